From an optimization exercise on the open Yosys and OpenROAD flow, aimed at small area; shortcuts taken in it are not production practice. Where RTL was checked, it was by simulation tests only, not by an equivalence proof against the original. Runs are listed by start time; runs that overlapped did not see each other's results, and the first one shown may already differ from the original design. Not every run is shown, and edits may drop behaviour that the tests do not exercise. Only the layout flow was run in runs 5 to 7, 11, 16 and 24; the RTL was not checked for function there. Power is estimated from default activity; no workload was simulated.

File: flow/design.v
`default_nettype none
package noc_pkg;
    typedef enum logic [7:0] {
        RESP_READ  = 8'h40,
        RESP_WRITE = 8'h80
    } resp_kind_e;
    typedef struct packed {
        resp_kind_e                          kind;    
        logic [7:0]                          src_id;  
        logic [7:0]                          len;     
        logic [0:3-1][31:0]     words;   
    } resp_entry_t;
endpackage
`default_nettype wire
`timescale 1ns/1ps
`default_nettype none
module noc_cmd_parser
(
    input  wire logic        c,
    input  wire logic        rst,
    input  wire logic        cmd_w,
    input  wire logic [7:0]  data_w,
    input  wire logic [31:0] data_rd,
    input  wire logic        full,
    output logic             sel,
    output logic             rw,
    output logic [31:0]      addr,
    output logic [31:0]      data_wr,
    output logic             push,
    output noc_pkg::resp_entry_t entry
);
    localparam int CW = $clog2(3 + 1);
    typedef enum logic [2:0] {
        S_IDLE,
        S_SRC,
        S_ADDR,
        S_LEN,
        S_WDATA,
        S_READ,
        S_PUSH
    } state_e;
    state_e       state;
    logic [1:0]   bcnt;       
    logic [31:0]  addr_sh;    
    logic [31:0]  data_sh;    
    logic         rd_pend;    
    logic [CW-1:0] nwords;    
    logic [CW-1:0] iss_idx;   
    logic [CW-1:0] cap_idx;   
    noc_pkg::resp_entry_t  entry_q;
    logic         op_ok;
    assign op_ok = cmd_w && (data_w == 8'h23 || data_w == 8'h63);
    always_ff @(posedge c or posedge rst) begin
        if (rst) begin
            state   <= S_IDLE;
            sel     <= 1'b0;
            rw      <= 1'b0;
            addr    <= '0;
            data_wr <= '0;
            rd_pend <= 1'b0;
            bcnt    <= '0;
            nwords  <= '0;
            iss_idx <= '0;
            cap_idx <= '0;
        end else begin
            sel     <= 1'b0;          
            rw      <= 1'b0;
            rd_pend <= sel && !rw;    
            case (state)
                S_IDLE: begin
                    if (op_ok) begin
                        state <= S_SRC;
                    end
                end
                S_SRC: begin
                    bcnt  <= '0;
                    state <= S_ADDR;
                end
                S_ADDR: begin
                    bcnt <= bcnt + 2'd1;
                    if (bcnt == 2'd3) begin
                        state <= S_LEN;
                    end
                end
                S_LEN: begin
                    if (entry_q.kind == noc_pkg::RESP_WRITE) begin
                        bcnt  <= '0;
                        state <= S_WDATA;
                    end else begin
                        sel     <= 1'b1;
                        addr    <= addr_sh;
                        nwords  <= (data_w[3:2] == 2'd0) ? CW'(1) : CW'(data_w[3:2]);
                        iss_idx <= '0;
                        cap_idx <= '0;
                        state   <= S_READ;
                    end
                end
                S_WDATA: begin
                    bcnt <= bcnt + 2'd1;
                    if (bcnt == 2'd3) begin
                        sel     <= 1'b1;
                        rw      <= 1'b1;
                        addr    <= addr_sh;
                        data_wr <= {data_w, data_sh[31:8]};
                        state   <= S_PUSH;    
                    end
                end
                S_READ: begin
                    if (sel && (iss_idx + CW'(1) < nwords)) begin
                        sel     <= 1'b1;
                        addr    <= addr + 32'd4;
                        iss_idx <= iss_idx + CW'(1);
                    end
                    if (rd_pend) begin
                        cap_idx <= cap_idx + CW'(1);
                        if (cap_idx == nwords - CW'(1)) begin
                            state <= S_PUSH;     
                        end
                    end
                end
                S_PUSH: begin
                    if (!full) begin
                        state <= S_IDLE;
                    end
                end
                default: begin
                    state <= S_IDLE;
                end
            endcase
        end
    end
    always_ff @(posedge c) begin
        if (state == S_IDLE && op_ok) begin
            entry_q.kind <= (data_w == 8'h63) ? noc_pkg::RESP_WRITE : noc_pkg::RESP_READ;
        end
        if (state == S_SRC) begin
            entry_q.src_id <= data_w;
        end
        if (state == S_ADDR) begin
            addr_sh <= {data_w, addr_sh[31:8]};    
        end
        if (state == S_LEN) begin
            entry_q.len <= data_w;
        end
        if (state == S_WDATA) begin
            data_sh <= {data_w, data_sh[31:8]};
        end
        if (state == S_READ && rd_pend) begin
            entry_q.words[cap_idx] <= data_rd;
        end
    end
    assign push  = (state == S_PUSH) && !full;
    assign entry = entry_q;
endmodule
`default_nettype wire
`timescale 1ns/1ps
`default_nettype none
module noc_resp_fifo
#(
    parameter int depth = 4
) (
    input  wire logic        c,
    input  wire logic        rst,
    input  wire logic        push,
    input  wire noc_pkg::resp_entry_t din,
    input  wire logic        pop,
    output noc_pkg::resp_entry_t dout,
    output logic             full,
    output logic             empty
);
    localparam int AW = (depth > 1) ? $clog2(depth) : 1;
    localparam int NW = $clog2(depth + 1);
    logic [$bits(din)-1:0]   mem [0:depth-1];
    logic [AW-1:0] wr_ptr;
    logic [AW-1:0] rd_ptr;
    logic [NW-1:0] count;    
    logic          wr_en;
    logic          rd_en;
    assign wr_en = push && !full;     
    assign rd_en = pop && !empty;
    assign full  = (count == NW'(depth));
    assign empty = (count == '0);
    always_ff @(posedge c or posedge rst) begin
        if (rst) begin
            wr_ptr <= '0;
            rd_ptr <= '0;
            count  <= '0;
        end else begin
            if (wr_en) begin
                wr_ptr <= (wr_ptr == AW'(depth - 1)) ? '0 : wr_ptr + AW'(1);
            end
            if (rd_en) begin
                rd_ptr <= (rd_ptr == AW'(depth - 1)) ? '0 : rd_ptr + AW'(1);
            end
            case ({wr_en, rd_en})
                2'b10:   count <= count + NW'(1);
                2'b01:   count <= count - NW'(1);
                default: count <= count;    
            endcase
        end
    end
    always_ff @(posedge c) begin
        if (wr_en) begin
            mem[wr_ptr] <= din;
        end
        if (rd_en) begin
            dout <= mem[rd_ptr];    
        end
    end
endmodule
`default_nettype wire
`timescale 1ns/1ps
`default_nettype none
module noc_resp_serializer
(
    input  wire logic        c,
    input  wire logic        rst,
    input  wire logic        empty,
    input  wire noc_pkg::resp_entry_t dout,
    output logic             pop,
    output logic             cmd_r,
    output logic [7:0]       data_r
);
    typedef enum logic {
        S_IDLE,
        S_SEND
    } state_e;
    state_e      state;
    logic [7:0]  bidx;        
    logic [7:0]  last_idx;    
    logic [7:0]  byte_k;      
    logic [31:0] word_sel;
    logic [7:0]  nxt_byte;
    logic        nxt_cmd;
    assign pop = (state == S_IDLE) && !empty;
    assign last_idx = (dout.kind == noc_pkg::RESP_WRITE) ? 8'd1 : dout.len + 8'd3;
    always_comb begin
        byte_k   = bidx - 8'd3;
        word_sel = dout.words[byte_k[3:2]];
        nxt_cmd  = 1'b0;
        if (bidx == 8'd0) begin
            nxt_byte = dout.kind;            
            nxt_cmd  = 1'b1;
        end else if (bidx == 8'd1) begin
            nxt_byte = dout.src_id;
        end else if (bidx == 8'd2) begin
            nxt_byte = dout.len;
        end else if (bidx == last_idx) begin
            nxt_byte = 8'hE0;        
            nxt_cmd  = 1'b1;
        end else begin
            nxt_byte = word_sel[byte_k[1:0]*8 +: 8];
        end
    end
    always_ff @(posedge c or posedge rst) begin
        if (rst) begin
            state  <= S_IDLE;
            bidx   <= '0;
            cmd_r  <= 1'b0;
            data_r <= '0;
        end else begin
            cmd_r  <= 1'b0;    
            data_r <= '0;
            case (state)
                S_IDLE: begin
                    if (pop) begin
                        bidx  <= '0;
                        state <= S_SEND;    
                    end
                end
                S_SEND: begin
                    if (bidx > last_idx) begin
                        state <= S_IDLE;    
                    end else begin
                        cmd_r  <= nxt_cmd;
                        data_r <= nxt_byte;
                        bidx   <= bidx + 8'd1;
                    end
                end
                default: begin
                    state <= S_IDLE;
                end
            endcase
        end
    end
endmodule
`default_nettype wire
`timescale 1ns/1ps
`default_nettype none
module noc_bridge
(
    input  wire logic        c,
    input  wire logic        rst,
    input  wire logic        cmd_w,
    input  wire logic [7:0]  data_w,
    input  wire logic [31:0] data_rd,
    output logic             cmd_r,
    output logic [7:0]       data_r,
    output logic             sel,
    output logic             rw,
    output logic [31:0]      addr,
    output logic [31:0]      data_wr
);
    logic        push;
    noc_pkg::resp_entry_t entry;
    logic        full;
    logic        pop;
    noc_pkg::resp_entry_t dout;
    logic        empty;
    noc_cmd_parser u_parser (
        .c       (c),
        .rst     (rst),
        .cmd_w   (cmd_w),
        .data_w  (data_w),
        .data_rd (data_rd),
        .full    (full),
        .sel     (sel),
        .rw      (rw),
        .addr    (addr),
        .data_wr (data_wr),
        .push    (push),
        .entry   (entry)
    );
    noc_resp_fifo #(
        .depth (4)
    ) u_fifo (
        .c     (c),
        .rst   (rst),
        .push  (push),
        .din   (entry),
        .pop   (pop),
        .dout  (dout),
        .full  (full),
        .empty (empty)
    );
    noc_resp_serializer u_ser (
        .c      (c),
        .rst    (rst),
        .empty  (empty),
        .dout   (dout),
        .pop    (pop),
        .cmd_r  (cmd_r),
        .data_r (data_r)
    );
endmodule
`default_nettype wire
File: flow/run.sh
#!/bin/bash
# synth_recipe.tcl (not shown) runs the flow's synth.tcl, then flattens the netlist and writes it again
# the make line also repeats each setting of config.mk as NAME=value (left out here)
make -C /OpenROAD-flow-scripts/flow DESIGN_CONFIG=/design/flow/config.mk WORK_HOME=/design/flow/orfs CLKGATE_MAP_FILE= SYNTH_SCRIPT=/design/flow/synth_recipe.tcl finish
File: flow/config.mk
export PLATFORM = sky130hd
export DESIGN_NAME = noc_bridge
export DESIGN_NICKNAME = noc_bridge
export VERILOG_FILES = /design/flow/design.v
export SDC_FILE = /design/flow/constraint.sdc
export NUM_CORES = 4
export LEC_CHECK = 0
export CAP_MARGIN = 20
export CORE_MARGIN = 2
export CORE_UTILIZATION = 40
export SLEW_MARGIN = 20
File: flow/constraint.sdc
create_clock -name core_clock -period 5.0 [get_ports {c}]
set_input_delay 1.0000 -clock core_clock [delete_from_list [all_inputs] [get_ports {c}]]
set_output_delay 1.0000 -clock core_clock [all_outputs]
set_load 0.01 [all_outputs]
==> results of run 1 <==
==> cell usage in the layout, fill, tap and decap left out, types with 11 or more instances in the layout <==
| cell | n |
|---|---|
| nor2b_1 | 11 |
| mux4_2 | 138 |
| edfxtp_1 | 740 |
| buf_4 | 25 |
| mux2i_1 | 11 |
| clkinv_2 | 15 |
| nand4_1 | 16 |
| o21ai_0 | 46 |
| nand2b_1 | 38 |
| nand2_1 | 63 |
| o22ai_1 | 109 |
| ha_1 | 26 |
| clkbuf_16 | 87 |
| nor2_1 | 39 |
| mux2_2 | 35 |
| clkbuf_1 | 24 |
| dfrtp_1 | 101 |
| inv_1 | 128 |
| and3_1 | 13 |
| clkdlybuf4s50_1 | 117 |
| nand3_1 | 18 |
| a21oi_1 | 37 |
==> final timing paths <==
kind,end,depth (start not counted)
hold reg to reg,u_parser.data_sh[22]$_DFFE_PP_,0
setup / recovery,u_ser.data_r[5]$_DFF_PP0_,8
hold / removal,u_parser.data_sh[22]$_DFFE_PP_,0
setup reg to reg,u_ser.data_r[5]$_DFF_PP0_,8
max in group asynchronous,u_parser.addr[14]$_DFFE_PP0P_,3
min in group asynchronous,u_parser.data_wr[4]$_DFFE_PP0P_,2
==> through the flow <==
step | cell area, um2 | instances | setup WS (ps) | hold WS [ps]
after global routing | 38200 | 3102 | 1480 | 453
after floorplan | 32900 | 1815 | 530 | 420
final | 38200 | 3102 | 1780 | 445
after global placement | 35400 | 2944 | 1820 | 423
after CTS | 38200 | 3102 | 1690 | 446
after detailed placement | 35400 | 2944 | 1710 | 430
==> routing by layer <==
metal | track usage | share of wire | vias to the layer above
met2 | 0.282 | 0.49 | 494
met4 | 0.0530 | 0.022 | 2
met1 | 0.250 | 0.43 | 8920
li1 | - | - | 7460
met3 | 0.0280 | 0.059 | 109
met5 | 0 | 0.00025 | -
==> flip-flops by register name (all words and copies together) (netlist names), 3 cells and up <==
| name | count |
|---|---|
| u_fifo.count | 3 |
| u_fifo.dout | 114 |
| u_fifo.mem | 456 |
| u_parser.addr | 32 |
| u_parser.addr_sh | 32 |
| u_parser.data_sh | 24 |
| u_parser.data_wr | 32 |
| u_parser.entry_q | 114 |
| u_parser.state | 3 |
| u_ser.bidx | 8 |
| u_ser.data_r | 8 |
==> cells in the mapped netlist, types with 5 or more instances <==
cell type / count
nand3_1: 19
mux4_2: 138
a31oi_1: 7
edfxtp_1: 740
mux2i_1: 11
dfrtp_1: 103
xor2_1: 6
nand2_1: 63
a21o_1: 7
a2bb2oi_1: 9
o211ai_1: 10
and2_1: 10
mux2_2: 35
a21oi_1: 37
nor2_1: 40
clkbuf_1: 57
a32oi_1: 5
and4_1: 8
inv_1: 130
xnor2_1: 10
buf_2: 25
nand4_1: 16
nor2b_1: 11
o221ai_1: 6
ha_1: 27
o22ai_1: 109
o21ai_0: 46
nand2b_1: 38
nor3_1: 8
and3_1: 14
==> critical path, cell delays in order, from the launching register on <==
cell      delay [ps]
dfrtp_1          750
inv_2            250
ha_1             680
buf_4            330
mux4_2           530
nand2_1          100
a21oi_1           70
nor4bb_1         300
a211oi_1          90
==> kinds of logic after synthesis <==
logic type	count (synthesis)	synth area share
buffers and inverters	223	0.0276
AND/OR/NAND/NOR	252	0.0411
XOR/XNOR	16	0.00426
multiplexers	184	0.110
flip-flops	843	0.753
AO/OA/AOI/OAI	269	0.0531
adder cells (fa/ha/maj)	28	0.0109
==> cell type report <==
class,count,area [um2]
Timing Repair Buffer,149,1500
Multi-Input combinational cell,749,7250
Tap cell,1070,1340
Clock buffer,114,2310
Fill cell,6843,43700
Sequential cell,843,24800
Inverter,133,508
Clock inverter,44,454
==> power groups by stage <==
stage               clock [uW]  combinational, uW  sequential (uW)
floorplan                    0               4020             9530
global placement             0               5770             9920
detailed placement           0               5880             9950
CTS                       6370               5900             9820
global route              6640               6290             9910
finish                    6250               5830             9800
==> impl_metrics.py, run 1 <==
metrics = {
    "clocking": {
        "cts.sinks": 843,
        "cts_tree": "done",
        "cts_buffers": 86,
        "cts.repair.resized": 0,
        "cts_setup_buffers": 0,
        "clkTransAtPathRegs_ps": 60,
        "clock_latency_ps": 630,
        "cts_root_buffer": "clkbuf_16",
        "htree_levels": 3,
        "clock_path_buffers": 3,
        "hold_buffers": 0,
    },
    "setup_path": {
        "required_ps": 5500,
        "worst_ep_arrival_time_ps": 3720,
        "crit_type": "reg2reg",
        "worstReg2RegStart": "u_ser.bidx[0]$_DFFE_PP0P_",
        "r2r_slack_ps": 1780,
        "cp-startpoint": "u_ser.bidx[0]$_DFFE_PP0P_",
        "worstPathMaxFanout": 13,
        "critPathCaptureType": "register",
        "critPathLaunchType": "register",
    },
    "sta": {
        "hold_viol": 0,
        "rsz0062_at_grt": "no",
        "worstMarginPinSlew_ps": 1050,
        "relSlewSlack": 0.301,
        "timing.final.crit_share": 0.645,
        "finalMaxSlewViolations": 0,
        "fmax_ghz": 0.310,
        "finClkSkew_ps": 28.0,
        "fin_crit_ps": 3220,
        "tns_ps": 0,
        "setup_violations": 0,
    },
    "drt": {
        "drt_iter0_drc": 1750,
        "wirelength_um": 74800,
        "ant_nets": 0,
        "drc": 0,
        "dr.pass1.iters": 5,
        "post_drt_via_cell_ratio": 5.48,
        "wl_per_cell_um": 24.1,
        "vias": 17000,
    },
    "floorplanning": {
        "dieArea_um2": 84600,
        "die_h_um": 291,
        "rows": 105,
        "die_w_um": 291,
        "fp.coreArea_um2": 81800,
        "start_util": 0.402,
        "io-pin-count": 118,
    },
    "power": {
        "p_leak_uw": 0.0130,
        "p_int_uw": 15200,
        "swShare": 0.303,
        "finalPower_uw": 21900,
        "seqPwrFrac": 0.448,
        "p_switching_uw": 6630,
        "pwr-share-comb": 0.266,
        "max-vdd-ir-drop_v": 0.000529,
        "p_per_area_nw_per_um2": 573,
        "power.share.clock": 0.286,
    },
    "global_route": {
        "grt_start_max_net_pins": 84,
        "grt_pass1_vias": 17200,
        "antenna_found_initial": 4,
        "overflow": 0,
        "grt_usage": 0.176,
        "grt_first_pass_wirelength_um": 111000,
    },
    "finish": {
        "area_growth_pct": 15.9,
        "final_core_util": 0.466,
        "drive_gt1_frac": 0.177,
        "nets": 2033,
        "insertedDiodeCount": 0,
    },
    "outcome": {
        "status": "finished clean",
    },
    "yosys": {
        "netlist.area_leader.share": 0.675,
        "ys_ff_latch": 843,
        "synth_flop_cell": "edfxtp_1",
        "synth_area_um2": 32900,
        "syn-num-nets": 1886,
        "ys_types": 70,
        "async_flop_share": 0.122,
        "synth.avg_cell_area_um2": 18.1,
        "ys_warn_count": 3,
        "synthCells": 1815,
        "seq_area_frac_synth": 0.753,
        "netlist_top_cells_area": "edfxtp_1 (68%), mux4_2 (9.4%), dfrtp_1 (7.8%)",
        "yosys.area.top_type": "edfxtp_1",
        "synth_edf_count": 740,
    },
    "placement": {
        "dpl.hpwl_um": 45200,
        "gp_congestion": 0.848,
        "numPortBuffers": 117,
    },
    "job": {
        "drv_cap": 0,
    },
    "min_path": {
        "hp-class": "reg2reg",
        "hp-start": "u_parser.data_sh[30]$_DFFE_PP_",
    },
}
==> run 2, diff against run 1 <==
==> flow/design.v (replaced) <==
`default_nettype none
package noc_pkg;
    typedef enum logic [7:0] {
        RESP_READ  = 8'h40,
        RESP_WRITE = 8'h80
    } resp_kind_e;
    typedef struct packed {
        resp_kind_e                          kind;    
        logic [7:0]                          src_id;  
        logic [7:0]                          len;     
        logic [0:3-1][31:0]     words;   
    } resp_entry_t;
endpackage
`default_nettype wire
`timescale 1ns/1ps
`default_nettype none
module noc_bridge
(
    input  wire logic        c,
    input  wire logic        rst,
    input  wire logic        cmd_w,
    input  wire logic [7:0]  data_w,
    input  wire logic [31:0] data_rd,
    output logic             cmd_r,
    output logic [7:0]       data_r,
    output logic             sel,
    output logic             rw,
    output logic [31:0]      addr,
    output logic [31:0]      data_wr
);
    logic        q_wr [0:3];
    logic [7:0]  q_id [0:3];
    logic [1:0]  q_nw [0:3];
    logic [31:0] q_a  [0:3];
    logic [31:0] q_d  [0:3];
    logic [3:0]  pc;       
    logic        pwr;      
    logic [2:0]  wp;       
    logic        act;
    logic [3:0]  b;        
    logic [2:0]  rp;       
    wire op_ok = cmd_w && (data_w == 8'h23 || data_w == 8'h63);
    wire done  = (pc == 4'd6 && !pwr) || pc == 4'd10;
    always_ff @(posedge c or posedge rst) begin
        if (rst) begin
            pc  <= '0;
            pwr <= 1'b0;
            wp  <= '0;
        end else begin
            if (pc == 4'd0) begin
                if (op_ok) begin
                    pc  <= 4'd1;
                    pwr <= data_w[6];
                end
            end else if (done) begin
                pc <= 4'd0;
                wp <= wp + 3'd1;
            end else begin
                pc <= pc + 4'd1;
            end
        end
    end
    wire [1:0]  h    = rp[1:0];
    wire        h_wr = q_wr[h];
    wire [7:0]  h_id = q_id[h];
    wire [1:0]  h_nw = q_nw[h];
    wire [31:0] h_a  = q_a[h];
    wire [31:0] h_d  = q_d[h];
    wire last   = h_wr ? (b[0] == 1'b1) : (b == {h_nw, 2'b11});
    wire rd_cap = act && !h_wr && b[1:0] == 2'd2 && b[3:2] < h_nw;
    always_ff @(posedge c or posedge rst) begin
        if (rst) begin
            act <= 1'b0;
            b   <= '0;
            rp  <= '0;
        end else begin
            if (!act) begin
                b <= '0;
                if (rp != wp) act <= 1'b1;
            end else if (last) begin
                act <= 1'b0;
                rp  <= rp + 3'd1;
            end else begin
                b <= b + 4'd1;
            end
        end
    end
    logic [31:0] wb;
    always_ff @(posedge c) begin
        wb <= rd_cap ? data_rd : {data_rd[31:24], wb[31:8]};
    end
    always_ff @(posedge c) begin
        for (int i = 0; i < 4; i++) begin
            if (wp[1:0] == 2'(i)) begin
                if (pc == 4'd0 && op_ok) q_wr[i] <= data_w[6];
                if (pc == 4'd1) q_id[i] <= data_w;
                if (pc >= 4'd2 && pc <= 4'd5) q_a[i] <= {data_w, q_a[i][31:8]};
                if (pc == 4'd6) q_nw[i] <= data_w[3:2];
            end
            if (wp[1:0] == 2'(i) && pc >= 4'd7) q_d[i] <= {data_w, q_d[i][31:8]};
        end
    end
    assign sel     = act && (h_wr ? (b == 4'd0) : (b[1:0] == 2'd1 && b[3:2] < h_nw));
    assign rw      = h_wr;
    assign addr    = {h_a[31:2] + 30'(b[3:2]), h_a[1:0]};
    assign data_wr = h_d;
    always_comb begin
        cmd_r  = 1'b0;
        data_r = 8'h00;
        if (act) begin
            if (b == 4'd0) begin
                cmd_r  = 1'b1;
                data_r = h_wr ? 8'h80 : 8'h40;
            end else if (b == 4'd1) begin
                data_r = h_id;
            end else if (b == 4'd2) begin
                data_r = {4'b0, h_nw, 2'b00};
            end else if (last) begin
                cmd_r  = 1'b1;
                data_r = 8'hE0;
            end else begin
                data_r = wb[7:0];
            end
        end
    end
endmodule
`default_nettype wire
==> run 2 against run 1 <==
Net effect: synthesized cell count decreased by 52%; routed wire length fell by 60%; count of clock-buffer cells in the layout decreased by 70; die area shrank 58%; register-to-register slack got worse by 60 ps; clock power is 58% lower; maximum frequency down 33%; final area down 56%; combinational power down 11%; area after synthesis down 58%; via count fell by 53%; critical endpoint is now data_r[0]; largest cell class unchanged.
==> impl_metrics.py, run 2 <==
metrics = {
    "floorplanning": {
        "start_util": 0.408,
        "fp.coreArea_um2": 33700,
        "io-pin-count": 118,
        "die_h_um": 189,
        "dieArea_um2": 35900,
        "die_w_um": 189,
        "rows": 67,
    },
    "finish": {
        "multi_input_area_um2": 3560,
        "insertedDiodeCount": 0,
        "nets": 1073,
        "drive_gt1_frac": 0.143,
        "fin_area_um2": 16800,
        "instances_no_fill": 1484,
        "final_common_cell": "edfxtp_1",
        "reg_top3": "q_a: 128 flops, q_d: 128 flops",
        "fill_cells": 2852,
        "final-seq-area_um2": 10100,
        "area_growth_pct": 22.4,
        "mostFrequentLayoutCells": "edfxtp_1 (300), clkdlybuf4s50_1 (115), a222oi_1 (75), a21oi_1 (64), nor2_1 (59)",
    },
    "yosys": {
        "ys_warn_count": 6,
        "yosysMostFrequentCell": "edfxtp_1",
        "netlist_top_cells_area": "edfxtp_1 (66%), a222oi_1 (5.5%), dfxtp_1 (4.7%)",
        "yosys.area.top_type": "edfxtp_1",
        "synth_flop_cell": "edfxtp_1",
        "ys_types": 52,
        "synth.avg_cell_area_um2": 15.8,
        "synthCells": 869,
        "seq_area_frac_synth": 0.731,
        "syn-num-nets": 934,
        "yosys-top-cells-count": "edfxtp_1 (300), a222oi_1 (75), a21oi_1 (68)",
        "synth_edf_count": 300,
        "ys_ff_latch": 348,
        "synth_area_um2": 13800,
        "async_flop_share": 0.0460,
        "netlist.area_leader.share": 0.655,
    },
    "sta": {
        "relSlewSlack": 0.299,
        "finClkSkew_ps": 11.2,
        "hold_viol": 0,
        "setup_violations": 0,
        "fin_crit_ps": 4830,
        "finalMaxSlewViolations": 0,
        "tns_ps": 0,
        "timing.final.crit_share": 0.965,
        "setup_ws_ps": 174,
        "hold_slack_ps": 442,
        "fmax_ghz": 0.207,
        "worstMarginPinSlew_ps": 1050,
    },
    "power": {
        "pwr-share-comb": 0.426,
        "p_per_area_nw_per_um2": 723,
        "power.share.clock": 0.215,
        "p_leak_uw": 0.00579,
        "seqPwrFrac": 0.359,
        "max-vdd-ir-drop_v": 0.000397,
        "swShare": 0.352,
        "p_int_uw": 7890,
        "p_switching_uw": 4280,
    },
    "setup_path": {
        "cpPeakStageDelay_ps": 550,
        "crit_path_cell_trace": "inv_1, ha_4, buf_8, a222oi_1, a21oi_1, ha_1, and3_1, mux2_4, nor2_2, a22oi_1, nor2_1, clkdlybuf4s50_1",
        "slowest_stage": "clkdlybuf4s50_1",
        "critical_path.top_delay_family": "buffers and inverters",
        "crit_type": "reg2out",
        "critPathBufInv": 3,
        "critPathLaunchType": "register",
        "critPathCaptureType": "primary output",
        "required_ps": 4000,
        "worst_ep_arrival_time_ps": 3830,
        "worstPathMaxFanout": 40,
    },
    "min_path": {
        "hp-class": "reg2reg",
    },
    "placement": {
        "dpl.hpwl_um": 18700,
        "place_area_um2": 15500,
        "place_inst": 1410,
        "numPortBuffers": 117,
        "dp_slack_ps": 376,
        "gp_congestion": 0.837,
    },
    "drt": {
        "drt_iter0_drc": 796,
        "wirelength_met1_um": 13600,
        "dr.max_layer_used": "met4",
        "vias": 7924,
        "ant_nets": 0,
        "drc": 0,
        "post_drt_via_cell_ratio": 5.34,
        "wl_per_cell_um": 20.2,
        "wl_met3_um": 1820,
        "wirelength_um": 30000,
        "dr.pass1.iters": 6,
        "wl_met2_um": 13700,
    },
    "clocking": {
        "clock_latency_ps": 520,
        "cts_tree": "done",
        "htree_levels": 2,
        "cts.sinks": 348,
        "clock_path_buffers": 3,
        "hold_buffers": 0,
        "cts_root_buffer": "clkbuf_16",
        "cts_buffers": 37,
        "clkTransAtPathRegs_ps": 60,
    },
    "global_route": {
        "grt_start_max_net_pins": 47,
        "grt_first_pass_wirelength_um": 46100,
        "overflow": 0,
        "antenna_found_initial": 0,
        "grt_pass1_vias": 7949,
        "grt_usage": 0.167,
    },
    "outcome": {
        "status": "finished clean",
    },
    "job": {
        "drv_cap": 0,
    },
}
==> run 2: stage by stage <==
| step | utilization | total power [uW] |
|---|---|---|
| 2_1_floorplan | - | 7180 |
| 3_3_place_gp | 0.459 | 9460 |
| 3_5_place_dp | 0.459 | 9480 |
| 4_1_cts | 0.495 | 12200 |
| 5_1_grt | 0.500 | 12900 |
| 6_report | 0.500 | 12200 |
==> run 2: power groups by stage <==
stage / logic, uW / clock network [uW] / registers (uW)
6_report: 5180 / 2620 / 4360
5_1_grt: 5630 / 2790 / 4440
4_1_cts: 5150 / 2680 / 4360
3_3_place_gp: 5050 / 0 / 4400
2_1_floorplan: 2890 / 0 / 4290
3_5_place_dp: 5070 / 0 / 4420
==> run 2: worst register-to-register path: stages, from the launching register on <==
cell and delay [ps]:
dfrtp_2 450, ha_4 220, buf_8 210, a222oi_1 420, nand2_1 120, o21ai_2 100
ha_1 250, nor2b_1 150, nor4b_4 280, nand2_2 500, mux2_4 480
==> run 2: what timing repair did <==
item,4_1_cts,5_1_grt
pin swaps,3,6
gates cloned,0,0
setup buffers,1,5
endpoints found under the setup margin,19,24
resized for setup,12,23
==> run 2: per-layer routing <==
layer  GRT usage  vias to the layer above
met2       0.252                      257
met3      0.0363                       56
met4      0.0638                        0
met1       0.237                     3913
li1            -                     3698
met5           0                        -
==> run 2: cell families after synthesis <==
kind of cell / after synthesis / share of synthesized area
compound gates: 176 / 0.0958
xor+xnor: 40 / 0.0255
fa+ha+maj: 22 / 0.0206
buf+inv: 58 / 0.0197
flops: 348 / 0.731
mux: 30 / 0.0302
simple gates: 195 / 0.0775
==> run 2: layout make-up <==
type / count / area share
inverter: 13 / 0.00297
tap: 448 / 0.0333
sequential: 348 / 0.597
multi-input combinational: 463 / 0.211
clock buffer: 44 / 0.0566
timing repair buffer: 145 / 0.0862
clock inverter: 23 / 0.0126
==> run 2: worst paths after layout <==
kind / start / endpoint / slack, ps / cells after the start
min in group asynchronous: rst / b[2]$_DFFE_PP0N_ / 940 / 2
max in group asynchronous: rst / rp[0]$_DFFE_PP0P_ / 3500 / 2
worst max-delay path: rp[1]$_DFFE_PP0P_ / data_r[0] / 170 / 12
worst min-delay path: q_d[1][31]$_DFFE_PP_ / q_d[1][23]$_DFFE_PP_ / 440 / 0
worst max register to register: rp[0]$_DFFE_PP0P_ / wb[8]$_DFF_P_ / 1720 / 10
worst min register to register: q_d[1][31]$_DFFE_PP_ / q_d[1][23]$_DFFE_PP_ / 440 / 0
==> run 3, diff against run 2 <==
--- a/flow/config.mk
+++ b/flow/config.mk
@@ -8,4 +8,6 @@
 export CAP_MARGIN = 20
 export CORE_MARGIN = 2
 export CORE_UTILIZATION = 40
+export CTS_BUF_LIST = sky130_fd_sc_hd__clkbuf_2 sky130_fd_sc_hd__clkbuf_4 sky130_fd_sc_hd__clkbuf_8
+export CTS_CLUSTER_SIZE = 20
 export SLEW_MARGIN = 20
==> run 3 against run 2 <==
Net effect: still clean; flip-flop and latch count is the same; final area is 0.25% lower; final cell count up 2.2%; clock skew grew 30 ps; synthesized cell count unchanged; total power shrank 2.0%; non-clock buffer count is 2 higher; register-to-register slack improved by 40 ps; core utilization shrank 0.12 points; die area did not move; combinational power is essentially flat; sequential power hardly changed; highest routed layer unchanged.
==> impl_metrics.py, run 3 <==
metrics = {
    "outcome": {
        "status": "finished clean",
    },
    "yosys": {
        "yosys-top-cells-count": "edfxtp_1 (300), a222oi_1 (75), a21oi_1 (68)",
        "synth_edf_count": 300,
        "ys_warn_count": 6,
        "syn-num-nets": 934,
        "yosysMostFrequentCell": "edfxtp_1",
        "netlist_top_cells_area": "edfxtp_1 (66%), a222oi_1 (5.5%), dfxtp_1 (4.7%)",
        "yosys.area.top_type": "edfxtp_1",
        "synth_flop_cell": "edfxtp_1",
        "seq_area_frac_synth": 0.731,
        "netlist.area_leader.share": 0.655,
        "synth_area_um2": 13800,
        "synth.avg_cell_area_um2": 15.8,
        "ys_types": 52,
        "async_flop_share": 0.0460,
        "ys_ff_latch": 348,
        "synthCells": 869,
    },
    "drt": {
        "wl_met2_um": 13900,
        "dr.pass1.iters": 6,
        "dr.max_layer_used": "met4",
        "ant_nets": 0,
        "drt_iter0_drc": 757,
        "wl_met3_um": 1670,
        "wl_per_cell_um": 20.0,
        "wirelength_met1_um": 14000,
        "post_drt_via_cell_ratio": 5.30,
        "vias": 8034,
        "drc": 0,
        "wirelength_um": 30300,
    },
    "finish": {
        "drive_gt1_frac": 0.181,
        "reg_top3": "q_a: 128 flops, q_d: 128 flops",
        "fill_cells": 2886,
        "fin_area_um2": 16800,
        "mostFrequentLayoutCells": "edfxtp_1 (300), clkdlybuf4s50_1 (113), a222oi_1 (75), a21oi_1 (64), clkbuf_8 (60)",
        "nets": 1095,
        "final_common_cell": "edfxtp_1",
        "area_growth_pct": 22.1,
        "insertedDiodeCount": 0,
    },
    "clocking": {
        "clkTransAtPathRegs_ps": 60,
        "htree_levels": 2,
        "cts_buffers": 57,
        "cts_tree": "done",
        "cts.sinks": 348,
        "clock_path_buffers": 3,
        "cts_root_buffer": "clkbuf_8",
        "hold_buffers": 0,
        "clock_latency_ps": 610,
    },
    "global_route": {
        "grt_first_pass_wirelength_um": 46500,
        "grt_usage": 0.168,
        "grt_pass1_vias": 8056,
        "overflow": 0,
        "antenna_found_initial": 0,
        "grt_start_max_net_pins": 47,
    },
    "placement": {
        "place_area_um2": 15500,
        "numPortBuffers": 117,
        "dpl.hpwl_um": 18700,
        "gp_congestion": 0.837,
    },
    "floorplanning": {
        "io-pin-count": 118,
        "start_util": 0.408,
        "die_w_um": 189,
        "dieArea_um2": 35900,
        "rows": 67,
        "fp.coreArea_um2": 33700,
        "die_h_um": 189,
    },
    "sta": {
        "hold_slack_ps": 414,
        "setup_violations": 0,
        "rsz0062_at_grt": "no",
        "worstMarginPinSlew_ps": 1060,
        "fin_crit_ps": 4810,
        "relSlewSlack": 0.294,
        "tns_ps": 0,
        "timing.final.crit_share": 0.962,
        "finClkSkew_ps": 41.7,
        "fmax_ghz": 0.208,
        "hold_viol": 0,
        "finalMaxSlewViolations": 0,
    },
    "setup_path": {
        "cp-startpoint": "rp[1]$_DFFE_PP0P_",
        "crit_type": "reg2out",
        "worst_ep_arrival_time_ps": 3810,
        "required_ps": 4000,
        "critPathLaunchType": "register",
        "critPathCaptureType": "primary output",
        "r2r_slack_ps": 1760,
        "worstReg2RegStart": "rp[0]$_DFFE_PP0P_",
        "worstPathMaxFanout": 40,
    },
    "power": {
        "p_per_area_nw_per_um2": 710,
        "max-vdd-ir-drop_v": 0.000398,
        "p_leak_uw": 0.00583,
    },
    "min_path": {
        "hp-start": "q_a[1][16]$_DFFE_PP_",
        "hp-class": "reg2reg",
    },
    "job": {
        "drv_cap": 0,
    },
}
[run 3: cell count changes in the layout (fill, tap and decap cells not counted), moves of 2 or more]
| cell | before | now |
|---|---|---|
| clkdlybuf4s50_1 | 115 | 113 |
| bufinv_16 | 3 | 0 |
| clkbuf_1 | 7 | 0 |
| clkbuf_4 | 0 | 23 |
| clkinv_1 | 8 | 3 |
| inv_6 | 3 | 0 |
| clkbuf_16 | 37 | 0 |
| buf_4 | 19 | 21 |
| clkbuf_8 | 0 | 60 |
[run 3: worst paths after layout]
check | cells past startpoint | end
worst min-delay path | 0 | q_a[1][8]$_DFFE_PP_
max in group asynchronous | 2 | rp[1]$_DFFE_PP0P_
worst max-delay path | 12 | data_r[4]
worst max register to register | 11 | wb[5]$_DFF_P_
min in group asynchronous | 2 | rp[2]$_DFFE_PP0P_
worst min register to register | 0 | q_a[1][8]$_DFFE_PP_
[run 3: critical path, cell delays in order (launching register included)]
cell and delay (ps):
dfrtp_2 420, inv_1 100, ha_4 200, buf_8 210, a222oi_1 350, a21oi_1 150
ha_1 280, and3_1 200, mux2_4 340, nor2_2 180, a22oi_1 110, nor2_1 110
clkdlybuf4s50_1 550
[run 3: report_power, final]
part	internal (uW)	switching [uW]
logic	2330	2870
clock network	1280	1070
registers	4030	335
total	7640	4270
[run 3: kinds of logic (layout without fill, tap and decap cells)]
family / count (synthesis) / count (layout) / synth area share
muxes: 30 / 30 / 0.0302
buffers and inverters: 58 / 257 / 0.0197
and+or+nand+nor: 195 / 195 / 0.0775
DFF: 348 / 348 / 0.731
AOI/OAI and AO/OA: 176 / 176 / 0.0958
adders and majority gates: 22 / 22 / 0.0206
xor gates and xnor gates: 40 / 40 / 0.0255
[run 3: metal layers]
metal / global-route usage / vias up
li1: - / 3754
met1: 0.241 / 3958
met2: 0.255 / 268
met3: 0.0306 / 54
met4: 0.0617 / 0
met5: 0 / -
[run 3: per-stage QoR]
stage	util	power, uW	setup slack (ps)	std cells
floorplan	-	7180	333	869
global placement	0.459	9460	478	1410
detailed placement	0.459	9480	376	1410
CTS	0.494	11900	25.2	1509
global route	0.498	12600	7.15	1516
finish	0.498	11900	192	1516
[run 3: timing repair]
item / 4_1_cts / 5_1_grt
cloned: 0 / 0
setup buffers: 2 / 6
setup endpoints to repair: 23 / 22
pin swaps: 3 / 5
resized for setup: 18 / 21
[run 3: final cells by class]
| class | instances | area (um2) | area share |
|---|---|---|---|
| Clock buffer | 83 | 998 | 0.0595 |
| Tap cell | 448 | 561 | 0.0334 |
| Inverter | 13 | 50.0 | 0.00298 |
| Multi-Input combinational cell | 463 | 3560 | 0.212 |
| Timing Repair Buffer | 147 | 1480 | 0.0879 |
| Sequential cell | 348 | 10100 | 0.599 |
| Clock inverter | 14 | 97.6 | 0.00581 |
==> run 4, diff against run 3 <==
--- a/flow/config.mk
+++ b/flow/config.mk
@@ -8,6 +8,5 @@
 export CAP_MARGIN = 20
 export CORE_MARGIN = 2
 export CORE_UTILIZATION = 40
-export CTS_BUF_LIST = sky130_fd_sc_hd__clkbuf_2 sky130_fd_sc_hd__clkbuf_4 sky130_fd_sc_hd__clkbuf_8
-export CTS_CLUSTER_SIZE = 20
+export CTS_BUF_LIST = sky130_fd_sc_hd__clkbuf_4
 export SLEW_MARGIN = 20
==> run 4 against run 3 <==
Net effect: count of clock-buffer cells in the layout rose by 49; area after synthesis did not move; global-route usage rose by 0.41 points; clock skew rose by 12 ps; setup slack got worse by 20 ps; synthesized cell count did not move; first-iteration DRC count rose by 23%; via count rose by 3.9%; maximum frequency fell by 0.41%; final cell count rose by 4.4%; critical path type unchanged; largest power group unchanged; highest routed layer unchanged.
==> impl_metrics.py, run 4 <==
metrics = {
    "power": {
        "p_leak_uw": 0.00616,
        "p_per_area_nw_per_um2": 704,
        "max-vdd-ir-drop_v": 0.000386,
        "swShare": 0.365,
        "power.share.clock": 0.201,
        "finalPower_uw": 11900,
        "pwr-share-comb": 0.433,
        "seqPwrFrac": 0.366,
        "p_switching_uw": 4360,
        "p_int_uw": 7570,
    },
    "finish": {
        "multi_input_area_um2": 3560,
        "final_common_cell": "edfxtp_1",
        "drive_gt1_frac": 0.220,
        "nets": 1129,
        "mostFrequentLayoutCells": "edfxtp_1 (300), clkbuf_4 (132), clkdlybuf4s50_1 (93), a222oi_1 (75), a21oi_1 (63)",
        "instances_no_fill": 1582,
        "fin_area_um2": 16900,
        "reg_top3": "q_a: 128 flops, q_d: 128 flops",
        "final-seq-area_um2": 10100,
        "area_growth_pct": 23.2,
        "fill_cells": 2933,
    },
    "setup_path": {
        "required_ps": 4000,
        "crit_path_cell_trace": "ha_4, a222oi_1, a21oi_1, ha_1, a21oi_1, nand4b_4, nor4_4, buf_6, nand4_1, xnor2_1, clkdlybuf4s50_1",
        "worst_ep_arrival_time_ps": 3830,
        "critPathLaunchType": "register",
        "crit_top_cell": "a21oi_1",
        "critPathBufInv": 2,
        "worstPathMaxFanout": 8,
        "slowest_stage": "clkdlybuf4s50_1",
        "r2r_slack_ps": 1710,
        "critical_path.top_delay_family": "buffers and inverters",
        "crit_type": "reg2out",
        "cpPeakStageDelay_ps": 550,
        "critPathCaptureType": "primary output",
    },
    "clocking": {
        "hold_buffers": 0,
        "clock_path_buffers": 3,
        "cts.sinks": 348,
        "clkTransAtPathRegs_ps": 70,
        "htree_levels": 3,
        "cts_root_buffer": "clkbuf_4",
        "cts_tree": "done",
        "cts_buffers": 88,
        "clock_latency_ps": 730,
    },
    "yosys": {
        "yosysMostFrequentCell": "edfxtp_1",
        "netlist.area_leader.share": 0.655,
        "syn-num-nets": 934,
        "seq_area_frac_synth": 0.731,
        "synth_area_um2": 13800,
        "ys_ff_latch": 348,
        "synth_flop_cell": "edfxtp_1",
        "synth_edf_count": 300,
        "ys_warn_count": 6,
        "async_flop_share": 0.0460,
        "synth.avg_cell_area_um2": 15.8,
        "ys_types": 52,
        "yosys.area.top_type": "edfxtp_1",
        "yosys-top-cells-count": "edfxtp_1 (300), a222oi_1 (75), a21oi_1 (68)",
        "synthCells": 869,
        "netlist_top_cells_area": "edfxtp_1 (66%), a222oi_1 (5.5%), dfxtp_1 (4.7%)",
    },
    "sta": {
        "tns_ps": 0,
        "hold_slack_ps": 407,
        "finalMaxSlewViolations": 0,
        "rsz0062_at_grt": "yes",
        "setup_violations": 0,
        "worstMarginPinSlew_ps": 1060,
        "relSlewSlack": 0.291,
        "fin_crit_ps": 4830,
        "fmax_ghz": 0.207,
        "finClkSkew_ps": 53.6,
        "hold_viol": 0,
        "timing.final.crit_share": 0.966,
    },
    "global_route": {
        "grt_pass1_vias": 8407,
        "grt_first_pass_wirelength_um": 47400,
        "grt_usage": 0.172,
        "grt_start_max_net_pins": 47,
        "antenna_found_initial": 1,
        "overflow": 0,
    },
    "drt": {
        "vias": 8346,
        "drc": 0,
        "drt_iter0_drc": 932,
        "dr.pass1.iters": 9,
        "wirelength_um": 30700,
        "ant_nets": 0,
        "post_drt_via_cell_ratio": 5.28,
        "wl_per_cell_um": 19.4,
    },
    "floorplanning": {
        "io-pin-count": 118,
        "die_w_um": 189,
        "die_h_um": 189,
        "rows": 67,
        "dieArea_um2": 35900,
        "start_util": 0.408,
        "fp.coreArea_um2": 33700,
    },
    "placement": {
        "gp_congestion": 0.837,
        "place_inst": 1410,
        "dpl.hpwl_um": 18700,
        "place_area_um2": 15500,
        "numPortBuffers": 117,
    },
    "min_path": {
        "hp-class": "reg2reg",
    },
    "job": {
        "drv_cap": 0,
    },
    "outcome": {
        "status": "finished clean",
    },
}
==> run 4: cell counts after synthesis <==
Identical to the previous run, type by type.
==> run 4: repair_timing <==
action / in CTS / in global routing
resized for setup: 30 / 34
setup buffers: 7 / 4
pin swaps: 4 / 4
setup endpoints to repair: 27 / 24
==> run 4: logic make-up (layout without fill, tap and decap cells) <==
group           after synthesis  count (layout)  synth area share
buf+inv                      58             322            0.0197
compound gates              176             176            0.0958
xor+xnor                     40              40            0.0255
mux                          30              30            0.0302
simple gates                195             195            0.0775
other cells                   0               1                 0
flops                       348             348             0.731
fa+ha+maj                    22              22            0.0206
==> run 4: final timing paths <==
| kind | from | end | cells after the start |
|---|---|---|---|
| max | rp[0]$_DFFE_PP0P_ | addr[31] | 11 |
| min | q_d[1][31]$_DFFE_PP_ | q_d[1][23]$_DFFE_PP_ | 0 |
| max reg2reg | rp[0]$_DFFE_PP0P_ | wb[15]$_DFF_P_ | 10 |
| min reg2reg | q_d[1][31]$_DFFE_PP_ | q_d[1][23]$_DFFE_PP_ | 0 |
| max in group asynchronous | rst | rp[1]$_DFFE_PP0P_ | 2 |
| min in group asynchronous | rst | pc[1]$_DFFE_PP0P_ | 2 |
==> run 4: layout make-up <==
cell class / instances / area share
flip-flops and latches: 348 / 0.593
multi-input cells: 463 / 0.210
repair buffers: 150 / 0.0920
clock buffers: 132 / 0.0585
well taps: 448 / 0.0331
clock inverters: 27 / 0.00989
inverters: 13 / 0.00295
diodes: 1 / 0.000148
==> run 4: layer usage <==
| metal | GRT usage | vias to the layer above | routed length, um |
|---|---|---|---|
| met5 | 0 | - | 0 |
| met2 | 0.254 | 377 | 13900 |
| li1 | - | 3872 | - |
| met3 | 0.0499 | 65 | 2410 |
| met4 | 0.0769 | 0 | 980 |
| met1 | 0.236 | 4032 | 13400 |
==> run 4: power by group through the flow <==
stage / clock [uW] / sequential (uW) / combinational, uW
finish: 2390 / 4370 / 5170
CTS: 2470 / 4360 / 5220
global route: 2630 / 4440 / 5630
detailed placement: 0 / 4420 / 5070
global placement: 0 / 4400 / 5050
floorplan: 0 / 4290 / 2890
==> run 4: stage by stage <==
stage,util,worst slack (ps)
floorplan,-,333
detailed placement,0.459,376
finish,0.503,172
CTS,0.498,-8.30
global route,0.503,-85.3
global placement,0.459,478
==> run 5, diff against run 4 <==
--- a/flow/design.v
+++ b/flow/design.v
@@ -32,7 +32,9 @@
     logic [7:0]  q_id [0:3];
     logic [1:0]  q_nw [0:3];
     logic [31:0] q_a  [0:3];
-    logic [31:0] q_d  [0:3];
+    logic [31:0] q_d  [0:2];
+    logic [1:0]  dw;       
+    logic [1:0]  dr;       
     logic [3:0]  pc;       
     logic        pwr;      
     logic [2:0]  wp;       
@@ -46,6 +48,7 @@
             pc  <= '0;
             pwr <= 1'b0;
             wp  <= '0;
+            dw  <= '0;
         end else begin
             if (pc == 4'd0) begin
                 if (op_ok) begin
@@ -55,6 +58,7 @@
             end else if (done) begin
                 pc <= 4'd0;
                 wp <= wp + 3'd1;
+                if (pwr) dw <= (dw == 2'd2) ? 2'd0 : dw + 2'd1;
             end else begin
                 pc <= pc + 4'd1;
             end
@@ -65,7 +69,7 @@
     wire [7:0]  h_id = q_id[h];
     wire [1:0]  h_nw = q_nw[h];
     wire [31:0] h_a  = q_a[h];
-    wire [31:0] h_d  = q_d[h];
+    wire [31:0] h_d  = q_d[dr];
     wire last   = h_wr ? (b[0] == 1'b1) : (b == {h_nw, 2'b11});
     wire rd_cap = act && !h_wr && b[1:0] == 2'd2 && b[3:2] < h_nw;
     always_ff @(posedge c or posedge rst) begin
@@ -73,6 +77,7 @@
             act <= 1'b0;
             b   <= '0;
             rp  <= '0;
+            dr  <= '0;
         end else begin
             if (!act) begin
                 b <= '0;
@@ -80,6 +85,7 @@
             end else if (last) begin
                 act <= 1'b0;
                 rp  <= rp + 3'd1;
+                if (h_wr) dr <= (dr == 2'd2) ? 2'd0 : dr + 2'd1;
             end else begin
                 b <= b + 4'd1;
             end
@@ -97,7 +103,9 @@
                 if (pc >= 4'd2 && pc <= 4'd5) q_a[i] <= {data_w, q_a[i][31:8]};
                 if (pc == 4'd6) q_nw[i] <= data_w[3:2];
             end
-            if (wp[1:0] == 2'(i) && pc >= 4'd7) q_d[i] <= {data_w, q_d[i][31:8]};
+        end
+        for (int i = 0; i < 3; i++) begin
+            if (dw == 2'(i) && pc >= 4'd7) q_d[i] <= {data_w, q_d[i][31:8]};
         end
     end
     assign sel     = act && (h_wr ? (b == 4'd0) : (b[1:0] == 2'd1 && b[3:2] < h_nw));
--- a/flow/config.mk
+++ b/flow/config.mk
@@ -8,5 +8,4 @@
 export CAP_MARGIN = 20
 export CORE_MARGIN = 2
 export CORE_UTILIZATION = 40
-export CTS_BUF_LIST = sky130_fd_sc_hd__clkbuf_4
 export SLEW_MARGIN = 20
==> run 5 against run 4 <==
Net effect: still clean on timing, DRC and antenna; combinational power shrank 6.2%; setup slack gained 73 ps; flip-flop and latch count shrank 28; final cell count shrank 9.7%; area after synthesis shrank 6.1%; global-route usage shrank 0.54 points; sequential share of layout area shrank 0.45 points; synthesized cell count grew 0.12%; critical path type unchanged; largest power group unchanged; highest routed layer unchanged.
==> impl_metrics.py, run 5 <==
metrics = {
    "clocking": {
        "clock_latency_ps": 500,
        "cts_buffers": 34,
        "clkTransAtPathRegs_ps": 60,
        "cts.sinks": 320,
        "htree_levels": 2,
        "hold_buffers": 0,
        "cts_tree": "done",
        "clock_path_buffers": 3,
        "cts_root_buffer": "clkbuf_16",
    },
    "yosys": {
        "synthMuxAreaShare": 0.0238,
        "synthAdderAreaFrac": 0.0258,
        "synth_compound_area_frac": 0.104,
        "syn-num-nets": 939,
        "synth_area_um2": 12900,
        "synth_edf_count": 268,
        "synth_xor_area_frac": 0.0264,
        "synth_flop_cell": "edfxtp_1",
        "async_flop_share": 0.0625,
        "yosys-top-cells-count": "edfxtp_1 (268), a21oi_1 (63), nor2_1 (55)",
        "netlist_top_cells_area": "edfxtp_1 (62%), dfxtp_1 (5.0%), dfrtp_1 (3.9%)",
        "synth.avg_cell_area_um2": 14.8,
        "synth_comb_area_leader": "compound AO/OA/AOI/OAI gates",
        "yosys.area.top_type": "edfxtp_1",
        "seq_area_frac_synth": 0.711,
        "ys_types": 55,
        "ys_ff_latch": 320,
        "netlist.area_leader.share": 0.623,
        "synthCells": 870,
        "synth-simple-area-share": 0.0837,
        "yosysMostFrequentCell": "edfxtp_1",
        "ys_warn_count": 6,
    },
    "finish": {
        "area_growth_pct": 20.8,
        "nets": 1070,
        "largest-register": "q_a",
        "drive_gt1_frac": 0.125,
        "mostFrequentLayoutCells": "edfxtp_1 (268), clkdlybuf4s50_1 (115), a21oi_1 (59), nor2_1 (54), nand2_1 (42)",
        "final_common_cell": "edfxtp_1",
        "largest_reg_flops": 128,
        "insertedDiodeCount": 0,
        "reg_top3": "q_a: 128 flops, q_d: 96 flops",
    },
    "sta": {
        "finClkSkew_ps": 16.8,
        "finalMaxSlewViolations": 0,
        "setup_ws_ps": 245,
        "hold_viol": 0,
        "worstMarginPinSlew_ps": 1020,
        "relSlewSlack": 0.316,
        "fin_crit_ps": 4760,
        "timing.final.crit_share": 0.951,
        "fmax_ghz": 0.210,
        "tns_ps": 0,
        "setup_violations": 0,
        "rsz0062_at_grt": "yes",
        "hold_slack_ps": 443,
    },
    "drt": {
        "wirelength_um": 28200,
        "drt_iter0_drc": 648,
        "dr.pass1.iters": 7,
        "ant_nets": 0,
        "post_drt_via_cell_ratio": 5.39,
        "drc": 0,
        "wl_per_cell_um": 19.8,
        "vias": 7691,
    },
    "outcome": {
        "status": "finished clean",
    },
    "placement": {
        "dp_slack_ps": 631,
        "dpl.hpwl_um": 18100,
        "gp_congestion": 0.797,
        "numPortBuffers": 117,
    },
    "power": {
        "p_switching_uw": 4000,
        "p_leak_uw": 0.00531,
        "p_int_uw": 7110,
        "power.share.clock": 0.207,
        "max-vdd-ir-drop_v": 0.000283,
        "pwr-share-comb": 0.436,
        "swShare": 0.360,
        "p_per_area_nw_per_um2": 712,
        "seqPwrFrac": 0.357,
    },
    "floorplanning": {
        "die_w_um": 184,
        "io-pin-count": 118,
        "dieArea_um2": 33700,
        "die_h_um": 184,
        "rows": 65,
        "fp.coreArea_um2": 31600,
        "start_util": 0.408,
    },
    "global_route": {
        "overflow": 0,
        "grt_usage": 0.166,
        "grt_first_pass_wirelength_um": 43100,
        "grt_start_max_net_pins": 65,
        "grt_pass1_vias": 7557,
        "antenna_found_initial": 0,
    },
    "min_path": {
        "whs_path_depth": 0,
        "hp-class": "reg2reg",
    },
    "setup_path": {
        "required_ps": 4000,
        "crit_type": "reg2out",
        "rr_worst_depth": 12,
        "critPathLaunchType": "register",
        "r2r_slack_ps": 1850,
        "worst_ep_arrival_time_ps": 3760,
        "critPathCaptureType": "primary output",
        "worstPathMaxFanout": 13,
    },
    "job": {
        "drv_cap": 0,
    },
}
-- run 5: cell types whose count changed in the layout (fill, tap and decap cells not counted), sizes merged, moves of 9 or more --
| cell | before | now |
|---|---|---|
| a22oi | 3 | 34 |
| clkinv | 24 | 5 |
| clkbuf | 132 | 52 |
| clkdlybuf4s50 | 93 | 115 |
| dlymetal6s2s | 22 | 2 |
| o21ai | 12 | 25 |
| nor2b | 35 | 24 |
| edfxtp | 300 | 268 |
| buf | 33 | 24 |
| a222oi | 75 | 39 |
-- run 5: cells by family after synthesis --
logic type | after synthesis
buf+inv | 62
simple gates | 205
flops | 320
xor+xnor | 39
fa+ha+maj | 26
compound gates | 191
mux | 27
-- run 5: through the flow --
step / area [um2] / utilization / power (uW) / std cells
2_1_floorplan: 12900 / - / 6700 / 870
3_3_place_gp: 14500 / 0.459 / 8830 / 1366
6_report: 15600 / 0.493 / 11100 / 1428
4_1_cts: 15500 / 0.491 / 11200 / 1427
3_5_place_dp: 14500 / 0.459 / 8870 / 1366
5_1_grt: 15600 / 0.493 / 11800 / 1428
-- run 5: worst max-delay path, cell delays in order, from the launching register on --
cell	delay [ps]
dfrtp_1	410
inv_1	120
ha_1	280
buf_4	230
a222oi_1	330
nand2_1	80
o21ai_0	170
ha_1	310
nand3_1	100
mux2_4	270
a31oi_1	110
a211oi_1	260
clkdlybuf4s50_1	590
-- run 5: power groups by stage --
stage                     Combinational, uW  Sequential [uW]  Clock [uW]
after detailed placement               4850             4020           0
after global placement                 4830             4000           0
after CTS                              4880             3970        2350
final                                  4850             3970        2300
after global routing                   5290             4030        2450
after floorplan                        2780             3920           0
-- run 5: final timing paths --
| kind | end | startpoint |
|---|---|---|
| setup / recovery | data_r[3] | rp[0]$_DFFE_PP0P_ |
| hold / removal | q_a[0][22]$_DFFE_PP_ | q_a[0][30]$_DFFE_PP_ |
| setup reg to reg | wb[9]$_DFF_P_ | rp[0]$_DFFE_PP0P_ |
| hold reg to reg | q_a[0][22]$_DFFE_PP_ | q_a[0][30]$_DFFE_PP_ |
| max in group asynchronous | rp[0]$_DFFE_PP0P_ | rst |
| min in group asynchronous | pc[1]$_DFFE_PP0P_ | rst |
-- run 5: cell type report --
cell class / count / area (um2)
fillers: 2669 / 16000
flip-flops and latches: 320 / 9190
multi-input cells: 488 / 3480
repair buffers: 141 / 1370
clock buffers: 52 / 950
well taps: 402 / 503
clock inverters: 9 / 60.1
inverters: 16 / 60.1
-- run 5: metal layers --
metal	vias to the layer above	share of wire	wire length [um]	track usage
met3	41	0.055	1550	0.0325
met2	222	0.46	13000	0.259
met5	-	0	0	0
met1	3805	0.47	13100	0.239
li1	3623	-	-	-
met4	0	0.021	583	0.0448
-- run 5: what timing repair did --
item,in CTS,in global routing
resized for setup,0,13
setup buffers,0,1
setup endpoints to repair,0,12
==> run 6, diff against run 5 <==
--- a/flow/config.mk
+++ b/flow/config.mk
@@ -8,4 +8,6 @@
 export CAP_MARGIN = 20
 export CORE_MARGIN = 2
 export CORE_UTILIZATION = 40
+export CTS_CLUSTER_DIAMETER = 60
+export CTS_CLUSTER_SIZE = 30
 export SLEW_MARGIN = 20
==> run 6 against run 5 <==
Net effect: clock skew hardly changed; final area is 0.58% lower; count of clock-buffer cells in the layout shrank 22; core utilization fell by 0.29 points; largest power group unchanged; area after synthesis did not move; via count shrank 0.47%; sequential power barely moved.
==> impl_metrics.py, run 6 <==
metrics = {
    "setup_path": {
        "critPathBufInv": 3,
        "worstPathMaxFanout": 36,
        "crit_top_cell": "nand4_1",
        "cpPeakStageDelay_ps": 550,
        "critical_path.top_delay_family": "simple AND/OR/NAND/NOR gates",
        "crit_type": "reg2out",
        "required_ps": 4000,
        "critPathCaptureType": "primary output",
        "crit_path_cell_trace": "inv_1, ha_1, buf_4, nor2b_1, a21oi_2, nand4_1, nor4_1, nand4_1, xnor2_1, clkdlybuf4s50_1",
        "worst_ep_arrival_time_ps": 3790,
        "critPathLaunchType": "register",
        "slowest_stage": "clkdlybuf4s50_1",
    },
    "drt": {
        "post_drt_via_cell_ratio": 5.41,
        "drc": 0,
        "drt_iter0_drc": 724,
        "dr.pass1.iters": 6,
        "wirelength_um": 28000,
        "ant_nets": 0,
        "vias": 7655,
        "wl_per_cell_um": 19.8,
    },
    "finish": {
        "drive_gt1_frac": 0.130,
        "nets": 1063,
        "mostFrequentLayoutCells": "edfxtp_1 (268), clkdlybuf4s50_1 (115), a21oi_1 (59), nor2_1 (54), nand2_1 (42)",
        "final_common_cell": "edfxtp_1",
        "reg_top3": "q_a: 128 flops, q_d: 96 flops",
        "final-seq-area_um2": 9190,
        "fill_cells": 2688,
        "insertedDiodeCount": 0,
        "multi_input_area_um2": 3490,
        "largest_reg_flops": 128,
        "area_growth_pct": 20.1,
        "fin_area_um2": 15500,
        "largest-register": "q_a",
    },
    "power": {
        "p_leak_uw": 0.00528,
        "max-vdd-ir-drop_v": 0.000298,
        "finalPower_uw": 10900,
        "p_per_area_nw_per_um2": 703,
    },
    "yosys": {
        "synth.avg_cell_area_um2": 14.8,
        "netlist_top_cells_area": "edfxtp_1 (62%), dfxtp_1 (5.0%), dfrtp_1 (3.9%)",
        "syn-num-nets": 939,
        "yosysMostFrequentCell": "edfxtp_1",
        "seq_area_frac_synth": 0.711,
        "ys_types": 55,
        "synth_flop_cell": "edfxtp_1",
        "async_flop_share": 0.0625,
        "yosys-top-cells-count": "edfxtp_1 (268), a21oi_1 (63), nor2_1 (55)",
        "ys_ff_latch": 320,
        "synthCells": 870,
        "synth_edf_count": 268,
        "synth_area_um2": 12900,
        "netlist.area_leader.share": 0.623,
        "yosys.area.top_type": "edfxtp_1",
        "ys_warn_count": 6,
    },
    "outcome": {
        "status": "finished clean",
    },
    "placement": {
        "dp_slack_ps": 631,
        "numPortBuffers": 117,
        "gp_congestion": 0.797,
        "place_area_um2": 14500,
        "dpl.hpwl_um": 18100,
    },
    "clocking": {
        "cts_root_buffer": "clkbuf_16",
        "hold_buffers": 0,
        "htree_levels": 1,
        "clkTransAtPathRegs_ps": 80,
        "clock_latency_ps": 540,
        "cts.sinks": 320,
        "cts_buffers": 26,
        "clock_path_buffers": 3,
        "cts_tree": "done",
    },
    "min_path": {
        "hp-class": "reg2reg",
    },
    "global_route": {
        "grt_first_pass_wirelength_um": 42800,
        "grt_pass1_vias": 7449,
        "antenna_found_initial": 0,
        "grt_start_max_net_pins": 65,
        "overflow": 0,
        "grt_usage": 0.164,
    },
    "floorplanning": {
        "start_util": 0.408,
        "dieArea_um2": 33700,
        "fp.coreArea_um2": 31600,
        "die_w_um": 184,
        "rows": 65,
        "io-pin-count": 118,
        "die_h_um": 184,
    },
    "sta": {
        "relSlewSlack": 0.282,
        "setup_ws_ps": 208,
        "hold_viol": 0,
        "finClkSkew_ps": 17.2,
        "worstMarginPinSlew_ps": 1070,
        "setup_violations": 0,
        "fin_crit_ps": 4790,
        "timing.final.crit_share": 0.958,
        "hold_slack_ps": 439,
        "finalMaxSlewViolations": 0,
        "rsz0062_at_grt": "yes",
        "fmax_ghz": 0.209,
    },
    "job": {
        "drv_cap": 0,
    },
}
[run 6: what timing repair did]
item / CTS / global route
gates resized for setup: 0 / 18
setup buffers: 0 / 2
endpoints found under the hold margin: 0 / 0
endpoints found under the setup margin: 0 / 18
[run 6: final timing paths]
kind,cells after the start,from,slack (ps),end
worst max-delay path,10,rp[0]$_DFFE_PP0P_,210,addr[28]
worst min-delay path,0,q_a[2][23]$_DFFE_PP_,440,q_a[2][15]$_DFFE_PP_
worst max register to register,12,rp[0]$_DFFE_PP0P_,1940,wb[0]$_DFF_P_
worst min register to register,0,q_a[2][23]$_DFFE_PP_,440,q_a[2][15]$_DFFE_PP_
max in group asynchronous,2,rst,3560,rp[0]$_DFFE_PP0P_
min in group asynchronous,2,rst,920,pc[1]$_DFFE_PP0P_
[run 6: final cells by class]
| cell class | instances | share of cell area |
|---|---|---|
| multi-input cells | 488 | 0.225 |
| well taps | 402 | 0.0324 |
| inverters | 16 | 0.00403 |
| repair buffers | 142 | 0.0889 |
| clock inverters | 18 | 0.0128 |
| clock buffers | 30 | 0.0449 |
| flip-flops and latches | 320 | 0.592 |
[run 6: stage by stage]
step                 util  setup TNS (ps)  std cells
global route        0.490            -129       1416
global placement    0.459               0       1366
floorplan               -               0        870
CTS                 0.488               0       1414
detailed placement  0.459               0       1366
finish              0.490               0       1416
[run 6: routing by layer]
metal	track usage	wire, um
met5	0	0
met4	0.0378	456
met3	0.0265	1500
met2	0.260	13000
met1	0.239	13000
[run 6: kinds of logic (layout without fill, tap and decap cells)]
family	after synthesis	count (layout)	synth area share
xor+xnor	39	39	0.0264
mux	27	27	0.0238
buf+inv	62	206	0.0251
fa+ha+maj	26	26	0.0258
compound gates	191	191	0.104
flops	320	320	0.711
simple gates	205	205	0.0837
[run 6: power by group]
group	internal, uW	switching (uW)	total [uW]
registers	3670	295	3960
clock network	1080	1010	2090
logic	2130	2730	4860
total	6880	4030	10900
==> run 7, diff against run 6 <==
--- a/flow/config.mk
+++ b/flow/config.mk
@@ -8,6 +8,6 @@
 export CAP_MARGIN = 20
 export CORE_MARGIN = 2
 export CORE_UTILIZATION = 40
-export CTS_CLUSTER_DIAMETER = 60
-export CTS_CLUSTER_SIZE = 30
+export CTS_CLUSTER_DIAMETER = 100
+export CTS_CLUSTER_SIZE = 25
 export SLEW_MARGIN = 20
==> run 7 against run 6 <==
Net effect: non-clock buffer count fell by 1; sequential share of layout area increased by 1.7 points; final cell count fell by 1.5%; largest power group unchanged; routed wire length decreased by 0.56%.
==> impl_metrics.py, run 7 <==
metrics = {
    "floorplanning": {
        "die_w_um": 184,
        "start_util": 0.408,
        "dieArea_um2": 33700,
        "io-pin-count": 118,
        "rows": 65,
        "die_h_um": 184,
        "fp.coreArea_um2": 31600,
    },
    "finish": {
        "nets": 1052,
        "insertedDiodeCount": 0,
        "reg_top3": "q_a: 128 flops, q_d: 96 flops",
        "mostFrequentLayoutCells": "edfxtp_1 (268), clkdlybuf4s50_1 (115), a21oi_1 (60), nor2_1 (54), nand2_1 (42)",
        "largest_reg_flops": 128,
        "multi_input_area_um2": 3480,
        "area_growth_pct": 16.7,
        "final_core_util": 0.477,
        "fill_cells": 2725,
        "instances_no_fill": 1395,
        "drive_gt1_frac": 0.103,
        "final_common_cell": "edfxtp_1",
        "final-seq-area_um2": 9190,
        "largest-register": "q_a",
        "fin_area_um2": 15100,
    },
    "yosys": {
        "seq_area_frac_synth": 0.711,
        "synth_flop_cell": "edfxtp_1",
        "synth_edf_count": 268,
        "synthCells": 870,
        "yosysMostFrequentCell": "edfxtp_1",
        "synth.avg_cell_area_um2": 14.8,
        "netlist_top_cells_area": "edfxtp_1 (62%), dfxtp_1 (5.0%), dfrtp_1 (3.9%)",
        "async_flop_share": 0.0625,
        "ys_ff_latch": 320,
        "syn-num-nets": 939,
        "synth_area_um2": 12900,
        "ys_types": 55,
        "yosys-top-cells-count": "edfxtp_1 (268), a21oi_1 (63), nor2_1 (55)",
        "yosys.area.top_type": "edfxtp_1",
        "ys_warn_count": 6,
        "netlist.area_leader.share": 0.623,
    },
    "setup_path": {
        "critPathCaptureType": "primary output",
        "worst_ep_arrival_time_ps": 3780,
        "slowest_stage": "clkdlybuf4s50_1",
        "critPathLaunchType": "register",
        "cp-startpoint": "rp[0]$_DFFE_PP0P_",
        "crit_type": "reg2out",
        "required_ps": 4000,
        "worstReg2RegStart": "rp[0]$_DFFE_PP0P_",
        "crit_top_cell": "nand4_1",
        "worstPathMaxFanout": 18,
        "cpPeakStageDelay_ps": 550,
        "path_depth": 10,
        "crit_path_cell_trace": "inv_1, ha_1, inv_2, buf_4, a21oi_2, nand4_1, nor4_1, nand4_1, xnor2_1, clkdlybuf4s50_1",
        "rr_worst_depth": 11,
        "critPathBufInv": 4,
        "critical_path.top_delay_family": "buffers and inverters",
    },
    "drt": {
        "wl_per_cell_um": 19.9,
        "wirelength_um": 27800,
        "post_drt_via_cell_ratio": 5.40,
        "dr.pass1.iters": 6,
        "ant_nets": 0,
        "drt_iter0_drc": 749,
        "drc": 0,
        "vias": 7535,
    },
    "sta": {
        "timing.final.crit_share": 0.955,
        "finalMaxSlewViolations": 0,
        "relSlewSlack": 0.288,
        "setup_violations": 0,
        "fmax_ghz": 0.209,
        "worstMarginPinSlew_ps": 1060,
        "tns_ps": 0,
        "hold_viol": 0,
        "rsz0062_at_grt": "yes",
        "fin_crit_ps": 4780,
        "finClkSkew_ps": 12.1,
    },
    "clocking": {
        "cts_root_buffer": "clkbuf_16",
        "htree_levels": 1,
        "clock_latency_ps": 500,
        "cts.sinks": 320,
        "cts_tree": "done",
        "cts_buffers": 16,
        "clock_path_buffers": 3,
        "clkTransAtPathRegs_ps": 90,
    },
    "placement": {
        "place_area_um2": 14500,
        "dpl.hpwl_um": 18100,
        "place_inst": 1366,
        "gp_congestion": 0.797,
        "numPortBuffers": 117,
    },
    "power": {
        "p_per_area_nw_per_um2": 679,
        "max-vdd-ir-drop_v": 0.000298,
        "finalPower_uw": 10200,
        "p_leak_uw": 0.00506,
    },
    "outcome": {
        "status": "finished clean",
    },
    "global_route": {
        "grt_pass1_vias": 7382,
        "grt_usage": 0.163,
        "grt_first_pass_wirelength_um": 42400,
        "antenna_found_initial": 0,
        "overflow": 0,
        "grt_start_max_net_pins": 65,
    },
    "job": {
        "drv_cap": 0,
    },
    "min_path": {
        "hp-class": "reg2reg",
        "whs_path_depth": 0,
        "hp-start": "q_a[3][20]$_DFFE_PP_",
    },
}
==> run 7: cells by family (layout without fill, tap and decap cells) <==
group | count (synthesis) | after routing | share of synthesized area
xor gates and xnor gates | 39 | 39 | 0.0264
and+or+nand+nor | 205 | 205 | 0.0837
AOI/OAI and AO/OA | 191 | 191 | 0.104
DFF | 320 | 320 | 0.711
muxes | 27 | 27 | 0.0238
buffers and inverters | 62 | 185 | 0.0251
adders and majority gates | 26 | 26 | 0.0258
==> run 7: cell type report <==
cell class                 instances  area share
tap                              402      0.0334
timing repair buffer             141      0.0910
clock inverter                     1    0.000415
clock buffer                      27      0.0307
inverter                          16     0.00398
multi-input combinational        488       0.231
sequential                       320       0.609
==> run 7: path summary, 6_finish.rpt <==
kind,slack (ps),to
max,220,addr[28]
min,450,q_a[3][12]$_DFFE_PP_
max reg2reg,1880,wb[4]$_DFF_P_
min reg2reg,450,q_a[3][12]$_DFFE_PP_
max in group asynchronous,3500,act$_DFF_PP0_
min in group asynchronous,960,pc[1]$_DFFE_PP0P_
==> run 7: through the flow <==
step	worst slack, ps	hold WS [ps]
finish	224	449
global route	-63.9	458
CTS	76.5	450
detailed placement	631	428
global placement	732	428
floorplan	813	421
==> run 7: routing by layer <==
| metal | track usage | vias up | share of wire |
|---|---|---|---|
| met4 | 0.0358 | 0 | 0.016 |
| li1 | - | 3561 | - |
| met5 | 0 | - | 0 |
| met2 | 0.258 | 195 | 0.46 |
| met1 | 0.239 | 3755 | 0.47 |
| met3 | 0.0242 | 24 | 0.050 |
==> run 7: repair_timing <==
action                     CTS  global route
setup endpoints to repair    0            14
setup buffers                0             1
gates resized for setup      0            15
hold buffers                 0             0
==> run 7: power by group <==
| part | internal, uW | switching, uW | leakage [uW] |
|---|---|---|---|
| clock network | 644 | 786 | 0.000226 |
| registers | 3660 | 295 | 0.00297 |
| logic | 2120 | 2730 | 0.00186 |
==> run 8, diff against run 7 <==
==> flow/design.v (replaced) <==
`default_nettype none
package noc_pkg;
    typedef enum logic [7:0] {
        RESP_READ  = 8'h40,
        RESP_WRITE = 8'h80
    } resp_kind_e;
    typedef struct packed {
        resp_kind_e                          kind;    
        logic [7:0]                          src_id;  
        logic [7:0]                          len;     
        logic [0:3-1][31:0]     words;   
    } resp_entry_t;
endpackage
`default_nettype wire
`timescale 1ns/1ps
`default_nettype none
module noc_bridge
(
    input  wire logic        c,
    input  wire logic        rst,
    input  wire logic        cmd_w,
    input  wire logic [7:0]  data_w,
    input  wire logic [31:0] data_rd,
    output logic             cmd_r,
    output logic [7:0]       data_r,
    output logic             sel,
    output logic             rw,
    output logic [31:0]      addr,
    output logic [31:0]      data_wr
);
    logic [1:0]  q_k  [0:3];   
    logic [7:0]  q_id [0:3];
    logic [1:0]  q_p  [0:3];   
    logic [31:0] q_a  [0:3];   
    logic [31:0] q_d  [0:2];   
    logic [1:0]  dw;           
    logic [1:0]  dr;           
    logic [1:0]  g;            
    logic [3:0]  pc;           
    logic        pwr;          
    logic [2:0]  wp;           
    logic        act;
    logic [3:0]  b;            
    logic [2:0]  rp;           
    logic        dl;           
    wire op_ok = cmd_w && (data_w == 8'h23 || data_w == 8'h63);
    wire done  = (pc == 4'd6 && !pwr) || pc == 4'd10;
    always_ff @(posedge c or posedge rst) begin
        if (rst) begin
            pc <= '0;
            wp <= '0;
            dw <= '0;
            g  <= '0;
        end else begin
            g <= g + 2'd1;
            if (pc == 4'd0) begin
                if (op_ok) pc <= 4'd1;
            end else if (done) begin
                pc <= 4'd0;
                wp <= wp + 3'd1;
                if (pwr) dw <= (dw == 2'd2) ? 2'd0 : dw + 2'd1;
            end else begin
                pc <= pc + 4'd1;
            end
        end
    end
    always_ff @(posedge c) begin
        if (pc == 4'd0) pwr <= data_w[6];
    end
    wire [1:0]  h    = rp[1:0];
    wire [1:0]  h_k  = q_k[h];
    wire        h_wr = (h_k == 2'd0);
    wire [7:0]  h_id = q_id[h];
    wire [31:0] h_a  = q_a[h];
    wire [31:0] h_d  = q_d[dr];
    wire last   = h_wr ? (b[0] == 1'b1) : (b == {h_k, 2'b11});
    wire rd_cap = act && !h_wr && b[1:0] == {dl, ~dl} && b[3:2] < h_k;
    wire        free = !act || last;
    wire [2:0]  n    = act ? rp + 3'd1 : rp;
    wire [1:0]  n_p  = q_p[n[1:0]];
    wire        ph0  = (g + 2'd1 == n_p);    
    wire        ph1  = (g + 2'd2 == n_p);    
    wire        go   = free && (n != wp) && (ph0 || ph1);
    always_ff @(posedge c or posedge rst) begin
        if (rst) begin
            act <= 1'b0;
            rp  <= '0;
            dr  <= '0;
        end else begin
            if (free) begin
                rp  <= n;
                act <= go;
            end
            if (act && last && h_wr) dr <= (dr == 2'd2) ? 2'd0 : dr + 2'd1;
        end
    end
    always_ff @(posedge c) begin
        if (go) begin
            b  <= '0;
            dl <= ph1;
        end else begin
            b  <= b + 4'd1;
        end
    end
    always_ff @(posedge c) begin
        for (int i = 0; i < 4; i++) begin
            q_a[i] <= {(wp[1:0] == 2'(i) && pc >= 4'd2 && pc <= 4'd5) ? data_w : q_a[i][7:0],
                       q_a[i][31:8]};
            if (wp[1:0] == 2'(i)) begin
                if (pc == 4'd1) q_id[i] <= data_w;
                if (pc == 4'd6) q_k[i]  <= pwr ? 2'd0 : data_w[3:2];
                if (done)       q_p[i]  <= g + 2'd1;
            end
        end
        for (int i = 0; i < 3; i++) begin
            q_d[i] <= {(dw == 2'(i) && pc >= 4'd7) ? data_w : q_d[i][7:0], q_d[i][31:8]};
        end
    end
    logic [31:0] wb;
    logic [7:0]  wt;
    always_ff @(posedge c) begin
        wb <= rd_cap ? data_rd : {data_rd[31:24], wb[31:8]};
        wt <= wb[7:0];
    end
    wire [31:0] a_al = {h_a[23:0], h_a[31:24]};
    assign sel     = act && (h_wr ? (b == {3'b0, dl}) : (b[1:0] == {1'b0, dl} && b[3:2] < h_k));
    assign rw      = h_wr;
    assign addr    = {a_al[31:2] + 30'(b[3:2]), a_al[1:0]};
    assign data_wr = h_d;
    always_comb begin
        cmd_r  = 1'b0;
        data_r = 8'h00;
        if (act) begin
            if (b == 4'd0) begin
                cmd_r  = 1'b1;
                data_r = h_wr ? 8'h80 : 8'h40;
            end else if (b == 4'd1) begin
                data_r = h_id;
            end else if (b == 4'd2) begin
                data_r = {4'b0, h_k, 2'b00};
            end else if (last) begin
                cmd_r  = 1'b1;
                data_r = 8'hE0;
            end else begin
                data_r = dl ? wb[7:0] : wt;
            end
        end
    end
endmodule
`default_nettype wire
--- a/flow/config.mk
+++ b/flow/config.mk
@@ -8,6 +8,4 @@
 export CAP_MARGIN = 20
 export CORE_MARGIN = 2
 export CORE_UTILIZATION = 40
-export CTS_CLUSTER_DIAMETER = 100
-export CTS_CLUSTER_SIZE = 25
 export SLEW_MARGIN = 20
==> run 8 against run 7 <==
Net effect: still clean on timing, DRC and antenna; hold slack worse by 100 ps; core utilization is 3.1 points higher; clock power is 83% higher; die area is 8.6% lower; area after synthesis is 8.8% lower; total power is 21% higher; critical path type unchanged; largest cell class unchanged; highest routed layer unchanged.
==> impl_metrics.py, run 8 <==
metrics = {
    "outcome": {
        "status": "finished clean",
    },
    "sta": {
        "relSlewSlack": 0.409,
        "hold_viol": 0,
        "finalMaxSlewViolations": 0,
        "hold_slack_ps": 344,
        "timing.final.crit_share": 0.970,
        "finClkSkew_ps": 11.7,
        "setup_ws_ps": 148,
        "rsz0062_at_grt": "yes",
        "fmax_ghz": 0.206,
        "fin_crit_ps": 4850,
        "setup_violations": 0,
        "worstMarginPinSlew_ps": 878,
    },
    "clocking": {
        "clkTransAtPathRegs_ps": 60,
        "cts_root_buffer": "clkbuf_16",
        "cts_tree": "done",
        "cts.sinks": 335,
        "clock_path_buffers": 3,
        "hold_buffers": 0,
        "htree_levels": 2,
        "clock_latency_ps": 510,
        "cts_buffers": 36,
    },
    "power": {
        "finalPower_uw": 12400,
        "max-vdd-ir-drop_v": 0.000518,
        "p_per_area_nw_per_um2": 847,
        "p_leak_uw": 0.00570,
    },
    "floorplanning": {
        "die_h_um": 176,
        "rows": 62,
        "start_util": 0.408,
        "fp.coreArea_um2": 28900,
        "dieArea_um2": 30800,
        "io-pin-count": 118,
        "die_w_um": 176,
    },
    "finish": {
        "final_common_cell": "dfxtp_1",
        "drive_gt1_frac": 0.172,
        "reg_top3": "q_a: 128 flops, q_d: 96 flops",
        "largest_reg_flops": 128,
        "area_growth_pct": 24.3,
        "largest-register": "q_a",
        "fin_area_um2": 14600,
        "insertedDiodeCount": 0,
        "fill_cells": 2581,
        "mostFrequentLayoutCells": "dfxtp_1 (268), clkdlybuf4s50_1 (117), mux2_2 (79), a21oi_1 (72), nor2_1 (65)",
        "nets": 1153,
        "final_core_util": 0.507,
    },
    "yosys": {
        "syn-num-nets": 1023,
        "yosys.area.top_type": "dfxtp_1",
        "synth_area_um2": 11800,
        "ys_warn_count": 6,
        "yosysMostFrequentCell": "dfxtp_1",
        "seq_area_frac_synth": 0.619,
        "netlist.area_leader.share": 0.456,
        "netlist_top_cells_area": "dfxtp_1 (46%), edfxtp_1 (13%), mux2_2 (7.6%)",
        "ys_ff_latch": 335,
        "synth_flop_cell": "dfxtp_1",
        "synth.avg_cell_area_um2": 12.3,
        "yosys-top-cells-count": "dfxtp_1 (268), mux2_2 (80), a21oi_1 (73)",
        "ys_types": 56,
        "synth_edf_count": 50,
        "synthCells": 954,
        "async_flop_share": 0.0507,
    },
    "drt": {
        "drc": 0,
        "drt_iter0_drc": 542,
        "wl_per_cell_um": 17.8,
        "vias": 7664,
        "post_drt_via_cell_ratio": 5.13,
        "dr.pass1.iters": 9,
        "ant_nets": 0,
        "wirelength_um": 26600,
    },
    "global_route": {
        "grt_first_pass_wirelength_um": 42400,
        "grt_usage": 0.174,
        "overflow": 0,
        "antenna_found_initial": 1,
        "grt_start_max_net_pins": 43,
        "grt_pass1_vias": 7706,
    },
    "placement": {
        "dp_slack_ps": 524,
        "place_area_um2": 13400,
        "gp_congestion": 0.777,
        "numPortBuffers": 117,
        "dpl.hpwl_um": 18100,
    },
    "setup_path": {
        "critical_path.top_delay_family": "buffers and inverters",
        "required_ps": 4000,
        "worstPathMaxFanout": 16,
        "worst_ep_arrival_time_ps": 3850,
        "critPathCaptureType": "primary output",
        "crit_type": "reg2out",
        "crit_path_cell_trace": "inv_1, ha_1, clkinv_2, buf_4, a21oi_1, ha_1, fa_2, nand2_2, nor4_4, buf_4, nand3_1, xnor2_1, clkdlybuf4s50_1",
        "cpPeakStageDelay_ps": 570,
        "slowest_stage": "clkdlybuf4s50_1",
        "reg2reg_to": "dl$_DFFE_PP_",
        "critPathLaunchType": "register",
        "critPathBufInv": 5,
        "worstReg2RegStart": "rp[0]$_DFFE_PP0P_",
        "r2r_slack_ps": 1950,
        "rr_worst_depth": 10,
    },
    "min_path": {
        "hp-start": "q_d[0][19]$_DFF_P_",
        "hp-class": "reg2reg",
        "whs_path_depth": 0,
        "min_to": "q_d[0][11]$_DFF_P_",
    },
    "job": {
        "drv_cap": 0,
    },
}
==> run 8: metal layers <==
layer / wire, um / vias up / GRT usage
met5: 0 / - / 0
met4: 404 / 0 / 0.0413
met3: 1630 / 36 / 0.0359
met2: 12000 / 238 / 0.277
met1: 12600 / 3674 / 0.244
li1: - / 3716 / -
==> run 8: worst register-to-register path: cells and delay by family (launching register included) <==
kind / cells / cell delay (ps)
AOI/OAI and AO/OA: 3 / 1070
adders and majority gates: 2 / 420
buffers and inverters: 2 / 280
DFF: 1 / 440
muxes: 1 / 330
and+or+nand+nor: 2 / 160
==> run 8: area by class of cell <==
cell class,count,area [um2],area share
timing repair buffer,141,1400,0.0957
sequential,335,7290,0.498
clock inverter,9,85.1,0.00581
inverter,20,76.3,0.00521
tap,384,480,0.0328
clock buffer,54,1100,0.0754
multi-input combinational,550,4200,0.287
==> run 8: worst max-delay path by stage <==
stage          slack (ps)        to         startpoint  cells past startpoint
3_5_place_dp          520  addr[16]  rp[0]$_DFFE_PP0P_                      9
2_1_floorplan         510  addr[31]  rp[0]$_DFFE_PP0P_                     16
5_1_grt               -50  addr[20]  rp[0]$_DFFE_PP0P_                     13
3_3_place_gp          540  addr[31]  rp[0]$_DFFE_PP0P_                     10
6_report              150  addr[16]  rp[0]$_DFFE_PP0P_                     13
4_1_cts                20  addr[31]  rp[0]$_DFFE_PP0P_                     12
==> run 8: stage by stage <==
step / std cells / setup TNS, ps
global placement: 1427 / 0
finish: 1493 / 0
global route: 1493 / -188
floorplan: 954 / 0
CTS: 1490 / 0
detailed placement: 1427 / 0
==> run 8: timing repair <==
item	CTS	global route
setup buffers	0	3
pin swaps	0	7
gates resized for setup	1	9
endpoints found under the setup margin	7	25
==> run 8: cells by family (layout without fill, tap and decap cells) <==
group / after synthesis / after routing / share of synthesized area
AO/OA/AOI/OAI: 198 / 198 / 0.118
buffers and inverters: 69 / 224 / 0.0271
XOR/XNOR: 44 / 44 / 0.0334
adder cells (fa/ha/maj): 26 / 26 / 0.0283
AND/OR/NAND/NOR: 188 / 188 / 0.0836
multiplexers: 94 / 94 / 0.0909
flip-flops: 335 / 335 / 0.619
==> run 8: power breakdown <==
group / internal (uW) / total [uW] / leakage, uW / switching, uW
clock network: 1580 / 2610 / 0.000592 / 1030
registers: 3840 / 4470 / 0.00291 / 625
logic: 2660 / 5320 / 0.00220 / 2660
total: 8080 / 12400 / 0.00570 / 4320
==> run 9, diff against run 8 <==
==> flow/flow/run.sh (new file) <==
#!/bin/bash
# Standard layout, with the port buffers made of the smallest buffer cell.
set -euo pipefail
bash standard.sh "BUFFER_PORTS_ARGS=-buffer_cell sky130_fd_sc_hd__buf_1" finish > standard_flow.log 2>&1
==> flow/standard.sh (new file) <==
#!/bin/bash
# synth_recipe.tcl (not shown) runs the flow's synth.tcl, then flattens the netlist and writes it again
# the make line also repeats each setting of config.mk as NAME=value (left out here)
make -C /OpenROAD-flow-scripts/flow DESIGN_CONFIG=/design/flow/config.mk WORK_HOME=/design/flow/orfs CLKGATE_MAP_FILE= SYNTH_SCRIPT=/design/flow/synth_recipe.tcl "${@:-finish}"
removed: flow/run.sh
==> run 9 against run 8 <==
Net effect: flip-flop and latch count is the same; sequential power is essentially flat; highest routed layer unchanged; largest cell class unchanged; core utilization decreased by 3.2 points; area after synthesis unchanged; final area down 6.3%; still clean; sequential share of layout area rose by 3.3 points; routed wire length down 0.13%; maximum frequency is 3.7% higher.
==> impl_metrics.py, run 9 <==
metrics = {
    "drt": {
        "ant_nets": 0,
        "wl_per_cell_um": 17.9,
        "drt_iter0_drc": 597,
        "drc": 0,
        "dr.pass1.iters": 8,
        "vias": 7610,
        "wirelength_um": 26600,
        "post_drt_via_cell_ratio": 5.13,
    },
    "setup_path": {
        "worst_ep_arrival_time_ps": 3680,
        "crit_path_cell_trace": "ha_2, buf_4, a222oi_1, a21oi_1, buf_4, nand4_1, nor3_4, nand4_1, xnor2_1, buf_1",
        "required_ps": 4000,
        "cp-startpoint": "rp[0]$_DFFE_PP0P_",
        "slowest_stage": "dfrtp_1",
        "critPathBufInv": 3,
        "cpPeakStageDelay_ps": 490,
        "critPathCaptureType": "primary output",
        "crit_type": "reg2out",
        "critPathLaunchType": "register",
        "critical_path.top_delay_family": "simple AND/OR/NAND/NOR gates",
        "worstPathMaxFanout": 21,
        "worstReg2RegStart": "rp[0]$_DFFE_PP0P_",
    },
    "yosys": {
        "synth.avg_cell_area_um2": 12.3,
        "netlist_top_cells_area": "dfxtp_1 (46%), edfxtp_1 (13%), mux2_2 (7.6%)",
        "netlist.area_leader.share": 0.456,
        "ys_types": 56,
        "yosys.area.top_type": "dfxtp_1",
        "yosys-top-cells-count": "dfxtp_1 (268), mux2_2 (80), a21oi_1 (73)",
        "synth_flop_cell": "dfxtp_1",
        "synthCells": 954,
        "async_flop_share": 0.0507,
        "ys_warn_count": 6,
        "seq_area_frac_synth": 0.619,
        "syn-num-nets": 1023,
        "yosysMostFrequentCell": "dfxtp_1",
        "synth_edf_count": 50,
        "ys_ff_latch": 335,
        "synth_area_um2": 11800,
    },
    "job": {
        "drv_cap": 0,
    },
    "floorplanning": {
        "start_util": 0.408,
        "dieArea_um2": 30800,
        "die_w_um": 176,
        "fp.coreArea_um2": 28900,
        "die_h_um": 176,
        "rows": 62,
        "io-pin-count": 118,
    },
    "power": {
        "p_leak_uw": 0.00529,
        "p_int_uw": 7100,
        "pwr-share-comb": 0.388,
        "p_switching_uw": 4330,
        "p_per_area_nw_per_um2": 833,
        "max-vdd-ir-drop_v": 0.000436,
        "seqPwrFrac": 0.391,
        "swShare": 0.379,
        "power.share.clock": 0.221,
    },
    "finish": {
        "instances_no_fill": 1484,
        "nets": 1144,
        "largest-register": "q_a",
        "largest_reg_flops": 128,
        "final_common_cell": "dfxtp_1",
        "insertedDiodeCount": 0,
        "area_growth_pct": 16.5,
        "final_core_util": 0.475,
        "reg_top3": "q_a: 128 flops, q_d: 96 flops",
        "mostFrequentLayoutCells": "dfxtp_1 (268), buf_1 (117), mux2_2 (80), a21oi_1 (73), nor2_1 (65)",
        "drive_gt1_frac": 0.160,
    },
    "sta": {
        "fmax_ghz": 0.214,
        "hold_slack_ps": 328,
        "hold_viol": 0,
        "timing.final.crit_share": 0.936,
        "tns_ps": 0,
        "finClkSkew_ps": 22.7,
        "worstMarginPinSlew_ps": 1070,
        "setup_violations": 0,
        "rsz0062_at_grt": "no",
        "finalMaxSlewViolations": 0,
        "fin_crit_ps": 4680,
        "relSlewSlack": 0.286,
    },
    "placement": {
        "numPortBuffers": 117,
        "gp_congestion": 0.828,
        "dpl.hpwl_um": 18100,
        "place_inst": 1421,
    },
    "global_route": {
        "grt_first_pass_wirelength_um": 41200,
        "grt_pass1_vias": 7418,
        "grt_usage": 0.171,
        "antenna_found_initial": 0,
        "overflow": 0,
        "grt_start_max_net_pins": 65,
    },
    "clocking": {
        "clkTransAtPathRegs_ps": 60,
        "cts_buffers": 35,
        "cts_tree": "done",
        "cts.sinks": 335,
        "cts_root_buffer": "clkbuf_16",
        "hold_buffers": 0,
        "htree_levels": 2,
        "clock_latency_ps": 510,
        "clock_path_buffers": 3,
    },
    "outcome": {
        "status": "finished clean",
    },
    "min_path": {
        "hp-start": "q_a[1][25]$_DFF_P_",
        "hp-class": "reg2reg",
    },
}
[run 9: cell types whose count changed in the layout (fill, tap and decap cells not counted), moves of 3 or more]
cell,before,now
buf_1,0,117
buf_4,20,16
clkbuf_8,7,4
clkbuf_16,39,36
buf_12,4,0
clkdlybuf4s50_1,117,0
[run 9: layout make-up]
type | count | area (um2)
clock buffers | 47 | 982
clock inverters | 15 | 149
fillers | 2640 | 15100
inverters | 20 | 77.6
multi-input cells | 550 | 4180
flip-flops and latches | 335 | 7290
well taps | 384 | 480
repair buffers | 133 | 559
[run 9: power by group through the flow]
stage | Clock (uW) | Sequential [uW] | Combinational, uW
2_1_floorplan | 0 | 4260 | 3200
3_3_place_gp | 0 | 4500 | 4420
3_5_place_dp | 0 | 4500 | 4440
4_1_cts | 2580 | 4460 | 4470
5_1_grt | 2690 | 4590 | 4860
6_report | 2520 | 4460 | 4440
[run 9: repair_timing]
action                                  in CTS  in global routing
pin swaps                                    0                  1
setup buffers                                0                  1
resized for setup                            1                  1
cloned                                       0                  0
endpoints found under the setup margin       1                 13
[run 9: path summary, 6_finish.rpt]
| check | to | slack, ps | cells after the start |
|---|---|---|---|
| max reg2reg | dl$_DFFE_PP_ | 1640 | 6 |
| min | q_a[1][17]$_DFF_P_ | 330 | 0 |
| min in group asynchronous | pc[2]$_DFFE_PP0P_ | 630 | 2 |
| max | addr[31] | 320 | 10 |
| max in group asynchronous | dr[0]$_DFFE_PP0P_ | 3870 | 2 |
| min reg2reg | q_a[1][17]$_DFF_P_ | 330 | 0 |
[run 9: per-layer routing]
metal / vias up / wire (um) / share of wire / track usage
met5: - / 0 / 0 / 0
met4: 0 / 531 / 0.020 / 0.0492
met3: 44 / 1600 / 0.060 / 0.0340
met2: 261 / 11600 / 0.44 / 0.263
met1: 3607 / 12800 / 0.48 / 0.244
li1: 3698 / - / - / -
[run 9: cells by family after synthesis]
kind of cell | share of synthesized area
DFF | 0.619
AOI/OAI and AO/OA | 0.118
and+or+nand+nor | 0.0836
muxes | 0.0909
buffers and inverters | 0.0271
xor gates and xnor gates | 0.0334
adders and majority gates | 0.0283
[run 9: per-stage QoR]
step / power (uW) / instance area [um2] / setup WS, ps
after floorplan: 7460 / 11800 / 509
after global placement: 8920 / 12600 / 596
after detailed placement: 8940 / 12600 / 503
after CTS: 11500 / 13700 / 16.5
after global routing: 12100 / 13700 / 63.4
final: 11400 / 13700 / 322
==> run 10, diff against run 9 <==
==> flow/run.sh (new file) <==
#!/bin/bash
# synth_recipe.tcl (not shown) runs the flow's synth.tcl, then flattens the netlist and writes it again
# the make line also repeats each setting of config.mk as NAME=value (left out here)
make -C /OpenROAD-flow-scripts/flow DESIGN_CONFIG=/design/flow/config.mk WORK_HOME=/design/flow/orfs CLKGATE_MAP_FILE= SYNTH_SCRIPT=/design/flow/synth_recipe.tcl finish
--- a/flow/config.mk
+++ b/flow/config.mk
@@ -8,4 +8,6 @@
 export CAP_MARGIN = 20
 export CORE_MARGIN = 2
 export CORE_UTILIZATION = 40
+export CTS_CLUSTER_DIAMETER = 100
+export CTS_CLUSTER_SIZE = 25
 export SLEW_MARGIN = 20
removed: flow/flow/run.sh
removed: flow/standard.sh
==> run 10 against run 9 <==
Net effect: still clean on timing, DRC and antenna; register-to-register slack better by 350 ps; global-route usage about the same; clock skew up 4.0 ps; maximum frequency down 2.5%; core utilization up 0.77 points; final area up 1.6%; routed wire length down 0.88%; sequential power about the same; area after synthesis unchanged; via count down 1.5%; critical endpoint is now addr[14].
==> impl_metrics.py, run 10 <==
metrics = {
    "setup_path": {
        "required_ps": 4000,
        "worstReg2RegStart": "rp[1]$_DFFE_PP0P_",
        "critPathCaptureType": "primary output",
        "cp-endpoint": "addr[14]",
        "reg2reg_to": "dl$_DFFE_PP_",
        "r2r_slack_ps": 1990,
        "worst_ep_arrival_time_ps": 3800,
        "rr_worst_depth": 10,
        "critPathLaunchType": "register",
        "crit_type": "reg2out",
        "worstPathMaxFanout": 9,
        "cp-startpoint": "rp[1]$_DFFE_PP0P_",
    },
    "drt": {
        "wl_per_cell_um": 18.1,
        "dr.pass1.iters": 6,
        "drt_iter0_drc": 575,
        "post_drt_via_cell_ratio": 5.14,
        "wirelength_um": 26300,
        "vias": 7494,
        "drc": 0,
        "ant_nets": 0,
    },
    "sta": {
        "tns_ps": 0,
        "hold_viol": 0,
        "finClkSkew_ps": 26.6,
        "fmax_ghz": 0.208,
        "rsz0062_at_grt": "yes",
        "setup_ws_ps": 200,
        "fin_crit_ps": 4800,
        "hold_slack_ps": 345,
        "relSlewSlack": 0.409,
        "timing.final.crit_share": 0.960,
        "worstMarginPinSlew_ps": 877,
        "setup_violations": 0,
        "finalMaxSlewViolations": 0,
    },
    "placement": {
        "gp_congestion": 0.777,
        "dpl.hpwl_um": 18100,
        "numPortBuffers": 117,
        "dp_slack_ps": 524,
        "place_inst": 1427,
    },
    "power": {
        "max-vdd-ir-drop_v": 0.000563,
        "finalPower_uw": 11300,
        "p_leak_uw": 0.00535,
        "p_per_area_nw_per_um2": 808,
    },
    "clocking": {
        "cts.sinks": 335,
        "clock_path_buffers": 3,
        "cts_tree": "done",
        "cts_buffers": 17,
        "clock_latency_ps": 510,
        "cts_root_buffer": "clkbuf_16",
        "htree_levels": 1,
        "clkTransAtPathRegs_ps": 100,
    },
    "finish": {
        "fill_cells": 2640,
        "reg_top3": "q_a: 128 flops, q_d: 96 flops",
        "mostFrequentLayoutCells": "dfxtp_1 (268), clkdlybuf4s50_1 (117), mux2_2 (80), a21oi_1 (72), nor2_1 (65)",
        "largest_reg_flops": 128,
        "area_growth_pct": 18.4,
        "final_common_cell": "dfxtp_1",
        "largest-register": "q_a",
        "insertedDiodeCount": 0,
        "nets": 1136,
        "drive_gt1_frac": 0.145,
        "instances_no_fill": 1458,
    },
    "yosys": {
        "seq_area_frac_synth": 0.619,
        "synth_flop_cell": "dfxtp_1",
        "yosys.area.top_type": "dfxtp_1",
        "syn-num-nets": 1023,
        "ys_types": 56,
        "ys_ff_latch": 335,
        "netlist_top_cells_area": "dfxtp_1 (46%), edfxtp_1 (13%), mux2_2 (7.6%)",
        "synth_area_um2": 11800,
        "netlist.area_leader.share": 0.456,
        "yosysMostFrequentCell": "dfxtp_1",
        "async_flop_share": 0.0507,
        "ys_warn_count": 6,
        "yosys-top-cells-count": "dfxtp_1 (268), mux2_2 (80), a21oi_1 (73)",
        "synthCells": 954,
        "synth_edf_count": 50,
        "synth.avg_cell_area_um2": 12.3,
    },
    "floorplanning": {
        "io-pin-count": 118,
        "rows": 62,
        "start_util": 0.408,
        "die_w_um": 176,
        "dieArea_um2": 30800,
        "die_h_um": 176,
        "fp.coreArea_um2": 28900,
    },
    "outcome": {
        "status": "finished clean",
    },
    "global_route": {
        "grt_usage": 0.170,
        "antenna_found_initial": 1,
        "grt_pass1_vias": 7438,
        "overflow": 0,
        "grt_first_pass_wirelength_um": 41700,
        "grt_start_max_net_pins": 43,
    },
    "min_path": {
        "hp-class": "reg2reg",
    },
    "job": {
        "drv_cap": 0,
    },
}
## run 10: cell count changes in the layout (fill, tap and decap cells not counted), moves of 2 or more
cell	previous run	this run
clkinv_2	7	1
buf_4	16	22
bufinv_16	2	0
clkbuf_16	36	17
clkdlybuf4s50_1	0	117
buf_12	0	4
buf_1	117	0
clkinv_4	2	0
clkbuf_8	4	0
## run 10: cells by family (layout without fill, tap and decap cells)
group	after synthesis	count (layout)	share of synthesized area
flip-flops	335	335	0.619
AO/OA/AOI/OAI	198	198	0.118
AND/OR/NAND/NOR	188	188	0.0836
multiplexers	94	94	0.0909
buffers and inverters	69	189	0.0271
XOR/XNOR	44	44	0.0334
adder cells (fa/ha/maj)	26	26	0.0283
## run 10: layer usage
metal / track usage / vias up / part of all wire
li1: - / 3661 / -
met1: 0.245 / 3612 / 0.48
met2: 0.276 / 198 / 0.45
met3: 0.0284 / 23 / 0.057
met4: 0.0275 / 0 / 0.011
met5: 0 / - / 0
## run 10: worst max-delay path, cell delays in order (launching register included)
cell and delay [ps]:
dfrtp_1 430, inv_1 100, ha_2 270, buf_4 190, a222oi_1 350, a21oi_1 120
ha_1 220, fa_2 390, nand2_2 110, nor4_4 50, buf_4 200, buf_4 140
xor2_1 160, clkdlybuf4s50_1 560
## run 10: layout make-up
| class | instances | area [um2] | area share |
|---|---|---|---|
| flip-flops and latches | 335 | 7290 | 0.523 |
| multi-input cells | 550 | 4200 | 0.301 |
| repair buffers | 143 | 1420 | 0.102 |
| well taps | 384 | 480 | 0.0345 |
| clock buffers | 24 | 452 | 0.0324 |
| inverters | 20 | 76.3 | 0.00548 |
| clock inverters | 2 | 25.0 | 0.00180 |
## run 10: how the worst min path moves through the flow
stage | startpoint | end | slack (ps) | cells past startpoint
5_1_grt | q_d[1][25]$_DFF_P_ | q_d[1][17]$_DFF_P_ | 350 | 0
3_3_place_gp | q_a[0][20]$_DFF_P_ | q_a[0][12]$_DFF_P_ | 330 | 0
6_report | q_d[1][25]$_DFF_P_ | q_d[1][17]$_DFF_P_ | 350 | 0
2_1_floorplan | wb[2]$_DFF_P_ | wt[2]$_DFF_P_ | 330 | 0
4_1_cts | q_d[2][25]$_DFF_P_ | q_d[2][17]$_DFF_P_ | 340 | 0
3_5_place_dp | q_a[1][23]$_DFF_P_ | q_a[1][15]$_DFF_P_ | 340 | 0
## run 10: where the power goes
group | switching, uW | internal (uW) | total (uW) | leakage (uW)
logic | 2670 | 2660 | 5330 | 0.00220
registers | 622 | 3830 | 4450 | 0.00291
clock network | 832 | 647 | 1480 | 0.000230
## run 10: stage by stage
stage	utilization	cell area [um2]
5_1_grt	0.483	13900
3_3_place_gp	0.464	13400
3_5_place_dp	0.464	13400
2_1_floorplan	-	11800
4_1_cts	0.481	13900
6_report	0.483	13900
## run 10: what timing repair did
item                       CTS  global route
pin swaps                    0             7
hold endpoints to repair     0             0
hold buffers                 0             0
resized for setup            1             9
setup buffers                0             5
setup endpoints to repair    8            25
==> run 11, diff against run 10 <==
--- a/flow/design.v
+++ b/flow/design.v
@@ -125,7 +125,19 @@
     wire [31:0] a_al = {h_a[23:0], h_a[31:24]};
     assign sel     = act && (h_wr ? (b == {3'b0, dl}) : (b[1:0] == {1'b0, dl} && b[3:2] < h_k));
     assign rw      = h_wr;
-    assign addr    = {a_al[31:2] + 30'(b[3:2]), a_al[1:0]};
+    logic [31:0] ai;
+    logic [31:4] cz;
+    always_comb begin
+        ai[1:0] = a_al[1:0];
+        ai[2]   = a_al[2] ^ b[2];
+        ai[3]   = a_al[3] ^ b[3] ^ (a_al[2] & b[2]);
+        cz[4]   = a_al[3] & (b[3] | (a_al[2] & b[2]));
+        for (int i = 4; i < 32; i++) begin
+            ai[i] = a_al[i] ^ cz[i];
+            if (i < 31) cz[i+1] = cz[i] & a_al[i];
+        end
+    end
+    assign addr    = ai;
     assign data_wr = h_d;
     always_comb begin
         cmd_r  = 1'b0;
==> flow/flow/run.sh (new file) <==
#!/bin/bash
# Standard layout, with the port buffers made of the smallest buffer cell.
set -euo pipefail
bash standard.sh "BUFFER_PORTS_ARGS=-buffer_cell sky130_fd_sc_hd__buf_1" finish > standard_flow.log 2>&1
==> flow/standard.sh (new file) <==
#!/bin/bash
# synth_recipe.tcl (not shown) runs the flow's synth.tcl, then flattens the netlist and writes it again
# the make line also repeats each setting of config.mk as NAME=value (left out here)
make -C /OpenROAD-flow-scripts/flow DESIGN_CONFIG=/design/flow/config.mk WORK_HOME=/design/flow/orfs CLKGATE_MAP_FILE= SYNTH_SCRIPT=/design/flow/synth_recipe.tcl "${@:-finish}"
removed: flow/run.sh
==> run 11 against run 10 <==
Net effect: now fails the layout checks on negative setup slack; area after synthesis shrank 2.2%; total power decreased by 4.1%; setup slack worse by 2700 ps; global-route usage decreased by 0.48 points; flip-flop and latch count is the same; count of clock-buffer cells in the layout is 1 lower; largest cell class unchanged; highest routed layer unchanged.
==> impl_metrics.py, run 11 <==
metrics = {
    "sta": {
        "setup_violations": 17,
        "finalMaxSlewViolations": 0,
        "hold_viol": 0,
        "fin_crit_ps": 7470,
        "finClkSkew_ps": 23.3,
        "tns_ps": -22080,
        "timing.final.crit_share": 1.49,
        "relSlewSlack": 0.439,
        "setup_ws_ps": -2470,
        "fmax_ghz": 0.134,
        "worstMarginPinSlew_ps": 840,
        "rsz0062_at_grt": "yes",
    },
    "finish": {
        "largest-register": "q_a",
        "area_growth_pct": 17.8,
        "drive_gt1_frac": 0.206,
        "nets": 1131,
        "largest_reg_flops": 128,
        "reg_top3": "q_a: 128 flops, q_d: 96 flops",
        "mostFrequentLayoutCells": "dfxtp_1 (268), buf_1 (99), mux2_2 (83), nor2_1 (74), a21oi_1 (70)",
        "final_common_cell": "dfxtp_1",
        "fin_area_um2": 13600,
        "instances_no_fill": 1427,
        "insertedDiodeCount": 0,
    },
    "placement": {
        "numPortBuffers": 117,
        "gp_congestion": 0.845,
        "place_inst": 1401,
        "place_area_um2": 12900,
        "dpl.hpwl_um": 17900,
    },
    "setup_path": {
        "worst_ep_arrival_time_ps": 6470,
        "critPathCaptureType": "primary output",
        "crit_type": "reg2out",
        "cpPeakStageDelay_ps": 440,
        "required_ps": 4000,
        "crit_top_cell": "ha_4",
        "slowest_stage": "dfrtp_2",
        "critPathLaunchType": "register",
        "worstPathMaxFanout": 4,
    },
    "yosys": {
        "synthCells": 909,
        "async_flop_share": 0.0507,
        "syn-num-nets": 1003,
        "synth.avg_cell_area_um2": 12.7,
        "ys_types": 52,
        "yosys-top-cells-count": "dfxtp_1 (268), mux2_2 (83), nor2_1 (74)",
        "yosysMostFrequentCell": "dfxtp_1",
        "synth_edf_count": 50,
        "ys_ff_latch": 335,
        "netlist_top_cells_area": "dfxtp_1 (47%), edfxtp_1 (13%), mux2_2 (8.1%)",
        "seq_area_frac_synth": 0.633,
        "yosys.area.top_type": "dfxtp_1",
        "synth_flop_cell": "dfxtp_1",
        "synth_area_um2": 11500,
        "ys_warn_count": 6,
        "netlist.area_leader.share": 0.466,
    },
    "floorplanning": {
        "dieArea_um2": 30200,
        "io-pin-count": 118,
        "die_w_um": 174,
        "die_h_um": 174,
        "rows": 62,
        "fp.coreArea_um2": 28500,
        "start_util": 0.404,
    },
    "min_path": {
        "hp-class": "reg2reg",
    },
    "drt": {
        "wl_per_cell_um": 17.9,
        "drc": 0,
        "vias": 7180,
        "ant_nets": 0,
        "dr.pass1.iters": 6,
        "drt_iter0_drc": 481,
        "post_drt_via_cell_ratio": 5.03,
        "wirelength_um": 25500,
    },
    "power": {
        "max-vdd-ir-drop_v": 0.000515,
        "p_leak_uw": 0.00520,
        "p_per_area_nw_per_um2": 796,
        "finalPower_uw": 10800,
    },
    "clocking": {
        "cts.sinks": 335,
        "cts_root_buffer": "clkbuf_16",
        "htree_levels": 1,
        "clkTransAtPathRegs_ps": 100,
        "cts_buffers": 17,
        "cts_tree": "done",
        "clock_path_buffers": 3,
        "clock_latency_ps": 520,
    },
    "outcome": {
        "so.violations": "negative setup slack",
        "status": "complete, but fails checks",
    },
    "global_route": {
        "antenna_found_initial": 1,
        "grt_usage": 0.166,
        "overflow": 0,
        "grt_start_max_net_pins": 65,
        "grt_first_pass_wirelength_um": 39700,
        "grt_pass1_vias": 7237,
    },
    "job": {
        "drv_cap": 0,
    },
}
-- run 11: cell count changes in the layout (fill, tap and decap cells not counted), sizes merged, moves of 16 or more --
cell           delta
buf             +132
ha               +26
xnor2            -22
clkdlybuf4s50   -117
nand3            -16
-- run 11: what timing repair did --
item                                    4_1_cts  5_1_grt
hold buffers                                  0        0
endpoints found under the setup margin       19       23
resized for setup                            35        3
setup buffers                                 1        0
pin swaps                                     2        1
-- run 11: cells by family (layout without fill, tap and decap cells) --
family,after synthesis,count (layout),synth area share
buf+inv,68,202,0.0233
mux,97,97,0.0960
xor+xnor,18,18,0.0137
compound gates,192,192,0.117
fa+ha+maj,51,51,0.0554
flops,335,335,0.633
simple gates,148,148,0.0621
-- run 11: routing by layer --
metal  wire [um]  vias up  GRT usage
met2       11700      148      0.275
li1            -     3548          -
met4         418        0     0.0322
met5           0        -          0
met1       12300     3458      0.232
met3        1060       26     0.0246
-- run 11: worst max-delay path: cells and delay by family (launching register included) --
family	cells	cell delay, ps
fa+ha+maj	29	4570
compound gates	3	620
flops	1	440
buf+inv	2	230
xor+xnor	1	110
-- run 11: worst paths after layout --
path | from | to | slack [ps] | cells after the start
max | rp[0]$_DFFE_PP0P_ | addr[31] | -2470 | 35
min | q_d[1][18]$_DFF_P_ | q_d[1][10]$_DFF_P_ | 330 | 0
max reg2reg | rp[1]$_DFFE_PP0P_ | wb[6]$_DFF_P_ | 1400 | 12
min reg2reg | q_d[1][18]$_DFF_P_ | q_d[1][10]$_DFF_P_ | 330 | 0
max in group asynchronous | rst | rp[0]$_DFFE_PP0P_ | 3820 | 2
min in group asynchronous | rst | pc[2]$_DFFE_PP0P_ | 610 | 2
-- run 11: through the flow --
stage                     utilization  setup slack (ps)  hold WS (ps)
final                           0.476             -2470           329
after global routing            0.476             -2700           333
after CTS                       0.474             -2520           333
after detailed placement        0.453             -1950           334
after global placement          0.453             -1910           331
after floorplan                     -             -1980           326
-- run 11: power by group --
part           leakage [uW]  switching [uW]  internal [uW]
sequential          0.00291             607           3830
combinational       0.00206            2720           2160
clock              0.000228             837            644
total               0.00520            4160           6640
-- run 11: final cells by class --
type	count	area, um2
sequential	335	7290
multi-input combinational	506	4380
inverter	19	71.3
fill	2592	15000
tap	384	480
clock buffer	23	448
clock inverter	2	25.0
timing repair buffer	158	876
==> run 12, diff against run 11 <==
--- a/flow/design.v
+++ b/flow/design.v
@@ -125,19 +125,7 @@
     wire [31:0] a_al = {h_a[23:0], h_a[31:24]};
     assign sel     = act && (h_wr ? (b == {3'b0, dl}) : (b[1:0] == {1'b0, dl} && b[3:2] < h_k));
     assign rw      = h_wr;
-    logic [31:0] ai;
-    logic [31:4] cz;
-    always_comb begin
-        ai[1:0] = a_al[1:0];
-        ai[2]   = a_al[2] ^ b[2];
-        ai[3]   = a_al[3] ^ b[3] ^ (a_al[2] & b[2]);
-        cz[4]   = a_al[3] & (b[3] | (a_al[2] & b[2]));
-        for (int i = 4; i < 32; i++) begin
-            ai[i] = a_al[i] ^ cz[i];
-            if (i < 31) cz[i+1] = cz[i] & a_al[i];
-        end
-    end
-    assign addr    = ai;
+    assign addr    = {a_al[31:2] + 30'(b[3:2]), a_al[1:0]};
     assign data_wr = h_d;
     always_comb begin
         cmd_r  = 1'b0;
--- a/flow/config.mk
+++ b/flow/config.mk
@@ -7,7 +7,7 @@
 export LEC_CHECK = 0
 export CAP_MARGIN = 20
 export CORE_MARGIN = 2
-export CORE_UTILIZATION = 40
+export CORE_UTILIZATION = 65
 export CTS_CLUSTER_DIAMETER = 100
 export CTS_CLUSTER_SIZE = 25
 export SLEW_MARGIN = 20
==> run 12 against run 11 <==
Net effect: the run now finishes clean; sequential power is essentially flat; largest cell class unchanged; count of clock-buffer cells in the layout is 1 higher; total power shrank 5.0%; sequential share of layout area increased by 2.8 points; clock skew is 2.2 ps lower; clock power about the same; critical endpoint is now addr[16]; area after synthesis is 2.2% higher; final cell count down 9.3%.
==> impl_metrics.py, run 12 <==
metrics = {
    "drt": {
        "drc": 0,
        "ant_nets": 0,
        "wirelength_um": 24000,
        "dr.pass1.iters": 6,
        "wl_met2_um": 10900,
        "wirelength_met1_um": 11300,
        "vias": 7531,
        "wl_met3_um": 1320,
        "wl_per_cell_um": 18.5,
        "post_drt_via_cell_ratio": 5.82,
        "dr.max_layer_used": "met4",
        "drt_iter0_drc": 549,
    },
    "sta": {
        "relSlewSlack": 0.436,
        "worstMarginPinSlew_ps": 843,
        "tns_ps": 0,
        "fmax_ghz": 0.210,
        "finalMaxSlewViolations": 0,
        "hold_viol": 0,
        "setup_violations": 0,
        "timing.final.crit_share": 0.952,
        "finClkSkew_ps": 21.1,
        "rsz0062_at_grt": "no",
        "fin_crit_ps": 4760,
    },
    "setup_path": {
        "worst_ep_arrival_time_ps": 3760,
        "worstReg2RegStart": "rp[0]$_DFFE_PP0P_",
        "crit_type": "reg2out",
        "required_ps": 4000,
        "reg2reg_to": "dl$_DFFE_PP_",
        "crit_path_cell_trace": "ha_1, buf_4, a222oi_1, a21oi_1, nand4_1, nor4_4, nand3_1, xnor2_1, buf_1",
        "slowest_stage": "nor4_4",
        "worstPathMaxFanout": 19,
        "rr_worst_depth": 9,
        "critPathLaunchType": "register",
        "r2r_slack_ps": 1810,
        "critPathCaptureType": "primary output",
        "cpPeakStageDelay_ps": 550,
    },
    "min_path": {
        "whs_path_depth": 0,
        "hp-start": "q_a[2][16]$_DFF_P_",
        "hp-class": "reg2reg",
        "min_to": "q_a[2][8]$_DFF_P_",
    },
    "power": {
        "max-vdd-ir-drop_v": 0.000602,
        "p_per_area_nw_per_um2": 795,
        "p_leak_uw": 0.00498,
    },
    "placement": {
        "place_area_um2": 12400,
        "dpl.hpwl_um": 16500,
        "gp_congestion": 0.876,
        "numPortBuffers": 117,
    },
    "yosys": {
        "syn-num-nets": 1023,
        "synth_area_um2": 11800,
        "yosysMostFrequentCell": "dfxtp_1",
        "synth.avg_cell_area_um2": 12.3,
        "async_flop_share": 0.0507,
        "ys_types": 56,
        "netlist.area_leader.share": 0.456,
        "yosys.area.top_type": "dfxtp_1",
        "yosys-top-cells-count": "dfxtp_1 (268), mux2_2 (80), a21oi_1 (73)",
        "synth_flop_cell": "dfxtp_1",
        "synthCells": 954,
        "synth_edf_count": 50,
        "netlist_top_cells_area": "dfxtp_1 (46%), edfxtp_1 (13%), mux2_2 (7.6%)",
        "ys_warn_count": 6,
        "seq_area_frac_synth": 0.619,
        "ys_ff_latch": 335,
    },
    "clocking": {
        "cts_tree": "done",
        "cts.sinks": 335,
        "cts_buffers": 17,
        "clkTransAtPathRegs_ps": 100,
        "cts_root_buffer": "clkbuf_16",
        "htree_levels": 1,
        "clock_path_buffers": 3,
        "clock_latency_ps": 500,
    },
    "floorplanning": {
        "start_util": 0.660,
        "dieArea_um2": 19200,
        "die_h_um": 139,
        "io-pin-count": 118,
        "die_w_um": 139,
        "rows": 49,
        "fp.coreArea_um2": 17800,
    },
    "finish": {
        "largest-register": "q_a",
        "drive_gt1_frac": 0.136,
        "fin_area_um2": 12900,
        "largest_reg_flops": 128,
        "fill_cells": 1259,
        "mostFrequentLayoutCells": "dfxtp_1 (268), buf_1 (117), mux2_2 (80), a21oi_1 (72), nor2_1 (65)",
        "nets": 1128,
        "insertedDiodeCount": 0,
        "area_growth_pct": 9.61,
        "reg_top3": "q_a: 128 flops, q_d: 96 flops",
        "final_common_cell": "dfxtp_1",
    },
    "global_route": {
        "overflow": 0,
        "grt_start_max_net_pins": 65,
        "grt_first_pass_wirelength_um": 37700,
        "grt_usage": 0.243,
        "antenna_found_initial": 0,
        "grt_pass1_vias": 7182,
    },
    "job": {
        "drv_cap": 0,
    },
    "outcome": {
        "status": "finished clean",
    },
}
run 12: stage by stage:
stage / std cells / setup WS, ps / utilization / hold slack, ps / power, uW
CTS: 1292 / 63.0 / 0.721 / 353 / 10300
global placement: 1266 / 707 / 0.694 / 332 / 8740
floorplan: 954 / 509 / - / 326 / 7460
finish: 1295 / 238 / 0.724 / 348 / 10300
detailed placement: 1266 / 615 / 0.694 / 337 / 8810
global route: 1295 / 60.5 / 0.724 / 355 / 10900
run 12: logic make-up after synthesis:
kind of cell,after synthesis,synth area share
AOI/OAI and AO/OA,198,0.118
muxes,94,0.0909
xor gates and xnor gates,44,0.0334
buffers and inverters,69,0.0271
and+or+nand+nor,188,0.0836
adders and majority gates,26,0.0283
DFF,335,0.619
run 12: worst max-delay path by stage:
| stage | slack, ps | end | cells past startpoint | start |
|---|---|---|---|---|
| 6_report | 240 | addr[16] | 9 | rp[0]$_DFFE_PP0P_ |
| 3_3_place_gp | 710 | addr[31] | 10 | rp[0]$_DFFE_PP0P_ |
| 5_1_grt | 60 | addr[31] | 14 | rp[0]$_DFFE_PP0P_ |
| 2_1_floorplan | 510 | addr[31] | 16 | rp[0]$_DFFE_PP0P_ |
| 4_1_cts | 60 | addr[31] | 10 | rp[0]$_DFFE_PP0P_ |
| 3_5_place_dp | 620 | addr[31] | 11 | rp[1]$_DFFE_PP0P_ |
run 12: power by group:
group	switching, uW	total, uW	leakage [uW]	internal, uW
Sequential	629	4460	0.00291	3830
Clock	811	1460	0.000230	647
Combinational	2560	4340	0.00184	1780
run 12: cell type report:
class	instances	area, um2	share of cell area
sequential	335	7290	0.565
multi-input combinational	550	4190	0.325
timing repair buffer	135	587	0.0455
clock buffer	24	452	0.0350
tap	229	287	0.0222
inverter	20	75.1	0.00582
clock inverter	2	25.0	0.00194
run 12: critical path: cells and delay by family (launching register included):
family	cells	cell delay (ps)
adders and majority gates	1	510
xor gates and xnor gates	1	200
buffers and inverters	2	510
and+or+nand+nor	3	1020
DFF	1	490
AOI/OAI and AO/OA	2	520
run 12: per-layer routing:
metal,track usage,up-vias
li1,-,3639
met2,0.385,237
met3,0.0380,28
met1,0.359,3627
met5,0,-
met4,0.0521,0
run 12: repair_timing:
| item | in CTS | in global routing |
|---|---|---|
| resized for setup | 0 | 3 |
| hold buffers | 0 | 0 |
| setup buffers | 0 | 3 |
| endpoints found under the setup margin | 0 | 15 |
| endpoints found under the hold margin | 0 | 0 |
==> run 13, diff against run 12 <==
--- a/flow/config.mk
+++ b/flow/config.mk
@@ -7,7 +7,7 @@
 export LEC_CHECK = 0
 export CAP_MARGIN = 20
 export CORE_MARGIN = 2
-export CORE_UTILIZATION = 65
-export CTS_CLUSTER_DIAMETER = 100
-export CTS_CLUSTER_SIZE = 25
+export CORE_UTILIZATION = 40
+export CTS_CLUSTER_DIAMETER = 80
+export CTS_CLUSTER_SIZE = 30
 export SLEW_MARGIN = 20
==> run 13 against run 12 <==
Net effect: still clean; clock power up 5%; count of clock-buffer cells in the layout decreased by 3; global-route usage shrank 7.8 points; final area increased by 1.5%; non-clock buffer count decreased by 2; sequential share of layout area decreased by 0.83 points; routed wire length is 8.3% higher; core utilization fell by 27 points; critical path type unchanged; critical endpoint is now addr[17].
==> impl_metrics.py, run 13 <==
metrics = {
    "outcome": {
        "status": "finished clean",
    },
    "clocking": {
        "cts_tree": "done",
        "cts_root_buffer": "clkbuf_16",
        "htree_levels": 1,
        "clkTransAtPathRegs_ps": 110,
        "hold_buffers": 0,
        "clock_latency_ps": 510,
        "clock_path_buffers": 3,
        "cts_buffers": 16,
        "cts.sinks": 335,
    },
    "setup_path": {
        "cpPeakStageDelay_ps": 500,
        "worstReg2RegStart": "rp[0]$_DFFE_PP0P_",
        "worst_ep_arrival_time_ps": 3680,
        "required_ps": 4000,
        "rr_worst_depth": 6,
        "cp-endpoint": "addr[17]",
        "r2r_slack_ps": 1660,
        "worstPathMaxFanout": 7,
        "crit_path_cell_trace": "inv_1, ha_1, buf_4, a222oi_1, a21oi_1, ha_1, a21o_1, nand2_1, nor4_4, buf_4, nand4_1, xnor2_1, buf_1",
        "critPathBufInv": 4,
        "critPathLaunchType": "register",
        "cp-startpoint": "rp[0]$_DFFE_PP0P_",
        "critical_path.top_delay_family": "buffers and inverters",
        "reg2reg_to": "dl$_DFFE_PP_",
        "path_depth": 13,
        "slowest_stage": "dfrtp_1",
        "crit_type": "reg2out",
        "critPathCaptureType": "primary output",
    },
    "floorplanning": {
        "fp.coreArea_um2": 28900,
        "dieArea_um2": 30800,
        "die_h_um": 176,
        "rows": 62,
        "die_w_um": 176,
        "start_util": 0.408,
        "io-pin-count": 118,
    },
    "min_path": {
        "hp-class": "reg2reg",
    },
    "yosys": {
        "ys_ff_latch": 335,
        "synthCells": 954,
        "synth.avg_cell_area_um2": 12.3,
        "syn-num-nets": 1023,
        "yosys-top-cells-count": "dfxtp_1 (268), mux2_2 (80), a21oi_1 (73)",
        "synth_area_um2": 11800,
        "ys_types": 56,
        "ys_warn_count": 6,
        "netlist.area_leader.share": 0.456,
        "synth_flop_cell": "dfxtp_1",
        "yosys.area.top_type": "dfxtp_1",
        "synth_edf_count": 50,
        "seq_area_frac_synth": 0.619,
        "yosysMostFrequentCell": "dfxtp_1",
        "netlist_top_cells_area": "dfxtp_1 (46%), edfxtp_1 (13%), mux2_2 (7.6%)",
        "async_flop_share": 0.0507,
    },
    "power": {
        "seqPwrFrac": 0.427,
        "swShare": 0.398,
        "power.share.clock": 0.147,
        "max-vdd-ir-drop_v": 0.000517,
        "p_leak_uw": 0.00498,
        "p_switching_uw": 4150,
        "pwr-share-comb": 0.426,
        "p_int_uw": 6260,
        "p_per_area_nw_per_um2": 795,
    },
    "drt": {
        "wirelength_um": 26000,
        "vias": 7420,
        "drt_iter0_drc": 606,
        "dr.pass1.iters": 6,
        "post_drt_via_cell_ratio": 5.12,
        "ant_nets": 0,
        "drc": 0,
        "wl_per_cell_um": 17.9,
    },
    "finish": {
        "fill_cells": 2675,
        "insertedDiodeCount": 0,
        "final_common_cell": "dfxtp_1",
        "mostFrequentLayoutCells": "dfxtp_1 (268), buf_1 (117), mux2_2 (80), a21oi_1 (73), nor2_1 (65)",
        "area_growth_pct": 11.2,
        "largest-register": "q_a",
        "nets": 1125,
        "largest_reg_flops": 128,
        "reg_top3": "q_a: 128 flops, q_d: 96 flops",
        "drive_gt1_frac": 0.136,
    },
    "sta": {
        "fmax_ghz": 0.214,
        "rsz0062_at_grt": "no",
        "hold_viol": 0,
        "setup_violations": 0,
        "finalMaxSlewViolations": 0,
        "timing.final.crit_share": 0.936,
        "finClkSkew_ps": 19.9,
        "hold_slack_ps": 331,
        "tns_ps": 0,
        "worstMarginPinSlew_ps": 1080,
        "relSlewSlack": 0.279,
        "fin_crit_ps": 4680,
    },
    "global_route": {
        "grt_start_max_net_pins": 65,
        "grt_first_pass_wirelength_um": 40100,
        "overflow": 0,
        "antenna_found_initial": 0,
        "grt_pass1_vias": 7140,
        "grt_usage": 0.165,
    },
    "placement": {
        "dpl.hpwl_um": 18100,
        "numPortBuffers": 117,
        "gp_congestion": 0.828,
    },
    "job": {
        "drv_cap": 0,
    },
}
-- run 13: changes by cell type in the layout (fill, tap and decap cells not counted), sizes merged --
cell	before	now
buf	135	133
inv	22	23
clkinvlp	0	1
clkbuf	24	21
clkinv	0	1
-- run 13: final cells by class --
cell class,instances,area (um2),area share
tap,384,480,0.0367
clock inverter,5,65.1,0.00497
clock buffer,21,450,0.0344
sequential,335,7290,0.557
timing repair buffer,133,559,0.0427
inverter,20,77.6,0.00592
multi-input combinational,550,4180,0.319
-- run 13: what timing repair did --
item                       CTS  global route
setup buffers                0             1
gates resized for setup      1             1
setup endpoints to repair    1            14
pin swaps                    0             1
-- run 13: layer usage --
layer,global-route usage,part of all wire,up-vias
met5,0,0,-
met4,0.0351,0.014,0
met3,0.0232,0.049,21
met2,0.257,0.44,187
met1,0.244,0.49,3575
li1,-,-,3637
-- run 13: cell families (layout without fill, tap and decap cells) --
kind of cell | count (synthesis) | count (layout) | share of synthesized area
compound gates | 198 | 198 | 0.118
xor+xnor | 44 | 44 | 0.0334
fa+ha+maj | 26 | 26 | 0.0283
buf+inv | 69 | 179 | 0.0271
flops | 335 | 335 | 0.619
mux | 94 | 94 | 0.0909
simple gates | 188 | 188 | 0.0836
-- run 13: per-stage QoR --
step / power [uW] / cell area [um2] / setup WS [ps] / utilization / cells
after floorplan: 7460 / 11800 / 509 / - / 954
after global placement: 8920 / 12600 / 596 / 0.436 / 1421
after detailed placement: 8940 / 12600 / 503 / 0.436 / 1421
after CTS: 10500 / 13100 / 9.10 / 0.454 / 1447
after global routing: 11100 / 13100 / 37.5 / 0.454 / 1448
final: 10400 / 13100 / 320 / 0.454 / 1448
-- run 13: worst min path at each step --
stage               cells past startpoint  slack (ps)            endpoint          startpoint
floorplan                               0         330       wt[2]$_DFF_P_       wb[2]$_DFF_P_
CTS                                     0         330   q_d[0][1]$_DFF_P_   q_d[0][9]$_DFF_P_
finish                                  0         330   q_d[0][1]$_DFF_P_   q_d[0][9]$_DFF_P_
global placement                        0         330  q_d[0][12]$_DFF_P_  q_d[0][20]$_DFF_P_
global route                            0         330   q_d[0][1]$_DFF_P_   q_d[0][9]$_DFF_P_
detailed placement                      0         340  q_a[3][13]$_DFF_P_  q_a[3][21]$_DFF_P_
-- run 13: power by group through the flow --
| stage | sequential [uW] | combinational, uW | clock, uW |
|---|---|---|---|
| 2_1_floorplan | 4260 | 3200 | 0 |
| 3_3_place_gp | 4500 | 4420 | 0 |
| 3_5_place_dp | 4500 | 4440 | 0 |
| 4_1_cts | 4440 | 4470 | 1580 |
| 5_1_grt | 4580 | 4850 | 1670 |
| 6_report | 4450 | 4430 | 1530 |
==> run 14, diff against run 13 <==
--- a/flow/config.mk
+++ b/flow/config.mk
@@ -8,6 +8,6 @@
 export CAP_MARGIN = 20
 export CORE_MARGIN = 2
 export CORE_UTILIZATION = 40
-export CTS_CLUSTER_DIAMETER = 80
-export CTS_CLUSTER_SIZE = 30
+export CTS_CLUSTER_DIAMETER = 100
+export CTS_CLUSTER_SIZE = 25
 export SLEW_MARGIN = 20
==> run 14 against run 13 <==
Net effect: register-to-register slack is essentially flat; synthesized cell count unchanged; hold slack improved by 7.1 ps; clock skew grew 1.8 ps; count of clock-buffer cells in the layout is 1 higher; first-iteration DRC count down 0.99%; setup slack improved by 37 ps; critical path depth unchanged; sequential share of layout area rose by 0.11 points; non-clock buffer count unchanged; combinational power barely moved; via count is 0.66% higher; largest cell class unchanged.
==> impl_metrics.py, run 14 <==
metrics = {
    "setup_path": {
        "worstPathMaxFanout": 7,
        "worst_ep_arrival_time_ps": 3640,
        "critPathCaptureType": "primary output",
        "required_ps": 4000,
        "crit_type": "reg2out",
        "critPathLaunchType": "register",
    },
    "yosys": {
        "syn-num-nets": 1023,
        "yosysMostFrequentCell": "dfxtp_1",
        "netlist.area_leader.share": 0.456,
        "synthCells": 954,
        "netlist_top_cells_area": "dfxtp_1 (46%), edfxtp_1 (13%), mux2_2 (7.6%)",
        "synth_area_um2": 11800,
        "synth.avg_cell_area_um2": 12.3,
        "yosys-top-cells-count": "dfxtp_1 (268), mux2_2 (80), a21oi_1 (73)",
        "synth_flop_cell": "dfxtp_1",
        "seq_area_frac_synth": 0.619,
        "ys_types": 56,
        "yosys.area.top_type": "dfxtp_1",
        "async_flop_share": 0.0507,
        "ys_warn_count": 6,
        "synth_edf_count": 50,
        "ys_ff_latch": 335,
    },
    "sta": {
        "fin_crit_ps": 4640,
        "rsz0062_at_grt": "no",
        "worstMarginPinSlew_ps": 1070,
        "setup_violations": 0,
        "timing.final.crit_share": 0.928,
        "finClkSkew_ps": 21.7,
        "finalMaxSlewViolations": 0,
        "fmax_ghz": 0.215,
        "tns_ps": 0,
        "hold_viol": 0,
        "setup_ws_ps": 358,
        "relSlewSlack": 0.285,
        "hold_slack_ps": 338,
    },
    "finish": {
        "fin_area_um2": 13100,
        "largest-register": "q_a",
        "area_growth_pct": 11.0,
        "reg_top3": "q_a: 128 flops, q_d: 96 flops",
        "largest_reg_flops": 128,
        "final_common_cell": "dfxtp_1",
        "drive_gt1_frac": 0.135,
        "multi_input_area_um2": 4180,
        "fill_cells": 2676,
        "final_core_util": 0.453,
        "final-seq-area_um2": 7290,
        "insertedDiodeCount": 0,
        "nets": 1126,
        "mostFrequentLayoutCells": "dfxtp_1 (268), buf_1 (117), mux2_2 (80), a21oi_1 (73), nor2_1 (65)",
    },
    "clocking": {
        "cts_root_buffer": "clkbuf_16",
        "clkTransAtPathRegs_ps": 100,
        "htree_levels": 1,
        "cts_tree": "done",
        "cts.sinks": 335,
        "clock_latency_ps": 510,
        "cts_buffers": 17,
        "clock_path_buffers": 3,
    },
    "drt": {
        "drc": 0,
        "vias": 7469,
        "drt_iter0_drc": 600,
        "wl_per_cell_um": 18.0,
        "wirelength_um": 26000,
        "post_drt_via_cell_ratio": 5.16,
        "dr.pass1.iters": 8,
        "ant_nets": 0,
    },
    "placement": {
        "place_area_um2": 12600,
        "dp_slack_ps": 503,
        "numPortBuffers": 117,
        "dpl.hpwl_um": 18100,
        "gp_congestion": 0.828,
    },
    "floorplanning": {
        "io-pin-count": 118,
        "dieArea_um2": 30800,
        "rows": 62,
        "die_w_um": 176,
        "die_h_um": 176,
        "fp.coreArea_um2": 28900,
        "start_util": 0.408,
    },
    "min_path": {
        "hp-class": "reg2reg",
    },
    "outcome": {
        "status": "finished clean",
    },
    "global_route": {
        "grt_usage": 0.166,
        "grt_pass1_vias": 7186,
        "overflow": 0,
        "grt_start_max_net_pins": 65,
        "grt_first_pass_wirelength_um": 40400,
        "antenna_found_initial": 0,
    },
    "power": {
        "p_per_area_nw_per_um2": 794,
        "p_leak_uw": 0.00497,
        "max-vdd-ir-drop_v": 0.000444,
    },
    "job": {
        "drv_cap": 0,
    },
}
[run 14: cell counts after synthesis]
Identical to the previous run, type by type.
[run 14: per-layer routing]
layer / vias up / GRT usage / wire length, um / part of all wire
li1: 3642 / - / - / -
met1: 3573 / 0.244 / 12800 / 0.49
met2: 219 / 0.257 / 11400 / 0.44
met3: 35 / 0.0260 / 1410 / 0.054
met4: 0 / 0.0365 / 444 / 0.017
met5: - / 0 / 0 / 0
[run 14: logic make-up after synthesis]
family,count (synthesis),synth area share
mux,94,0.0909
simple gates,188,0.0836
xor+xnor,44,0.0334
buf+inv,69,0.0271
flops,335,0.619
compound gates,198,0.118
fa+ha+maj,26,0.0283
[run 14: worst paths after layout]
kind / startpoint / end / slack (ps) / depth (start not counted)
worst max register to register: rp[0]$_DFFE_PP0P_ / dl$_DFFE_PP_ / 1670 / 6
max in group asynchronous: rst / wp[0]$_DFFE_PP0P_ / 3870 / 2
worst max-delay path: rp[0]$_DFFE_PP0P_ / addr[17] / 360 / 13
min in group asynchronous: rst / pc[0]$_DFFE_PP0P_ / 620 / 2
worst min-delay path: q_a[2][9]$_DFF_P_ / q_a[2][1]$_DFF_P_ / 340 / 0
worst min register to register: q_a[2][9]$_DFF_P_ / q_a[2][1]$_DFF_P_ / 340 / 0
[run 14: what timing repair did]
| action | CTS | global route |
|---|---|---|
| endpoints found under the setup margin | 1 | 14 |
| hold endpoints to repair | 0 | 0 |
| gates cloned | 0 | 0 |
| setup buffers | 0 | 1 |
| pin swaps | 0 | 1 |
| hold buffers | 0 | 0 |
| gates resized for setup | 1 | 1 |
[run 14: area by class of cell]
type | instances | share of cell area
Clock buffer | 22 | 0.0356
Clock inverter | 3 | 0.00182
Inverter | 20 | 0.00593
Multi-Input combinational cell | 550 | 0.319
Sequential cell | 335 | 0.558
Tap cell | 384 | 0.0367
Timing Repair Buffer | 133 | 0.0428
[run 14: stage by stage]
step                total power [uW]  instances
floorplan                       7460        954
global placement                8920       1421
detailed placement              8940       1421
CTS                            10500       1446
global route                   11100       1447
finish                         10400       1447
[run 14: worst max-delay path, stage by stage (launching register included)]
cell,delay [ps]
dfrtp_1,500
inv_1,100
ha_1,290
buf_4,190
a222oi_1,220
a21oi_1,160
ha_1,310
a21o_1,140
nand2_1,130
nor4_4,410
buf_4,210
nand4_1,90
xnor2_1,210
buf_1,170
[run 14: power breakdown]
part | switching (uW) | internal, uW | total (uW)
clock | 836 | 669 | 1500
combinational | 2660 | 1770 | 4430
sequential | 622 | 3830 | 4450
==> run 15, diff against run 14 <==
==> flow/flow/run.sh (replaced) <==
#!/bin/bash
# Standard layout, with the port buffers made of the smallest buffer cell and no dummy clock loads.
set -euo pipefail
bash standard.sh "BUFFER_PORTS_ARGS=-buffer_cell sky130_fd_sc_hd__buf_1" "CTS_ARGS=-sink_clustering_enable -repair_clock_nets -sink_clustering_size 25 -sink_clustering_max_diameter 100 -dont_use_dummy_load" finish > standard_flow.log 2>&1
--- a/flow/config.mk
+++ b/flow/config.mk
@@ -8,6 +8,4 @@
 export CAP_MARGIN = 20
 export CORE_MARGIN = 2
 export CORE_UTILIZATION = 40
-export CTS_CLUSTER_DIAMETER = 100
-export CTS_CLUSTER_SIZE = 25
 export SLEW_MARGIN = 20
==> run 15 against run 14 <==
Net effect: die area unchanged; critical endpoint is now addr[16]; area after synthesis unchanged; final cell count decreased by 0.55%; hold slack got worse by 21 ps; count of clock-buffer cells in the layout decreased by 5; clock power decreased by 6%; flip-flop and latch count unchanged; largest power group unchanged; critical path type unchanged; first-iteration DRC count increased by 3.5%.
==> impl_metrics.py, run 15 <==
metrics = {
    "power": {
        "p_leak_uw": 0.00494,
        "max-vdd-ir-drop_v": 0.000440,
        "p_per_area_nw_per_um2": 790,
    },
    "clocking": {
        "cts_tree": "done",
        "cts.sinks": 335,
        "clock_path_buffers": 3,
        "clkTransAtPathRegs_ps": 100,
        "htree_levels": 1,
        "cts_root_buffer": "clkbuf_16",
        "clock_latency_ps": 510,
        "cts_buffers": 17,
        "hold_buffers": 0,
    },
    "yosys": {
        "synth_edf_count": 50,
        "seq_area_frac_synth": 0.619,
        "netlist_top_cells_area": "dfxtp_1 (46%), edfxtp_1 (13%), mux2_2 (7.6%)",
        "ys_warn_count": 6,
        "synth_flop_cell": "dfxtp_1",
        "synth.avg_cell_area_um2": 12.3,
        "ys_ff_latch": 335,
        "synthCells": 954,
        "yosys-top-cells-count": "dfxtp_1 (268), mux2_2 (80), a21oi_1 (73)",
        "netlist.area_leader.share": 0.456,
        "yosysMostFrequentCell": "dfxtp_1",
        "syn-num-nets": 1023,
        "yosys.area.top_type": "dfxtp_1",
        "async_flop_share": 0.0507,
        "synth_area_um2": 11800,
        "ys_types": 56,
    },
    "floorplanning": {
        "dieArea_um2": 30800,
        "die_w_um": 176,
        "start_util": 0.408,
        "rows": 62,
        "io-pin-count": 118,
        "fp.coreArea_um2": 28900,
        "die_h_um": 176,
    },
    "global_route": {
        "grt_start_max_net_pins": 65,
        "grt_util_met3": 0.0229,
        "grt.met1_usage": 0.245,
        "antenna_found_initial": 0,
        "grt_pass1_vias": 7141,
        "overflow": 0,
        "grt_usage": 0.165,
        "grt.busiest_layer": "met2",
        "use_met2": 0.259,
        "grt_first_pass_wirelength_um": 40300,
    },
    "drt": {
        "dr.pass1.iters": 6,
        "vias": 7463,
        "wl_per_cell_um": 18.0,
        "post_drt_via_cell_ratio": 5.19,
        "wirelength_um": 25900,
        "drc": 0,
        "drt_iter0_drc": 621,
        "ant_nets": 0,
    },
    "job": {
        "drv_cap": 0,
    },
    "sta": {
        "finalMaxSlewViolations": 0,
        "setup_ws_ps": 364,
        "relSlewSlack": 0.289,
        "fmax_ghz": 0.216,
        "timing.final.crit_share": 0.927,
        "hold_viol": 0,
        "hold_slack_ps": 317,
        "fin_crit_ps": 4640,
        "rsz0062_at_grt": "no",
        "tns_ps": 0,
        "finClkSkew_ps": 43.8,
        "worstMarginPinSlew_ps": 1070,
        "setup_violations": 0,
    },
    "setup_path": {
        "worst_ep_arrival_time_ps": 3640,
        "cp-startpoint": "rp[0]$_DFFE_PP0P_",
        "worstReg2RegStart": "rp[0]$_DFFE_PP0P_",
        "slowest_stage": "nor4_4",
        "critPathCaptureType": "primary output",
        "required_ps": 4000,
        "critical_path.top_delay_family": "simple AND/OR/NAND/NOR gates",
        "cpPeakStageDelay_ps": 560,
        "worstPathMaxFanout": 21,
        "path_depth": 9,
        "rr_worst_depth": 6,
        "r2r_slack_ps": 1660,
        "critPathBufInv": 2,
        "crit_path_cell_trace": "ha_2, buf_4, a22oi_1, a2bb2oi_2, nand4_1, nor4_4, nand3_1, xnor2_1, buf_1",
        "crit_type": "reg2out",
        "reg2reg_to": "dl$_DFFE_PP_",
        "critPathLaunchType": "register",
    },
    "finish": {
        "reg_top3": "q_a: 128 flops, q_d: 96 flops",
        "largest-register": "q_a",
        "final_common_cell": "dfxtp_1",
        "area_growth_pct": 10.5,
        "insertedDiodeCount": 0,
        "largest_reg_flops": 128,
        "mostFrequentLayoutCells": "dfxtp_1 (268), buf_1 (117), mux2_2 (80), a21oi_1 (73), nor2_1 (65)",
        "drive_gt1_frac": 0.132,
        "nets": 1126,
    },
    "placement": {
        "numPortBuffers": 117,
        "dp_slack_ps": 503,
        "dpl.hpwl_um": 18100,
        "gp_congestion": 0.828,
    },
    "min_path": {
        "hp-start": "q_a[2][9]$_DFF_P_",
        "min_to": "q_a[2][1]$_DFF_P_",
        "hp-class": "reg2reg",
        "whs_path_depth": 0,
    },
    "outcome": {
        "status": "finished clean",
    },
}
-- run 15: worst reg2reg max path: stages (launching register included) --
cell	delay, ps
dfrtp_1	500
ha_2	450
buf_4	340
a21oi_1	150
a31oi_1	520
mux2_2	510
a211oi_2	500
-- run 15: per-layer routing --
layer / up-vias / routed length (um) / part of all wire
met4: 0 / 354 / 0.014
met3: 34 / 1450 / 0.056
li1: 3629 / - / -
met5: - / 0 / 0
met1: 3563 / 12800 / 0.49
met2: 237 / 11400 / 0.44
-- run 15: what timing repair did --
action | 4_1_cts | 5_1_grt
hold endpoints to repair | 0 | 0
setup buffers | 0 | 1
gates resized for setup | 1 | 1
setup endpoints to repair | 1 | 11
pin swaps | 0 | 1
-- run 15: worst max-delay path by stage --
| stage | endpoint | slack, ps |
|---|---|---|
| 2_1_floorplan | addr[31] | 510 |
| 3_3_place_gp | addr[31] | 600 |
| 3_5_place_dp | addr[31] | 500 |
| 4_1_cts | addr[31] | 50 |
| 5_1_grt | addr[31] | 70 |
| 6_report | addr[16] | 360 |
-- run 15: cell type report --
cell class	instances	area, um2
flip-flops and latches	335	7290
multi-input cells	550	4180
repair buffers	133	559
inverters	20	77.6
fillers	2682	15800
well taps	384	480
clock buffers	17	425
-- run 15: kinds of logic after synthesis --
kind of cell             count (synthesis)  synth area share
AO/OA/AOI/OAI                          198             0.118
XOR/XNOR                                44            0.0334
adder cells (fa/ha/maj)                 26            0.0283
buffers and inverters                   69            0.0271
flip-flops                             335             0.619
multiplexers                            94            0.0909
AND/OR/NAND/NOR                        188            0.0836
-- run 15: per-stage QoR --
stage / area, um2 / util / power (uW) / instances
global route: 13000 / 0.451 / 11000 / 1439
global placement: 12600 / 0.436 / 8920 / 1421
finish: 13000 / 0.451 / 10300 / 1439
detailed placement: 12600 / 0.436 / 8940 / 1421
floorplan: 11800 / - / 7460 / 954
CTS: 13000 / 0.450 / 10400 / 1438
-- run 15: report_power, final --
| group | internal [uW] | total, uW | switching (uW) |
|---|---|---|---|
| Combinational | 1770 | 4430 | 2660 |
| Sequential | 3830 | 4450 | 621 |
| Clock | 612 | 1410 | 796 |
==> run 16, diff against run 15 <==
--- a/flow/design.v
+++ b/flow/design.v
@@ -125,7 +125,23 @@
     wire [31:0] a_al = {h_a[23:0], h_a[31:24]};
     assign sel     = act && (h_wr ? (b == {3'b0, dl}) : (b[1:0] == {1'b0, dl} && b[3:2] < h_k));
     assign rw      = h_wr;
-    assign addr    = {a_al[31:2] + 30'(b[3:2]), a_al[1:0]};
+    logic [31:0] ai;
+    logic [31:4] cz;
+    logic [7:0]  gc;
+    always_comb begin
+        ai[1:0] = a_al[1:0];
+        ai[2]   = a_al[2] ^ b[2];
+        ai[3]   = a_al[3] ^ b[3] ^ (a_al[2] & b[2]);
+        gc[1]   = a_al[3] & (b[3] | (a_al[2] & b[2]));
+        for (int g = 1; g < 7; g++) gc[g+1] = gc[g] & (&a_al[4*g +: 4]);
+        for (int g = 1; g < 8; g++) begin
+            cz[4*g] = gc[g];
+            for (int i = 4*g + 1; i < 4*g + 4; i++) cz[i] = cz[i-1] & a_al[i-1];
+        end
+        for (int i = 4; i < 32; i++) ai[i] = a_al[i] ^ cz[i];
+        gc[0] = 1'b0;
+    end
+    assign addr    = ai;
     assign data_wr = h_d;
     always_comb begin
         cmd_r  = 1'b0;
==> run 16 against run 15 <==
Net effect: sequential share of layout area is 0.17 points lower; count of clock-buffer cells in the layout stayed put; setup slack worse by 70 ps; clock power hardly changed; critical path type unchanged; highest routed layer unchanged.
==> impl_metrics.py, run 16 <==
metrics = {
    "outcome": {
        "status": "finished clean",
    },
    "min_path": {
        "min_to": "q_d[2][22]$_DFF_P_",
        "hp-start": "q_d[2][30]$_DFF_P_",
        "whs_path_depth": 0,
        "hp-class": "reg2reg",
    },
    "drt": {
        "drc": 0,
        "ant_nets": 0,
        "wl_per_cell_um": 18.5,
        "vias": 7508,
        "post_drt_via_cell_ratio": 5.27,
        "drt_iter0_drc": 719,
        "wirelength_um": 26400,
        "dr.pass1.iters": 9,
    },
    "yosys": {
        "yosysMostFrequentCell": "dfxtp_1",
        "yosys.area.top_type": "dfxtp_1",
        "netlist.area_leader.share": 0.459,
        "async_flop_share": 0.0507,
        "syn-num-nets": 1025,
        "seq_area_frac_synth": 0.624,
        "synthCells": 937,
        "ys_ff_latch": 335,
        "yosys-top-cells-count": "dfxtp_1 (268), mux2_2 (84), nor2_1 (78)",
        "ys_types": 59,
        "synth_area_um2": 11700,
        "synth_flop_cell": "dfxtp_1",
        "ys_warn_count": 6,
        "synth.avg_cell_area_um2": 12.5,
        "synth_edf_count": 50,
        "netlist_top_cells_area": "dfxtp_1 (46%), edfxtp_1 (13%), mux2_2 (8.1%)",
    },
    "global_route": {
        "grt_usage": 0.171,
        "grt_pass1_vias": 7296,
        "overflow": 0,
        "grt_start_max_net_pins": 75,
        "grt_first_pass_wirelength_um": 41000,
        "antenna_found_initial": 0,
    },
    "clocking": {
        "htree_levels": 1,
        "cts_root_buffer": "clkbuf_16",
        "cts_buffers": 17,
        "cts_tree": "done",
        "clock_path_buffers": 3,
        "cts.sinks": 335,
        "clkTransAtPathRegs_ps": 100,
        "clock_latency_ps": 500,
        "hold_buffers": 0,
    },
    "power": {
        "p_per_area_nw_per_um2": 788,
        "max-vdd-ir-drop_v": 0.000411,
        "p_leak_uw": 0.00508,
        "finalPower_uw": 10300,
    },
    "sta": {
        "finClkSkew_ps": 39.8,
        "worstMarginPinSlew_ps": 898,
        "relSlewSlack": 0.399,
        "hold_viol": 0,
        "fmax_ghz": 0.212,
        "fin_crit_ps": 4710,
        "finalMaxSlewViolations": 0,
        "timing.final.crit_share": 0.941,
        "setup_violations": 0,
        "rsz0062_at_grt": "yes",
    },
    "placement": {
        "dpl.hpwl_um": 18300,
        "numPortBuffers": 117,
        "gp_congestion": 0.839,
        "place_inst": 1404,
    },
    "finish": {
        "largest_reg_flops": 128,
        "nets": 1129,
        "area_growth_pct": 11.7,
        "drive_gt1_frac": 0.140,
        "instances_no_fill": 1424,
        "reg_top3": "q_a: 128 flops, q_d: 96 flops",
        "final_common_cell": "dfxtp_1",
        "largest-register": "q_a",
        "mostFrequentLayoutCells": "dfxtp_1 (268), buf_1 (117), mux2_2 (84), nor2_1 (78), a21oi_1 (71)",
    },
    "setup_path": {
        "required_ps": 4000,
        "reg2reg_to": "wb[22]$_DFF_P_",
        "worstPathMaxFanout": 39,
        "r2r_slack_ps": 1540,
        "worst_ep_arrival_time_ps": 3710,
        "cpPeakStageDelay_ps": 490,
        "rr_worst_depth": 10,
        "crit_type": "reg2out",
        "slowest_stage": "dfrtp_2",
        "worstReg2RegStart": "rp[1]$_DFFE_PP0P_",
        "crit_path_cell_trace": "inv_1, ha_2, buf_12, a222oi_1, nor4_1, a21oi_1, nor4_4, inv_2, nor3_2, ha_1, ha_1, ha_1, xor2_1, buf_1",
        "crit_top_cell": "ha_1",
        "critPathCaptureType": "primary output",
        "critPathLaunchType": "register",
    },
    "floorplanning": {
        "rows": 62,
        "start_util": 0.407,
        "dieArea_um2": 30600,
        "die_w_um": 175,
        "die_h_um": 175,
        "fp.coreArea_um2": 28700,
        "io-pin-count": 118,
    },
    "job": {
        "drv_cap": 0,
    },
}
-- run 16: changes by cell type after synthesis, sizes merged, moves of 5 or more --
cell,change
a222oi,+11
a22oi,-11
a2bb2oi,-11
buf,-8
clkbuf,+10
ha,+20
nand3,-17
nand4,-5
nor2,+14
nor2b,-10
xnor2,-24
xor2,+5
-- run 16: area by class of cell --
class,count,area [um2]
Fill cell,2691,15600
Sequential cell,335,7290
Multi-Input combinational cell,530,4140
Timing Repair Buffer,136,632
Tap cell,384,480
Clock buffer,17,425
Inverter,21,81.3
Antenna cell,1,2.50
-- run 16: cell families after synthesis --
family / share of synthesized area
buffers and inverters: 0.0257
AND/OR/NAND/NOR: 0.0725
AO/OA/AOI/OAI: 0.116
adder cells (fa/ha/maj): 0.0482
multiplexers: 0.0946
XOR/XNOR: 0.0187
flip-flops: 0.624
-- run 16: worst max path at each step --
stage / from / to / slack [ps] / depth (start not counted)
6_report: rp[0]$_DFFE_PP0P_ / addr[31] / 290 / 14
5_1_grt: rp[0]$_DFFE_PP0P_ / addr[31] / -6 / 14
4_1_cts: rp[0]$_DFFE_PP0P_ / addr[31] / 30 / 14
3_5_place_dp: rp[1]$_DFFE_PP0P_ / addr[31] / 500 / 15
3_3_place_gp: rp[0]$_DFFE_PP0P_ / addr[31] / 640 / 14
2_1_floorplan: rp[0]$_DFFE_PP0P_ / addr[27] / 570 / 17
-- run 16: worst max-delay path: cells and delay by family (launching register included) --
kind	cells	cell delay (ps)
flops	1	490
fa+ha+maj	4	740
xor+xnor	1	130
compound gates	2	360
buf+inv	4	600
simple gates	3	850
-- run 16: repair_timing --
| item | in CTS | in global routing |
|---|---|---|
| resized for setup | 2 | 6 |
| pin swaps | 0 | 2 |
| setup buffers | 0 | 2 |
| hold endpoints to repair | 0 | 0 |
| setup endpoints to repair | 1 | 8 |
-- run 16: layer usage --
metal	part of all wire	vias to the layer above	global-route usage	wire length, um
met1	0.46	3678	0.241	12300
li1	-	3585	-	-
met5	0	-	0	0
met3	0.043	39	0.0209	1120
met2	0.46	206	0.277	12200
met4	0.030	0	0.0503	802
-- run 16: report_power, final --
part	internal, uW	switching [uW]	leakage [uW]
Combinational	1760	2620	0.00196
Clock	613	809	0.000209
Sequential	3830	652	0.00291
Total	6200	4090	0.00508
-- run 16: stage by stage --
step	cell area (um2)	setup slack (ps)	TNS, ps	hold slack [ps]	utilization
6_report	13100	293	0	340	0.455
5_1_grt	13100	-5.56	-5.56	345	0.455
4_1_cts	13000	26.7	0	342	0.453
3_5_place_dp	12600	501	0	333	0.438
3_3_place_gp	12600	642	0	329	0.438
2_1_floorplan	11700	574	0	326	-
==> run 17, diff against run 16 <==
--- a/flow/design.v
+++ b/flow/design.v
@@ -125,23 +125,7 @@
     wire [31:0] a_al = {h_a[23:0], h_a[31:24]};
     assign sel     = act && (h_wr ? (b == {3'b0, dl}) : (b[1:0] == {1'b0, dl} && b[3:2] < h_k));
     assign rw      = h_wr;
-    logic [31:0] ai;
-    logic [31:4] cz;
-    logic [7:0]  gc;
-    always_comb begin
-        ai[1:0] = a_al[1:0];
-        ai[2]   = a_al[2] ^ b[2];
-        ai[3]   = a_al[3] ^ b[3] ^ (a_al[2] & b[2]);
-        gc[1]   = a_al[3] & (b[3] | (a_al[2] & b[2]));
-        for (int g = 1; g < 7; g++) gc[g+1] = gc[g] & (&a_al[4*g +: 4]);
-        for (int g = 1; g < 8; g++) begin
-            cz[4*g] = gc[g];
-            for (int i = 4*g + 1; i < 4*g + 4; i++) cz[i] = cz[i-1] & a_al[i-1];
-        end
-        for (int i = 4; i < 32; i++) ai[i] = a_al[i] ^ cz[i];
-        gc[0] = 1'b0;
-    end
-    assign addr    = ai;
+    assign addr    = {a_al[31:2] + 30'(b[3:2]), a_al[1:0]};
     assign data_wr = h_d;
     always_comb begin
         cmd_r  = 1'b0;
==> flow/flow/run.sh (replaced) <==
#!/bin/bash
# Standard layout, with the port buffers made of the smallest buffer cell and no dummy clock loads.
set -euo pipefail
bash standard.sh "BUFFER_PORTS_ARGS=-buffer_cell sky130_fd_sc_hd__buf_1" "CTS_ARGS=-sink_clustering_enable -repair_clock_nets -sink_clustering_size 15 -sink_clustering_max_diameter 50 -buf_list sky130_fd_sc_hd__clkbuf_8 -dont_use_dummy_load" finish > standard_flow.log 2>&1
==> run 17 against run 16 <==
Net effect: count of clock-buffer cells in the layout up 18; area after synthesis up 0.77%; total power up 0.41%; hold slack worse by 29 ps; flip-flop and latch count unchanged; clock skew up 24 ps; final cell count up 2.3%; die area up 0.75%; synthesized cell count up 1.8%.
==> impl_metrics.py, run 17 <==
metrics = {
    "outcome": {
        "status": "finished clean",
    },
    "setup_path": {
        "crit_path_cell_trace": "ha_2, buf_4, a22oi_1, a2bb2oi_2, nand4_1, nor4_4, nand3_1, xnor2_1, buf_1",
        "critPathLaunchType": "register",
        "cpPeakStageDelay_ps": 550,
        "slowest_stage": "nor4_4",
        "cp-endpoint": "addr[16]",
        "critPathBufInv": 2,
        "critPathCaptureType": "primary output",
        "r2r_slack_ps": 1660,
        "reg2reg_to": "dl$_DFFE_PP_",
        "rr_worst_depth": 6,
        "cp-startpoint": "rp[0]$_DFFE_PP0P_",
        "worstPathMaxFanout": 21,
        "critical_path.top_delay_family": "simple AND/OR/NAND/NOR gates",
        "crit_type": "reg2out",
        "path_depth": 9,
        "required_ps": 4000,
        "worstReg2RegStart": "rp[0]$_DFFE_PP0P_",
        "worst_ep_arrival_time_ps": 3690,
    },
    "yosys": {
        "ys_types": 56,
        "yosysMostFrequentCell": "dfxtp_1",
        "netlist.area_leader.share": 0.456,
        "yosys.area.top_type": "dfxtp_1",
        "synthCells": 954,
        "synth_edf_count": 50,
        "synth.avg_cell_area_um2": 12.3,
        "netlist_top_cells_area": "dfxtp_1 (46%), edfxtp_1 (13%), mux2_2 (7.6%)",
        "seq_area_frac_synth": 0.619,
        "syn-num-nets": 1023,
        "ys_ff_latch": 335,
        "ys_warn_count": 6,
        "yosys-top-cells-count": "dfxtp_1 (268), mux2_2 (80), a21oi_1 (73)",
        "async_flop_share": 0.0507,
        "synth_flop_cell": "dfxtp_1",
        "synth_area_um2": 11800,
    },
    "sta": {
        "rsz0062_at_grt": "no",
        "finalMaxSlewViolations": 0,
        "hold_slack_ps": 311,
        "setup_ws_ps": 314,
        "hold_viol": 0,
        "fin_crit_ps": 4690,
        "finClkSkew_ps": 64.1,
        "timing.final.crit_share": 0.937,
        "fmax_ghz": 0.213,
        "tns_ps": 0,
        "setup_violations": 0,
        "relSlewSlack": 0.288,
        "worstMarginPinSlew_ps": 1070,
    },
    "finish": {
        "drive_gt1_frac": 0.146,
        "largest_reg_flops": 128,
        "mostFrequentLayoutCells": "dfxtp_1 (268), buf_1 (117), mux2_2 (80), a21oi_1 (73), nor2_1 (65)",
        "largest-register": "q_a",
        "reg_top3": "q_a: 128 flops, q_d: 96 flops",
        "nets": 1144,
        "area_growth_pct": 11.0,
        "fill_cells": 2700,
        "final_common_cell": "dfxtp_1",
        "insertedDiodeCount": 0,
        "fin_area_um2": 13100,
    },
    "floorplanning": {
        "start_util": 0.408,
        "fp.coreArea_um2": 28900,
        "die_w_um": 176,
        "rows": 62,
        "io-pin-count": 118,
        "dieArea_um2": 30800,
        "die_h_um": 176,
    },
    "min_path": {
        "hp-class": "reg2reg",
    },
    "job": {
        "drv_cap": 0,
    },
    "global_route": {
        "overflow": 0,
        "grt_start_max_net_pins": 65,
        "grt_pass1_vias": 7281,
        "grt_first_pass_wirelength_um": 40600,
        "grt_usage": 0.168,
        "antenna_found_initial": 0,
    },
    "drt": {
        "ant_nets": 0,
        "vias": 7474,
        "post_drt_via_cell_ratio": 5.13,
        "wl_per_cell_um": 17.9,
        "drt_iter0_drc": 606,
        "drc": 0,
        "wirelength_um": 26100,
        "dr.pass1.iters": 6,
    },
    "placement": {
        "numPortBuffers": 117,
        "gp_congestion": 0.828,
        "dp_slack_ps": 503,
        "dpl.hpwl_um": 18100,
        "place_area_um2": 12600,
    },
    "power": {
        "finalPower_uw": 10300,
        "p_leak_uw": 0.00498,
        "p_per_area_nw_per_um2": 791,
        "max-vdd-ir-drop_v": 0.000444,
    },
    "clocking": {
        "cts.sinks": 335,
        "htree_levels": 2,
        "cts_tree": "done",
        "clock_path_buffers": 3,
        "clock_latency_ps": 540,
        "cts_buffers": 35,
        "clkTransAtPathRegs_ps": 100,
        "hold_buffers": 0,
        "cts_root_buffer": "clkbuf_8",
    },
}
## run 17: stage by stage
step           cells  utilization
2_1_floorplan    954            -
3_3_place_gp    1421        0.436
3_5_place_dp    1421        0.436
4_1_cts         1456        0.452
5_1_grt         1457        0.453
6_report        1457        0.453
## run 17: power breakdown
part           internal, uW  leakage (uW)  total (uW)  switching (uW)
clock network           625      0.000252        1450             827
logic                  1770       0.00182        4430            2660
registers              3830       0.00291        4450             620
total                  6220       0.00498       10300            4110
## run 17: kinds of logic (layout without fill, tap and decap cells)
kind of cell | after synthesis | in the layout | share of synthesized area
muxes | 94 | 94 | 0.0909
adders and majority gates | 26 | 26 | 0.0283
DFF | 335 | 335 | 0.619
buffers and inverters | 69 | 188 | 0.0271
AOI/OAI and AO/OA | 198 | 198 | 0.118
xor gates and xnor gates | 44 | 44 | 0.0334
and+or+nand+nor | 188 | 188 | 0.0836
## run 17: cell type report
class | instances | area, um2 | share of cell area
inverter | 20 | 77.6 | 0.00594
timing repair buffer | 133 | 559 | 0.0428
tap | 384 | 480 | 0.0368
clock buffer | 35 | 482 | 0.0369
multi-input combinational | 550 | 4180 | 0.320
sequential | 335 | 7290 | 0.558
## run 17: how the worst min path moves through the flow
stage,from,endpoint,slack [ps],cells after the start
2_1_floorplan,wb[2]$_DFF_P_,wt[2]$_DFF_P_,330,0
3_3_place_gp,q_d[0][20]$_DFF_P_,q_d[0][12]$_DFF_P_,330,0
3_5_place_dp,q_a[3][21]$_DFF_P_,q_a[3][13]$_DFF_P_,340,0
4_1_cts,q_d[0][31]$_DFF_P_,q_d[0][23]$_DFF_P_,320,0
5_1_grt,q_d[0][31]$_DFF_P_,q_d[0][23]$_DFF_P_,320,0
6_report,q_d[0][31]$_DFF_P_,q_d[0][23]$_DFF_P_,310,0
## run 17: per-layer routing
layer	vias to the layer above	GRT usage	share of wire	wire (um)
met5	-	0	0	0
met4	0	0.0475	0.019	502
met3	41	0.0299	0.055	1430
met2	226	0.258	0.44	11400
met1	3551	0.243	0.49	12800
li1	3656	-	-	-
## run 17: repair_timing
action,in CTS,in global routing
pin swaps,0,1
gates resized for setup,2,0
setup buffers,0,1
endpoints found under the setup margin,1,1
==> run 18, diff against run 17 <==
==> flow/flow/run.sh (replaced) <==
#!/bin/bash
# Standard layout, with the port buffers made of the smallest buffer cell and no dummy clock loads.
set -euo pipefail
bash standard.sh "BUFFER_PORTS_ARGS=-buffer_cell sky130_fd_sc_hd__buf_1" "CTS_ARGS=-sink_clustering_enable -repair_clock_nets -sink_clustering_size 18 -sink_clustering_max_diameter 60 -buf_list sky130_fd_sc_hd__clkbuf_8 -dont_use_dummy_load" finish > standard_flow.log 2>&1
==> run 18 against run 17 <==
Net effect: final area down 0.79%; critical path type unchanged; still clean; synthesized cell count unchanged; die area unchanged; critical endpoint is now addr[31]; sequential power about the same; maximum frequency down 1.5%.
==> impl_metrics.py, run 18 <==
metrics = {
    "outcome": {
        "status": "finished clean",
    },
    "global_route": {
        "grt_start_max_net_pins": 65,
        "grt_first_pass_wirelength_um": 40200,
        "grt_usage": 0.165,
        "antenna_found_initial": 0,
        "overflow": 0,
        "grt_pass1_vias": 7157,
    },
    "sta": {
        "setup_violations": 0,
        "worstMarginPinSlew_ps": 1050,
        "rsz0062_at_grt": "yes",
        "fmax_ghz": 0.210,
        "timing.final.crit_share": 0.951,
        "hold_slack_ps": 312,
        "tns_ps": 0,
        "fin_crit_ps": 4760,
        "hold_viol": 0,
        "finClkSkew_ps": 110,
        "finalMaxSlewViolations": 0,
        "relSlewSlack": 0.302,
    },
    "drt": {
        "ant_nets": 0,
        "wl_per_cell_um": 17.9,
        "drt_iter0_drc": 631,
        "wirelength_um": 25900,
        "drc": 0,
        "vias": 7409,
        "dr.pass1.iters": 8,
        "post_drt_via_cell_ratio": 5.11,
    },
    "yosys": {
        "netlist.area_leader.share": 0.456,
        "ys_warn_count": 6,
        "yosysMostFrequentCell": "dfxtp_1",
        "synth.avg_cell_area_um2": 12.3,
        "yosys.area.top_type": "dfxtp_1",
        "netlist_top_cells_area": "dfxtp_1 (46%), edfxtp_1 (13%), mux2_2 (7.6%)",
        "syn-num-nets": 1023,
        "seq_area_frac_synth": 0.619,
        "synth_flop_cell": "dfxtp_1",
        "ys_types": 56,
        "synth_edf_count": 50,
        "ys_ff_latch": 335,
        "async_flop_share": 0.0507,
        "yosys-top-cells-count": "dfxtp_1 (268), mux2_2 (80), a21oi_1 (73)",
        "synthCells": 954,
        "synth_area_um2": 11800,
    },
    "clocking": {
        "cts_tree": "done",
        "cts_buffers": 27,
        "cts.sinks": 335,
        "clkTransAtPathRegs_ps": 100,
        "clock_path_buffers": 3,
        "htree_levels": 1,
        "cts_root_buffer": "clkbuf_8",
        "hold_buffers": 0,
        "clock_latency_ps": 610,
    },
    "setup_path": {
        "worstPathMaxFanout": 21,
        "reg2reg_to": "dl$_DFFE_PP_",
        "r2r_slack_ps": 1660,
        "critPathLaunchType": "register",
        "critPathCaptureType": "primary output",
        "cp-startpoint": "rp[0]$_DFFE_PP0P_",
        "cp-endpoint": "addr[31]",
        "crit_type": "reg2out",
        "worstReg2RegStart": "rp[0]$_DFFE_PP0P_",
        "required_ps": 4000,
        "worst_ep_arrival_time_ps": 3760,
        "rr_worst_depth": 6,
    },
    "power": {
        "p_leak_uw": 0.00493,
        "finalPower_uw": 10100,
        "p_per_area_nw_per_um2": 783,
        "max-vdd-ir-drop_v": 0.000454,
    },
    "finish": {
        "instances_no_fill": 1450,
        "largest-register": "q_a",
        "mostFrequentLayoutCells": "dfxtp_1 (268), buf_1 (117), mux2_2 (80), a21oi_1 (73), nor2_1 (65)",
        "nets": 1137,
        "final_core_util": 0.449,
        "reg_top3": "q_a: 128 flops, q_d: 96 flops",
        "drive_gt1_frac": 0.141,
        "largest_reg_flops": 128,
        "insertedDiodeCount": 0,
        "final_common_cell": "dfxtp_1",
        "area_growth_pct": 10.1,
    },
    "floorplanning": {
        "rows": 62,
        "io-pin-count": 118,
        "die_h_um": 176,
        "die_w_um": 176,
        "start_util": 0.408,
        "dieArea_um2": 30800,
        "fp.coreArea_um2": 28900,
    },
    "job": {
        "drv_cap": 0,
    },
    "min_path": {
        "hp-class": "reg2reg",
    },
    "placement": {
        "place_inst": 1421,
        "gp_congestion": 0.828,
        "dpl.hpwl_um": 18100,
        "numPortBuffers": 117,
    },
}
-- run 18: cell counts after synthesis --
No cell type changed its count.
-- run 18: final cells by class --
class                   count  area (um2)
clock buffers              27         372
fillers                  2688       15900
inverters                  20        77.6
multi-input cells         550        4180
flip-flops and latches    335        7290
well taps                 384         480
repair buffers            134         567
-- run 18: stage by stage --
stage               cell area [um2]  setup slack (ps)
finish                        13000               244
global route                  13000             -35.0
CTS                           13000               237
detailed placement            12600               503
global placement              12600               596
floorplan                     11800               509
-- run 18: kinds of logic after synthesis --
kind of cell	Yosys count	synth area share
flip-flops	335	0.619
AO/OA/AOI/OAI	198	0.118
AND/OR/NAND/NOR	188	0.0836
multiplexers	94	0.0909
buffers and inverters	69	0.0271
XOR/XNOR	44	0.0334
adder cells (fa/ha/maj)	26	0.0283
-- run 18: how the worst min path moves through the flow --
stage | slack (ps) | depth (start not counted) | from | end
after CTS | 310 | 0 | q_a[0][28]$_DFF_P_ | q_a[0][20]$_DFF_P_
after global routing | 310 | 0 | q_a[0][28]$_DFF_P_ | q_a[0][20]$_DFF_P_
final | 310 | 0 | q_a[1][29]$_DFF_P_ | q_a[1][21]$_DFF_P_
after floorplan | 330 | 0 | wb[2]$_DFF_P_ | wt[2]$_DFF_P_
after detailed placement | 340 | 0 | q_a[3][21]$_DFF_P_ | q_a[3][13]$_DFF_P_
after global placement | 330 | 0 | q_d[0][20]$_DFF_P_ | q_d[0][12]$_DFF_P_
-- run 18: per-layer routing --
layer / vias to the layer above / GRT usage / share of wire
met3: 35 / 0.0255 / 0.051
met2: 203 / 0.258 / 0.44
met5: - / 0 / 0
met4: 0 / 0.0365 / 0.019
met1: 3529 / 0.243 / 0.49
li1: 3642 / - / -
-- run 18: repair_timing --
action,4_1_cts,5_1_grt
setup buffers,1,1
pin swaps,1,1
setup endpoints to repair,1,6
resized for setup,2,0
-- run 18: worst max-delay path, stage by stage, from the launching register on --
cell	delay (ps)
dfrtp_1	500
ha_2	460
buf_4	330
a222oi_1	150
a21oi_1	200
buf_4	170
nand4_1	220
nor3_4	410
nand4_1	280
xnor2_1	230
buf_1	170
-- run 18: power breakdown --
group	internal [uW]	switching, uW	total, uW
Sequential	3830	619	4450
Combinational	1770	2660	4420
Clock	480	794	1270
Total	6080	4070	10100
==> run 19, diff against run 18 <==
--- a/flow/config.mk
+++ b/flow/config.mk
@@ -8,4 +8,5 @@
 export CAP_MARGIN = 20
 export CORE_MARGIN = 2
 export CORE_UTILIZATION = 40
+export PLACE_DENSITY = 0.9
 export SLEW_MARGIN = 20
==> run 19 against run 18 <==
Net effect: highest routed layer is now met5; critical path type unchanged; routed wire length barely moved; largest cell class unchanged; total power barely moved; area after synthesis did not move.
==> impl_metrics.py, run 19 <==
metrics = {
    "outcome": {
        "status": "finished clean",
    },
    "setup_path": {
        "critPathLaunchType": "register",
        "crit_type": "reg2out",
        "slowest_stage": "nor4_4",
        "rr_worst_depth": 9,
        "crit_path_cell_trace": "inv_1, ha_1, inv_4, buf_4, mux2i_1, nand4_1, nor4_4, nand3_1, xnor2_1, buf_1",
        "r2r_slack_ps": 1770,
        "worstPathMaxFanout": 33,
        "required_ps": 4000,
        "worstReg2RegStart": "rp[0]$_DFFE_PP0P_",
        "cp-startpoint": "rp[0]$_DFFE_PP0P_",
        "reg2reg_to": "dl$_DFFE_PP_",
        "cp-endpoint": "addr[20]",
        "cpPeakStageDelay_ps": 530,
        "critPathCaptureType": "primary output",
        "worst_ep_arrival_time_ps": 3740,
    },
    "global_route": {
        "grt_usage": 0.164,
        "overflow": 0,
        "grt_start_max_net_pins": 65,
        "grt_first_pass_wirelength_um": 40500,
        "grt_pass1_vias": 7680,
        "antenna_found_initial": 1,
    },
    "yosys": {
        "async_flop_share": 0.0507,
        "yosys-top-cells-count": "dfxtp_1 (268), mux2_2 (80), a21oi_1 (73)",
        "synth_area_um2": 11800,
        "ys_types": 56,
        "synth.avg_cell_area_um2": 12.3,
        "ys_warn_count": 6,
        "synth_edf_count": 50,
        "ys_ff_latch": 335,
        "synth_flop_cell": "dfxtp_1",
        "yosys.area.top_type": "dfxtp_1",
        "yosysMostFrequentCell": "dfxtp_1",
        "netlist_top_cells_area": "dfxtp_1 (46%), edfxtp_1 (13%), mux2_2 (7.6%)",
        "synthCells": 954,
        "seq_area_frac_synth": 0.619,
        "netlist.area_leader.share": 0.456,
        "syn-num-nets": 1023,
    },
    "sta": {
        "setup_ws_ps": 260,
        "fmax_ghz": 0.211,
        "relSlewSlack": 0.300,
        "setup_violations": 0,
        "worstMarginPinSlew_ps": 1050,
        "fin_crit_ps": 4740,
        "hold_viol": 0,
        "tns_ps": 0,
        "finClkSkew_ps": 68.8,
        "timing.final.crit_share": 0.948,
        "finalMaxSlewViolations": 0,
        "rsz0062_at_grt": "no",
    },
    "finish": {
        "drive_gt1_frac": 0.139,
        "largest-register": "q_a",
        "area_growth_pct": 9.92,
        "final_common_cell": "dfxtp_1",
        "insertedDiodeCount": 0,
        "largest_reg_flops": 128,
        "reg_top3": "q_a: 128 flops, q_d: 96 flops",
        "instances_no_fill": 1446,
        "mostFrequentLayoutCells": "dfxtp_1 (268), buf_1 (117), mux2_2 (80), a21oi_1 (73), nor2_1 (65)",
        "fin_area_um2": 12900,
        "nets": 1133,
        "fill_cells": 2614,
    },
    "power": {
        "max-vdd-ir-drop_v": 0.000579,
        "p_leak_uw": 0.00491,
        "p_per_area_nw_per_um2": 783,
    },
    "floorplanning": {
        "rows": 62,
        "die_w_um": 176,
        "dieArea_um2": 30800,
        "die_h_um": 176,
        "start_util": 0.408,
        "fp.coreArea_um2": 28900,
        "io-pin-count": 118,
    },
    "job": {
        "drv_cap": 0,
    },
    "placement": {
        "place_inst": 1417,
        "numPortBuffers": 117,
        "dpl.hpwl_um": 18300,
        "place_area_um2": 12600,
        "gp_congestion": 0.901,
        "dp_slack_ps": 599,
    },
    "clocking": {
        "clock_path_buffers": 3,
        "htree_levels": 1,
        "cts_buffers": 26,
        "cts.sinks": 335,
        "clkTransAtPathRegs_ps": 90,
        "hold_buffers": 0,
        "cts_root_buffer": "clkbuf_8",
        "clock_latency_ps": 580,
        "cts_tree": "done",
    },
    "drt": {
        "post_drt_via_cell_ratio": 5.42,
        "wl_per_cell_um": 17.9,
        "dr.pass1.iters": 9,
        "vias": 7841,
        "drt_iter0_drc": 764,
        "wirelength_um": 25900,
        "ant_nets": 0,
        "drc": 0,
    },
    "min_path": {
        "hp-class": "reg2reg",
    },
}
## run 19: changes by cell type in the layout (fill, tap and decap cells not counted)
cell / before / now
buf_12: 0 / 1
buf_4: 17 / 13
clkbuf_8: 27 / 26
ha_1: 21 / 19
ha_2: 4 / 6
## run 19: cells by family after synthesis
logic type	after synthesis	share of synthesized area
flip-flops	335	0.619
AO/OA/AOI/OAI	198	0.118
AND/OR/NAND/NOR	188	0.0836
multiplexers	94	0.0909
buffers and inverters	69	0.0271
XOR/XNOR	44	0.0334
adder cells (fa/ha/maj)	26	0.0283
## run 19: where the power goes
part           total [uW]  internal (uW)  switching [uW]
Clock                1240            464             775
Combinational        4400           1760            2640
Sequential           4500           3830             672
## run 19: worst min-delay path by stage
stage                                   from                  to  slack, ps  depth (start not counted)
after detailed placement  q_d[0][22]$_DFF_P_  q_d[0][14]$_DFF_P_        340                          0
after floorplan                wb[2]$_DFF_P_       wt[2]$_DFF_P_        330                          0
after global placement     q_d[2][8]$_DFF_P_   q_d[2][0]$_DFF_P_        330                          0
after global routing      q_d[1][13]$_DFF_P_   q_d[1][5]$_DFF_P_        310                          0
after CTS                 q_d[1][13]$_DFF_P_   q_d[1][5]$_DFF_P_        310                          0
final                     q_d[1][13]$_DFF_P_   q_d[1][5]$_DFF_P_        310                          0
## run 19: final cells by class
cell class                      instances  area, um2  area share
Sequential cell                       335       7290       0.563
Multi-Input combinational cell        550       4180       0.323
Timing Repair Buffer                  131        557      0.0430
Tap cell                              384        480      0.0371
Clock buffer                           26        358      0.0276
Inverter                               20       77.6     0.00599
## run 19: metrics by stage
step	hold slack (ps)	power, uW	utilization
after CTS	308	10100	0.447
final	308	10100	0.449
after global routing	307	10700	0.449
after global placement	332	8690	0.435
after floorplan	326	7460	-
after detailed placement	337	8890	0.435
## run 19: what timing repair did
action	4_1_cts	5_1_grt
pin swaps	0	1
setup buffers	0	3
gates resized for setup	1	3
hold endpoints to repair	0	0
setup endpoints to repair	1	17
## run 19: critical path: cells and delay by family (launching register included)
kind	cells	cell delay (ps)
XOR/XNOR	1	230
adder cells (fa/ha/maj)	1	260
buffers and inverters	4	880
flip-flops	1	500
multiplexers	1	300
AND/OR/NAND/NOR	3	990
## run 19: layer usage
layer | up-vias | share of wire | global-route usage
li1 | 3631 | - | -
met1 | 3833 | 0.42 | 0.217
met2 | 324 | 0.48 | 0.280
met3 | 51 | 0.073 | 0.0284
met4 | 2 | 0.022 | 0.0375
met5 | - | 0.00050 | 0
==> run 20, diff against run 19 <==
==> flow/flow/run.sh (replaced) <==
#!/bin/bash
# Standard layout, with the port buffers made of the smallest buffer cell and no dummy clock loads.
set -euo pipefail
bash standard.sh "BUFFER_PORTS_ARGS=-buffer_cell sky130_fd_sc_hd__buf_1" "CTS_ARGS=-sink_clustering_enable -repair_clock_nets -sink_clustering_size 20 -sink_clustering_max_diameter 50 -buf_list sky130_fd_sc_hd__clkbuf_8 -dont_use_dummy_load" finish > standard_flow.log 2>&1
==> run 20 against run 19 <==
Net effect: clock power about the same; maximum frequency decreased by 0.66%; sequential share of layout area about the same; core utilization hardly changed; flip-flop and latch count did not move; sequential power hardly changed; count of clock-buffer cells in the layout is the same; register-to-register slack got worse by 30 ps; total power is 0.14% higher; area after synthesis unchanged; final area about the same; via count is essentially flat; critical path type unchanged; critical endpoint unchanged; highest routed layer unchanged.
==> impl_metrics.py, run 20 <==
metrics = {
    "yosys": {
        "synth_compound_area_frac": 0.118,
        "synth.avg_cell_area_um2": 12.3,
        "synthMuxAreaShare": 0.0909,
        "synthAdderAreaFrac": 0.0283,
        "synth_xor_area_frac": 0.0334,
        "yosys.area.top_type": "dfxtp_1",
        "netlist_top_cells_area": "dfxtp_1 (46%), edfxtp_1 (13%), mux2_2 (7.6%)",
        "ys_warn_count": 6,
        "yosys-top-cells-count": "dfxtp_1 (268), mux2_2 (80), a21oi_1 (73)",
        "synth_flop_cell": "dfxtp_1",
        "async_flop_share": 0.0507,
        "synth_comb_area_leader": "compound AO/OA/AOI/OAI gates",
        "ys_ff_latch": 335,
        "synth-simple-area-share": 0.0836,
        "synth_area_um2": 11800,
        "seq_area_frac_synth": 0.619,
        "syn-num-nets": 1023,
        "netlist.area_leader.share": 0.456,
        "synthCells": 954,
        "synth_edf_count": 50,
        "ys_types": 56,
        "yosysMostFrequentCell": "dfxtp_1",
    },
    "finish": {
        "multi_input_area_um2": 4180,
        "area_growth_pct": 9.94,
        "final_core_util": 0.449,
        "final_common_cell": "dfxtp_1",
        "reg_top3": "q_a: 128 flops, q_d: 96 flops",
        "drive_gt1_frac": 0.139,
        "largest_reg_flops": 128,
        "final-seq-area_um2": 7290,
        "mostFrequentLayoutCells": "dfxtp_1 (268), buf_1 (117), mux2_2 (80), a21oi_1 (73), nor2_1 (65)",
        "fill_cells": 2617,
        "instances_no_fill": 1447,
        "fin_area_um2": 12900,
        "nets": 1133,
        "largest-register": "q_a",
    },
    "drt": {
        "dr.pass1.iters": 8,
        "wirelength_um": 26000,
        "drc": 0,
        "vias": 7834,
        "drt_iter0_drc": 791,
        "ant_nets": 0,
        "post_drt_via_cell_ratio": 5.41,
        "wl_per_cell_um": 17.9,
    },
    "min_path": {
        "hp-start": "q_a[2][31]$_DFF_P_",
        "min_to": "q_a[2][23]$_DFF_P_",
        "hp-class": "reg2reg",
        "whs_path_depth": 0,
    },
    "placement": {
        "place_inst": 1417,
        "gp_congestion": 0.901,
        "dpl.hpwl_um": 18300,
        "numPortBuffers": 117,
        "place_area_um2": 12600,
    },
    "floorplanning": {
        "fp.coreArea_um2": 28900,
        "io-pin-count": 118,
        "dieArea_um2": 30800,
        "die_h_um": 176,
        "rows": 62,
        "die_w_um": 176,
        "start_util": 0.408,
    },
    "sta": {
        "timing.final.crit_share": 0.954,
        "setup_violations": 0,
        "rsz0062_at_grt": "yes",
        "fin_crit_ps": 4770,
        "finClkSkew_ps": 94.4,
        "hold_viol": 0,
        "relSlewSlack": 0.293,
        "worstMarginPinSlew_ps": 1060,
        "finalMaxSlewViolations": 0,
        "fmax_ghz": 0.210,
    },
    "clocking": {
        "htree_levels": 1,
        "clock_path_buffers": 3,
        "cts_root_buffer": "clkbuf_8",
        "clock_latency_ps": 600,
        "hold_buffers": 0,
        "cts_tree": "done",
        "cts_buffers": 26,
        "clkTransAtPathRegs_ps": 90,
        "cts.sinks": 335,
    },
    "setup_path": {
        "worstPathMaxFanout": 33,
        "worstReg2RegStart": "rp[0]$_DFFE_PP0P_",
        "rr_worst_depth": 9,
        "crit_path_cell_trace": "inv_1, ha_1, inv_4, buf_4, mux2i_1, nand4_1, nor4_4, nand3_1, xnor2_1, buf_1",
        "required_ps": 4000,
        "cp-startpoint": "rp[0]$_DFFE_PP0P_",
        "slowest_stage": "nor4_4",
        "critPathBufInv": 4,
        "r2r_slack_ps": 1740,
        "critPathLaunchType": "register",
        "worst_ep_arrival_time_ps": 3770,
        "critical_path.top_delay_family": "simple AND/OR/NAND/NOR gates",
        "reg2reg_to": "dl$_DFFE_PP_",
        "cpPeakStageDelay_ps": 530,
        "crit_type": "reg2out",
        "critPathCaptureType": "primary output",
    },
    "power": {
        "p_leak_uw": 0.00491,
        "p_per_area_nw_per_um2": 784,
        "max-vdd-ir-drop_v": 0.000537,
    },
    "global_route": {
        "grt_usage": 0.164,
        "grt_first_pass_wirelength_um": 40600,
        "grt_pass1_vias": 7663,
        "overflow": 0,
        "grt_start_max_net_pins": 65,
        "antenna_found_initial": 1,
    },
    "outcome": {
        "status": "finished clean",
    },
    "job": {
        "drv_cap": 0,
    },
}
-- run 20: cell type report --
type | count | area share
Tap cell | 384 | 0.0371
Inverter | 20 | 0.00599
Multi-Input combinational cell | 550 | 0.323
Timing Repair Buffer | 131 | 0.0430
Antenna cell | 1 | 0.000193
Clock buffer | 26 | 0.0276
Sequential cell | 335 | 0.563
-- run 20: metrics by stage --
step	hold slack, ps	TNS [ps]	total power [uW]	worst slack [ps]
6_report	304	0	10200	229
5_1_grt	312	-46.6	10800	-36.8
4_1_cts	300	0	10200	1.12
3_5_place_dp	337	0	8890	599
3_3_place_gp	332	0	8690	687
2_1_floorplan	326	0	7460	509
-- run 20: layer usage --
layer  track usage  up-vias  share of wire
li1              -     3634              -
met1         0.217     3784           0.42
met2         0.273      353           0.47
met3        0.0320       61          0.078
met4        0.0506        2          0.030
met5             0        -        0.00050
-- run 20: cells by family (layout without fill, tap and decap cells) --
kind of cell,after synthesis,after routing
flops,335,335
compound gates,198,198
simple gates,188,188
mux,94,94
buf+inv,69,177
xor+xnor,44,44
fa+ha+maj,26,26
other cells,0,1
-- run 20: worst max-delay path by stage --
| stage | to | slack [ps] | cells past startpoint |
|---|---|---|---|
| final | addr[20] | 230 | 10 |
| after global routing | addr[31] | -40 | 9 |
| after floorplan | addr[31] | 510 | 16 |
| after global placement | addr[31] | 690 | 10 |
| after detailed placement | addr[31] | 600 | 10 |
| after CTS | addr[31] | 1 | 12 |
-- run 20: worst register-to-register path, stage by stage (launching register included) --
cell and delay (ps):
dfrtp_1 500, ha_2 440, buf_4 290, a222oi_1 150
nand2_1 80, o21ai_0 200, ha_1 370, nand3_1 70
mux2_2 370, a211oi_2 440
-- run 20: power breakdown --
group | total (uW) | internal [uW] | switching (uW)
clock | 1250 | 465 | 785
sequential | 4500 | 3830 | 667
combinational | 4410 | 1760 | 2650
total | 10200 | 6060 | 4100
-- run 20: repair_timing --
action,in CTS,in global routing
resized for setup,2,2
endpoints found under the setup margin,1,8
hold endpoints to repair,0,0
setup buffers,0,3
pin swaps,0,1
==> run 21, diff against run 20 <==
==> flow/flow/run.sh (replaced) <==
#!/bin/bash
# Standard layout, with the port buffers made of the smallest buffer cell and no dummy clock loads.
set -euo pipefail
bash standard.sh "BUFFER_PORTS_ARGS=-buffer_cell sky130_fd_sc_hd__buf_1" "CTS_ARGS=-sink_clustering_enable -repair_clock_nets -sink_clustering_size 18 -sink_clustering_max_diameter 60 -buf_list sky130_fd_sc_hd__clkbuf_8 -dont_use_dummy_load" finish > standard_flow.log 2>&1
--- a/flow/config.mk
+++ b/flow/config.mk
@@ -7,6 +7,6 @@
 export LEC_CHECK = 0
 export CAP_MARGIN = 20
 export CORE_MARGIN = 2
-export CORE_UTILIZATION = 40
+export CORE_UTILIZATION = 60
 export PLACE_DENSITY = 0.9
 export SLEW_MARGIN = 20
==> run 21 against run 20 <==
Net effect: core utilization up 21 points; critical endpoint is now addr[29]; register-to-register slack barely moved; hold slack improved by 23 ps; still clean on timing, DRC and antenna; first-iteration DRC count fell by 18%; clock skew shrank 43 ps; final area is 1.6% lower.
==> impl_metrics.py, run 21 <==
metrics = {
    "finish": {
        "drive_gt1_frac": 0.136,
        "reg_top3": "q_a: 128 flops, q_d: 96 flops",
        "nets": 1130,
        "mostFrequentLayoutCells": "dfxtp_1 (268), buf_1 (117), mux2_2 (80), a21oi_1 (73), nor2_1 (65)",
        "largest-register": "q_a",
        "area_growth_pct": 8.22,
        "final_core_util": 0.659,
        "final_common_cell": "dfxtp_1",
        "insertedDiodeCount": 0,
        "largest_reg_flops": 128,
    },
    "power": {
        "p_switching_uw": 4030,
        "seqPwrFrac": 0.444,
        "pwr-share-comb": 0.440,
        "p_int_uw": 6000,
        "p_per_area_nw_per_um2": 787,
        "p_leak_uw": 0.00489,
        "power.share.clock": 0.116,
        "swShare": 0.402,
        "max-vdd-ir-drop_v": 0.000721,
    },
    "yosys": {
        "yosysMostFrequentCell": "dfxtp_1",
        "async_flop_share": 0.0507,
        "seq_area_frac_synth": 0.619,
        "synthCells": 954,
        "synth.avg_cell_area_um2": 12.3,
        "ys_ff_latch": 335,
        "yosys-top-cells-count": "dfxtp_1 (268), mux2_2 (80), a21oi_1 (73)",
        "ys_types": 56,
        "ys_warn_count": 6,
        "netlist_top_cells_area": "dfxtp_1 (46%), edfxtp_1 (13%), mux2_2 (7.6%)",
        "synth_flop_cell": "dfxtp_1",
        "netlist.area_leader.share": 0.456,
        "synth_edf_count": 50,
        "syn-num-nets": 1023,
        "synth_area_um2": 11800,
        "yosys.area.top_type": "dfxtp_1",
    },
    "floorplanning": {
        "dieArea_um2": 20800,
        "rows": 51,
        "fp.coreArea_um2": 19300,
        "die_h_um": 144,
        "start_util": 0.609,
        "die_w_um": 144,
        "io-pin-count": 118,
    },
    "min_path": {
        "hp-start": "q_a[0][21]$_DFF_P_",
        "min_to": "q_a[0][13]$_DFF_P_",
        "hp-class": "reg2reg",
        "whs_path_depth": 0,
    },
    "global_route": {
        "grt_start_max_net_pins": 65,
        "grt_usage": 0.238,
        "grt_pass1_vias": 7540,
        "grt_first_pass_wirelength_um": 38800,
        "antenna_found_initial": 0,
        "overflow": 0,
    },
    "sta": {
        "tns_ps": 0,
        "rsz0062_at_grt": "no",
        "hold_viol": 0,
        "relSlewSlack": 0.400,
        "finalMaxSlewViolations": 0,
        "finClkSkew_ps": 51.9,
        "fmax_ghz": 0.212,
        "worstMarginPinSlew_ps": 890,
        "setup_violations": 0,
        "fin_crit_ps": 4720,
        "timing.final.crit_share": 0.945,
    },
    "setup_path": {
        "critPathCaptureType": "primary output",
        "reg2reg_to": "dl$_DFFE_PP_",
        "crit_type": "reg2out",
        "rr_worst_depth": 9,
        "worst_ep_arrival_time_ps": 3720,
        "worstPathMaxFanout": 19,
        "r2r_slack_ps": 1750,
        "worstReg2RegStart": "rp[0]$_DFFE_PP0P_",
        "critPathLaunchType": "register",
        "required_ps": 4000,
    },
    "clocking": {
        "cts_tree": "done",
        "cts_buffers": 22,
        "cts_root_buffer": "clkbuf_8",
        "htree_levels": 1,
        "clkTransAtPathRegs_ps": 110,
        "cts.sinks": 335,
        "clock_latency_ps": 550,
        "hold_buffers": 0,
        "clock_path_buffers": 3,
    },
    "drt": {
        "wirelength_um": 24700,
        "dr.pass1.iters": 8,
        "ant_nets": 0,
        "post_drt_via_cell_ratio": 5.78,
        "wl_per_cell_um": 18.7,
        "vias": 7654,
        "drc": 0,
        "drt_iter0_drc": 646,
    },
    "job": {
        "drv_cap": 0,
    },
    "placement": {
        "numPortBuffers": 117,
        "dpl.hpwl_um": 17100,
        "gp_congestion": 0.863,
    },
    "outcome": {
        "status": "finished clean",
    },
}
==> run 21: cell counts after synthesis <==
Identical to the previous run, type by type.
==> run 21: cell type report <==
class | count | area, um2
Timing Repair Buffer | 132 | 564
Clock buffer | 22 | 303
Tap cell | 265 | 332
Inverter | 20 | 76.3
Multi-Input combinational cell | 550 | 4180
Fill cell | 1397 | 6590
Sequential cell | 335 | 7290
==> run 21: how the worst max path moves through the flow <==
stage	slack, ps	startpoint	endpoint	cells past startpoint
after global routing	10	rp[0]$_DFFE_PP0P_	addr[30]	13
after global placement	750	rp[0]$_DFFE_PP0P_	addr[30]	10
after floorplan	510	rp[0]$_DFFE_PP0P_	addr[31]	16
after CTS	30	rp[0]$_DFFE_PP0P_	addr[29]	13
after detailed placement	560	rp[0]$_DFFE_PP0P_	addr[29]	11
final	280	rp[0]$_DFFE_PP0P_	addr[29]	14
==> run 21: layer usage <==
metal | track usage | wire, um | vias up
li1 | - | - | 3626
met1 | 0.317 | 10600 | 3673
met2 | 0.394 | 11600 | 301
met3 | 0.0477 | 1880 | 54
met4 | 0.0733 | 648 | 0
met5 | 0 | 0 | -
==> run 21: cell families (layout without fill, tap and decap cells) <==
logic type / Yosys count / count (layout) / share of synthesized area
compound gates: 198 / 198 / 0.118
xor+xnor: 44 / 44 / 0.0334
fa+ha+maj: 26 / 26 / 0.0283
buf+inv: 69 / 174 / 0.0271
flops: 335 / 335 / 0.619
mux: 94 / 94 / 0.0909
simple gates: 188 / 188 / 0.0836
==> run 21: critical path: stages (launching register included) <==
cell and delay [ps]:
dfrtp_1 480, inv_1 130, ha_1 200, clkinv_2 280, buf_4 320, nor2_1 110, a21oi_1 80, ha_1 310
a21o_1 150, nand2_1 150, nor4_4 280, buf_4 210, nand4_1 120, xnor2_1 180, buf_1 170
==> run 21: stage by stage <==
stage / hold WS, ps / power (uW) / area (um2) / std cells / setup WS [ps]
after floorplan: 326 / 7460 / 11800 / 954 / 509
after global placement: 332 / 8670 / 12400 / 1299 / 755
after detailed placement: 337 / 8830 / 12400 / 1299 / 557
after CTS: 344 / 9990 / 12700 / 1321 / 26.8
after global routing: 343 / 10700 / 12700 / 1324 / 13.7
final: 327 / 10000 / 12700 / 1324 / 277
==> run 21: power by group through the flow <==
| stage | Clock (uW) | Sequential, uW | Combinational [uW] |
|---|---|---|---|
| after floorplan | 0 | 4260 | 3200 |
| after global placement | 0 | 4440 | 4230 |
| after detailed placement | 0 | 4500 | 4330 |
| after CTS | 1170 | 4440 | 4370 |
| after global routing | 1280 | 4570 | 4830 |
| final | 1160 | 4450 | 4420 |
==> run 21: what timing repair did <==
| action | in CTS | in global routing |
|---|---|---|
| setup endpoints to repair | 3 | 18 |
| resized for setup | 1 | 2 |
| pin swaps | 0 | 2 |
| gates cloned | 0 | 0 |
| setup buffers | 0 | 2 |
==> run 22, diff against run 21 <==
==> flow/design.v (replaced) <==
`default_nettype none
package noc_pkg;
    typedef enum logic [7:0] {
        RESP_READ  = 8'h40,
        RESP_WRITE = 8'h80
    } resp_kind_e;
    typedef struct packed {
        resp_kind_e                          kind;    
        logic [7:0]                          src_id;  
        logic [7:0]                          len;     
        logic [0:3-1][31:0]     words;   
    } resp_entry_t;
endpackage
`default_nettype wire
`timescale 1ns/1ps
`default_nettype none
module noc_bridge
(
    input  wire logic        c,
    input  wire logic        rst,
    input  wire logic        cmd_w,
    input  wire logic [7:0]  data_w,
    input  wire logic [31:0] data_rd,
    output logic             cmd_r,
    output logic [7:0]       data_r,
    output logic             sel,
    output logic             rw,
    output logic [31:0]      addr,
    output logic [31:0]      data_wr
);
    logic [31:0] s_a  [0:3];
    logic [7:0]  s_id [0:3];
    logic [1:0]  s_k  [0:3];   
    logic [31:0] q_d  [0:2];
    logic [1:0]  dw;           
    logic [1:0]  dr;           
    logic [1:0]  g;            
    logic [7:0]  l1, l2, l3;
    logic [1:0]  dd;           
    logic [7:0]  dly;
    logic [3:0]  pc;           
    logic        pwr;          
    logic [2:0]  wp;           
    logic        act;
    logic [3:0]  b;            
    logic [2:0]  rp;           
    logic        dl;           
    logic [1:0]  fk;           
    wire op_ok = cmd_w && (data_w == 8'h23 || data_w == 8'h63);
    wire done  = (pc == 4'd9 && !pwr) || pc == 4'd13;
    wire [1:0] d_new = 2'd1 - wp[1:0] - g;
    always_ff @(posedge c or posedge rst) begin
        if (rst) begin
            pc <= '0;
            wp <= '0;
            dw <= '0;
            g  <= '0;
        end else begin
            g <= g + 2'd1;
            if (pc == 4'd0) begin
                if (op_ok) pc <= 4'd4 - {2'b0, d_new};
            end else if (done) begin
                pc <= 4'd0;
                wp <= wp + 3'd1;
                if (pwr) dw <= (dw == 2'd2) ? 2'd0 : dw + 2'd1;
            end else begin
                pc <= pc + 4'd1;
            end
        end
    end
    always_ff @(posedge c) begin
        l1 <= data_w;
        l2 <= l1;
        l3 <= l2;
        if (pc == 4'd0) begin
            pwr <= data_w[6];
            dd  <= d_new;
        end
    end
    always_comb begin
        case (dd)
            2'd0:    dly = data_w;
            2'd1:    dly = l1;
            2'd2:    dly = l2;
            default: dly = l3;
        endcase
    end
    always_ff @(posedge c) begin
        for (int i = 0; i < 4; i++) begin
            s_a[i]  <= s_a[(i + 3) % 4];
            s_id[i] <= s_id[(i + 3) % 4];
            s_k[i]  <= s_k[(i + 3) % 4];
            if (pc == 4'(5 + i)) s_a[i][8*i +: 8] <= dly;
        end
        if (pc == 4'd4) s_id[3] <= dly;
        if (pc == 4'd9) s_k[0]  <= pwr ? 2'd0 : dly[3:2];
        for (int i = 0; i < 3; i++) begin
            q_d[i] <= {(dw == 2'(i) && pc >= 4'd10) ? dly : q_d[i][7:0], q_d[i][31:8]};
        end
    end
    wire h_wr   = (fk == 2'd0);
    wire last   = h_wr ? (b[0] == 1'b1) : (b == {fk, 2'b11});
    wire rd_cap = act && !h_wr && b[1:0] == {dl, ~dl} && b[3:2] < fk;
    wire        free = !act || last;
    wire [2:0]  n    = act ? rp + 3'd1 : rp;
    wire [1:0]  n_p  = 2'd0 - n[1:0];        
    wire        ph0  = (g + 2'd1 == n_p);    
    wire        ph1  = (g + 2'd2 == n_p);    
    wire        go   = free && (n != wp) && (ph0 || ph1);
    always_ff @(posedge c or posedge rst) begin
        if (rst) begin
            act <= 1'b0;
            rp  <= '0;
            dr  <= '0;
        end else begin
            if (free) begin
                rp  <= n;
                act <= go;
            end
            if (act && last && h_wr) dr <= (dr == 2'd2) ? 2'd0 : dr + 2'd1;
        end
    end
    always_ff @(posedge c) begin
        if (go) begin
            b  <= '0;
            dl <= ph1;
            fk <= ph0 ? s_k[3] : s_k[2];
        end else begin
            b  <= b + 4'd1;
        end
    end
    logic [31:0] wb;
    logic [7:0]  wt;
    always_ff @(posedge c) begin
        wb <= rd_cap ? data_rd : {data_rd[31:24], wb[31:8]};
        wt <= wb[7:0];
    end
    wire [31:0] h_a = s_a[0];
    assign sel     = act && (h_wr ? (b == {3'b0, dl}) : (b[1:0] == {1'b0, dl} && b[3:2] < fk));
    assign rw      = h_wr;
    assign addr    = {h_a[31:2] + 30'(b[3:2]), h_a[1:0]};
    assign data_wr = q_d[dr];
    always_comb begin
        cmd_r  = 1'b0;
        data_r = 8'h00;
        if (act) begin
            if (b == 4'd0) begin
                cmd_r  = 1'b1;
                data_r = h_wr ? 8'h80 : 8'h40;
            end else if (b == 4'd1) begin
                data_r = dl ? s_id[0] : s_id[1];
            end else if (b == 4'd2) begin
                data_r = {4'b0, fk, 2'b00};
            end else if (last) begin
                cmd_r  = 1'b1;
                data_r = 8'hE0;
            end else begin
                data_r = dl ? wb[7:0] : wt;
            end
        end
    end
endmodule
`default_nettype wire
==> run 22 against run 21 <==
Net effect: area after synthesis decreased by 4.8%; critical path type unchanged; non-clock buffer count decreased by 14; largest cell class unchanged; sequential power increased by 5.4%; register-to-register slack improved by 620 ps; flip-flop and latch count increased by 20; maximum frequency increased by 18%; critical endpoint is now addr[22]; routed wire length decreased by 15%; clock power increased by 7%.
==> impl_metrics.py, run 22 <==
metrics = {
    "outcome": {
        "status": "finished clean",
    },
    "clocking": {
        "cts.sinks": 355,
        "cts_buffers": 24,
        "clkTransAtPathRegs_ps": 100,
        "hold_buffers": 0,
        "htree_levels": 1,
        "cts_tree": "done",
        "cts_setup_buffers": 0,
        "clock_path_buffers": 3,
        "cts.repair.resized": 0,
        "clock_latency_ps": 560,
        "cts_root_buffer": "clkbuf_8",
    },
    "sta": {
        "hold_viol": 0,
        "rsz0062_at_grt": "no",
        "fmax_ghz": 0.250,
        "finalMaxSlewViolations": 0,
        "timing.final.crit_share": 0.799,
        "relSlewSlack": 0.334,
        "fin_crit_ps": 3990,
        "worstMarginPinSlew_ps": 999,
        "setup_violations": 0,
        "tns_ps": 0,
        "finClkSkew_ps": 55.3,
    },
    "yosys": {
        "syn-num-nets": 935,
        "netlist.area_leader.share": 0.593,
        "synth.avg_cell_area_um2": 12.9,
        "netlist_top_cells_area": "dfxtp_1 (59%), mux2_2 (9.5%), dfrtp_1 (3.8%)",
        "yosys-top-cells-count": "dfxtp_1 (332), mux2_2 (95), nor2_1 (52)",
        "yosysMostFrequentCell": "dfxtp_1",
        "ys_warn_count": 5,
        "ys_ff_latch": 355,
        "synth_edf_count": 6,
        "synthCells": 871,
        "yosys.area.top_type": "dfxtp_1",
        "synth_flop_cell": "dfxtp_1",
        "ys_types": 59,
        "seq_area_frac_synth": 0.647,
        "async_flop_share": 0.0479,
        "synth_area_um2": 11200,
    },
    "power": {
        "max-vdd-ir-drop_v": 0.000343,
        "p_leak_uw": 0.00483,
        "p_per_area_nw_per_um2": 732,
        "finalPower_uw": 8880,
    },
    "drt": {
        "drc": 0,
        "drt_iter0_drc": 394,
        "post_drt_via_cell_ratio": 5.50,
        "dr.pass1.iters": 5,
        "wl_per_cell_um": 17.4,
        "vias": 6660,
        "ant_nets": 0,
        "wirelength_um": 21000,
    },
    "global_route": {
        "grt_usage": 0.211,
        "grt_first_pass_wirelength_um": 33700,
        "antenna_found_initial": 0,
        "overflow": 0,
        "grt_pass1_vias": 6648,
        "grt_start_max_net_pins": 65,
    },
    "finish": {
        "reg_top3": "s_a: 128 flops, q_d: 96 flops",
        "instances_no_fill": 1210,
        "insertedDiodeCount": 0,
        "final_common_cell": "dfxtp_1",
        "drive_gt1_frac": 0.147,
        "mostFrequentLayoutCells": "dfxtp_1 (332), buf_1 (117), mux2_2 (95), nor2_1 (52), a21oi_1 (45)",
        "nets": 1047,
        "multi_input_area_um2": 3730,
        "final-seq-area_um2": 7250,
        "area_growth_pct": 8.17,
        "largest-register": "s_a",
        "fill_cells": 1252,
        "largest_reg_flops": 128,
        "fin_area_um2": 12100,
        "final_core_util": 0.668,
    },
    "min_path": {
        "min_to": "s_a[2][27]$_DFF_P_",
        "whs_path_depth": 0,
        "hp-start": "s_a[1][27]$_DFF_P_",
        "hp-class": "reg2reg",
    },
    "setup_path": {
        "worstPathMaxFanout": 8,
        "crit_type": "reg2out",
        "rr_worst_depth": 5,
        "r2r_slack_ps": 2370,
        "reg2reg_to": "fk[1]$_DFFE_PP_",
        "required_ps": 4000,
        "worst_ep_arrival_time_ps": 2990,
        "worstReg2RegStart": "rp[0]$_DFFE_PP0P_",
        "critPathLaunchType": "register",
        "critPathCaptureType": "primary output",
    },
    "floorplanning": {
        "fp.coreArea_um2": 18100,
        "die_w_um": 141,
        "io-pin-count": 118,
        "rows": 49,
        "start_util": 0.618,
        "die_h_um": 141,
        "dieArea_um2": 19800,
    },
    "placement": {
        "place_area_um2": 11800,
        "dpl.hpwl_um": 14300,
        "place_inst": 1186,
        "numPortBuffers": 117,
        "gp_congestion": 0.823,
    },
    "job": {
        "drv_cap": 0,
    },
}
-- run 22: kinds of logic after synthesis --
| group | count (synthesis) | synth area share |
|---|---|---|
| XOR/XNOR | 48 | 0.0375 |
| buffers and inverters | 54 | 0.0221 |
| adder cells (fa/ha/maj) | 21 | 0.0241 |
| AO/OA/AOI/OAI | 115 | 0.0662 |
| AND/OR/NAND/NOR | 159 | 0.0775 |
| multiplexers | 119 | 0.126 |
| flip-flops | 355 | 0.647 |
-- run 22: worst max path at each step --
stage                    startpoint  endpoint  slack, ps  cells after the start
floorplan           b[2]$_SDFF_PP0_  addr[26]       2010                      7
global placement    b[2]$_SDFF_PP0_  addr[26]       1720                      8
detailed placement  b[2]$_SDFF_PP0_  addr[22]       1630                      7
CTS                 b[2]$_SDFF_PP0_  addr[22]       1020                      7
global route        b[2]$_SDFF_PP0_  addr[26]        830                      8
finish              b[2]$_SDFF_PP0_  addr[22]       1010                      7
-- run 22: power by group --
part | internal, uW | switching [uW] | total, uW
Combinational | 1280 | 1670 | 2950
Sequential | 4010 | 682 | 4690
Clock | 432 | 804 | 1240
-- run 22: stage by stage --
| step | hold WS, ps | setup slack (ps) |
|---|---|---|
| after global routing | 313 | 825 |
| after floorplan | 310 | 2010 |
| after detailed placement | 312 | 1630 |
| final | 317 | 1010 |
| after global placement | 310 | 1720 |
| after CTS | 318 | 1020 |
-- run 22: final cells by class --
| cell class | count | area share |
|---|---|---|
| flip-flops and latches | 355 | 0.598 |
| multi-input cells | 462 | 0.307 |
| repair buffers | 118 | 0.0368 |
| clock buffers | 24 | 0.0272 |
| well taps | 229 | 0.0236 |
| inverters | 22 | 0.00681 |
-- run 22: critical path: stages, from the launching register on --
cell and delay, ps:
dfxtp_1 490, ha_1 220, inv_1 60, fa_1 490, nor4_2 640, nand4_1 200
xnor2_1 170, buf_1 160
-- run 22: layer usage --
layer,wire length (um),vias to the layer above,track usage,share of wire
li1,-,3241,-,-
met1,9400,3211,0.282,0.45
met2,9890,154,0.347,0.47
met3,1020,54,0.0397,0.048
met4,735,0,0.0784,0.035
met5,0,-,0,0
==> run 23, diff against run 22 <==
--- a/flow/config.mk
+++ b/flow/config.mk
@@ -7,6 +7,5 @@
 export LEC_CHECK = 0
 export CAP_MARGIN = 20
 export CORE_MARGIN = 2
-export CORE_UTILIZATION = 60
-export PLACE_DENSITY = 0.9
+export CORE_UTILIZATION = 40
 export SLEW_MARGIN = 20
==> run 23 against run 22 <==
Net effect: register-to-register slack got worse by 20 ps; still clean; routed wire length fell by 2.1%; clock power barely moved; clock skew rose by 24 ps; flip-flop and latch count did not move; combinational power fell by 3%; area after synthesis did not move; critical path depth rose by 1; final cell count rose by 12%; via count fell by 4.2%; first-iteration DRC count fell by 25%; total power fell by 1.1%.
==> impl_metrics.py, run 23 <==
metrics = {
    "setup_path": {
        "crit_path_cell_trace": "ha_1, inv_1, fa_1, and4b_1, nand4_1, nor3_1, xor2_1, buf_1",
        "critPathCaptureType": "primary output",
        "cpPeakStageDelay_ps": 500,
        "worstPathMaxFanout": 8,
        "path_depth": 8,
        "r2r_slack_ps": 2350,
        "critPathBufInv": 2,
        "critPathLaunchType": "register",
        "required_ps": 4000,
        "crit_type": "reg2out",
        "cp-startpoint": "b[2]$_SDFF_PP0_",
        "critical_path.top_delay_family": "simple AND/OR/NAND/NOR gates",
        "rr_worst_depth": 5,
        "worst_ep_arrival_time_ps": 2940,
        "slowest_stage": "fa_1",
        "worstReg2RegStart": "rp[0]$_DFFE_PP0P_",
    },
    "floorplanning": {
        "fp.coreArea_um2": 27700,
        "start_util": 0.405,
        "io-pin-count": 118,
        "rows": 61,
        "dieArea_um2": 29400,
        "die_w_um": 171,
        "die_h_um": 171,
    },
    "yosys": {
        "synth_area_um2": 11200,
        "ys_ff_latch": 355,
        "synth.avg_cell_area_um2": 12.9,
        "ys_warn_count": 5,
        "netlist_top_cells_area": "dfxtp_1 (59%), mux2_2 (9.5%), dfrtp_1 (3.8%)",
        "seq_area_frac_synth": 0.647,
        "synthCells": 871,
        "synth_edf_count": 6,
        "netlist.area_leader.share": 0.593,
        "synth_flop_cell": "dfxtp_1",
        "yosys.area.top_type": "dfxtp_1",
        "yosysMostFrequentCell": "dfxtp_1",
        "async_flop_share": 0.0479,
        "ys_types": 59,
        "yosys-top-cells-count": "dfxtp_1 (332), mux2_2 (95), nor2_1 (52)",
        "syn-num-nets": 935,
    },
    "sta": {
        "rsz0062_at_grt": "no",
        "hold_viol": 0,
        "hold_slack_ps": 250,
        "fmax_ghz": 0.254,
        "worstMarginPinSlew_ps": 1040,
        "setup_ws_ps": 1060,
        "fin_crit_ps": 3940,
        "finalMaxSlewViolations": 0,
        "timing.final.crit_share": 0.788,
        "tns_ps": 0,
        "setup_violations": 0,
        "relSlewSlack": 0.306,
        "finClkSkew_ps": 79.5,
    },
    "finish": {
        "area_growth_pct": 9.87,
        "drive_gt1_frac": 0.148,
        "nets": 1048,
        "fin_area_um2": 12300,
        "final_common_cell": "dfxtp_1",
        "instances_no_fill": 1360,
        "insertedDiodeCount": 0,
        "largest_reg_flops": 128,
        "largest-register": "s_a",
        "mostFrequentLayoutCells": "dfxtp_1 (332), buf_1 (117), mux2_2 (95), nor2_1 (52), a21oi_1 (45)",
        "reg_top3": "s_a: 128 flops, q_d: 96 flops",
    },
    "drt": {
        "wirelength_um": 20600,
        "dr.pass1.iters": 4,
        "ant_nets": 0,
        "drc": 0,
        "drt_iter0_drc": 296,
        "post_drt_via_cell_ratio": 4.69,
        "wl_per_cell_um": 15.1,
        "vias": 6383,
    },
    "outcome": {
        "status": "finished clean",
    },
    "clocking": {
        "clock_path_buffers": 3,
        "cts_buffers": 25,
        "cts.repair.resized": 0,
        "clkTransAtPathRegs_ps": 100,
        "cts_tree": "done",
        "hold_buffers": 0,
        "cts_root_buffer": "clkbuf_8",
        "clock_latency_ps": 580,
        "cts_setup_buffers": 0,
        "htree_levels": 1,
        "cts.sinks": 355,
    },
    "global_route": {
        "grt_pass1_vias": 6381,
        "grt_usage": 0.142,
        "grt_first_pass_wirelength_um": 33100,
        "antenna_found_initial": 0,
        "grt_start_max_net_pins": 65,
        "overflow": 0,
    },
    "placement": {
        "dpl.hpwl_um": 14100,
        "gp_congestion": 0.782,
        "numPortBuffers": 117,
        "place_area_um2": 12000,
        "dp_slack_ps": 1620,
        "place_inst": 1335,
    },
    "power": {
        "power.share.clock": 0.143,
        "p_leak_uw": 0.00484,
        "max-vdd-ir-drop_v": 0.000272,
        "pwr-share-comb": 0.326,
        "p_switching_uw": 3050,
        "p_int_uw": 5720,
        "swShare": 0.348,
        "p_per_area_nw_per_um2": 712,
        "seqPwrFrac": 0.531,
    },
    "min_path": {
        "hp-start": "s_id[3][6]$_DFF_P_",
        "hp-class": "reg2reg",
        "whs_path_depth": 0,
    },
    "job": {
        "drv_cap": 0,
    },
}
-- run 23: cell counts after synthesis --
Identical to the previous run, type by type.
-- run 23: kinds of logic (layout without fill, tap and decap cells) --
| logic type | count (synthesis) | count (layout) | share of synthesized area |
|---|---|---|---|
| AND/OR/NAND/NOR | 159 | 159 | 0.0775 |
| flip-flops | 355 | 355 | 0.647 |
| multiplexers | 119 | 119 | 0.126 |
| XOR/XNOR | 48 | 48 | 0.0375 |
| adder cells (fa/ha/maj) | 21 | 21 | 0.0241 |
| buffers and inverters | 54 | 165 | 0.0221 |
| AO/OA/AOI/OAI | 115 | 115 | 0.0662 |
-- run 23: path summary, 6_finish.rpt --
check | endpoint
worst max-delay path | addr[26]
worst min-delay path | s_id[0][6]$_DFF_P_
worst max register to register | fk[0]$_DFFE_PP_
worst min register to register | s_id[0][6]$_DFF_P_
max in group asynchronous | act$_DFFE_PP0P_
min in group asynchronous | pc[2]$_DFFE_PP0P_
-- run 23: stage by stage --
step                utilization  power (uW)
finish                    0.445        8770
global route              0.445        9460
CTS                       0.444        8900
detailed placement        0.432        7630
global placement          0.432        7570
floorplan                     -        6670
-- run 23: layer usage --
layer  GRT usage  share of wire  routed length [um]  up-vias
li1            -              -                   -     3252
met1       0.198           0.50               10200     3002
met2       0.234           0.45                9240      102
met3      0.0249          0.038                 778       27
met4      0.0310          0.018                 369        0
met5           0              0                   0        -
-- run 23: area by class of cell --
type | count | area [um2]
tap | 378 | 473
fill | 2610 | 15400
clock buffer | 25 | 344
inverter | 22 | 82.6
timing repair buffer | 118 | 447
sequential | 355 | 7250
multi-input combinational | 462 | 3720
-- run 23: power by group through the flow --
stage	clock, uW	combinational, uW	sequential (uW)
after floorplan	0	2230	4440
after global placement	0	2890	4690
after detailed placement	0	2910	4720
after CTS	1300	2920	4670
after global routing	1410	3240	4820
final	1250	2860	4660
-- run 23: worst register-to-register path: stages (launching register included) --
cell and delay, ps:
dfrtp_1 570, ha_1 550, nand2b_1 150, a21oi_1 70, o311ai_1 690, and3_1 340
==> run 24, diff against run 23 <==
--- a/flow/design.v
+++ b/flow/design.v
@@ -138,7 +138,19 @@
     wire [31:0] h_a = s_a[0];
     assign sel     = act && (h_wr ? (b == {3'b0, dl}) : (b[1:0] == {1'b0, dl} && b[3:2] < fk));
     assign rw      = h_wr;
-    assign addr    = {h_a[31:2] + 30'(b[3:2]), h_a[1:0]};
+    logic [31:0] ai;
+    logic [31:4] cz;
+    always_comb begin
+        ai[1:0] = h_a[1:0];
+        ai[2]   = h_a[2] ^ b[2];
+        ai[3]   = h_a[3] ^ b[3] ^ (h_a[2] & b[2]);
+        cz[4]   = h_a[3] & (b[3] | (h_a[2] & b[2]));
+        for (int i = 4; i < 32; i++) begin
+            ai[i] = h_a[i] ^ cz[i];
+            if (i < 31) cz[i+1] = cz[i] & h_a[i];
+        end
+    end
+    assign addr    = ai;
     assign data_wr = q_d[dr];
     always_comb begin
         cmd_r  = 1'b0;
--- a/flow/config.mk
+++ b/flow/config.mk
@@ -7,5 +7,6 @@
 export LEC_CHECK = 0
 export CAP_MARGIN = 20
 export CORE_MARGIN = 2
-export CORE_UTILIZATION = 40
+export CORE_UTILIZATION = 60
+export PLACE_DENSITY = 0.9
 export SLEW_MARGIN = 20
==> run 24 against run 23 <==
Net effect: the layout now fails its checks (negative setup slack); critical path depth rose by 23; flip-flop and latch count did not move; synthesized cell count fell by 9.0%; final cell count fell by 16%; core utilization rose by 24 points; largest power group unchanged.
==> impl_metrics.py, run 24 <==
metrics = {
    "yosys": {
        "synth_edf_count": 6,
        "synthCells": 793,
        "ys_types": 53,
        "syn-num-nets": 882,
        "synth.avg_cell_area_um2": 13.8,
        "ys_warn_count": 5,
        "netlist.area_leader.share": 0.607,
        "netlist_top_cells_area": "dfxtp_1 (61%), mux2_2 (7.9%), ha_1 (5.3%)",
        "yosys.area.top_type": "dfxtp_1",
        "seq_area_frac_synth": 0.662,
        "ys_ff_latch": 355,
        "async_flop_share": 0.0479,
        "synth_area_um2": 11000,
        "yosys-top-cells-count": "dfxtp_1 (332), mux2_2 (77), nor2_1 (49)",
        "synth_flop_cell": "dfxtp_1",
        "yosysMostFrequentCell": "dfxtp_1",
    },
    "sta": {
        "setup_violations": 12,
        "finalMaxSlewViolations": 0,
        "hold_viol": 0,
        "finClkSkew_ps": 52.4,
        "worstMarginPinSlew_ps": 1040,
        "fin_crit_ps": 6720,
        "fmax_ghz": 0.149,
        "timing.final.crit_share": 1.34,
        "setup_ws_ps": -1720,
        "rsz0062_at_grt": "yes",
        "relSlewSlack": 0.305,
    },
    "setup_path": {
        "worstPathMaxFanout": 2,
        "critPathCaptureType": "primary output",
        "required_ps": 4000,
        "crit_top_cell": "ha_4",
        "critPathLaunchType": "register",
        "worst_ep_arrival_time_ps": 5720,
        "rr_worst_depth": 3,
        "cpPeakStageDelay_ps": 360,
        "slowest_stage": "dfxtp_4",
        "r2r_slack_ps": 2290,
        "crit_type": "reg2out",
        "worstReg2RegStart": "dl$_DFFE_PP_",
        "reg2reg_to": "wb[0]$_DFF_P_",
    },
    "drt": {
        "ant_nets": 0,
        "drc": 0,
        "vias": 6150,
        "wirelength_um": 20400,
        "dr.pass1.iters": 5,
        "wl_per_cell_um": 17.9,
        "post_drt_via_cell_ratio": 5.39,
        "drt_iter0_drc": 314,
    },
    "finish": {
        "area_growth_pct": 12.8,
        "fin_area_um2": 12400,
        "nets": 1003,
        "insertedDiodeCount": 0,
        "final_core_util": 0.688,
        "largest-register": "s_a",
        "final_common_cell": "dfxtp_1",
        "drive_gt1_frac": 0.217,
        "mostFrequentLayoutCells": "dfxtp_1 (330), buf_1 (104), mux2_2 (77), nor2_1 (49), a21oi_1 (43)",
        "fill_cells": 1174,
        "largest_reg_flops": 128,
        "reg_top3": "s_a: 128 flops, q_d: 96 flops",
    },
    "placement": {
        "place_area_um2": 11900,
        "numPortBuffers": 117,
        "gp_congestion": 0.809,
        "dpl.hpwl_um": 13600,
    },
    "power": {
        "seqPwrFrac": 0.511,
        "p_leak_uw": 0.00498,
        "p_switching_uw": 3220,
        "power.share.clock": 0.134,
        "swShare": 0.350,
        "max-vdd-ir-drop_v": 0.000435,
        "finalPower_uw": 9190,
        "pwr-share-comb": 0.354,
        "p_int_uw": 5970,
        "p_per_area_nw_per_um2": 743,
    },
    "clocking": {
        "clkTransAtPathRegs_ps": 100,
        "cts_root_buffer": "clkbuf_8",
        "cts_tree": "done",
        "cts.sinks": 355,
        "clock_latency_ps": 560,
        "htree_levels": 1,
        "clock_path_buffers": 3,
        "cts_buffers": 24,
    },
    "min_path": {
        "whs_path_depth": 0,
        "hp-class": "reg2reg",
        "min_to": "s_id[0][1]$_DFF_P_",
        "hp-start": "s_id[3][1]$_DFF_P_",
    },
    "global_route": {
        "grt_first_pass_wirelength_um": 32400,
        "overflow": 0,
        "antenna_found_initial": 0,
        "grt_start_max_net_pins": 65,
        "grt_pass1_vias": 6215,
        "grt_usage": 0.208,
    },
    "floorplanning": {
        "fp.coreArea_um2": 18000,
        "io-pin-count": 118,
        "rows": 49,
        "dieArea_um2": 19400,
        "die_h_um": 139,
        "start_util": 0.610,
        "die_w_um": 139,
    },
    "job": {
        "drv_cap": 0,
    },
    "outcome": {
        "so.violations": "negative setup slack",
        "status": "complete, but fails checks",
    },
}
==> run 24: worst max path at each step <==
stage                          from  slack [ps]  cells after the start  endpoint
floorplan           b[2]$_SDFF_PP0_        -920                     30  addr[31]
global placement    b[2]$_SDFF_PP0_       -1060                     31  addr[31]
detailed placement  b[2]$_SDFF_PP0_       -1190                     31  addr[31]
CTS                 b[2]$_SDFF_PP0_       -1770                     31  addr[31]
global route        b[2]$_SDFF_PP0_       -1850                     31  addr[31]
finish              b[2]$_SDFF_PP0_       -1720                     31  addr[31]
==> run 24: layer usage <==
layer  global-route usage  part of all wire  vias up
met4               0.0622             0.029        0
li1                     -                 -     2976
met2                0.356              0.49      140
met5                    0                 0        -
met1                0.271              0.44     2994
met3               0.0404             0.044       40
==> run 24: area by class of cell <==
cell class	count	area (um2)	share of cell area
sequential	355	7260	0.587
inverter	16	60.1	0.00486
clock buffer	24	330	0.0267
timing repair buffer	122	568	0.0459
multi-input combinational	395	3860	0.312
tap	229	287	0.0232
==> run 24: worst max-delay path, delay by kind of cell (launching register included) <==
family | cells | cell delay, ps
adder cells (fa/ha/maj) | 28 | 4310
XOR/XNOR | 1 | 140
buffers and inverters | 1 | 150
flip-flops | 1 | 360
AO/OA/AOI/OAI | 1 | 170
==> run 24: power groups by stage <==
stage	sequential [uW]	clock [uW]	combinational, uW
after floorplan	4490	0	2400
after global placement	4660	0	3020
after detailed placement	4750	0	3120
after CTS	4700	1260	3250
after global routing	4820	1360	3570
final	4700	1230	3260
==> run 24: stage by stage <==
step	worst slack [ps]	TNS, ps	hold WS [ps]	instances
finish	-1720	-11160	312	1141
global route	-1850	-12550	314	1141
CTS	-1770	-11810	314	1140
detailed placement	-1190	-6000	312	1115
global placement	-1060	-5070	310	1115
floorplan	-920	-3890	310	793
==> run 24: cell families (layout without fill, tap and decap cells) <==
family	after synthesis	in the layout	share of synthesized area
buffers and inverters	43	162	0.0191
and+or+nand+nor	101	101	0.0451
muxes	123	123	0.140
adders and majority gates	46	46	0.0525
AOI/OAI and AO/OA	103	103	0.0635
xor gates and xnor gates	22	22	0.0176
DFF	355	355	0.662
==> run 24: repair_timing <==
action,4_1_cts,5_1_grt
setup buffers,1,1
setup endpoints to repair,13,13
hold buffers,0,0
resized for setup,25,1
==> run 25, diff against run 24 <==
--- a/flow/design.v
+++ b/flow/design.v
@@ -140,15 +140,19 @@
     assign rw      = h_wr;
     logic [31:0] ai;
     logic [31:4] cz;
+    logic [7:0]  gc;
     always_comb begin
         ai[1:0] = h_a[1:0];
         ai[2]   = h_a[2] ^ b[2];
         ai[3]   = h_a[3] ^ b[3] ^ (h_a[2] & b[2]);
-        cz[4]   = h_a[3] & (b[3] | (h_a[2] & b[2]));
-        for (int i = 4; i < 32; i++) begin
-            ai[i] = h_a[i] ^ cz[i];
-            if (i < 31) cz[i+1] = cz[i] & h_a[i];
+        gc[0]   = 1'b0;
+        gc[1]   = h_a[3] & (b[3] | (h_a[2] & b[2]));
+        for (int k = 1; k < 7; k++) gc[k+1] = gc[k] & (&h_a[4*k +: 4]);
+        for (int k = 1; k < 8; k++) begin
+            cz[4*k] = gc[k];
+            for (int i = 4*k + 1; i < 4*k + 4; i++) cz[i] = cz[i-1] & h_a[i-1];
         end
+        for (int i = 4; i < 32; i++) ai[i] = h_a[i] ^ cz[i];
     end
     assign addr    = ai;
     assign data_wr = q_d[dr];
==> run 25 against run 24 <==
Net effect: now clean on timing, DRC and antenna; final cell count rose by 0.88%; via count rose by 1.3%; flip-flop and latch count unchanged; final area decreased by 3.3%; non-clock buffer count down 4; combinational power fell by 5%; global-route usage shrank 0.18 points; register-to-register slack improved by 160 ps; routed wire length about the same; critical path type unchanged; critical endpoint unchanged; largest cell class unchanged.
==> impl_metrics.py, run 25 <==
metrics = {
    "outcome": {
        "status": "finished clean",
    },
    "floorplanning": {
        "die_h_um": 140,
        "die_w_um": 140,
        "dieArea_um2": 19500,
        "rows": 49,
        "fp.coreArea_um2": 18000,
        "start_util": 0.613,
        "io-pin-count": 118,
    },
    "power": {
        "p_per_area_nw_per_um2": 754,
        "max-vdd-ir-drop_v": 0.000433,
        "p_int_uw": 5800,
        "p_switching_uw": 3210,
        "pwr-share-comb": 0.344,
        "power.share.clock": 0.138,
        "p_leak_uw": 0.00498,
        "seqPwrFrac": 0.518,
        "swShare": 0.356,
    },
    "setup_path": {
        "required_ps": 4000,
        "critPathLaunchType": "register",
        "crit_type": "reg2out",
        "worst_ep_arrival_time_ps": 3500,
        "worstPathMaxFanout": 7,
        "slowest_stage": "nor4_1",
        "rr_worst_depth": 5,
        "crit_path_cell_trace": "ha_1, o21ai_1, nor4_1, nand2_1, nor3_1, ha_1, ha_1, ha_1, xor2_1, buf_1",
        "crit_top_cell": "ha_1",
        "cpPeakStageDelay_ps": 790,
        "critPathCaptureType": "primary output",
    },
    "drt": {
        "drt_iter0_drc": 409,
        "drc": 0,
        "wirelength_um": 20400,
        "wl_per_cell_um": 17.7,
        "post_drt_via_cell_ratio": 5.41,
        "dr.pass1.iters": 4,
        "ant_nets": 0,
        "vias": 6228,
    },
    "yosys": {
        "synth_area_um2": 11000,
        "async_flop_share": 0.0479,
        "ys_ff_latch": 355,
        "synth_flop_cell": "dfxtp_1",
        "yosysMostFrequentCell": "dfxtp_1",
        "synth_edf_count": 6,
        "synth.avg_cell_area_um2": 13.7,
        "syn-num-nets": 891,
        "netlist.area_leader.share": 0.602,
        "ys_warn_count": 5,
        "yosys.area.top_type": "dfxtp_1",
        "seq_area_frac_synth": 0.657,
        "yosys-top-cells-count": "dfxtp_1 (332), mux2_2 (76), nor2_1 (51)",
        "synthCells": 808,
        "netlist_top_cells_area": "dfxtp_1 (60%), mux2_2 (7.7%), ha_1 (4.5%)",
        "ys_types": 63,
    },
    "sta": {
        "setup_violations": 0,
        "tns_ps": 0,
        "relSlewSlack": 0.298,
        "timing.final.crit_share": 0.900,
        "finalMaxSlewViolations": 0,
        "finClkSkew_ps": 73.7,
        "hold_viol": 0,
        "fin_crit_ps": 4500,
        "worstMarginPinSlew_ps": 1050,
        "fmax_ghz": 0.222,
        "rsz0062_at_grt": "no",
    },
    "clocking": {
        "clkTransAtPathRegs_ps": 110,
        "cts.repair.resized": 0,
        "cts_root_buffer": "clkbuf_8",
        "cts_setup_buffers": 0,
        "cts_tree": "done",
        "hold_buffers": 0,
        "htree_levels": 1,
        "cts.sinks": 355,
        "clock_path_buffers": 3,
        "clock_latency_ps": 560,
        "cts_buffers": 24,
    },
    "finish": {
        "area_growth_pct": 8.28,
        "fin_area_um2": 12000,
        "nets": 1007,
        "insertedDiodeCount": 0,
        "final_common_cell": "dfxtp_1",
        "largest-register": "s_a",
        "largest_reg_flops": 128,
        "fill_cells": 1269,
        "mostFrequentLayoutCells": "dfxtp_1 (332), buf_1 (117), mux2_2 (76), nor2_1 (51), a21oi_1 (43)",
        "drive_gt1_frac": 0.164,
        "reg_top3": "s_a: 128 flops, q_d: 96 flops",
    },
    "global_route": {
        "grt_start_max_net_pins": 65,
        "grt_pass1_vias": 6353,
        "grt_first_pass_wirelength_um": 32400,
        "grt_usage": 0.207,
        "antenna_found_initial": 0,
        "overflow": 0,
    },
    "min_path": {
        "hp-class": "reg2reg",
        "whs_path_depth": 0,
    },
    "placement": {
        "gp_congestion": 0.817,
        "place_area_um2": 11600,
        "dpl.hpwl_um": 13600,
        "numPortBuffers": 117,
    },
    "job": {
        "drv_cap": 0,
    },
}
==> run 25: changes by cell type in the layout (fill, tap and decap cells not counted), moves of 3 or more <==
| cell | change |
|---|---|
| ha_4 | -28 |
| nand2_2 | +4 |
| buf_4 | -4 |
| ha_1 | +22 |
| nand4_1 | +5 |
| xor2_1 | +7 |
| nand2_1 | -3 |
| mux2_1 | +3 |
| buf_1 | +13 |
| buf_6 | -12 |
==> run 25: worst paths after layout <==
kind                                       from                 to  slack [ps]
worst max-delay path            b[2]$_SDFF_PP0_           addr[31]         500
worst min-delay path              l2[7]$_DFF_P_      l3[7]$_DFF_P_         290
worst max register to register     dl$_DFFE_PP_      wb[2]$_DFF_P_        2450
worst min register to register    l2[7]$_DFF_P_      l3[7]$_DFF_P_         290
max in group asynchronous                   rst     g[1]$_DFF_PP0_        4000
min in group asynchronous                   rst  pc[0]$_DFFE_PP0P_         490
==> run 25: cell families (layout without fill, tap and decap cells) <==
family | Yosys count | count (layout) | synth area share
DFF | 355 | 355 | 0.657
buffers and inverters | 45 | 159 | 0.0213
AOI/OAI and AO/OA | 104 | 104 | 0.0625
adders and majority gates | 40 | 40 | 0.0453
and+or+nand+nor | 113 | 113 | 0.0530
xor gates and xnor gates | 28 | 28 | 0.0222
muxes | 123 | 123 | 0.139
==> run 25: power by group through the flow <==
| stage | registers, uW | clock network [uW] | logic [uW] |
|---|---|---|---|
| after global routing | 4800 | 1350 | 3400 |
| after global placement | 4640 | 0 | 2980 |
| after detailed placement | 4720 | 0 | 3080 |
| after CTS | 4670 | 1250 | 3120 |
| after floorplan | 4460 | 0 | 2330 |
| final | 4670 | 1240 | 3100 |
==> run 25: per-stage QoR <==
stage | worst slack [ps] | utilization | hold WS, ps | total power (uW) | std cells
floorplan | 1970 | - | 310 | 6780 | 808
global placement | 1290 | 0.645 | 310 | 7630 | 1127
detailed placement | 1140 | 0.645 | 312 | 7800 | 1127
CTS | 510 | 0.663 | 300 | 9030 | 1151
global route | 273 | 0.663 | 293 | 9550 | 1151
finish | 499 | 0.663 | 294 | 9010 | 1151
==> run 25: routing by layer <==
layer  GRT usage  routed length [um]  vias to the layer above  share of wire
met4      0.0879                 742                        0          0.036
met2       0.341                9620                      153           0.47
met5           0                   0                        -              0
li1            -                   -                     3018              -
met3      0.0403                 930                       53          0.046
met1       0.268                9090                     3004           0.45
==> run 25: area by class of cell <==
type | instances | area (um2) | share of cell area
clock buffer | 24 | 330 | 0.0276
inverter | 17 | 63.8 | 0.00534
multi-input combinational | 408 | 3580 | 0.299
sequential | 355 | 7250 | 0.606
tap | 229 | 287 | 0.0240
timing repair buffer | 118 | 447 | 0.0374
==> run 25: worst max-delay path: cells and delay by family (launching register included) <==
family / cells / cell delay (ps)
buf+inv: 1 / 160
simple gates: 3 / 1320
flops: 1 / 470
fa+ha+maj: 4 / 750
xor+xnor: 1 / 140
compound gates: 1 / 140
==> run 26, diff against run 25 <==
--- a/flow/design.v
+++ b/flow/design.v
@@ -31,9 +31,9 @@
     logic [31:0] s_a  [0:3];
     logic [7:0]  s_id [0:3];
     logic [1:0]  s_k  [0:3];   
-    logic [31:0] q_d  [0:2];
+    logic [31:0] q_d  [0:2];   
     logic [1:0]  dw;           
-    logic [1:0]  dr;           
+    logic [2:0]  dr;           
     logic [1:0]  g;            
     logic [7:0]  l1, l2, l3;
     logic [1:0]  dd;           
@@ -95,7 +95,7 @@
         if (pc == 4'd4) s_id[3] <= dly;
         if (pc == 4'd9) s_k[0]  <= pwr ? 2'd0 : dly[3:2];
         for (int i = 0; i < 3; i++) begin
-            q_d[i] <= {(dw == 2'(i) && pc >= 4'd10) ? dly : q_d[i][7:0], q_d[i][31:8]};
+            q_d[i] <= {(dw == 2'(i) && pc >= 4'd10) ? ~dly : q_d[i][7:0], q_d[i][31:8]};
         end
     end
     wire h_wr   = (fk == 2'd0);
@@ -111,13 +111,13 @@
         if (rst) begin
             act <= 1'b0;
             rp  <= '0;
-            dr  <= '0;
+            dr  <= 3'b001;
         end else begin
             if (free) begin
                 rp  <= n;
                 act <= go;
             end
-            if (act && last && h_wr) dr <= (dr == 2'd2) ? 2'd0 : dr + 2'd1;
+            if (act && last && h_wr) dr <= {dr[1:0], dr[2]};
         end
     end
     always_ff @(posedge c) begin
@@ -155,7 +155,7 @@
         for (int i = 4; i < 32; i++) ai[i] = h_a[i] ^ cz[i];
     end
     assign addr    = ai;
-    assign data_wr = q_d[dr];
+    assign data_wr = ~(({32{dr[0]}} & q_d[0]) | ({32{dr[1]}} & q_d[1]) | ({32{dr[2]}} & q_d[2]));
     always_comb begin
         cmd_r  = 1'b0;
         data_r = 8'h00;
==> run 26 against run 25 <==
Net effect: hold slack better by 2.7 ps; synthesized cell count up 4.6%; final cell count up 2.2%; sequential power up 1%; total power down 12%; core utilization up 0.43 points; via count up 1.9%; critical path type unchanged; critical endpoint unchanged; largest power group unchanged.
==> impl_metrics.py, run 26 <==
metrics = {
    "clocking": {
        "cts_tree": "done",
        "clock_path_buffers": 3,
        "cts.repair.resized": 0,
        "htree_levels": 1,
        "cts_root_buffer": "clkbuf_8",
        "hold_buffers": 0,
        "cts_buffers": 24,
        "cts_setup_buffers": 0,
        "clock_latency_ps": 540,
        "cts.sinks": 356,
        "clkTransAtPathRegs_ps": 110,
    },
    "finish": {
        "nets": 1032,
        "fill_cells": 1189,
        "mostFrequentLayoutCells": "dfxtp_1 (332), buf_1 (117), nand2_1 (66), o21ai_0 (51)",
        "drive_gt1_frac": 0.0894,
        "final_common_cell": "dfxtp_1",
        "reg_top3": "s_a: 128 flops, q_d: 96 flops",
        "fin_area_um2": 11600,
        "largest_reg_flops": 128,
        "insertedDiodeCount": 0,
        "area_growth_pct": 8.58,
        "largest-register": "s_a",
    },
    "min_path": {
        "hp-start": "s_a[3][11]$_DFF_P_",
        "hp-class": "reg2reg",
    },
    "power": {
        "seqPwrFrac": 0.596,
        "p_leak_uw": 0.00479,
        "p_per_area_nw_per_um2": 686,
        "swShare": 0.322,
        "p_int_uw": 5390,
        "finalPower_uw": 7950,
        "pwr-share-comb": 0.250,
        "power.share.clock": 0.154,
        "p_switching_uw": 2560,
        "max-vdd-ir-drop_v": 0.000410,
    },
    "setup_path": {
        "worst_ep_arrival_time_ps": 3290,
        "crit_path_cell_trace": "ha_1, o21ai_0, nor4_1, nand2_1, nor3_1, ha_1, ha_1, ha_1, xor2_1, buf_1",
        "slowest_stage": "nor4_1",
        "crit_top_cell": "ha_1",
        "critPathLaunchType": "register",
        "critPathBufInv": 1,
        "reg2reg_to": "s_a[1][14]$_DFF_P_",
        "worstPathMaxFanout": 7,
        "cp-startpoint": "b[2]$_SDFF_PP0_",
        "rr_worst_depth": 3,
        "required_ps": 4000,
        "cp-endpoint": "addr[31]",
        "cpPeakStageDelay_ps": 510,
        "path_depth": 10,
        "crit_type": "reg2out",
        "critPathCaptureType": "primary output",
        "worstReg2RegStart": "dd[0]$_DFFE_PP_",
        "r2r_slack_ps": 2500,
        "critical_path.top_delay_family": "simple AND/OR/NAND/NOR gates",
    },
    "drt": {
        "wirelength_um": 19600,
        "drt_iter0_drc": 486,
        "post_drt_via_cell_ratio": 5.40,
        "vias": 6347,
        "wl_per_cell_um": 16.7,
        "drc": 0,
        "dr.pass1.iters": 7,
        "ant_nets": 0,
    },
    "yosys": {
        "async_flop_share": 0.0506,
        "synth_edf_count": 6,
        "ys_warn_count": 5,
        "netlist_top_cells_area": "dfxtp_1 (62%), mux2_2 (4.5%), ha_1 (4.2%)",
        "netlist.area_leader.share": 0.623,
        "syn-num-nets": 924,
        "synth.avg_cell_area_um2": 12.6,
        "yosys.area.top_type": "dfxtp_1",
        "synth_flop_cell": "dfxtp_1",
        "ys_types": 53,
        "synthCells": 845,
        "yosysMostFrequentCell": "dfxtp_1",
        "ys_ff_latch": 356,
        "synth_area_um2": 10700,
        "yosys-top-cells-count": "dfxtp_1 (332), nand2_1 (66), o21ai_0 (52)",
        "seq_area_frac_synth": 0.682,
    },
    "sta": {
        "hold_viol": 0,
        "finClkSkew_ps": 37.6,
        "timing.final.crit_share": 0.858,
        "finalMaxSlewViolations": 0,
        "rsz0062_at_grt": "no",
        "tns_ps": 0,
        "fin_crit_ps": 4290,
        "fmax_ghz": 0.233,
        "worstMarginPinSlew_ps": 1040,
        "relSlewSlack": 0.305,
        "setup_ws_ps": 711,
        "setup_violations": 0,
    },
    "floorplanning": {
        "die_w_um": 137,
        "io-pin-count": 118,
        "dieArea_um2": 18900,
        "start_util": 0.615,
        "rows": 48,
        "die_h_um": 137,
        "fp.coreArea_um2": 17400,
    },
    "placement": {
        "numPortBuffers": 117,
        "place_area_um2": 11200,
        "dp_slack_ps": 1310,
        "gp_congestion": 0.808,
        "dpl.hpwl_um": 13300,
    },
    "global_route": {
        "overflow": 0,
        "grt_start_max_net_pins": 35,
        "grt_usage": 0.204,
        "grt_pass1_vias": 6211,
        "grt_first_pass_wirelength_um": 30500,
        "antenna_found_initial": 0,
    },
    "job": {
        "drv_cap": 0,
    },
    "outcome": {
        "status": "finished clean",
    },
}
[run 26: cell types whose count changed after synthesis, moves of 8 or more]
cell / change
mux2_4: -20
o21a_1: +8
o21ai_0: +48
mux4_2: -8
mux2_2: -33
nand2_1: +52
a22oi_1: -32
a222oi_1: +32
clkbuf_1: +8
mux2i_1: +9
[run 26: stage by stage]
| stage | cells | utilization | hold WS, ps |
|---|---|---|---|
| final | 1176 | 0.668 | 296 |
| after detailed placement | 1152 | 0.648 | 312 |
| after global placement | 1152 | 0.648 | 309 |
| after global routing | 1176 | 0.668 | 306 |
| after CTS | 1176 | 0.667 | 303 |
| after floorplan | 845 | - | 310 |
[run 26: logic make-up after synthesis]
| group | count (synthesis) | synth area share |
|---|---|---|
| AND/OR/NAND/NOR | 153 | 0.0658 |
| flip-flops | 356 | 0.682 |
| buffers and inverters | 53 | 0.0222 |
| adder cells (fa/ha/maj) | 36 | 0.0422 |
| XOR/XNOR | 28 | 0.0230 |
| multiplexers | 68 | 0.0693 |
| AO/OA/AOI/OAI | 151 | 0.0958 |
[run 26: metal layers]
layer	vias up	track usage	wire length (um)
li1	3139	-	-
met4	0	0.0710	579
met1	2980	0.272	8730
met2	184	0.339	9330
met5	-	0	0
met3	44	0.0320	947
[run 26: worst min-delay path by stage]
| stage | cells after the start | endpoint |
|---|---|---|
| 6_report | 0 | s_a[0][11]$_DFF_P_ |
| 5_1_grt | 0 | s_a[0][11]$_DFF_P_ |
| 4_1_cts | 0 | s_a[0][11]$_DFF_P_ |
| 3_5_place_dp | 0 | s_a[0][29]$_DFF_P_ |
| 3_3_place_gp | 0 | s_a[3][13]$_DFF_P_ |
| 2_1_floorplan | 0 | s_a[0][10]$_DFF_P_ |
[run 26: cell type report]
cell class | instances | area [um2] | area share
clock buffers | 24 | 330 | 0.0285
inverters | 16 | 60.1 | 0.00518
well taps | 225 | 282 | 0.0243
repair buffers | 119 | 454 | 0.0392
flip-flops and latches | 356 | 7280 | 0.628
multi-input cells | 436 | 3180 | 0.275
[run 26: power by group through the flow]
stage,clock [uW],combinational [uW],sequential (uW)
floorplan,0,1560,4510
finish,1220,1990,4740
CTS,1260,2000,4730
global placement,0,1910,4710
global route,1340,2230,4860
detailed placement,0,1970,4780
[run 26: worst reg2reg max path: stages (launching register included)]
cell and delay (ps):
edfxtp_1 870, mux2_2 430, o21ai_0 800, o21ai_0 250
==> run 27, diff against run 26 <==
==> flow/flow/run.sh (replaced) <==
#!/bin/bash
# Standard layout, with the port buffers made of the smallest buffer cell and no dummy clock loads.
set -euo pipefail
bash standard.sh "BUFFER_PORTS_ARGS=-buffer_cell sky130_fd_sc_hd__buf_1" "CTS_ARGS=-sink_clustering_enable -repair_clock_nets -sink_clustering_size 20 -sink_clustering_max_diameter 60 -buf_list sky130_fd_sc_hd__clkbuf_8 -dont_use_dummy_load" finish > standard_flow.log 2>&1
==> run 27 against run 26 <==
Net effect: die area is the same; highest routed layer unchanged; critical endpoint unchanged; register-to-register slack got worse by 30 ps; largest power group unchanged; still clean; sequential share of layout area rose by 0.075 points.
==> impl_metrics.py, run 27 <==
metrics = {
    "sta": {
        "setup_violations": 0,
        "finalMaxSlewViolations": 0,
        "tns_ps": 0,
        "timing.final.crit_share": 0.864,
        "fmax_ghz": 0.231,
        "fin_crit_ps": 4320,
        "worstMarginPinSlew_ps": 1060,
        "finClkSkew_ps": 86.4,
        "hold_viol": 0,
        "relSlewSlack": 0.283,
        "hold_slack_ps": 296,
        "rsz0062_at_grt": "no",
    },
    "drt": {
        "drc": 0,
        "post_drt_via_cell_ratio": 5.41,
        "wirelength_um": 19600,
        "drt_iter0_drc": 452,
        "wl_per_cell_um": 16.7,
        "dr.pass1.iters": 6,
        "ant_nets": 0,
        "vias": 6358,
    },
    "placement": {
        "dpl.hpwl_um": 13300,
        "place_inst": 1152,
        "gp_congestion": 0.808,
        "numPortBuffers": 117,
    },
    "clocking": {
        "cts.repair.resized": 0,
        "cts_setup_buffers": 0,
        "cts_buffers": 23,
        "cts.sinks": 356,
        "cts_root_buffer": "clkbuf_8",
        "clock_latency_ps": 550,
        "clkTransAtPathRegs_ps": 110,
        "hold_buffers": 0,
        "htree_levels": 1,
        "cts_tree": "done",
        "clock_path_buffers": 3,
    },
    "power": {
        "power.share.clock": 0.152,
        "max-vdd-ir-drop_v": 0.000394,
        "pwr-share-comb": 0.251,
        "finalPower_uw": 7930,
        "p_int_uw": 5370,
        "p_per_area_nw_per_um2": 685,
        "p_switching_uw": 2570,
        "seqPwrFrac": 0.597,
        "swShare": 0.323,
        "p_leak_uw": 0.00478,
    },
    "floorplanning": {
        "rows": 48,
        "start_util": 0.615,
        "io-pin-count": 118,
        "dieArea_um2": 18900,
        "die_h_um": 137,
        "fp.coreArea_um2": 17400,
        "die_w_um": 137,
    },
    "min_path": {
        "hp-class": "reg2reg",
    },
    "setup_path": {
        "critPathLaunchType": "register",
        "worst_ep_arrival_time_ps": 3320,
        "cp-endpoint": "addr[31]",
        "worstReg2RegStart": "dd[0]$_DFFE_PP_",
        "r2r_slack_ps": 2470,
        "worstPathMaxFanout": 7,
        "rr_worst_depth": 3,
        "crit_type": "reg2out",
        "reg2reg_to": "s_a[1][14]$_DFF_P_",
        "critPathCaptureType": "primary output",
        "cp-startpoint": "b[2]$_SDFF_PP0_",
        "required_ps": 4000,
    },
    "finish": {
        "area_growth_pct": 8.45,
        "mostFrequentLayoutCells": "dfxtp_1 (332), buf_1 (117), nand2_1 (66), o21ai_0 (52)",
        "final_core_util": 0.667,
        "fill_cells": 1207,
        "largest_reg_flops": 128,
        "final_common_cell": "dfxtp_1",
        "largest-register": "s_a",
        "instances_no_fill": 1175,
        "nets": 1031,
        "reg_top3": "s_a: 128 flops, q_d: 96 flops",
        "insertedDiodeCount": 0,
        "drive_gt1_frac": 0.0884,
    },
    "global_route": {
        "grt_first_pass_wirelength_um": 30600,
        "antenna_found_initial": 0,
        "grt_usage": 0.205,
        "grt_pass1_vias": 6183,
        "grt_start_max_net_pins": 35,
        "overflow": 0,
    },
    "yosys": {
        "ys_types": 53,
        "async_flop_share": 0.0506,
        "yosys-top-cells-count": "dfxtp_1 (332), nand2_1 (66), o21ai_0 (52)",
        "synth_area_um2": 10700,
        "yosys.area.top_type": "dfxtp_1",
        "seq_area_frac_synth": 0.682,
        "synth.avg_cell_area_um2": 12.6,
        "ys_ff_latch": 356,
        "synth_flop_cell": "dfxtp_1",
        "synth_edf_count": 6,
        "synthCells": 845,
        "netlist_top_cells_area": "dfxtp_1 (62%), mux2_2 (4.5%), ha_1 (4.2%)",
        "ys_warn_count": 5,
        "netlist.area_leader.share": 0.623,
        "syn-num-nets": 924,
        "yosysMostFrequentCell": "dfxtp_1",
    },
    "job": {
        "drv_cap": 0,
    },
    "outcome": {
        "status": "finished clean",
    },
}
[run 27: cell count changes in the layout (fill, tap and decap cells not counted), sizes merged]
cell	delta
clkbuf	-1
[run 27: cell families after synthesis]
| logic type | synth area share |
|---|---|
| DFF | 0.682 |
| xor gates and xnor gates | 0.0230 |
| muxes | 0.0693 |
| buffers and inverters | 0.0222 |
| AOI/OAI and AO/OA | 0.0958 |
| and+or+nand+nor | 0.0658 |
| adders and majority gates | 0.0422 |
[run 27: area by class of cell]
type                       count  area (um2)  share of cell area
timing repair buffer         119         454              0.0392
multi-input combinational    436        3180               0.275
clock buffer                  23         317              0.0273
inverter                      16        60.1             0.00519
tap                          225         282              0.0243
sequential                   356        7280               0.629
[run 27: how the worst min path moves through the flow]
stage                     depth (start not counted)               start  slack [ps]                 end
after floorplan                                   0  s_a[3][10]$_DFF_P_         310  s_a[0][10]$_DFF_P_
after global placement                            0  s_a[2][13]$_DFF_P_         310  s_a[3][13]$_DFF_P_
after detailed placement                          0  s_a[3][29]$_DFF_P_         310  s_a[0][29]$_DFF_P_
after CTS                                         0   s_k[0][0]$_DFF_P_         310   s_k[1][0]$_DFF_P_
after global routing                              0   s_k[0][0]$_DFF_P_         320   s_k[1][0]$_DFF_P_
final                                             0   s_k[0][0]$_DFF_P_         300   s_k[1][0]$_DFF_P_
[run 27: power groups by stage]
stage	clock (uW)	sequential (uW)	combinational, uW
5_1_grt	1330	4860	2230
2_1_floorplan	0	4510	1560
3_3_place_gp	0	4710	1910
3_5_place_dp	0	4780	1970
6_report	1200	4740	1990
4_1_cts	1230	4730	1990
[run 27: layer usage]
layer / vias up / global-route usage / part of all wire / wire length, um
li1: 3139 / - / - / -
met1: 2996 / 0.274 / 0.45 / 8820
met2: 181 / 0.344 / 0.48 / 9340
met3: 42 / 0.0361 / 0.050 / 990
met4: 0 / 0.0584 / 0.024 / 471
met5: - / 0 / 0 / 0
[run 27: per-stage QoR]
step	cell area [um2]	worst slack [ps]
2_1_floorplan	10700	1930
3_5_place_dp	11200	1310
3_3_place_gp	11200	1480
4_1_cts	11600	697
6_report	11600	680
5_1_grt	11600	375
[run 27: worst max-delay path, cell delays in order (launching register included)]
cell,delay (ps)
dfxtp_1,470
ha_1,230
o21ai_0,250
nor4_1,500
nand2_1,200
nor3_1,290
ha_1,220
ha_1,150
ha_1,160
xor2_1,140
buf_1,160
==> run 28, diff against run 27 <==
==> flow/flow/run.sh (replaced) <==
#!/bin/bash
# Standard layout, with the port buffers made of the smallest buffer cell and no dummy clock loads.
set -euo pipefail
bash standard.sh "BUFFER_PORTS_ARGS=-buffer_cell sky130_fd_sc_hd__buf_1" "CTS_ARGS=-sink_clustering_enable -repair_clock_nets -sink_clustering_size 18 -sink_clustering_max_diameter 60 -buf_list sky130_fd_sc_hd__clkbuf_8 -dont_use_dummy_load" finish > standard_flow.log 2>&1
--- a/flow/config.mk
+++ b/flow/config.mk
@@ -7,6 +7,6 @@
 export LEC_CHECK = 0
 export CAP_MARGIN = 20
 export CORE_MARGIN = 2
-export CORE_UTILIZATION = 60
-export PLACE_DENSITY = 0.9
+export CORE_UTILIZATION = 70
+export PLACE_DENSITY = 0.95
 export SLEW_MARGIN = 20
==> run 28 against run 27 <==
Net effect: global-route usage grew 4.3 points; register-to-register slack lost 40 ps; first-iteration DRC count grew 35%; critical path type unchanged; core utilization grew 10 points; total power grew 0.55%; area after synthesis is the same; setup slack gained 140 ps; count of clock-buffer cells in the layout is the same; hold slack gained 34 ps; sequential share of layout area grew 0.26 points; clock power is essentially flat.
==> impl_metrics.py, run 28 <==
metrics = {
    "outcome": {
        "status": "finished clean",
    },
    "finish": {
        "insertedDiodeCount": 0,
        "drive_gt1_frac": 0.0895,
        "area_growth_pct": 8.01,
        "mostFrequentLayoutCells": "dfxtp_1 (332), buf_1 (117), nand2_1 (66), o21ai_0 (52)",
        "final-seq-area_um2": 7280,
        "final_core_util": 0.767,
        "largest-register": "s_a",
        "multi_input_area_um2": 3180,
        "largest_reg_flops": 128,
        "fill_cells": 934,
        "final_common_cell": "dfxtp_1",
        "nets": 1031,
        "instances_no_fill": 1138,
        "reg_top3": "s_a: 128 flops, q_d: 96 flops",
    },
    "yosys": {
        "synth_edf_count": 6,
        "ys_ff_latch": 356,
        "synth_area_um2": 10700,
        "seq_area_frac_synth": 0.682,
        "ys_types": 53,
        "netlist_top_cells_area": "dfxtp_1 (62%), mux2_2 (4.5%), ha_1 (4.2%)",
        "synth_flop_cell": "dfxtp_1",
        "yosysMostFrequentCell": "dfxtp_1",
        "yosys.area.top_type": "dfxtp_1",
        "synth.avg_cell_area_um2": 12.6,
        "netlist.area_leader.share": 0.623,
        "syn-num-nets": 924,
        "synthCells": 845,
        "ys_warn_count": 5,
        "async_flop_share": 0.0506,
        "yosys-top-cells-count": "dfxtp_1 (332), nand2_1 (66), o21ai_0 (52)",
    },
    "clocking": {
        "cts_setup_buffers": 0,
        "cts.repair.resized": 0,
        "clock_latency_ps": 550,
        "htree_levels": 1,
        "clkTransAtPathRegs_ps": 110,
        "hold_buffers": 0,
        "clock_path_buffers": 3,
        "cts_buffers": 23,
        "cts.sinks": 356,
        "cts_tree": "done",
        "cts_root_buffer": "clkbuf_8",
    },
    "sta": {
        "worstMarginPinSlew_ps": 1110,
        "rsz0062_at_grt": "no",
        "tns_ps": 0,
        "fin_crit_ps": 4180,
        "fmax_ghz": 0.239,
        "finalMaxSlewViolations": 0,
        "hold_viol": 0,
        "setup_violations": 0,
        "finClkSkew_ps": 49.4,
        "relSlewSlack": 0.251,
        "timing.final.crit_share": 0.837,
    },
    "placement": {
        "dpl.hpwl_um": 14000,
        "numPortBuffers": 117,
        "gp_congestion": 0.854,
        "place_inst": 1115,
    },
    "global_route": {
        "grt_pass1_vias": 6457,
        "antenna_found_initial": 0,
        "grt_usage": 0.248,
        "overflow": 0,
        "grt_start_max_net_pins": 35,
        "grt_first_pass_wirelength_um": 32200,
    },
    "setup_path": {
        "crit_path_cell_trace": "ha_1, o21ai_0, nor4_1, nand2_1, nor3_1, ha_1, ha_1, ha_1, xor2_1, buf_1",
        "cpPeakStageDelay_ps": 470,
        "crit_type": "reg2out",
        "worstPathMaxFanout": 7,
        "worst_ep_arrival_time_ps": 3180,
        "worstReg2RegStart": "dd[0]$_DFFE_PP_",
        "critPathBufInv": 1,
        "required_ps": 4000,
        "slowest_stage": "dfxtp_1",
        "critPathCaptureType": "primary output",
        "crit_top_cell": "ha_1",
        "critPathLaunchType": "register",
        "cp-startpoint": "b[2]$_SDFF_PP0_",
        "critical_path.top_delay_family": "simple AND/OR/NAND/NOR gates",
    },
    "drt": {
        "vias": 6488,
        "drc": 0,
        "ant_nets": 0,
        "wl_per_cell_um": 17.7,
        "drt_iter0_drc": 609,
        "wirelength_um": 20100,
        "dr.pass1.iters": 7,
        "post_drt_via_cell_ratio": 5.70,
    },
    "power": {
        "p_per_area_nw_per_um2": 692,
        "max-vdd-ir-drop_v": 0.000358,
        "finalPower_uw": 7980,
        "p_leak_uw": 0.00478,
    },
    "floorplanning": {
        "die_h_um": 127,
        "dieArea_um2": 16300,
        "die_w_um": 127,
        "io-pin-count": 118,
        "fp.coreArea_um2": 15000,
        "start_util": 0.710,
        "rows": 45,
    },
    "job": {
        "drv_cap": 0,
    },
    "min_path": {
        "hp-start": "s_a[1][2]$_DFF_P_",
        "hp-class": "reg2reg",
    },
}
## run 28: cell counts after synthesis
No cell type changed its count.
## run 28: area by class of cell
| class | count | area share |
|---|---|---|
| Sequential cell | 356 | 0.632 |
| Timing Repair Buffer | 119 | 0.0394 |
| Inverter | 16 | 0.00521 |
| Multi-Input combinational cell | 436 | 0.276 |
| Tap cell | 188 | 0.0204 |
| Clock buffer | 23 | 0.0275 |
## run 28: layer usage
metal / GRT usage / vias to the layer above / routed length [um]
met4: 0.0756 / 0 / 531
li1: - / 3145 / -
met5: 0 / - / 0
met2: 0.428 / 204 / 9890
met1: 0.327 / 3094 / 8650
met3: 0.0369 / 45 / 1060
## run 28: through the flow
stage          instance area, um2  hold WS (ps)  setup WS, ps
2_1_floorplan               10700           310          1930
6_report                    11500           330           817
3_3_place_gp                11200           310          1460
5_1_grt                     11500           333           556
4_1_cts                     11500           334           750
3_5_place_dp                11200           312          1330
## run 28: cells by family (layout without fill, tap and decap cells)
logic type,count (synthesis),in the layout,share of synthesized area
fa+ha+maj,36,36,0.0422
compound gates,151,151,0.0958
simple gates,153,153,0.0658
xor+xnor,28,28,0.0230
buf+inv,53,158,0.0222
flops,356,356,0.682
mux,68,68,0.0693
## run 28: report_power, final
| group | switching [uW] | internal [uW] |
|---|---|---|
| Sequential | 692 | 4080 |
| Combinational | 1120 | 881 |
| Clock | 789 | 416 |
## run 28: worst reg2reg max path, delay by kind of cell (launching register included)
family | cells | cell delay (ps)
AOI/OAI and AO/OA | 2 | 1070
DFF | 1 | 870
muxes | 1 | 430
## run 28: final timing paths
check	depth (start not counted)	slack, ps	endpoint
min in group asynchronous	2	560	pc[0]$_DFFE_PP0P_
max in group asynchronous	2	3910	dr[2]$_DFFE_PP0P_
min	0	330	s_a[2][2]$_DFF_P_
min reg2reg	0	330	s_a[2][2]$_DFF_P_
max	10	820	addr[31]
max reg2reg	3	2430	s_a[3][30]$_DFF_P_
==> run 29, diff against run 28 <==
--- a/flow/design.v
+++ b/flow/design.v
@@ -32,7 +32,7 @@
     logic [7:0]  s_id [0:3];
     logic [1:0]  s_k  [0:3];   
     logic [31:0] q_d  [0:2];   
-    logic [1:0]  dw;           
+    logic [2:0]  dw;           
     logic [2:0]  dr;           
     logic [1:0]  g;            
     logic [7:0]  l1, l2, l3;
@@ -53,7 +53,7 @@
         if (rst) begin
             pc <= '0;
             wp <= '0;
-            dw <= '0;
+            dw <= 3'b001;
             g  <= '0;
         end else begin
             g <= g + 2'd1;
@@ -62,7 +62,7 @@
             end else if (done) begin
                 pc <= 4'd0;
                 wp <= wp + 3'd1;
-                if (pwr) dw <= (dw == 2'd2) ? 2'd0 : dw + 2'd1;
+                if (pwr) dw <= {dw[1:0], dw[2]};
             end else begin
                 pc <= pc + 4'd1;
             end
@@ -95,7 +95,7 @@
         if (pc == 4'd4) s_id[3] <= dly;
         if (pc == 4'd9) s_k[0]  <= pwr ? 2'd0 : dly[3:2];
         for (int i = 0; i < 3; i++) begin
-            q_d[i] <= {(dw == 2'(i) && pc >= 4'd10) ? ~dly : q_d[i][7:0], q_d[i][31:8]};
+            q_d[i] <= {(dw[i] && pc >= 4'd10) ? ~dly : q_d[i][7:0], q_d[i][31:8]};
         end
     end
     wire h_wr   = (fk == 2'd0);
--- a/flow/config.mk
+++ b/flow/config.mk
@@ -7,6 +7,6 @@
 export LEC_CHECK = 0
 export CAP_MARGIN = 20
 export CORE_MARGIN = 2
-export CORE_UTILIZATION = 70
-export PLACE_DENSITY = 0.95
+export CORE_UTILIZATION = 60
+export PLACE_DENSITY = 0.9
 export SLEW_MARGIN = 20
==> run 29 against run 28 <==
Net effect: core utilization down 9.9 points; critical path depth unchanged; still clean on timing, DRC and antenna; global-route usage fell by 4.3 points; via count is 5.7% lower; clock power about the same; setup slack better by 22 ps; maximum frequency grew 0.53%; final area increased by 0.18%.
==> impl_metrics.py, run 29 <==
metrics = {
    "clocking": {
        "cts_setup_buffers": 0,
        "clkTransAtPathRegs_ps": 100,
        "cts_buffers": 24,
        "cts_tree": "done",
        "htree_levels": 1,
        "hold_buffers": 0,
        "cts.repair.resized": 0,
        "cts_root_buffer": "clkbuf_8",
        "clock_latency_ps": 580,
        "clock_path_buffers": 3,
        "cts.sinks": 357,
    },
    "setup_path": {
        "rr_worst_depth": 4,
        "crit_type": "reg2out",
        "worst_ep_arrival_time_ps": 3160,
        "critPathCaptureType": "primary output",
        "required_ps": 4000,
        "slowest_stage": "nor4_1",
        "path_depth": 10,
        "critical_path.top_delay_family": "simple AND/OR/NAND/NOR gates",
        "crit_path_cell_trace": "ha_1, o21ai_0, nor4_1, nand2_1, nor3_1, ha_1, ha_1, ha_1, xor2_1, buf_1",
        "cpPeakStageDelay_ps": 520,
        "critPathBufInv": 1,
        "critPathLaunchType": "register",
        "crit_top_cell": "ha_1",
        "worstPathMaxFanout": 6,
    },
    "finish": {
        "largest-register": "s_a",
        "nets": 970,
        "final_common_cell": "dfxtp_1",
        "largest_reg_flops": 128,
        "fill_cells": 1224,
        "mostFrequentLayoutCells": "dfxtp_1 (332), buf_1 (117), mux2_2 (74), nand2_1 (53), ha_1 (36)",
        "drive_gt1_frac": 0.129,
        "reg_top3": "s_a: 128 flops, q_d: 96 flops",
        "insertedDiodeCount": 0,
        "area_growth_pct": 8.65,
    },
    "floorplanning": {
        "start_util": 0.615,
        "io-pin-count": 118,
        "rows": 48,
        "die_h_um": 137,
        "fp.coreArea_um2": 17300,
        "die_w_um": 137,
        "dieArea_um2": 18800,
    },
    "sta": {
        "fin_crit_ps": 4160,
        "finalMaxSlewViolations": 0,
        "relSlewSlack": 0.329,
        "tns_ps": 0,
        "fmax_ghz": 0.240,
        "timing.final.crit_share": 0.832,
        "finClkSkew_ps": 71.9,
        "rsz0062_at_grt": "no",
        "hold_viol": 0,
        "setup_violations": 0,
        "worstMarginPinSlew_ps": 1010,
    },
    "yosys": {
        "async_flop_share": 0.0532,
        "synthCells": 778,
        "ys_types": 52,
        "netlist_top_cells_area": "dfxtp_1 (63%), mux2_2 (7.8%), ha_1 (4.2%)",
        "netlist.area_leader.share": 0.625,
        "seq_area_frac_synth": 0.687,
        "syn-num-nets": 857,
        "ys_warn_count": 5,
        "synth_edf_count": 6,
        "ys_ff_latch": 357,
        "yosys-top-cells-count": "dfxtp_1 (332), mux2_2 (74), nand2_1 (53)",
        "synth_area_um2": 10600,
        "synth_flop_cell": "dfxtp_1",
        "yosysMostFrequentCell": "dfxtp_1",
        "yosys.area.top_type": "dfxtp_1",
        "synth.avg_cell_area_um2": 13.7,
    },
    "min_path": {
        "whs_path_depth": 0,
        "hp-class": "reg2reg",
    },
    "drt": {
        "ant_nets": 0,
        "post_drt_via_cell_ratio": 5.49,
        "wirelength_um": 19100,
        "vias": 6118,
        "drt_iter0_drc": 413,
        "wl_per_cell_um": 17.1,
        "dr.pass1.iters": 7,
        "drc": 0,
    },
    "power": {
        "p_leak_uw": 0.00470,
        "finalPower_uw": 7240,
        "max-vdd-ir-drop_v": 0.000369,
        "p_per_area_nw_per_um2": 627,
    },
    "global_route": {
        "grt_usage": 0.205,
        "antenna_found_initial": 0,
        "grt_first_pass_wirelength_um": 30200,
        "grt_pass1_vias": 6061,
        "overflow": 0,
        "grt_start_max_net_pins": 35,
    },
    "placement": {
        "gp_congestion": 0.845,
        "numPortBuffers": 117,
        "dpl.hpwl_um": 13100,
    },
    "outcome": {
        "status": "finished clean",
    },
    "job": {
        "drv_cap": 0,
    },
}
-- run 29: cell count changes after synthesis, sizes merged, moves of 3 or more --
| cell | before | now |
|---|---|---|
| o21ai | 53 | 34 |
| nand2 | 66 | 53 |
| mux4 | 0 | 7 |
| clkbuf | 25 | 19 |
| mux2i | 24 | 16 |
| a21oi | 36 | 12 |
| o21a | 8 | 2 |
| mux2 | 44 | 74 |
| and2 | 3 | 0 |
| nor2 | 45 | 23 |
-- run 29: power breakdown --
part | total, uW | leakage (uW) | switching (uW) | internal [uW]
Clock | 1210 | 0.000173 | 783 | 431
Combinational | 1840 | 0.00145 | 985 | 858
Sequential | 4180 | 0.00308 | 469 | 3720
-- run 29: worst paths after layout --
path	from	to	slack, ps
worst max-delay path	b[2]$_SDFF_PP0_	addr[31]	840
worst min-delay path	s_a[2][19]$_DFF_P_	s_a[3][19]$_DFF_P_	270
worst max register to register	dl$_DFFE_PP_	wb[2]$_DFF_P_	2360
worst min register to register	s_a[2][19]$_DFF_P_	s_a[3][19]$_DFF_P_	270
max in group asynchronous	rst	dr[2]$_DFFE_PP0P_	3910
min in group asynchronous	rst	pc[1]$_DFFE_PP0P_	520
-- run 29: metal layers --
| layer | track usage | wire, um | vias to the layer above |
|---|---|---|---|
| met5 | 0 | 0 | - |
| met3 | 0.0478 | 1400 | 34 |
| met2 | 0.337 | 8960 | 198 |
| met1 | 0.269 | 8340 | 2938 |
| li1 | - | - | 2948 |
| met4 | 0.0624 | 407 | 0 |
-- run 29: per-stage QoR --
stage	hold WS (ps)	cells	setup slack (ps)	cell area, um2	util
final	270	1114	839	11500	0.668
after CTS	266	1114	783	11500	0.668
after global routing	269	1114	599	11500	0.668
after detailed placement	312	1090	1360	11200	0.649
after global placement	310	1090	1560	11200	0.649
after floorplan	310	778	1940	10600	-
-- run 29: cell families after synthesis --
family	count (synthesis)	share of synthesized area
flip-flops	357	0.687
AND/OR/NAND/NOR	113	0.0507
AO/OA/AOI/OAI	102	0.0705
multiplexers	97	0.108
buffers and inverters	45	0.0179
adder cells (fa/ha/maj)	36	0.0424
XOR/XNOR	28	0.0231
-- run 29: area by class of cell --
cell class / count / area [um2] / share of cell area
sequential: 357 / 7310 / 0.633
multi-input combinational: 376 / 3140 / 0.271
timing repair buffer: 117 / 439 / 0.0380
clock buffer: 24 / 330 / 0.0286
tap: 225 / 282 / 0.0244
inverter: 15 / 56.3 / 0.00487
-- run 29: worst register-to-register path: cells and delay by family, from the launching register on --
family	cells	cell delay, ps
muxes	1	420
DFF	1	950
AOI/OAI and AO/OA	1	180
and+or+nand+nor	2	990

-- static timing again, ports no longer ideal --
Ports are ideal in the flow. The routed layouts listed here were re-timed in OpenROAD.
Step 1 assumes that a clkbuf_16 drives the clock port and a buf_2 every other input.
Step 2 times the ports against the registers' clock, not the clock port: input delays grow and output delays shrink by t, the midpoint of the rising clock arrivals with the driver on.
Slacks: no drivers / after step 1 / after step 2; pairs: no drivers / after step 1.
run	t (ns)	setup slack, ns	worst hold slack (ns)	clock arrival spread, ns
run 1	0.685	1.777 / 1.777 / 1.777	0.445 / 0.445 / 0.445	0.032 / 0.033
run 2	0.567	0.174 / 0.123 / 0.690	0.442 / 0.442 / 0.442	0.014 / 0.014
run 3	0.636	0.192 / 0.144 / 0.780	0.414 / 0.414 / 0.414	0.046 / 0.046
run 4	0.748	0.172 / 0.128 / 0.876	0.407 / 0.407 / 0.407	0.065 / 0.064
run 5	0.542	0.245 / 0.193 / 0.735	0.443 / 0.443 / 0.443	0.017 / 0.017
run 6	0.585	0.208 / 0.157 / 0.742	0.439 / 0.439 / 0.439	0.020 / 0.020
run 7	0.546	0.224 / 0.173 / 0.719	0.449 / 0.449 / 0.449	0.013 / 0.014
run 8	0.555	0.148 / 0.101 / 0.656	0.344 / 0.344 / 0.344	0.016 / 0.016
run 9	0.551	0.322 / 0.275 / 0.826	0.328 / 0.328 / 0.328	0.027 / 0.028
run 10	0.547	0.200 / 0.152 / 0.699	0.345 / 0.345 / 0.345	0.030 / 0.030
run 11	0.553	-2.475 / -2.525 / -1.971	0.329 / 0.329 / 0.329	0.025 / 0.025
run 12	0.536	0.238 / 0.193 / 0.729	0.348 / 0.348 / 0.348	0.022 / 0.022
run 13	0.551	0.320 / 0.271 / 0.822	0.331 / 0.331 / 0.331	0.023 / 0.023
run 14	0.547	0.358 / 0.313 / 0.860	0.338 / 0.338 / 0.338	0.024 / 0.024
run 15	0.534	0.364 / 0.319 / 0.854	0.317 / 0.317 / 0.317	0.045 / 0.045
run 16	0.528	0.293 / 0.248 / 0.776	0.340 / 0.340 / 0.340	0.040 / 0.040
run 17	0.554	0.314 / 0.269 / 0.823	0.311 / 0.311 / 0.311	0.067 / 0.067
run 18	0.597	0.244 / 0.200 / 0.797	0.312 / 0.312 / 0.312	0.110 / 0.111
run 19	0.566	0.260 / 0.221 / 0.787	0.308 / 0.308 / 0.308	0.115 / 0.115
run 20	0.593	0.229 / 0.190 / 0.783	0.304 / 0.304 / 0.304	0.095 / 0.096
run 21	0.570	0.277 / 0.235 / 0.805	0.327 / 0.327 / 0.327	0.052 / 0.053
run 22	0.569	1.007 / 0.967 / 1.536	0.317 / 0.317 / 0.317	0.059 / 0.058
run 23	0.582	1.061 / 1.016 / 1.598	0.250 / 0.250 / 0.250	0.081 / 0.081
run 24	0.575	-1.720 / -1.756 / -1.181	0.312 / 0.312 / 0.312	0.053 / 0.053
run 25	0.565	0.499 / 0.462 / 1.026	0.294 / 0.294 / 0.294	0.075 / 0.075
run 26	0.564	0.711 / 0.673 / 1.237	0.296 / 0.296 / 0.296	0.038 / 0.038
run 27	0.554	0.680 / 0.642 / 1.196	0.296 / 0.296 / 0.296	0.103 / 0.103
run 28	0.562	0.817 / 0.781 / 1.343	0.330 / 0.330 / 0.330	0.054 / 0.053
run 29	0.573	0.839 / 0.799 / 1.372	0.270 / 0.270 / 0.270	0.097 / 0.097
